Source: an optimization exercise on an open RTL-to-GDS flow (aim: a short achievable clock period and few clock cycles per item). Production flows keep margins and buffers that such runs may drop.
RTL that was checked went through simulation tests only; none was proved equivalent to the original.
Runs are listed by start time; runs that overlapped did not see each other's results, and the first one shown may already differ from the original design.
The series may have gaps, and a smaller design here may also do less where the tests do not look.
Only the layout flow was run in runs 3 to 5, 8 and 9; the RTL was not checked for function there.
No activity file was given, so power comes from the tool's default toggle rates.

==> design.v <==
package dnsr_pkg;
    localparam int ID_W    = 16;
    localparam int ADDR_W  = 32;
    localparam int PORT_W  = 16;
    localparam int TIME_W  = 32;
    localparam int AGE_W   = 16;
    localparam int LIMIT_W = 4;
    localparam int REM_W   = 4;
    localparam int unsigned AGE_SCALE_MS = 1000;
    localparam logic [AGE_W-1:0]   AGE_RESET   = 16'd60;
    localparam logic [LIMIT_W-1:0] LIMIT_RESET = 4'd5;
    localparam logic REG_AGE_SECONDS = 1'b0;
    localparam logic REG_KEEP_LIMIT  = 1'b1;
    typedef enum logic [1:0] {
        CMD_ADD   = 2'd0,
        CMD_FIND  = 2'd1,
        CMD_SWEEP = 2'd2
    } cmd_t;
    typedef enum logic [2:0] {
        STAT_ADDED      = 3'd0,
        STAT_RETRANS    = 3'd1,
        STAT_REPLY_HIT  = 3'd2,
        STAT_REPLY_MISS = 3'd3,
        STAT_SWEEP_DONE = 3'd4
    } status_t;
    typedef enum logic [1:0] {
        S_IDLE,
        S_SCAN,
        S_WRITE,
        S_DONE
    } state_t;
    typedef struct packed {
        logic [ID_W-1:0]   local_id;
        logic [ID_W-1:0]   client_id;
        logic [ADDR_W-1:0] addr;
        logic [PORT_W-1:0] port;
        logic [TIME_W-1:0] stamp;
    } entry_t;
endpackage
module dns_relay_query_id_table_unit #(
    parameter int TABLE_DEPTH = 8
) (
    input  logic        aclk,
    input  logic        aresetn,
    input  logic        s_tvalid,
    output logic        s_tready,
    input  logic [95:0] s_tdata,
    input  logic [1:0]  s_tuser,
    output logic        m_tvalid,
    input  logic        m_tready,
    output logic [71:0] m_tdata,
    output logic [2:0]  m_tuser,
    input  logic        cfg_wr_en,
    input  logic        cfg_index,
    input  logic [15:0] cfg_wdata
);
    localparam int IDX_W   = (TABLE_DEPTH > 1) ? $clog2(TABLE_DEPTH) : 1;
    localparam int CNT_W   = $clog2(TABLE_DEPTH + 1);
    localparam int LIM_W   = dnsr_pkg::LIMIT_W;
    localparam int CMP_W   = (CNT_W > LIM_W) ? CNT_W : LIM_W;
    localparam int RM_W    = dnsr_pkg::REM_W;
    localparam logic [IDX_W:0]   DEPTH_X = (IDX_W+1)'(TABLE_DEPTH);
    localparam logic [CNT_W-1:0] DEPTH_C = CNT_W'(TABLE_DEPTH);
    function automatic logic [IDX_W-1:0] slot_at(input logic [IDX_W-1:0] base,
                                                 input logic [IDX_W-1:0] pos);
        logic [IDX_W:0] sum;
        sum = {1'b0, base} + {1'b0, pos};
        if (sum >= DEPTH_X) begin
            sum = sum - DEPTH_X;
        end
        slot_at = sum[IDX_W-1:0];
    endfunction
    function automatic logic [IDX_W-1:0] ring_inc(input logic [IDX_W-1:0] idx);
        logic [IDX_W:0] nxt;
        nxt = {1'b0, idx} + 1'b1;
        if (nxt >= DEPTH_X) begin
            nxt = '0;
        end
        ring_inc = nxt[IDX_W-1:0];
    endfunction
    localparam int ENTRY_W = 2 * dnsr_pkg::ID_W + dnsr_pkg::ADDR_W + dnsr_pkg::PORT_W +
                             dnsr_pkg::TIME_W;
    logic [ENTRY_W-1:0] mem [0:TABLE_DEPTH-1];
    dnsr_pkg::state_t     state_reg, state_next;
    logic [IDX_W-1:0]     oldest_reg, oldest_next;
    logic [CNT_W-1:0]     count_reg, count_next;
    logic [15:0]          next_id_reg, next_id_next;
    logic [15:0]          age_reg;
    logic [LIM_W-1:0]     limit_reg;
    logic [CNT_W-1:0]     issue_reg, issue_next;
    logic                 rd_vld_reg, rd_vld_next;
    logic                 m_tvalid_reg, m_tvalid_next;
    dnsr_pkg::cmd_t       cmd_reg, cmd_next;
    logic [15:0]          qid_reg, qid_next;
    logic [31:0]          addr_reg, addr_next;
    logic [15:0]          port_reg, port_next;
    logic [31:0]          now_reg, now_next;
    logic [31:0]          cutoff_reg, cutoff_next;
    logic [IDX_W-1:0]     base_reg, base_next;
    logic [CNT_W-1:0]     len_reg, len_next;
    logic [CNT_W-1:0]     removed_reg, removed_next;
    dnsr_pkg::status_t    res_status_reg, res_status_next;
    logic [15:0]          res_id_reg, res_id_next;
    logic [31:0]          res_addr_reg, res_addr_next;
    logic [15:0]          res_port_reg, res_port_next;
    dnsr_pkg::entry_t     rd_data_reg;
    logic [71:0]          m_tdata_reg, m_tdata_next;
    logic [2:0]           m_tuser_reg, m_tuser_next;
    logic                 in_fire;
    logic                 out_free;
    logic [31:0]          age_ms;
    logic                 issue_more;
    logic                 cid_hit;
    logic                 lid_hit;
    logic                 keep_head;
    logic                 stop;
    logic                 exhausted;
    logic                 rd_en;
    logic [IDX_W-1:0]     rd_addr;
    logic                 full;
    logic                 mem_we;
    logic [IDX_W-1:0]     wr_addr;
    dnsr_pkg::entry_t     wr_entry;
    assign s_tready = (state_reg == dnsr_pkg::S_IDLE);
    assign in_fire  = s_tvalid && s_tready;
    assign out_free = !m_tvalid_reg || m_tready;
    assign age_ms   = 32'(age_reg) * 32'(dnsr_pkg::AGE_SCALE_MS);
    assign issue_more = issue_reg < len_reg;
    assign cid_hit    = rd_data_reg.client_id == qid_reg;
    assign lid_hit    = rd_data_reg.local_id == qid_reg;
    assign keep_head  = !((rd_data_reg.stamp < cutoff_reg) ||
                          (CMP_W'(count_reg) > CMP_W'(limit_reg)));
    always_comb begin
        stop = 1'b0;
        if (rd_vld_reg) begin
            case (cmd_reg)
                dnsr_pkg::CMD_ADD:   stop = cid_hit;
                dnsr_pkg::CMD_FIND:  stop = lid_hit;
                dnsr_pkg::CMD_SWEEP: stop = keep_head;
                default:             stop = 1'b1;
            endcase
        end
    end
    assign exhausted = !stop && !issue_more && !rd_vld_reg;
    assign rd_en     = (state_reg == dnsr_pkg::S_SCAN) && !stop && issue_more;
    assign rd_addr   = slot_at(base_reg, issue_reg[IDX_W-1:0]);
    assign full     = count_reg == DEPTH_C;
    assign mem_we   = state_reg == dnsr_pkg::S_WRITE;
    assign wr_addr  = full ? oldest_reg : slot_at(oldest_reg, count_reg[IDX_W-1:0]);
    assign wr_entry = {next_id_reg, qid_reg, addr_reg, port_reg, now_reg};
    always_comb begin
        state_next = state_reg;
        unique case (state_reg)
            dnsr_pkg::S_IDLE: begin
                if (in_fire) begin
                    case (s_tuser)
                        dnsr_pkg::CMD_ADD,
                        dnsr_pkg::CMD_FIND,
                        dnsr_pkg::CMD_SWEEP: state_next = dnsr_pkg::S_SCAN;
                        default:             state_next = dnsr_pkg::S_IDLE;
                    endcase
                end
            end
            dnsr_pkg::S_SCAN: begin
                if (stop) begin
                    state_next = dnsr_pkg::S_DONE;
                end else if (exhausted) begin
                    state_next = (cmd_reg == dnsr_pkg::CMD_ADD) ? dnsr_pkg::S_WRITE
                                                                : dnsr_pkg::S_DONE;
                end
            end
            dnsr_pkg::S_WRITE: begin
                state_next = dnsr_pkg::S_DONE;
            end
            dnsr_pkg::S_DONE: begin
                if (out_free) begin
                    state_next = dnsr_pkg::S_IDLE;
                end
            end
        endcase
    end
    always_comb begin
        cmd_next        = cmd_reg;
        qid_next        = qid_reg;
        addr_next       = addr_reg;
        port_next       = port_reg;
        now_next        = now_reg;
        cutoff_next     = cutoff_reg;
        base_next       = base_reg;
        len_next        = len_reg;
        issue_next      = issue_reg;
        removed_next    = removed_reg;
        oldest_next     = oldest_reg;
        count_next      = count_reg;
        next_id_next    = next_id_reg;
        res_status_next = res_status_reg;
        res_id_next     = res_id_reg;
        res_addr_next   = res_addr_reg;
        res_port_next   = res_port_reg;
        rd_vld_next     = rd_en;
        m_tvalid_next   = m_tvalid_reg;
        m_tdata_next    = m_tdata_reg;
        m_tuser_next    = m_tuser_reg;
        if (m_tvalid_reg && m_tready) begin
            m_tvalid_next = 1'b0;
        end
        unique case (state_reg)
            dnsr_pkg::S_IDLE: begin
                if (in_fire) begin
                    cmd_next      = dnsr_pkg::cmd_t'(s_tuser);
                    qid_next      = s_tdata[15:0];
                    addr_next     = s_tdata[47:16];
                    port_next     = s_tdata[63:48];
                    now_next      = s_tdata[95:64];
                    cutoff_next   = s_tdata[95:64] - age_ms;
                    base_next     = oldest_reg;
                    len_next      = count_reg;
                    issue_next    = '0;
                    removed_next  = '0;
                    res_id_next   = '0;
                    res_addr_next = '0;
                    res_port_next = '0;
                end
            end
            dnsr_pkg::S_SCAN: begin
                if (rd_en) begin
                    issue_next = issue_reg + 1'b1;
                end
                if (rd_vld_reg && (cmd_reg == dnsr_pkg::CMD_SWEEP) && !keep_head) begin
                    oldest_next  = ring_inc(oldest_reg);
                    count_next   = count_reg - 1'b1;
                    removed_next = removed_reg + 1'b1;
                end
                case (cmd_reg)
                    dnsr_pkg::CMD_ADD: begin
                        if (stop) begin
                            res_status_next = dnsr_pkg::STAT_RETRANS;
                            res_id_next     = rd_data_reg.local_id;
                        end
                    end
                    dnsr_pkg::CMD_FIND: begin
                        if (stop) begin
                            res_status_next = dnsr_pkg::STAT_REPLY_HIT;
                            res_id_next     = rd_data_reg.client_id;
                            res_addr_next   = rd_data_reg.addr;
                            res_port_next   = rd_data_reg.port;
                        end else begin
                            res_status_next = dnsr_pkg::STAT_REPLY_MISS;
                        end
                    end
                    default: begin
                        res_status_next = dnsr_pkg::STAT_SWEEP_DONE;
                    end
                endcase
            end
            dnsr_pkg::S_WRITE: begin
                if (full) begin
                    oldest_next  = ring_inc(oldest_reg);
                    removed_next = CNT_W'(1);
                end else begin
                    count_next = count_reg + 1'b1;
                end
                next_id_next    = next_id_reg + 1'b1;
                res_status_next = dnsr_pkg::STAT_ADDED;
                res_id_next     = next_id_reg;
            end
            dnsr_pkg::S_DONE: begin
                if (out_free) begin
                    m_tvalid_next = 1'b1;
                    m_tdata_next  = {4'b0, RM_W'(removed_reg), res_port_reg,
                                     res_addr_reg, res_id_reg};
                    m_tuser_next  = res_status_reg;
                end
            end
        endcase
    end
    always_ff @(posedge aclk) begin
        if (mem_we) begin
            mem[wr_addr] <= wr_entry;
        end
        if (rd_en) begin
            rd_data_reg <= mem[rd_addr];
        end
    end
    always_ff @(posedge aclk) begin
        if (!aresetn) begin
            state_reg    <= dnsr_pkg::S_IDLE;
            oldest_reg   <= '0;
            count_reg    <= '0;
            next_id_reg  <= '0;
            issue_reg    <= '0;
            rd_vld_reg   <= 1'b0;
            m_tvalid_reg <= 1'b0;
            age_reg      <= dnsr_pkg::AGE_RESET;
            limit_reg    <= dnsr_pkg::LIMIT_RESET;
        end else begin
            state_reg    <= state_next;
            oldest_reg   <= oldest_next;
            count_reg    <= count_next;
            next_id_reg  <= next_id_next;
            issue_reg    <= issue_next;
            rd_vld_reg   <= rd_vld_next;
            m_tvalid_reg <= m_tvalid_next;
            if (cfg_wr_en) begin
                unique case (cfg_index)
                    dnsr_pkg::REG_AGE_SECONDS: age_reg   <= cfg_wdata;
                    dnsr_pkg::REG_KEEP_LIMIT:  limit_reg <= cfg_wdata[LIM_W-1:0];
                endcase
            end
        end
    end
    always_ff @(posedge aclk) begin
        cmd_reg        <= cmd_next;
        qid_reg        <= qid_next;
        addr_reg       <= addr_next;
        port_reg       <= port_next;
        now_reg        <= now_next;
        cutoff_reg     <= cutoff_next;
        base_reg       <= base_next;
        len_reg        <= len_next;
        removed_reg    <= removed_next;
        res_status_reg <= res_status_next;
        res_id_reg     <= res_id_next;
        res_addr_reg   <= res_addr_next;
        res_port_reg   <= res_port_next;
        m_tdata_reg    <= m_tdata_next;
        m_tuser_reg    <= m_tuser_next;
    end
    assign m_tvalid = m_tvalid_reg;
    assign m_tdata  = m_tdata_reg;
    assign m_tuser  = m_tuser_reg;
endmodule
==> run.sh <==
#!/bin/bash
# synth_recipe.tcl (not shown) runs the flow's synth.tcl, then flattens the netlist and writes it again
# the make line also repeats each setting of config.mk as NAME=value (left out here)
make -C /OpenROAD-flow-scripts/flow DESIGN_CONFIG=/design/flow/config.mk WORK_HOME=/design/flow/orfs CLKGATE_MAP_FILE= SYNTH_SCRIPT=/design/flow/synth_recipe.tcl finish
==> config.mk <==
export PLATFORM = sky130hd
export DESIGN_NAME = dns_relay_query_id_table_unit
export DESIGN_NICKNAME = dns_relay_query_id_table_unit
export VERILOG_FILES = /design/flow/design.v
export SDC_FILE = /design/flow/constraint.sdc
export NUM_CORES = 4
export LEC_CHECK = 0
export CAP_MARGIN = 20
export CORE_MARGIN = 2
export CORE_UTILIZATION = 40
export SLEW_MARGIN = 20
==> constraint.sdc <==
create_clock -name core_clock -period 7.5 [get_ports {aclk}]
set_input_delay 1.5000 -clock core_clock [delete_from_list [all_inputs] [get_ports {aclk}]]
set_output_delay 1.5000 -clock core_clock [all_outputs]
set_load 0.01 [all_outputs]
==> results list, run 1 <==
- Clock tree from TritonCTS: done
- Pint: 16.5 mW
- Number of I/O pins: 197
- The repair_antennas step left the layout with diodes totalling 0.
- The hold violation total from the final report is 0.
- Across the routed clock network, the largest skew measured is 30.3 ps.
- Buffers added to address setup during post-CTS repair amount to 0.
- Switching power of the nets: 6.58 mW
* Vias in the first global route: 27500
- Pin count of the biggest net entering global routing: 151
- Count of hold buffers inserted by post-cts repair: 0
* Cell Count, Final, Fillers Out: 4912
- Max clock buf depth: 3
- First-pass GRT wire length: 171 mm
* DP Area: 57900 sq um
* Fraction of layout instances using a drive strength above 1: 18.8%
- Dpl cells: 4662
- The register with the most flip-flops in the layout has 896 of them.
- Summing all non-filler instances in the final layout gives an area of 62400 sq um.
* H-tree depth: 4
* Number of design-rule violations left by the first detailed-router iteration: 1921
* Setup repair after global routing missed its margin: no
- The clock network burns 29.1% of the power.
- Initial Utilization: 40.2%
- Counting I/O delays and the setup requirement, the final critical path takes 6920 ps.
- The area growth from synthesis to layout is 16.3%.
- The worst hold path belongs to the class reg2reg.
* Sw frac: 28.5%
- After clock tree synthesis, the clock-pin slew on the worst setup and hold paths is 60 ps.
- For this run, the slowest stage of the critical path takes 650 ps.
* Most prevalent standard cell on the critical path: fa_1
- Data on the critical path arrives at its endpoint at 7430 ps.
- In the synthesized netlist the async set-or-reset flop fraction comes to 0%.
* Resized cells post-CTS: 0
- After synthesis the cells add up to 53600 sq um.
* Number of detailed-route iterations in the first pass: 4
* Final GP Congestion: 0.809
- Total via count in the routed design: 25500
- Worst hold path stage count: 0
- Cell area power density: 370 nW/um^2
* Synth top area cells: edfxtp_1 (72%), mux4_2 (9.4%), ha_1 (2.9%)
- The die covers 137000 sq um.
- Number of enable flip-flop cells after synthesis: 1284
* TritonCTS buffer count: 139
* Routed len/inst: 23.2 microns
- Leading cell types in the layout, fill and taps excluded: edfxtp_1 (1284), mux4_2 (224), clkdlybuf4s50_1 (192), inv_1 (148), clkbuf_16 (145)
- From bottom edge to top edge, the die measures 370 microns.
* Final critical-path share of the clock period: 92.3%
* Yosys warning total: 1
* Result of the run: complete, no violations
- Clock tree sinks: 1335
- Sort of element at the start of the critical path: flop
- Most used flip-flop cell after synthesis: edfxtp_1
- Total count of max-transition violations in the final report: 0
- Later-pin clock latency in the skew report: 760 ps
- Measured against its own limit, the worst slew margin works out to 29.1%.
- Worst r2r dst: cutoff_reg[30]
* Site Rows: 134
- The number of antenna violations at the first check in global routing was 3.
- Filler cell count: 10900
* Logic gate share of total power: 25.6%
- By startpoint and endpoint, the worst setup path is classified as reg2reg.
- Total Routed Length: 114 mm
* Fin Setup TNS: 0 ps
- The worst setup path is captured at a flop.
- Summing all multi-input logic gate instances after layout gives 13300 sq um.
- For this run, the post-layout net count is 3340.
* Worst vdd rail ir drop: 0.324 mV
- Synthesis produced 2751 cells.
* Worst Tran Pin Value: 1060 ps
* Mean Syn Cell Area: 19.5 sq um
- MaxCap Viol Count: 0
- In this run the most critical hold path is launched from res_addr_reg[13].
- Cell chosen for the clock root: clkbuf_16
* Chip width: 370 microns
- During placement, the flow inserted port buffers numbering 192.
* Min-Delay Endpoint: m_tdata_reg[29]
* Final antenna-violating net count: 0
- Ordered list of cells on the worst path: inv_1, fa_1, fa_1, fa_1, fa_1, inv_1, ha_1, a2111oi_0, o21ai_0, nand3_1, a21oi_1, o41ai_1, o21ai_0, a21o_1, ha_1, a211oi_1, nand2_1, nor3_1, a211oi_1, o21ai_0, nand3b_1, xnor2_1
- Floorplan core area: 133000 sq um
- Using the TritonRoute via totals, the vias-per-cell ratio works out to 5.20.
- After global routing the overflow that remains totals 0.
- Setup violations remaining at the end of the flow were counted as 0.
- Area occupied by registers: 39600 sq um
- Of all nets on the critical path, the largest fanout is 7.
- Share of synthesized area occupied by flip-flops and latches: 73.8%
- The setup check on the worst reg-to-reg path leaves a slack of 580 ps.
- DRC errors left: 0
* Sequential Power Share: 45.4%
- The share of synthesized area in the top cell type comes to 71.9%.
- Master of the slowest instance on the critical path: o41ai_1
- Placed wire-length estimate after detailed placement: 64.0 mm
- Leaving out fill and tap cells, the most frequent cell in the layout is edfxtp_1.
- Derived from the worst setup path, the maximum achievable clock frequency is 144 MHz.
* CP required: 8010 ps
- Leading area contributor after synthesis: edfxtp_1
- The worst register-to-register path has a depth of 22.
* Leakage dissipation: 21.2 nW
- The startpoint identified for the worst register-to-register timing path is age_reg[5].
- Global routing used 16.8% of the available tracks across all layers.
- The synthesized design contains 1335 register bits.
* Number of unique standard cell types used by synthesis: 62
-- per-stage QoR --
step	hold WS [ps]	worst slack, ps	utilization, %	power (mW)
2_1_floorplan	400	-2320	-	14.8
3_3_place_gp	403	572	43.4	16.4
3_5_place_dp	405	625	43.4	16.6
4_1_cts	405	623	46.8	23.4
5_1_grt	421	176	46.8	24.3
6_report	401	579	46.8	23.1
-- routing by layer --
metal	global-route usage, %	wire, microns	vias to the layer above
met5	0	19	-
li1	-	-	11400
met4	4.56	2270	4
met1	22.2	49500	13400
met3	3.50	5830	139
met2	28.2	56400	580
-- Yosys cell counts, drive strengths merged, types with 20 or more instances --
library cell	count
xnor2	45
a21boi	23
a21o	27
ha	126
fa	58
mux2	114
mux4	224
nand2	88
mux2i	25
nor2	57
edfxtp	1284
and2	67
a21oi	41
clkbuf	69
dfxtp	51
inv	148
o21ai	51
nor3	20
nand3	29
xor2	34
-- power groups by stage --
stage               Combinational (mW)  Sequential (mW)  Clock [mW]
floorplan                         4.31             10.5           0
global placement                  5.86             10.6           0
detailed placement                5.98             10.6           0
CTS                               6.01             10.5        6.88
global route                      6.52             10.6        7.15
finish                            5.91             10.5        6.71
-- worst max-delay path by stage --
stage            startpoint              to  slack (ps)  depth (start not counted)
2_1_floorplan  count_reg[1]       mem[6][0]       -2320                          4
3_3_place_gp     age_reg[3]  cutoff_reg[30]         570                         22
3_5_place_dp     age_reg[2]  cutoff_reg[30]         620                         22
4_1_cts          age_reg[2]  cutoff_reg[30]         620                         22
5_1_grt          age_reg[3]  cutoff_reg[26]         180                         22
6_report         age_reg[5]  cutoff_reg[30]         580                         22
-- worst max-delay path, delay by kind of cell, from the launching register on --
kind	cells	cell delay, ps
compound gates	9	2510
xor+xnor	1	140
fa+ha+maj	6	2710
buf+inv	2	300
flops	1	330
simple gates	4	690
-- cell type report --
type,count,share of cell area [%]
Inverter,148,0.890
Multi-Input combinational cell,1183,21.3
Sequential cell,1335,63.4
Clock buffer,175,6.03
Clock inverter,74,1.11
Tap cell,1768,3.55
Timing Repair Buffer,229,3.71
-- cell families after synthesis --
logic type | Yosys count | share of synthesized area [%]
adders and majority gates | 184 | 5.10
DFF | 1335 | 73.8
AOI/OAI and AO/OA | 216 | 2.66
muxes | 363 | 12.3
buffers and inverters | 236 | 1.68
other | 1 | 0.00699
and+or+nand+nor | 337 | 3.19
xor gates and xnor gates | 79 | 1.29
Testbench counts, summed over its fixed seeds: cycles 18,493, items 2,400.
==> run 2, diff against run 1 <==
==> design.v (replaced) <==
package dnsr_pkg;
    localparam int ID_W    = 16;
    localparam int ADDR_W  = 32;
    localparam int PORT_W  = 16;
    localparam int TIME_W  = 32;
    localparam int AGE_W   = 16;
    localparam int LIMIT_W = 4;
    localparam int REM_W   = 4;
    localparam int unsigned AGE_SCALE_MS = 1000;
    localparam logic [AGE_W-1:0]   AGE_RESET   = 16'd60;
    localparam logic [LIMIT_W-1:0] LIMIT_RESET = 4'd5;
    localparam logic REG_AGE_SECONDS = 1'b0;
    localparam logic REG_KEEP_LIMIT  = 1'b1;
    typedef enum logic [1:0] {
        CMD_ADD   = 2'd0,
        CMD_FIND  = 2'd1,
        CMD_SWEEP = 2'd2
    } cmd_t;
    typedef enum logic [2:0] {
        STAT_ADDED      = 3'd0,
        STAT_RETRANS    = 3'd1,
        STAT_REPLY_HIT  = 3'd2,
        STAT_REPLY_MISS = 3'd3,
        STAT_SWEEP_DONE = 3'd4
    } status_t;
    typedef enum logic [1:0] {
        S_IDLE,
        S_SCAN,
        S_WRITE,
        S_DONE
    } state_t;
    typedef struct packed {
        logic [ID_W-1:0]   local_id;
        logic [ID_W-1:0]   client_id;
        logic [ADDR_W-1:0] addr;
        logic [PORT_W-1:0] port;
        logic [TIME_W-1:0] stamp;
    } entry_t;
endpackage
module dns_relay_query_id_table_unit #(
    parameter int TABLE_DEPTH = 8
) (
    input  logic        aclk,
    input  logic        aresetn,
    input  logic        s_tvalid,
    output logic        s_tready,
    input  logic [95:0] s_tdata,
    input  logic [1:0]  s_tuser,
    output logic        m_tvalid,
    input  logic        m_tready,
    output logic [71:0] m_tdata,
    output logic [2:0]  m_tuser,
    input  logic        cfg_wr_en,
    input  logic        cfg_index,
    input  logic [15:0] cfg_wdata
);
    localparam int N      = TABLE_DEPTH;
    localparam int LIM_W  = dnsr_pkg::LIMIT_W;
    localparam int RM_W   = dnsr_pkg::REM_W;
    localparam int CAP    = 8;
    localparam int OBUF_N = 8;
    localparam int OB_W   = $clog2(OBUF_N);
    localparam int OC_W   = $clog2(CAP + 1);
    localparam int RES_W  = 3 + RM_W + 16 + 32 + 16;
    logic [15:0]      age_reg;
    logic [LIM_W-1:0] limit_reg;
    logic [N-1:0]     keep_t;      
    always_ff @(posedge aclk) begin
        if (!aresetn) begin
            age_reg   <= dnsr_pkg::AGE_RESET;
            limit_reg <= dnsr_pkg::LIMIT_RESET;
        end else if (cfg_wr_en) begin
            unique case (cfg_index)
                dnsr_pkg::REG_AGE_SECONDS: age_reg   <= cfg_wdata;
                dnsr_pkg::REG_KEEP_LIMIT:  limit_reg <= cfg_wdata[LIM_W-1:0];
            endcase
        end
    end
    always_ff @(posedge aclk) begin
        for (int n = 0; n < N; n++) begin
            keep_t[n] <= (LIM_W+1)'(n) < {1'b0, limit_reg};
        end
    end
    logic            rdy_reg;
    logic [OC_W-1:0] owed_reg;
    logic            in_fire;
    logic            in_res;
    logic            out_take;
    assign s_tready = rdy_reg;
    assign in_fire  = s_tvalid && rdy_reg;
    assign in_res   = in_fire && (s_tuser != 2'd3);
    logic        a_vld;
    logic [1:0]  a_cmd;
    logic [15:0] a_qid;
    logic [31:0] a_addr;
    logic [15:0] a_port;
    logic [31:0] a_now;
    always_ff @(posedge aclk) begin
        if (!aresetn) begin
            a_vld <= 1'b0;
        end else begin
            a_vld <= in_res;
        end
        if (rdy_reg) begin
            a_cmd  <= s_tuser;
            a_qid  <= s_tdata[15:0];
            a_addr <= s_tdata[47:16];
            a_port <= s_tdata[63:48];
            a_now  <= s_tdata[95:64];
        end
    end
    logic [31:0] t_na, t_a4, t_a3, s1, c1, s2, c2;
    assign t_na = ~(32'(age_reg) << 10);
    assign t_a4 = 32'(age_reg) << 4;
    assign t_a3 = 32'(age_reg) << 3;
    assign s1   = a_now ^ t_na ^ t_a4;
    assign c1   = {((a_now[30:0] & t_na[30:0]) | (a_now[30:0] & t_a4[30:0]) |
                    (t_na[30:0] & t_a4[30:0])), 1'b1};
    assign s2   = s1 ^ c1 ^ t_a3;
    assign c2   = {((s1[30:0] & c1[30:0]) | (s1[30:0] & t_a3[30:0]) |
                    (c1[30:0] & t_a3[30:0])), 1'b0};
    logic        a2_vld;
    logic [1:0]  a2_cmd;
    logic [15:0] a2_qid;
    logic [31:0] a2_addr;
    logic [15:0] a2_port;
    logic [31:0] a2_now;
    logic [31:0] a2_s, a2_c;
    always_ff @(posedge aclk) begin
        if (!aresetn) begin
            a2_vld <= 1'b0;
        end else begin
            a2_vld <= a_vld;
        end
        a2_cmd  <= a_cmd;
        a2_qid  <= a_qid;
        a2_addr <= a_addr;
        a2_port <= a_port;
        a2_now  <= a_now;
        a2_s    <= s2;
        a2_c    <= c2;
    end
    logic        b_vld;
    logic [1:0]  b_cmd;
    logic [15:0] b_qid;
    logic [31:0] b_addr;
    logic [15:0] b_port;
    logic [31:0] b_now;
    logic [31:0] b_cutoff;
    always_ff @(posedge aclk) begin
        if (!aresetn) begin
            b_vld <= 1'b0;
        end else begin
            b_vld <= a2_vld;
        end
        b_cmd    <= a2_cmd;
        b_qid    <= a2_qid;
        b_addr   <= a2_addr;
        b_port   <= a2_port;
        b_now    <= a2_now;
        b_cutoff <= a2_s + a2_c;
    end
    logic [15:0] t_lid   [N];
    logic [15:0] t_cid   [N];
    logic [31:0] t_addr  [N];
    logic [15:0] t_port  [N];
    logic [31:0] t_stamp [N];
    logic [N-1:0] fill_t;       
    logic [15:0]  nid_reg;      
    logic [15:0]  nid_p1_reg;   
    logic         last_ins;     
    logic         c_vld;
    logic [1:0]   c_cmd;
    logic [15:0]  c_qid;
    logic [31:0]  c_addr;
    logic [15:0]  c_port;
    logic [31:0]  c_now;
    logic [N-1:0] c_cid_m, c_lid_m, c_lt;
    logic         c_cid_f, c_lid_f, c_lt_f;
    logic [N-1:0] b_cid_m, b_lid_m, b_lt;
    always_comb begin
        for (int n = 0; n < N; n++) begin
            b_cid_m[n] = t_cid[n] == b_qid;
            b_lid_m[n] = t_lid[n] == b_qid;
            b_lt[n]    = t_stamp[n] < b_cutoff;
        end
    end
    always_ff @(posedge aclk) begin
        if (!aresetn) begin
            c_vld <= 1'b0;
        end else begin
            c_vld <= b_vld;
        end
        c_cmd   <= b_cmd;
        c_qid   <= b_qid;
        c_addr  <= b_addr;
        c_port  <= b_port;
        c_now   <= b_now;
        c_cid_m <= b_cid_m;
        c_lid_m <= b_lid_m;
        c_lt    <= b_lt;
        c_cid_f <= c_qid == b_qid;
        c_lid_f <= nid_reg == b_qid;
        c_lt_f  <= c_now < b_cutoff;
    end
    logic [N-1:0] cid_e, lid_e, lt_e;
    assign cid_e = last_ins ? {c_cid_m[N-2:0], c_cid_f} : c_cid_m;
    assign lid_e = last_ins ? {c_lid_m[N-2:0], c_lid_f} : c_lid_m;
    assign lt_e  = last_ins ? {c_lt[N-2:0], c_lt_f}     : c_lt;
    logic         is_add, is_find, is_sweep;
    logic [N-1:0] add_hv, find_hv, stay, kept;
    logic         add_hit, find_hit, ins;
    logic [N-1:0] fill_next;
    assign is_add   = c_vld && (c_cmd == dnsr_pkg::CMD_ADD);
    assign is_find  = c_vld && (c_cmd == dnsr_pkg::CMD_FIND);
    assign is_sweep = c_vld && (c_cmd == dnsr_pkg::CMD_SWEEP);
    assign add_hv   = cid_e & fill_t;
    assign find_hv  = lid_e & fill_t;
    assign add_hit  = |add_hv;
    assign find_hit = |find_hv;
    assign ins      = is_add && !add_hit;
    assign stay = fill_t & ~lt_e & keep_t;
    always_comb begin
        kept[N-1] = stay[N-1];
        for (int n = N - 2; n >= 0; n--) begin
            kept[n] = kept[n+1] | stay[n];
        end
    end
    always_comb begin
        if (ins) begin
            fill_next = {fill_t[N-2:0], 1'b1};
        end else if (is_sweep) begin
            fill_next = kept;
        end else begin
            fill_next = fill_t;
        end
    end
    always_ff @(posedge aclk) begin
        if (!aresetn) begin
            fill_t     <= '0;
            nid_reg    <= '0;
            nid_p1_reg <= 16'd1;
            last_ins   <= 1'b0;
        end else begin
            fill_t   <= fill_next;
            last_ins <= ins;
            if (ins) begin
                nid_reg    <= nid_p1_reg;
                nid_p1_reg <= nid_p1_reg + 1'b1;
            end
        end
    end
    always_ff @(posedge aclk) begin
        if (ins) begin
            t_lid[0]   <= nid_reg;
            t_cid[0]   <= c_qid;
            t_addr[0]  <= c_addr;
            t_port[0]  <= c_port;
            t_stamp[0] <= c_now;
            for (int n = 1; n < N; n++) begin
                t_lid[n]   <= t_lid[n-1];
                t_cid[n]   <= t_cid[n-1];
                t_addr[n]  <= t_addr[n-1];
                t_port[n]  <= t_port[n-1];
                t_stamp[n] <= t_stamp[n-1];
            end
        end
    end
    logic [15:0]     hit_lid, hit_cid, hit_port;
    logic [31:0]     hit_addr;
    logic [RM_W-1:0] swept;
    always_comb begin
        hit_lid  = '0;
        hit_cid  = '0;
        hit_addr = '0;
        hit_port = '0;
        for (int n = 0; n < N; n++) begin
            hit_lid  = hit_lid  | (t_lid[n]  & {16{add_hv[n]}});
            hit_cid  = hit_cid  | (t_cid[n]  & {16{find_hv[n]}});
            hit_addr = hit_addr | (t_addr[n] & {32{find_hv[n]}});
            hit_port = hit_port | (t_port[n] & {16{find_hv[n]}});
        end
        swept = '0;
        for (int n = 0; n < N; n++) begin
            swept = swept + RM_W'(fill_t[n] & ~kept[n]);
        end
    end
    logic        d_vld;
    logic [2:0]  d_status;
    logic [15:0] d_id;
    logic [31:0] d_addr;
    logic [15:0] d_port;
    logic [RM_W-1:0] d_rm;
    always_ff @(posedge aclk) begin
        if (!aresetn) begin
            d_vld <= 1'b0;
        end else begin
            d_vld <= c_vld;
        end
        d_id   <= '0;
        d_addr <= '0;
        d_port <= '0;
        d_rm   <= '0;
        if (is_add) begin
            if (add_hit) begin
                d_status <= dnsr_pkg::STAT_RETRANS;
                d_id     <= hit_lid;
            end else begin
                d_status <= dnsr_pkg::STAT_ADDED;
                d_id     <= nid_reg;
                d_rm     <= RM_W'(fill_t[N-1]);
            end
        end else if (is_find) begin
            if (find_hit) begin
                d_status <= dnsr_pkg::STAT_REPLY_HIT;
                d_id     <= hit_cid;
                d_addr   <= hit_addr;
                d_port   <= hit_port;
            end else begin
                d_status <= dnsr_pkg::STAT_REPLY_MISS;
            end
        end else begin
            d_status <= dnsr_pkg::STAT_SWEEP_DONE;
            d_rm     <= swept;
        end
    end
    logic [RES_W-1:0] d_res;
    logic [RES_W-1:0] ob_mem [OBUF_N];
    logic [OB_W-1:0]  ob_rd, ob_wr;
    logic [OB_W:0]    ob_cnt;
    logic             out_vld;
    logic [RES_W-1:0] out_res;
    logic             out_load, ob_pop, ob_push;
    assign d_res    = {d_status, d_rm, d_port, d_addr, d_id};
    assign out_take = out_vld && m_tready;
    assign out_load = !out_vld || m_tready;
    assign ob_pop   = out_load && (ob_cnt != '0);
    assign ob_push  = d_vld && !(out_load && (ob_cnt == '0));
    always_ff @(posedge aclk) begin
        if (!aresetn) begin
            out_vld <= 1'b0;
            ob_rd   <= '0;
            ob_wr   <= '0;
            ob_cnt  <= '0;
        end else begin
            if (out_load) begin
                out_vld <= (ob_cnt != '0) || d_vld;
            end
            if (ob_pop) begin
                ob_rd <= ob_rd + 1'b1;
            end
            if (ob_push) begin
                ob_wr <= ob_wr + 1'b1;
            end
            ob_cnt <= ob_cnt + (OB_W+1)'(ob_push) - (OB_W+1)'(ob_pop);
        end
    end
    always_ff @(posedge aclk) begin
        if (out_load) begin
            out_res <= (ob_cnt != '0) ? ob_mem[ob_rd] : d_res;
        end
        if (ob_push) begin
            ob_mem[ob_wr] <= d_res;
        end
    end
    logic [OC_W-1:0] owed_next;
    assign owed_next = owed_reg + OC_W'(in_res) - OC_W'(out_take);
    always_ff @(posedge aclk) begin
        if (!aresetn) begin
            owed_reg <= '0;
            rdy_reg  <= 1'b1;
        end else begin
            owed_reg <= owed_next;
            rdy_reg  <= owed_next < OC_W'(CAP);
        end
    end
    assign m_tvalid = out_vld;
    assign m_tuser  = out_res[RES_W-1 -: 3];
    assign m_tdata  = {4'b0, out_res[RES_W-4:0]};
endmodule
--- a/config.mk
+++ b/config.mk
@@ -7,2 +7,3 @@
 export LEC_CHECK = 0
+export ABC_CLOCK_PERIOD_IN_PS = 2500
 export CAP_MARGIN = 20
@@ -10,2 +11,3 @@
 export CORE_UTILIZATION = 40
+export SETUP_SLACK_MARGIN = 4.8
 export SLEW_MARGIN = 20
==> run 2 against run 1 <==
Compared with the run above: sequential cell count increased by 876; cell area is 64% higher; count of clock-buffer cells in the layout rose by 117; register-to-register slack improved by 2900 ps; first-iteration DRC count is 140% higher; non-clock buffer count up 307; fmax is 73% higher; area after synthesis up 55%; critical endpoint is now d_rm[1]; highest routed layer unchanged.
==> results list, run 2 <==
- The number of instances on the worst hold path was 0 (unchanged).
* Post-synthesis instance total: 5042 (+83%)
- Number of design-rule violations left by the first detailed-router iteration: 4706 (+140%)
- The synthesized flop and latch total came to 2211 (+66%).
- Number of cell instances on the worst register-to-register path: 16 (-27%)
* Chip width: 460 microns (+24%)
* Leakage dissipation: 36.3 nW (+71%)
* First-pass GRT wire length: 299 mm (+75%)
* Critical Path Fanout Max: 4 (-3)
- Setup repair after global routing could not meet its margin everywhere.
- Site Rows: 167 (+25%)
* Cell chosen for the clock root: clkbuf_16
- CP required: 8270 ps (+260 ps)
* Worst vdd rail ir drop: 0.276 mV (-15%)
- The number of I/O pins was 197 (unchanged).
- The aggregate routed wire length is 214 mm (+87%).
* H-tree depth: 4 (unchanged)
* Synth top area cells: edfxtp_1 (59%), dfxtp_1 (14%), ha_1 (5.3%)
* WP data arrival: 4780 ps (-2650 ps)
* Worst Tran Pin Value: 1040 ps (-21.5 ps)
- Leading area contributor after synthesis: edfxtp_1
- Final GP Congestion: 0.848 (+4.8%)
* Fraction of layout instances using a drive strength above 1: 18.9% (+0.10 points)
- The total die area came to 212000 sq um (+55%).
- The number of antenna violations at the first check in global routing was 8 (+5).
- The area fraction of the dominant cell type after synthesis was 58.8% (-13 points).
- Clock-pin slew reported for the worst setup and hold paths after clock tree synthesis: 70 ps (about the same)
- STA classifies the critical path endpoint as a flop.
- For hold timing, the worst endpoint is b_port[15].
* Commonest cells in the synthesized netlist: edfxtp_1 (1633), dfxtp_1 (578), ha_1 (350), xnor2_1 (317), nand2_1 (263)
* Pin count of the biggest net entering global routing: 143 (-5.3%)
- The floorplan die height was 460 microns (+24%).
- Area growth syn-to-layout: 22.5%
* Clock tree from TritonCTS: done
* Kind of cell adding the most delay to the critical path: adder cells
* Clock tree sinks: 2211 (+66%)
- The number of nets in the finished design was 6133 (+84%).
- Register-to-register setup slack: 3490 ps (+2910 ps)
- Vias in the first global route: 45000 (+63%)
* Delay of the slowest cell on the worst path: 540 ps (-110 ps)
* Number of unique standard cell types used by synthesis: 69 (+11%)
- In this run the critical register-to-register path is launched from last_ins.
* Leading cell types in the layout, fill and taps excluded: edfxtp_1 (1633), dfxtp_1 (570), ha_1 (348), xnor2_1 (316), clkbuf_16 (300)
* Filler cell count: 17100 (+57%)
- Final setup violating endpoints: 0 (unchanged)
- Most used flip-flop cell after synthesis: edfxtp_1
- Yosys warning total: 6 (+5)
* TritonCTS buffer count: 218 (+57%)
* Most common cell in the synthesized netlist: edfxtp_1
- Max clock buf depth: 3 (unchanged)
- The number of vias after detailed routing was 46500 (+82%).
* Worst-case headroom to the max-slew limit: 30.5% (+1.4 points)
- In this run the worst hold path is classified as reg2reg.
* Register with the most flip-flops: ob_mem
- The cell area after layout was 102000 sq um (+64%).
- Synth Cell Area: 83300 sq um (+55%)
- Share of synthesized area occupied by flip-flops and latches: 72.7% (-1.1 points)
- The critical path goes through mux2i_2, a32oi_2, nor3b_4, nand3_2, a31o_4, a31oi_4, and2_4, fa_1, inv_2, fa_1, fa_2, inv_2, ha_4, inv_2, fa_2, nor2_1.
- Final critical-path share of the clock period: 53.4% (-39 points)
- The worst path buffer plus inverter count came to 3 (+1).
- Count of final hold-check violations: 0 (unchanged)
- Mean Syn Cell Area: 16.5 sq um (-15%)
* Floorplan core area: 207000 sq um (+55%)
- The insertion delay of the later-clocked pin in the worst-skew pair is 870 ps (+110 ps).
- The all-layer global routing usage is 19.0% (+2.2 points).
- The starting density of the core came to 40.2% (about the same).
- The clock period minus worst slack was 4010 ps (-2910 ps).
* Hold Startpoint: a2_port[15]
* Fin Setup TNS: 0 ps (unchanged)
- DRC errors left: 0 (unchanged)
- The count of flip-flops with a built-in enable after synthesis is 1633 (+27%).
* Total overflow reported by the global router: 0 (unchanged)
* Result of the run: complete, no violations
* DP Area: 88800 sq um (+53%)
* Post-detailed-route via-to-cell ratio: 5.39 (+3.8%)
* Routed len/inst: 24.8 microns (+6.7%)
- Most prevalent standard cell on the critical path: inv_2
- The highest clock rate was 250 MHz (+73%).
- Most common library cell in the layout ignoring fill and taps: edfxtp_1
- Placed wire-length estimate after detailed placement: 123 mm (+92%)
- Largest clock skew in the final design: 91.5 ps (+61.2 ps)
- Worst r2r dst: d_rm[1]
* Async set or reset register ratio after synthesis: 0% (unchanged)
- The total of max-cap violations was 0 (unchanged).
* Max reg flops: 568 (-37%)
- Final antenna-violating net count: 0 (unchanged)
* Master of the slowest instance on the critical path: fa_2
* Sort of element at the start of the critical path: flop
* Critical path type: reg2reg
- Cell area power density: 306 nW/um^2 (-17%)
- The number of detailed-routing iterations run before antenna repair came to 6 (+2).
- The number of slew-limit violations in the final report came to 0 (unchanged).
* Port-buffer cells: 192 (unchanged)
## run 2: cell types whose count changed after synthesis, sizes merged, moves of 71 or more
cell	before	now
dfxtp	51	578
edfxtp	1284	1633
xnor2	45	317
ha	126	350
a22oi	0	194
nand2	88	263
mux2	114	0
nand4	10	110
a21oi	41	137
o21ai	51	147
mux4	224	142
mux2i	25	96
## run 2: how the worst max path moves through the flow
stage / slack [ps] / cells past startpoint / start / endpoint
after floorplan: 2910 / 6 / m_tready / ob_mem[0][0]
after global placement: 2480 / 17 / last_ins / d_rm[2]
after detailed placement: 2470 / 17 / last_ins / d_rm[2]
after CTS: 3510 / 17 / last_ins / d_rm[1]
after global routing: 3340 / 16 / last_ins / d_rm[1]
final: 3490 / 16 / last_ins / d_rm[1]
## run 2: through the flow
| step | std cells | setup WS (ps) | hold slack (ps) | total power, mW | utilization (%) |
|---|---|---|---|---|---|
| 6_report | 8617 | 3490 | 295 | 31.2 | 49.3 |
| 3_5_place_dp | 7898 | 2470 | 312 | 20.0 | 42.9 |
| 5_1_grt | 8615 | 3340 | 304 | 32.6 | 49.3 |
| 4_1_cts | 8427 | 3510 | 296 | 31.3 | 47.6 |
| 3_3_place_gp | 7898 | 2480 | 310 | 19.9 | 42.9 |
| 2_1_floorplan | 5045 | 2910 | 310 | 18.2 | - |
## run 2: logic make-up after synthesis
family | Yosys count | synth area share [%]
AO/OA/AOI/OAI | 875 | 7.27
XOR/XNOR | 340 | 3.57
adder cells (fa/ha/maj) | 383 | 6.05
buffers and inverters | 339 | 1.64
flip-flops | 2211 | 72.7
multiplexers | 238 | 4.99
other | 1 | 0.00450
AND/OR/NAND/NOR | 655 | 3.75
## run 2: power breakdown
part | internal, mW | switching, mW
Sequential | 14.0 | 0.451
Combinational | 2.20 | 3.25
Clock | 6.47 | 4.80
Total | 22.7 | 8.51
## run 2: per-layer routing
layer	up-vias	share of wire, %	track usage [%]
li1	20800	-	-
met1	23500	44	27.7
met2	1865	45	29.0
met3	334	7.6	3.52
met4	2	2.9	5.43
met5	-	0.0061	0
## run 2: cell type report
class	instances	area [sq um]	area share [%]
clock inverter	123	1330	1.30
clock buffer	292	6210	6.08
tap	2788	3490	3.42
antenna	4	10.0	0.00980
sequential	2211	60600	59.4
inverter	147	579	0.567
timing repair buffer	536	7420	7.27
multi-input combinational	2503	22200	21.7
timing repair inverter	13	238	0.233
## run 2: repair_timing
item                                    4_1_cts  5_1_grt
endpoints found under the setup margin     1685     1153
gates cloned                                 54      106
pin swaps                                    30       30
resized for setup                           483      195
setup buffers                                60       80
hold buffers                                  0        0
Testbench counts for the RTL of run 2, summed over its fixed seeds: cycles 2,448, items 2,400.
==> run 3, diff against run 2 <==
==> design.v (replaced) <==
package dnsr_pkg;
    localparam int ID_W    = 16;
    localparam int ADDR_W  = 32;
    localparam int PORT_W  = 16;
    localparam int TIME_W  = 32;
    localparam int AGE_W   = 16;
    localparam int LIMIT_W = 4;
    localparam int REM_W   = 4;
    localparam int unsigned AGE_SCALE_MS = 1000;
    localparam logic [AGE_W-1:0]   AGE_RESET   = 16'd60;
    localparam logic [LIMIT_W-1:0] LIMIT_RESET = 4'd5;
    localparam logic REG_AGE_SECONDS = 1'b0;
    localparam logic REG_KEEP_LIMIT  = 1'b1;
    typedef enum logic [1:0] {
        CMD_ADD   = 2'd0,
        CMD_FIND  = 2'd1,
        CMD_SWEEP = 2'd2
    } cmd_t;
    typedef enum logic [2:0] {
        STAT_ADDED      = 3'd0,
        STAT_RETRANS    = 3'd1,
        STAT_REPLY_HIT  = 3'd2,
        STAT_REPLY_MISS = 3'd3,
        STAT_SWEEP_DONE = 3'd4
    } status_t;
    typedef enum logic [1:0] {
        S_IDLE,
        S_SCAN,
        S_WRITE,
        S_DONE
    } state_t;
    typedef struct packed {
        logic [ID_W-1:0]   local_id;
        logic [ID_W-1:0]   client_id;
        logic [ADDR_W-1:0] addr;
        logic [PORT_W-1:0] port;
        logic [TIME_W-1:0] stamp;
    } entry_t;
endpackage
module dns_relay_query_id_table_unit #(
    parameter int TABLE_DEPTH = 8
) (
    input  logic        aclk,
    input  logic        aresetn,
    input  logic        s_tvalid,
    output logic        s_tready,
    input  logic [95:0] s_tdata,
    input  logic [1:0]  s_tuser,
    output logic        m_tvalid,
    input  logic        m_tready,
    output logic [71:0] m_tdata,
    output logic [2:0]  m_tuser,
    input  logic        cfg_wr_en,
    input  logic        cfg_index,
    input  logic [15:0] cfg_wdata
);
    localparam int N      = TABLE_DEPTH;
    localparam int IDX_W  = $clog2(N);
    localparam int LIM_W  = dnsr_pkg::LIMIT_W;
    localparam int RM_W   = dnsr_pkg::REM_W;
    localparam int CAP    = 6;
    localparam int OBUF_N = CAP - 1;
    localparam int OB_W   = $clog2(OBUF_N);
    localparam int RES_W  = 3 + RM_W + 16 + 32 + 16;
    function automatic logic [IDX_W:0] therm_count(input logic [N-1:0] t);
        logic [IDX_W:0] c;
        c = '0;
        for (int n = 0; n < N; n++) begin
            if (t[n] && ((n == N - 1) || !t[n+1])) begin
                c = c | (IDX_W+1)'(n + 1);
            end
        end
        therm_count = c;
    endfunction
    localparam logic [31:0] NEG_AGE_RESET = 32'(0) - 32'(dnsr_pkg::AGE_RESET) *
                                            32'(dnsr_pkg::AGE_SCALE_MS);
    logic [31:0]  nage_s, nage_c;
    logic [N-1:0] keep_t;           
    logic [31:0]  w_na, w_a4, w_a3;
    assign w_na = ~(32'(cfg_wdata) << 10);
    assign w_a4 = 32'(cfg_wdata) << 4;
    assign w_a3 = 32'(cfg_wdata) << 3;
    always_ff @(posedge aclk) begin
        if (!aresetn) begin
            nage_s <= NEG_AGE_RESET;
            nage_c <= '0;
            for (int n = 0; n < N; n++) begin
                keep_t[n] <= LIM_W'(n) < dnsr_pkg::LIMIT_RESET;
            end
        end else if (cfg_wr_en) begin
            unique case (cfg_index)
                dnsr_pkg::REG_AGE_SECONDS: begin
                    nage_s <= w_na ^ w_a4 ^ w_a3;
                    nage_c <= {((w_na[30:0] & w_a4[30:0]) | (w_na[30:0] & w_a3[30:0]) |
                                (w_a4[30:0] & w_a3[30:0])), 1'b1};
                end
                dnsr_pkg::REG_KEEP_LIMIT: begin
                    for (int n = 0; n < N; n++) begin
                        keep_t[n] <= (LIM_W+1)'(n) < {1'b0, cfg_wdata[LIM_W-1:0]};
                    end
                end
            endcase
        end
    end
    logic           rdy_reg;
    logic [CAP-1:0] owed_t;        
    logic           in_res;
    logic           out_take;
    assign s_tready = rdy_reg;
    assign in_res   = s_tvalid && rdy_reg && (s_tuser != 2'd3);
    logic        a_vld;
    logic [1:0]  a_cmd;
    logic [15:0] a_qid;
    logic [31:0] a_addr;
    logic [15:0] a_port;
    logic [31:0] a_now;
    logic [31:0] a_cs, a_cc;      
    logic [31:0] in_now;
    assign in_now = s_tdata[95:64];
    always_ff @(posedge aclk) begin
        if (!aresetn) begin
            a_vld <= 1'b0;
        end else begin
            a_vld <= in_res;
        end
        a_cmd  <= s_tuser;
        a_qid  <= s_tdata[15:0];
        a_addr <= s_tdata[47:16];
        a_port <= s_tdata[63:48];
        a_now  <= in_now;
        a_cs   <= in_now ^ nage_s ^ nage_c;
        a_cc   <= {((in_now[30:0] & nage_s[30:0]) | (in_now[30:0] & nage_c[30:0]) |
                    (nage_s[30:0] & nage_c[30:0])), 1'b0};
    end
    logic        b_vld;
    logic [1:0]  b_cmd;
    logic [15:0] b_qid;
    logic [31:0] b_addr;
    logic [15:0] b_port;
    logic [31:0] b_now;
    logic [31:0] b_cutoff;
    always_ff @(posedge aclk) begin
        if (!aresetn) begin
            b_vld <= 1'b0;
        end else begin
            b_vld <= a_vld;
        end
        b_cmd    <= a_cmd;
        b_qid    <= a_qid;
        b_addr   <= a_addr;
        b_port   <= a_port;
        b_now    <= a_now;
        b_cutoff <= a_cs + a_cc;
    end
    localparam int NP = N + 1;
    logic [15:0] t_cid   [NP];
    logic [31:0] t_addr  [NP];
    logic [15:0] t_port  [NP];
    logic [31:0] t_stamp [NP];
    logic [N-1:0] fill_t;       
    logic         p_head;       
    logic [15:0]  nid_reg;      
    logic [15:0]  nid_p1_reg;   
    logic [15:0]  nid_m1_reg;   
    logic         last_add;     
    logic         last_shift;   
    logic         last_ins;     
    logic [NP-1:0] b_cid_m, b_lt;
    logic [15:0]   b_ldiff;
    logic [N-1:0]  b_lid_m;
    always_comb begin
        for (int e = 0; e < NP; e++) begin
            b_cid_m[e] = t_cid[e] == b_qid;
            b_lt[e]    = t_stamp[e] < b_cutoff;
        end
        b_ldiff = nid_m1_reg - b_qid;
        for (int n = 0; n < N; n++) begin
            b_lid_m[n] = b_ldiff == 16'(n);
        end
    end
    logic          c_vld;
    logic [1:0]    c_cmd;
    logic [15:0]   c_qid;
    logic [31:0]   c_addr;
    logic [15:0]   c_port;
    logic [31:0]   c_now;
    logic [NP-1:0] c_cid_m, c_lt;
    logic [N-1:0]  c_lid_m;
    logic          c_cid_f, c_lid_f, c_lt_f;
    always_ff @(posedge aclk) begin
        if (!aresetn) begin
            c_vld <= 1'b0;
        end else begin
            c_vld <= b_vld;
        end
        c_cmd   <= b_cmd;
        c_qid   <= b_qid;
        c_addr  <= b_addr;
        c_port  <= b_port;
        c_now   <= b_now;
        c_cid_m <= b_cid_m;
        c_lt    <= b_lt;
        c_lid_m <= b_lid_m;
        c_cid_f <= c_qid == b_qid;
        c_lid_f <= nid_reg == b_qid;
        c_lt_f  <= c_now < b_cutoff;
    end
    logic          sel_lo, sel_hi, sel_flo, sel_fhi;
    logic [N-1:0]  cid_e, lt_e, lid_e;
    assign sel_lo  = last_add ? (last_shift && !p_head) : p_head;
    assign sel_hi  = !p_head && !(last_add && last_shift);
    assign sel_flo = last_add && last_shift && p_head;
    assign sel_fhi = last_add && !last_shift && p_head;
    function automatic logic [N-1:0] line_up(input logic [NP-1:0] m, input logic f,
                                             input logic s_lo, input logic s_hi,
                                             input logic s_flo, input logic s_fhi);
        line_up = ({N{s_lo}}  & m[N-1:0]) |
                  ({N{s_hi}}  & m[NP-1:1]) |
                  ({N{s_flo}} & {m[N-2:0], f}) |
                  ({N{s_fhi}} & {m[N-1:1], f});
    endfunction
    assign cid_e = line_up(c_cid_m, c_cid_f, sel_lo, sel_hi, sel_flo, sel_fhi);
    assign lt_e  = line_up(c_lt, c_lt_f, sel_lo, sel_hi, sel_flo, sel_fhi);
    assign lid_e = last_ins ? {c_lid_m[N-2:0], c_lid_f} : c_lid_m;
    logic          is_add, is_find, is_sweep;
    logic [N-1:0]  add_hv, find_hv, stay, kept;
    logic          add_hit, find_hit, ins;
    logic [N-1:0]  fill_next;
    logic [N-1:0]  hit_v;
    logic [NP-1:0] hit_p;
    logic [IDX_W-1:0] hit_n;
    assign is_add   = c_vld && (c_cmd == dnsr_pkg::CMD_ADD);
    assign is_find  = c_vld && (c_cmd == dnsr_pkg::CMD_FIND);
    assign is_sweep = c_vld && (c_cmd == dnsr_pkg::CMD_SWEEP);
    assign add_hv   = cid_e & fill_t;
    assign find_hv  = lid_e & fill_t;
    assign add_hit  = |add_hv;
    assign find_hit = |find_hv;
    assign ins      = is_add && !add_hit;
    assign stay = fill_t & ~lt_e & keep_t;
    always_comb begin
        kept[N-1] = stay[N-1];
        for (int n = N - 2; n >= 0; n--) begin
            kept[n] = kept[n+1] | stay[n];
        end
    end
    always_comb begin
        if (ins) begin
            fill_next = {fill_t[N-2:0], 1'b1};
        end else if (is_sweep) begin
            fill_next = kept;
        end else begin
            fill_next = fill_t;
        end
    end
    assign hit_v = add_hv | find_hv;
    assign hit_p = p_head ? {1'b0, hit_v} : {hit_v, 1'b0};
    always_comb begin
        hit_n = '0;
        for (int n = 0; n < N; n++) begin
            if (hit_v[n]) begin
                hit_n = hit_n | IDX_W'(n);
            end
        end
    end
    always_ff @(posedge aclk) begin
        if (!aresetn) begin
            fill_t     <= '0;
            p_head     <= 1'b0;
            nid_reg    <= '0;
            nid_p1_reg <= 16'd1;
            nid_m1_reg <= 16'hffff;
            last_add   <= 1'b0;
            last_shift <= 1'b0;
            last_ins   <= 1'b0;
        end else begin
            fill_t     <= fill_next;
            last_add   <= is_add;
            last_shift <= is_add && p_head;
            last_ins   <= ins;
            if (is_add) begin
                p_head <= !add_hit;
            end
            if (ins) begin
                nid_reg    <= nid_p1_reg;
                nid_p1_reg <= nid_p1_reg + 1'b1;
                nid_m1_reg <= nid_reg;
            end
        end
    end
    always_ff @(posedge aclk) begin
        if (is_add) begin
            t_cid[0]   <= c_qid;
            t_addr[0]  <= c_addr;
            t_port[0]  <= c_port;
            t_stamp[0] <= c_now;
        end
        if (is_add && p_head) begin
            for (int e = 1; e < NP; e++) begin
                t_cid[e]   <= t_cid[e-1];
                t_addr[e]  <= t_addr[e-1];
                t_port[e]  <= t_port[e-1];
                t_stamp[e] <= t_stamp[e-1];
            end
        end
    end
    logic            d_vld;
    logic [2:0]      d_status;
    logic            d_find_hit;
    logic [NP-1:0]   d_hit_p;
    logic [12:0]     d_id_hi, d_id_hi_m1;
    logic [IDX_W-1:0] d_id_lo;
    logic [IDX_W-1:0] d_id_sub;
    logic [N-1:0]    d_rm_a, d_rm_b;
    always_ff @(posedge aclk) begin
        if (!aresetn) begin
            d_vld <= 1'b0;
        end else begin
            d_vld <= c_vld;
        end
        d_find_hit <= is_find && find_hit;
        d_hit_p    <= is_find ? hit_p : '0;
        d_id_sub   <= '0;
        d_rm_a     <= '0;
        d_rm_b     <= '0;
        if (!is_add) begin
            d_id_hi    <= '0;
            d_id_hi_m1 <= '0;
            d_id_lo    <= '0;
        end else if (!add_hit) begin
            d_id_hi    <= nid_reg[15:IDX_W];
            d_id_hi_m1 <= nid_reg[15:IDX_W];
            d_id_lo    <= nid_reg[IDX_W-1:0];
        end else begin
            d_id_hi    <= nid_m1_reg[15:IDX_W];
            d_id_hi_m1 <= nid_m1_reg[15:IDX_W] - 1'b1;
            d_id_lo    <= nid_m1_reg[IDX_W-1:0];
        end
        if (is_add) begin
            if (add_hit) begin
                d_status <= dnsr_pkg::STAT_RETRANS;
                d_id_sub <= hit_n;
            end else begin
                d_status <= dnsr_pkg::STAT_ADDED;
                d_rm_a   <= N'(fill_t[N-1]);
            end
        end else if (is_find) begin
            d_status <= find_hit ? dnsr_pkg::STAT_REPLY_HIT : dnsr_pkg::STAT_REPLY_MISS;
        end else begin
            d_status <= dnsr_pkg::STAT_SWEEP_DONE;
            d_rm_a   <= fill_t;
            d_rm_b   <= kept;
        end
    end
    logic [15:0]     r_cid, r_port, r_id;
    logic [31:0]     r_addr;
    logic [IDX_W:0]  r_lo;
    logic [RM_W-1:0] r_rm;
    logic [RES_W-1:0] d_res;
    always_comb begin
        r_cid  = '0;
        r_addr = '0;
        r_port = '0;
        for (int e = 0; e < NP; e++) begin
            r_cid  = r_cid  | (t_cid[e]  & {16{d_hit_p[e]}});
            r_addr = r_addr | (t_addr[e] & {32{d_hit_p[e]}});
            r_port = r_port | (t_port[e] & {16{d_hit_p[e]}});
        end
        r_lo = {1'b0, d_id_lo} - {1'b0, d_id_sub};
        if (d_find_hit) begin
            r_id = r_cid;
        end else begin
            r_id = {r_lo[IDX_W] ? d_id_hi_m1 : d_id_hi, r_lo[IDX_W-1:0]};
        end
        r_rm = RM_W'(therm_count(d_rm_a)) - RM_W'(therm_count(d_rm_b));
    end
    assign d_res = {d_status, r_rm, r_port, r_addr, r_id};
    logic [RES_W-1:0] ob_mem [OBUF_N];
    logic [OB_W-1:0]  ob_rd, ob_wr;
    logic             ob_any;
    logic [OBUF_N:0]  ob_t;         
    logic             out_vld;
    logic [RES_W-1:0] out_res;
    logic             out_load, ob_pop, ob_push;
    function automatic logic [OB_W-1:0] ob_inc(input logic [OB_W-1:0] p);
        ob_inc = (p == OB_W'(OBUF_N - 1)) ? '0 : p + 1'b1;
    endfunction
    assign ob_any   = ob_t[0];
    assign out_take = out_vld && m_tready;
    assign out_load = !out_vld || m_tready;
    assign ob_pop   = out_load && ob_any;
    assign ob_push  = d_vld && !(out_load && !ob_any);
    always_ff @(posedge aclk) begin
        if (!aresetn) begin
            out_vld <= 1'b0;
            ob_rd   <= '0;
            ob_wr   <= '0;
            ob_t    <= '0;
        end else begin
            if (out_load) begin
                out_vld <= ob_any || d_vld;
            end
            if (ob_pop) begin
                ob_rd <= ob_inc(ob_rd);
            end
            if (ob_push) begin
                ob_wr <= ob_inc(ob_wr);
            end
            if (ob_push && !ob_pop) begin
                ob_t <= {ob_t[OBUF_N-1:0], 1'b1};
            end else if (ob_pop && !ob_push) begin
                ob_t <= {1'b0, ob_t[OBUF_N:1]};
            end
        end
    end
    always_ff @(posedge aclk) begin
        if (out_load) begin
            out_res <= ob_any ? ob_mem[ob_rd] : d_res;
        end
        if (ob_push) begin
            ob_mem[ob_wr] <= d_res;
        end
    end
    logic [CAP-1:0] owed_next;
    always_comb begin
        if (in_res && !out_take) begin
            owed_next = {owed_t[CAP-2:0], 1'b1};
        end else if (out_take && !in_res) begin
            owed_next = {1'b0, owed_t[CAP-1:1]};
        end else begin
            owed_next = owed_t;
        end
    end
    always_ff @(posedge aclk) begin
        if (!aresetn) begin
            owed_t  <= '0;
            rdy_reg <= 1'b1;
        end else begin
            owed_t  <= owed_next;
            rdy_reg <= !owed_next[CAP-1];
        end
    end
    assign m_tvalid = out_vld;
    assign m_tuser  = out_res[RES_W-1 -: 3];
    assign m_tdata  = {4'b0, out_res[RES_W-4:0]};
endmodule
==> run 3 against run 2 <==
Compared with the run above: count of clock-buffer cells in the layout is 18 lower; via count is 9.6% lower; cell area shrank 15%; power down 24%; clock power shrank 14%; combinational power decreased by 51%; non-clock buffer count down 177; sequential cell count shrank 311; critical path type is now reg2out; highest routed layer is now met4.
==> results list, run 3 <==
- Share of synthesized area occupied by flip-flops and latches: 69.4% (-3.3 points)
* Most used flip-flop cell after synthesis: edfxtp_1
- Stages on worst setup path: 1 (-15)
- The worst register-to-register path ends at c_lid_m[0].
- Switching power of the nets: 5.70 mW (-33%)
- The count of flip-flops with a built-in enable after synthesis came to 1290 (-21%).
- Total count of max-transition violations in the final report: 0 (unchanged)
- Worst Tran Pin Value: 1060 ps (+21.8 ps)
- Number of cell instances on the worst register-to-register path: 11 (-5)
- Bufs and invs on worst path: 1 (-2)
- The biggest fanout along the worst timing path came to 1 (-3).
- The number of buffers created by CTS came to 189 (-13%).
* Number of flip-flops and latches in the synthesized netlist: 1900 (-14%)
* Pint: 18.1 mW (-20%)
* Fraction of met2 tracks used by global routing: 31.3% (+2.3 points)
- The insertion delay of the later-clocked pin in the worst-skew pair is 850 ps (-20 ps).
- Clock-pin slew reported for the worst setup and hold paths after clock tree synthesis: 60 ps (about the same)
- Fraction of layout instances using a drive strength above 1: 14.6% (-4.3 points)
- The static leakage power is 31.0 nW (-15%).
* Count of nets after finishing: 5782 (-5.7%)
* Total Routed Length: 175 mm (-18%)
* Ordered list of cells on the worst path: buf_2
- met2 is the most crowded layer.
* MaxCap Viol Count: 0 (unchanged)
- The run finished with no timing, DRC or antenna violations.
- Vias in the first global route: 41900 (-6.8%)
* Register with the most flip-flops: ob_mem
- H-tree depth: 4 (unchanged)
* Sequential Power Share: 48.0% (+1.6 points)
* Post-Place Setup Slack: 3050 ps (+585 ps)
- The post-route clock period utilization came to 41.2% (-12 points).
- The overall overflow remaining after global route was 0 (unchanged).
- Clock Power Share: 40.8% (+4.7 points)
- The largest stage delay on the critical path is 550 ps (about the same).
- WP data arrival: 1590 ps (-3190 ps)
- Sort of element at the start of the critical path: flop
- Commonest cells in the synthesized netlist: edfxtp_1 (1290), dfxtp_1 (610), ha_1 (389), nor2_1 (304), a21oi_1 (238)
- The first-pass GRT wire length is 262 mm (-12%).
- Worst setup path start: out_res[5]
* Setup repair after global routing missed its margin: yes
- The via-per-instance ratio is 5.39 (about the same).
- Synth Cell Area: 73400 sq um (-12%)
* Chip width: 432 microns (-6.1%)
* Number of design-rule violations left by the first detailed-router iteration: 4033 (-14%)
- Area growth syn-to-layout: 18.1%
* Total via count in the routed design: 42000 (-9.6%)
- Sw frac: 24.0% (-3.3 points)
- Number of unique standard cell types used by synthesis: 79 (+14%)
* Site Rows: 157 (-6.0%)
* Count of final hold-check violations: 0 (unchanged)
- Setup WS post-layout: 4410 ps (+921 ps)
- The number of instances in the synthesized netlist was 4879 (-3.2%).
* Cell area power density: 274 nW/um^2 (-10%)
* Critical path type: reg2out
* Multi-input gate area: 22100 sq um (-0.48%)
- Reg2Reg Launch Point: b_qid[2]
* CP required: 6000 ps (-2270 ps)
- Following the worst setup path forward leads to its endpoint at m_tdata[5].
* Shortest clock period the worst path allows after layout: 3090 ps (-921 ps)
- The detailed-route wire length per cell was 22.4 microns (-9.5%).
* Number of detailed-route iterations in the first pass: 6 (unchanged)
- The flip-flop and latch area came to 51000 sq um (-16%).
* Filler cell count: 15600 (-8.7%)
- Hold crit path type: reg2reg
* Most common cell in the synthesized netlist: edfxtp_1
- The clock sink count came to 1900 (-14%).
* Met1 Use GR: 23.9% (-3.8 points)
* DRC errors left: 0 (unchanged)
- Most common library cell in the layout ignoring fill and taps: edfxtp_1
* Largest clock skew in the final design: 92.4 ps (+0.861 ps)
- The routability congestion estimate from global placement was 0.865 (+2.0%).
* Leading cell types in the layout, fill and taps excluded: edfxtp_1 (1290), dfxtp_1 (577), ha_1 (373), nor2_1 (302), a21oi_1 (229)
- Kind of cell adding the most delay to the critical path: flip-flops
- Synth top area cells: edfxtp_1 (53%), dfxtp_1 (17%), ha_1 (6.6%)
- Fraction of post-synthesis cell area in the top cell type by area: 52.8% (-6.1 points)
* Leading area contributor after synthesis: edfxtp_1
* Port-buffer cells: 192 (unchanged)
* Cell chosen for the clock root: clkbuf_16
- The share of synthesized flip-flops with an asynchronous set or reset is 0% (unchanged).
- Yosys warning total: 7 (+1)
* Final setup violating endpoints: 0 (unchanged)
* Mean Syn Cell Area: 15.0 sq um (-9.0%)
- Peak Freq: 324 MHz (+30%)
- The floorplan die height was 432 microns (-6.1%).
- Pin count of the biggest net entering global routing: 166 (+16%)
* Placed wire-length estimate after detailed placement: 108 mm (-12%)
- The overall power of the completed layout was 23.8 mW (-24%).
- The worst max-slew margin expressed relative to the limit came to 28.8% (-1.7 points).
* Met3 track demand over resource: 2.97% (-0.55 points)
- Worst vdd rail ir drop: 0.240 mV (-13%)
- Max reg flops: 355 (-38%)
- The buffer depth of the longest clock path came to 3 (unchanged).
* GRT Overall Usage: 18.4% (-0.57 points)
* Initial Utilization: 40.2% (-0.058 points)
- The number of antenna violations at the first check in global routing was 6 (-2).
* Clock tree from TritonCTS: done
- Number of I/O pins: 197 (unchanged)
- Logic gate share of total power: 11.2% (-6.3 points)
* Master of the slowest instance on the critical path: edfxtp_1
* Register-to-register setup slack: 4560 ps (+1070 ps)
- Floorplan core area: 183000 sq um (-12%)
* Final antenna-violating net count: 0 (unchanged)
- The total die area is 187000 sq um (-12%).
- Crit path capture type: primary output
[run 3: cell types whose count changed after synthesis, moves of 37 or more]
cell | previous run | this run
a21oi_1 | 136 | 238
xnor2_1 | 317 | 210
edfxtp_1 | 1633 | 1290
a31oi_1 | 57 | 11
nand2_1 | 263 | 144
a22oi_1 | 194 | 81
ha_1 | 350 | 389
nand3_1 | 55 | 92
a21o_1 | 60 | 133
nor2_1 | 98 | 304
mux4_2 | 142 | 71
a222oi_1 | 0 | 64
[run 3: routing by layer]
layer	share of wire (%)	up-vias
li1	-	19500
met1	41	21000
met2	49	1268
met3	5.7	281
met4	3.5	0
met5	0	-
[run 3: through the flow]
step,utilization [%],setup TNS [ps],std cells,area [sq um],hold WS [ps]
CTS,47.0,0,7755,85900,299
finish,47.5,0,7797,86700,297
floorplan,-,-3963010,4882,73600,310
global route,47.5,0,7797,86700,303
global placement,42.8,0,7324,78200,309
detailed placement,42.8,0,7324,78200,312
[run 3: what timing repair did]
item | in CTS | in global routing
hold buffers | 0 | 0
resized for setup | 463 | 112
endpoints found under the setup margin | 1421 | 440
pin swaps | 42 | 34
gates cloned | 14 | 2
setup buffers | 60 | 37
[run 3: power by group through the flow]
stage | sequential (mW) | combinational [mW] | clock, mW
6_report | 11.4 | 2.66 | 9.71
3_3_place_gp | 11.6 | 2.29 | 0
3_5_place_dp | 11.6 | 2.35 | 0
4_1_cts | 11.4 | 2.53 | 9.89
5_1_grt | 11.4 | 3.02 | 10.3
2_1_floorplan | 11.6 | 1.60 | 0
[run 3: kinds of logic after synthesis]
family	Yosys count	synth area share (%)
other cells	1	0.00511
buf+inv	321	1.69
mux	202	3.98
simple gates	857	5.64
flops	1900	69.4
compound gates	941	8.99
fa+ha+maj	419	7.45
xor+xnor	238	2.84
[run 3: how the worst min path moves through the flow]
stage	startpoint	cells past startpoint	slack, ps	end
global placement	a_port[10]	0	310	b_port[10]
floorplan	a_addr[0]	0	310	b_addr[0]
detailed placement	a_addr[31]	0	310	b_addr[31]
global route	b_now[23]	0	300	c_now[23]
finish	b_now[17]	0	300	c_now[17]
CTS	b_now[17]	0	300	c_now[17]
[run 3: area by class of cell]
class	instances	area share, %
inverter	127	0.610
timing repair buffer	359	4.16
tap	2385	3.44
sequential	1900	58.8
multi-input combinational	2666	25.5
clock buffer	274	6.30
clock inverter	83	1.18
antenna	3	0.00866
==> run 4, diff against run 3 <==
--- a/design.v
+++ b/design.v
@@ -164,2 +164,3 @@
     logic [15:0]  nid_m1_reg;   
+    logic [15-IDX_W:0] hm1_reg;   
     logic         last_add;     
@@ -168,3 +169,3 @@
     logic [NP-1:0] b_cid_m, b_lt;
-    logic [15:0]   b_ldiff;
+    logic          b_hi0, b_hi1;
     logic [N-1:0]  b_lid_m;
@@ -175,5 +176,7 @@
         end
-        b_ldiff = nid_m1_reg - b_qid;
+        b_hi0 = b_qid[15:IDX_W] == nid_m1_reg[15:IDX_W];
+        b_hi1 = b_qid[15:IDX_W] == hm1_reg;
         for (int n = 0; n < N; n++) begin
-            b_lid_m[n] = b_ldiff == 16'(n);
+            b_lid_m[n] = (b_qid[IDX_W-1:0] == IDX_W'(nid_m1_reg[IDX_W-1:0] - IDX_W'(n))) &&
+                         ((IDX_W+1)'(n) <= {1'b0, nid_m1_reg[IDX_W-1:0]} ? b_hi0 : b_hi1);
         end
@@ -272,2 +275,3 @@
             nid_m1_reg <= 16'hffff;
+            hm1_reg    <= {(16-IDX_W){1'b1}} - 1'b1;
             last_add   <= 1'b0;
@@ -287,2 +291,3 @@
                 nid_m1_reg <= nid_reg;
+                hm1_reg    <= nid_reg[15:IDX_W] - 1'b1;
             end
@@ -335,3 +340,3 @@
             d_id_hi    <= nid_m1_reg[15:IDX_W];
-            d_id_hi_m1 <= nid_m1_reg[15:IDX_W] - 1'b1;
+            d_id_hi_m1 <= hm1_reg;
             d_id_lo    <= nid_m1_reg[IDX_W-1:0];
@@ -380,6 +385,6 @@
     logic             ob_any;
-    logic [OBUF_N:0]  ob_t;         
+    logic [OBUF_N-1:0] ob_t;        
     logic             out_vld;
-    logic [RES_W-1:0] out_res;
-    logic             out_load, ob_pop, ob_push;
+    logic [RES_W-1:0] out_res, out_copy, out_new;
+    logic             out_load, out_next;
     function automatic logic [OB_W-1:0] ob_inc(input logic [OB_W-1:0] p);
@@ -390,4 +395,4 @@
     assign out_load = !out_vld || m_tready;
-    assign ob_pop   = out_load && ob_any;
-    assign ob_push  = d_vld && !(out_load && !ob_any);
+    assign out_next = out_load && (ob_any || d_vld);
+    assign out_new  = ob_any ? ob_mem[ob_rd] : d_res;
     always_ff @(posedge aclk) begin
@@ -402,12 +407,12 @@
             end
-            if (ob_pop) begin
+            if (out_next) begin
                 ob_rd <= ob_inc(ob_rd);
             end
-            if (ob_push) begin
+            if (d_vld) begin
                 ob_wr <= ob_inc(ob_wr);
             end
-            if (ob_push && !ob_pop) begin
-                ob_t <= {ob_t[OBUF_N-1:0], 1'b1};
-            end else if (ob_pop && !ob_push) begin
-                ob_t <= {1'b0, ob_t[OBUF_N:1]};
+            if (d_vld && !out_next) begin
+                ob_t <= {ob_t[OBUF_N-2:0], 1'b1};
+            end else if (out_next && !d_vld && ob_any) begin
+                ob_t <= {1'b0, ob_t[OBUF_N-1:1]};
             end
@@ -416,6 +421,7 @@
     always_ff @(posedge aclk) begin
+        out_res <= out_load ? out_new : out_copy;
         if (out_load) begin
-            out_res <= ob_any ? ob_mem[ob_rd] : d_res;
+            out_copy <= out_new;
         end
-        if (ob_push) begin
+        if (d_vld) begin
             ob_mem[ob_wr] <= d_res;
==> run 4 against run 3 <==
Compared with the run above: power up 0.63%; routed wire length is 2.2% lower; count of clock-buffer cells in the layout is 5 lower; sequential share of layout area grew 0.71 points; utilization shrank 0.49 points; clock skew is 30 ps lower; register-to-register slack better by 240 ps; clock power grew 2%; sequential cell count increased by 12.
==> results list, run 4 <==
- The critical path goes through buf_2.
* Site Rows: 157 (unchanged)
* Leading area contributor after synthesis: edfxtp_1
- Register with the most flip-flops: ob_mem
- The path class of the tightest hold or removal check is reg2reg.
- TritonCTS buffer count: 193 (+2.1%)
- The number of instances on the worst hold path was 0 (unchanged).
- Crit path capture type: primary output
* Number of cell instances on the worst register-to-register path: 5 (-6)
- Chip width: 434 microns (+0.31%)
* Initial Utilization: 40.3% (+0.12 points)
- Cell area power density: 278 nW/um^2 (+1.4%)
* H-tree depth: 4 (unchanged)
- Clock-pin slew reported for the worst setup and hold paths after clock tree synthesis: 60 ps (about the same)
- The startpoint identified for the worst register-to-register timing path is d_hit_p[1].
- The netlist area before placement was 73900 sq um (+0.62%).
- The count of routing violations after the opening detailed-route iteration was 3779 (-6.3%).
- The number of input and output port buffers inserted was 192 (unchanged).
- In this run the critical register-to-register path is captured at out_copy[53].
- Max reg flops: 355 (unchanged)
* Post-Place Setup Slack: 3770 ps (+715 ps)
* Area growth syn-to-layout: 16.6%
- Hold Startpoint: b_now[27]
* Final antenna-violating net count: 0 (unchanged)
* Count of nets after finishing: 5681 (-1.7%)
- The total core area came to 183000 sq um (+0.32%).
- The clock sink count is 1912 (+0.63%).
* Number of enable flip-flop cells after synthesis: 1290 (unchanged)
- Number of flip-flops and latches in the synthesized netlist: 1912 (+0.63%)
- Number of I/O pins: 197 (unchanged)
* Shortest clock period the worst path allows after layout: 3100 ps (+13.1 ps)
- Leakage dissipation: 31.2 nW (+0.66%)
- The first-pass GRT wire length came to 257 mm (-1.9%).
- The post-route clock period utilization is 41.3% (+0.18 points).
- The total of hold buffers inserted after clock tree synthesis was 0 (unchanged).
- The biggest fanout along the worst timing path came to 1 (unchanged).
* Vias in the first global route: 42000 (+0.16%)
- The all-layer global routing usage is 18.0% (-0.49 points).
- The path with the worst hold slack has its endpoint at c_now[27].
- The share of synthesized flip-flops with an asynchronous set or reset was 0% (unchanged).
* MaxCap Viol Count: 0 (unchanged)
* Fraction of post-synthesis cell area in the top cell type by area: 52.4% (-0.33 points)
* Post-detailed-route via-to-cell ratio: 5.35 (-0.70%)
- The final-layout fill cell count came to 15800 (+1.3%).
* Clock Power Share: 41.3% (+0.5 points)
* Post-synthesis instance total: 4871 (-0.16%)
- Die ar.: 188000 sq um (+0.61%)
- The power spent charging and discharging nets was 5.72 mW (+0.35%).
- The routability congestion estimate from global placement was 0.859 (-0.71%).
* Total count of max-transition violations in the final report: 0 (unchanged)
* Register-to-register setup slack: 4800 ps (+240 ps)
- Kind of cell adding the most delay to the critical path: flip-flops
- The arrival time of data at the critical path endpoint came to 1600 ps (about the same).
- The tree is rooted in a clkbuf_16.
- Largest clock skew in the final design: 62.7 ps (-29.7 ps)
- Routed len/inst: 22.0 microns (-2.0%)
- The worst path buffer plus inverter count was 1 (unchanged).
- The largest stage delay on the critical path is 550 ps (about the same).
- Peak Freq: 323 MHz (-0.42%)
- The critical path is of the reg2out type.
- Final setup violating endpoints: 0 (unchanged)
* Yosys warning total: 7 (unchanged)
- Worst-case headroom to the max-slew limit: 33.4% (+4.6 points)
- Fraction of layout instances using a drive strength above 1: 13.8% (-0.85 points)
- The fraction of power consumed by sequential logic is 48.2% (+0.2 points).
- The switching share of total power came to 23.9% (-0.067 points).
- The aggregate routed wire length came to 171 mm (-2.2%).
- The number of design rule violations left after detail routing was 0 (unchanged).
- Placed wire-length estimate after detailed placement: 106 mm (-1.7%)
* Share of synthesized area occupied by flip-flops and latches: 69.3% (-0.10 points)
- The worst setup path is launched from a flop.
* Leading cell types in the layout, fill and taps excluded: edfxtp_1 (1290), dfxtp_1 (584), ha_1 (370), xnor2_1 (232), nand2_1 (204)
- Setup repair after global routing missed its margin: yes
- Later-pin clock latency in the skew report: 840 ps (about the same)
- For this design, the slowest cell found on the critical path is edfxtp_1.
* Number of detailed-route iterations in the first pass: 6 (unchanged)
- Clock tree from TritonCTS: done
* Worst Tran Pin Value: 997 ps (-66.7 ps)
* Area occupied by registers: 51300 sq um (+0.48%)
* Most common library cell in the layout ignoring fill and taps: edfxtp_1
* CP required: 6000 ps (about the same)
- Pint: 18.2 mW (+0.72%)
- Worst vdd rail ir drop: 0.233 mV (-2.8%)
- Max clock buf depth: 3 (unchanged)
- The overall overflow remaining after global route was 0 (unchanged).
- Antenna violations before repair: 7 (+1)
- Setup WS post-layout: 4400 ps (-13.1 ps)
* Synth top area cells: edfxtp_1 (52%), dfxtp_1 (17%), ha_1 (6.5%)
- The sum of negative setup slack came to 0 ps (unchanged).
* Pin count of the biggest net entering global routing: 147 (-11%)
* Total via count in the routed design: 41700 (-0.86%)
- By count the netlist is led by edfxtp_1 (1290), dfxtp_1 (622), ha_1 (385), xnor2_1 (232), nand2_1 (206).
- The share of total power in combinational logic was 10.5% (-0.7 points).
- Number of unique standard cell types used by synthesis: 77 (-2.5%)
- Mean Syn Cell Area: 15.2 sq um (+0.79%)
* Result of the run: complete, no violations
- Multi-input gate area: 22000 sq um (-0.63%)
* Most common cell in the synthesized netlist: edfxtp_1
- The floorplan die height came to 434 microns (+0.31%).
* Count of final hold-check violations: 0 (unchanged)
* Most used flip-flop cell after synthesis: edfxtp_1
==> run 4: area by class of cell <==
| type | count | share of cell area (%) |
|---|---|---|
| flip-flops and latches | 1912 | 59.5 |
| multi-input cells | 2634 | 25.5 |
| clock buffers | 269 | 6.41 |
| well taps | 2464 | 3.58 |
| repair buffers | 298 | 3.12 |
| clock inverters | 95 | 1.33 |
| inverters | 106 | 0.498 |
| repair inverters | 2 | 0.0145 |
| diodes | 4 | 0.0116 |
==> run 4: kinds of logic after synthesis <==
group,synth area share (%)
XOR/XNOR,3.17
multiplexers,4.18
AO/OA/AOI/OAI,8.91
buffers and inverters,1.75
AND/OR/NAND/NOR,5.39
flip-flops,69.3
adder cells (fa/ha/maj),7.31
other,0.00508
==> run 4: per-stage QoR <==
stage                     utilization (%)  cell area [sq um]  hold WS, ps  cells  power, mW
after floorplan                         -              74000          309   4874       13.3
after global placement               42.8              78500          310   7351       14.0
after detailed placement             42.8              78500          312   7351       14.1
after CTS                            46.5              85300          315   7731       24.0
after global routing                 47.0              86100          314   7783       24.9
final                                47.0              86100          317   7784       23.9
==> run 4: power groups by stage <==
stage,Clock [mW],Combinational (mW),Sequential (mW)
final,9.89,2.51,11.5
after global routing,10.5,2.87,11.6
after CTS,10.1,2.38,11.5
after detailed placement,0,2.31,11.8
after global placement,0,2.24,11.8
after floorplan,0,1.61,11.7
==> run 4: what timing repair did <==
action,4_1_cts,5_1_grt
gates cloned,3,5
setup buffers,13,44
setup endpoints to repair,1161,589
pin swaps,14,27
gates resized for setup,386,107
==> run 4: worst reg2reg max path: stages, from the launching register on <==
cell and delay [ps]:
dfxtp_2 920, buf_6 540, a22oi_1 190, nand3_1 220, nor2_1 60, a21oi_1 490
==> run 4: worst max path at each step <==
| stage | cells after the start | end | from | slack (ps) |
|---|---|---|---|---|
| finish | 1 | m_tdata[67] | out_copy[67] | 4400 |
| floorplan | 5 | t_addr[1][0] | c_cmd[1] | -5060 |
| global placement | 4 | out_copy[53] | m_tready | 3810 |
| CTS | 1 | m_tdata[62] | out_copy[62] | 4300 |
| global route | 1 | m_tdata[67] | out_copy[67] | 4350 |
| detailed placement | 4 | out_copy[54] | m_tready | 3770 |
==> run 4: per-layer routing <==
layer,track usage [%],share of wire [%]
met5,0,0
met4,7.18,3.7
met3,2.67,5.2
met2,30.1,49
met1,23.4,42
==> run 5, diff against run 4 <==
--- a/config.mk
+++ b/config.mk
@@ -10,3 +10,5 @@
 export CORE_MARGIN = 2
-export CORE_UTILIZATION = 40
+export CORE_UTILIZATION = 55
+export CTS_CLUSTER_DIAMETER = 60
+export CTS_CLUSTER_SIZE = 25
 export SETUP_SLACK_MARGIN = 4.8
==> run 5 against run 4 <==
Compared with the run above: combinational power up 8.8%; clock skew shrank 29 ps; routed wire length up 2.0%; power fell by 7.1%; clock power decreased by 19%; count of clock-buffer cells in the layout decreased by 112; register-to-register slack barely moved; critical path depth unchanged; largest cell class unchanged.
==> results list, run 5 <==
* Initial Utilization: 55.4% (+15 points)
- Worst vdd rail ir drop: 0.255 mV (+9.4%)
* Vias in the first global route: 41000 (-2.3%)
* Post-synthesis instance total: 4871 (unchanged)
- STA classifies the critical path startpoint as a flop.
- WP data arrival: 1520 ps (-80 ps)
- The clock slew seen by the registers of the worst setup and hold paths is 90 ps (+30 ps).
- The number of slew-limit violations in the final report came to 0 (unchanged).
- The total core area was 133000 sq um (-27%).
- The area fraction of the dominant cell type after synthesis is 52.4% (unchanged).
- The via-per-instance ratio came to 5.96 (+11%).
- The overall overflow remaining after global route is 0 (unchanged).
* CP required: 6000 ps (about the same)
- Die Span Y: 370 microns (-15%)
- The worst setup path is of the reg2out kind.
- The insertion delay of the later-clocked pin in the worst-skew pair came to 770 ps (-70 ps).
- Number of flip-flops and latches in the synthesized netlist: 1912 (unchanged)
- Worst-case headroom to the max-slew limit: 29.2% (-4.2 points)
- The netlist area before placement was 73900 sq um (unchanged).
- Register-to-register setup slack: 4810 ps (about the same)
- The power density over the cells came to 266 nW/um^2 (-4.5%).
* Count of nets after finishing: 5625 (-0.99%)
* Port-buffer cells: 192 (unchanged)
- Leading cell types in the layout, fill and taps excluded: edfxtp_1 (1290), dfxtp_1 (590), ha_1 (361), xnor2_1 (230), nand2_1 (204)
- Most common library cell in the layout ignoring fill and taps: edfxtp_1
- The number of I/O pins came to 197 (unchanged).
- The final worst slack came to 4480 ps (+76.9 ps).
- Number of enable flip-flop cells after synthesis: 1290 (unchanged)
- In this design, the largest share of critical-path delay is due to flip-flops.
- ob_mem holds more flip-flops than any other register.
- Chip width: 370 microns (-15%)
- Max reg flops: 355 (unchanged)
* Delay of the slowest cell on the worst path: 540 ps (about the same)
- DRC errors left: 0 (unchanged)
- Ordered list of cells on the worst path: buf_2
* GRT Overall Usage: 25.2% (+7.2 points)
* Placed wire-length estimate after detailed placement: 105 mm (-1.0%)
- Master of the slowest instance on the critical path: edfxtp_1
- In this run the critical register-to-register path is captured at b_cutoff[30].
- Clock tree sinks: 1912 (unchanged)
* Yosys warning total: 7 (unchanged)
- The routability congestion estimate from global placement is 0.860 (+0.13%).
- The count of routing violations after the opening detailed-route iteration was 4029 (+6.6%).
- Share of synthesized area occupied by flip-flops and latches: 69.3% (unchanged)
- The number of instances on the worst hold path is 0 (unchanged).
- The first-pass GRT wire length was 259 mm (+0.79%).
- Tracing the worst setup path back leads to its startpoint at out_copy[65].
- The final-layout worst hold slack was 306 ps (-10.9 ps).
- Peak Freq: 331 MHz (+2.5%)
- The clock period minus worst slack was 3020 ps (-76.9 ps).
* Reg2Reg Launch Point: a_cc[17]
- The total of hold buffers inserted after clock tree synthesis is 0 (unchanged).
- H-tree depth: 4 (unchanged)
- Cell Count, Final, Fillers Out: 6970 (-10%)
- The total of max-cap violations came to 0 (unchanged).
- The post-route clock period utilization was 40.3% (-1.0 points).
- The overall power of the completed layout was 22.3 mW (-7.1%).
- Number of cell instances on the worst register-to-register path: 10 (+5)
- Sorting the synthesized cells by area gives the leading types as edfxtp_1 (52%), dfxtp_1 (17%), ha_1 (6.5%).
- Die ar.: 137000 sq um (-27%)
- In the synthesized netlist, the cells that appear most often are edfxtp_1 (1290), dfxtp_1 (622), ha_1 (385), xnor2_1 (232), nand2_1 (206).
* Critical Path Fanout Max: 1 (unchanged)
- The flow ran to the end and the layout has no timing, DRC or antenna violations.
* Dpl cells: 6657 (-9.4%)
- Pin count of the biggest net entering global routing: 185 (+26%)
- Hold Startpoint: b_now[3]
- The number of antenna violations at the first check in global routing is 8 (+1).
- Total via count in the routed design: 41600 (-0.26%)
- The number of core rows was 134 (-15%).
* Leading area contributor after synthesis: edfxtp_1
- Hold crit path type: reg2reg
* Bufs and invs on worst path: 1 (unchanged)
- The average instance area after synthesis was 15.2 sq um (unchanged).
* Area growth syn-to-layout: 13.5%
- TritonCTS built the clock tree.
- The static leakage power is 30.4 nW (-2.7%).
- Crit path capture type: primary output
* Post-Place Setup Slack: 3480 ps (-294 ps)
* Final setup violating endpoints: 0 (unchanged)
- The fraction of layout cells with a size suffix above 1 is 13.0% (-0.79 points).
- Number of detailed-route iterations in the first pass: 6 (unchanged)
- Most common cell in the synthesized netlist: edfxtp_1
* Async set or reset register ratio after synthesis: 0% (unchanged)
* Cell chosen for the clock root: clkbuf_16
- Count of final hold-check violations: 0 (unchanged)
- Total Routed Length: 174 mm (+2.0%)
* Min-Delay Endpoint: c_now[3]
- The count of nets left with antenna violations after detail routing is 0 (unchanged).
- The worst-case clock skew came to 33.8 ps (-28.9 ps).
- The slew at the pin closest to its max-slew limit is 1060 ps (+65.5 ps).
- The buffer depth of the longest clock path came to 3 (unchanged).
* Setup repair after global routing missed its margin: yes
- The count of different cell masters after synthesis came to 77 (unchanged).
- Most used flip-flop cell after synthesis: edfxtp_1
- Routed len/inst: 25.0 microns (+14%)
- The number of buffers created by CTS is 141 (-27%).
[run 5: cell count changes in the layout (fill, tap and decap cells not counted), sizes merged, moves of 2 or more]
cell / previous run / this run
diode: 4 / 2
clkbuf: 271 / 161
buf: 177 / 173
inv: 107 / 137
bufinv: 16 / 9
clkinv: 65 / 40
[run 5: logic make-up (layout without fill, tap and decap cells)]
family                   count (synthesis)  count (layout)  share of synthesized area (%)
other                                    1               6                        0.00508
flip-flops                            1912            1912                           69.3
buffers and inverters                  331             655                           1.75
XOR/XNOR                               267             267                           3.17
AO/OA/AOI/OAI                          920             920                           8.91
AND/OR/NAND/NOR                        808             810                           5.39
adder cells (fa/ha/maj)                414             414                           7.31
multiplexers                           218             218                           4.18
[run 5: layout make-up]
type                       instances  area (sq um)
timing repair inverter             1          7.51
sequential                      1912         51200
clock buffer                     157          3720
clock inverter                    95          1120
antenna                            2          5.00
multi-input combinational       2633         22300
inverter                         106           423
tap                             1768          2210
timing repair buffer             296          2760
fill                           10000         49600
[run 5: layer usage]
metal	track usage, %	vias to the layer above	share of wire (%)
li1	-	19100	-
met1	36.6	20800	44
met2	39.7	1371	47
met3	3.99	247	6.5
met4	6.77	2	2.4
met5	0	-	0.0046
[run 5: through the flow]
step,utilization [%],TNS [ps],cell area [sq um]
final,62.8,0,83800
after global routing,62.8,0,83800
after CTS,62.3,0,83200
after detailed placement,58.2,0,77600
after global placement,58.2,0,77600
after floorplan,-,-3888970,74000
[run 5: worst max-delay path by stage]
stage	slack, ps	cells after the start	to
finish	4480	1	m_tdata[65]
global route	4420	1	m_tdata[64]
CTS	4440	1	m_tdata[65]
detailed placement	3480	4	out_copy[21]
global placement	3470	4	out_copy[8]
floorplan	-5060	5	t_addr[1][0]
[run 5: where the power goes]
group	switching (mW)	internal [mW]	total, mW
registers	0.157	11.4	11.5
logic	1.55	1.18	2.73
clock network	3.94	4.07	8.01
[run 5: timing repair]
item                       4_1_cts  5_1_grt
pin swaps                       37       42
cloned                           4        4
resized for setup              462       88
setup buffers                   33       18
hold endpoints to repair         0        0
setup endpoints to repair      889      710
==> run 6, diff against run 5 <==
--- a/design.v
+++ b/design.v
@@ -61,3 +61,3 @@
     localparam int CAP    = 6;
-    localparam int OBUF_N = CAP - 1;
+    localparam int OBUF_N = CAP;
     localparam int OB_W   = $clog2(OBUF_N);
@@ -74,2 +74,36 @@
     endfunction
+    function automatic logic [31:0] add32(input logic [31:0] a, input logic [31:0] b);
+        logic [31:0] g, p, gg, pp, gn, pn;
+        g  = a & b;
+        p  = a ^ b;
+        gg = g;
+        pp = p;
+        for (int l = 1; l < 32; l = l * 2) begin
+            gn = gg;
+            pn = pp;
+            for (int i = l; i < 32; i++) begin
+                gn[i] = gg[i] | (pp[i] & gg[i-l]);
+                pn[i] = pp[i] & pp[i-l];
+            end
+            gg = gn;
+            pp = pn;
+        end
+        add32 = p ^ {gg[30:0], 1'b0};
+    endfunction
+    function automatic logic less32(input logic [31:0] a, input logic [31:0] b);
+        logic [31:0] lt, eq, ltn, eqn;
+        lt = ~a & b;
+        eq = ~(a ^ b);
+        for (int w = 32; w > 1; w = w / 2) begin
+            ltn = '0;
+            eqn = '0;
+            for (int i = 0; i < w / 2; i++) begin
+                ltn[i] = lt[2*i+1] | (eq[2*i+1] & lt[2*i]);
+                eqn[i] = eq[2*i+1] & eq[2*i];
+            end
+            lt = ltn;
+            eq = eqn;
+        end
+        less32 = lt[0];
+    endfunction
     localparam logic [31:0] NEG_AGE_RESET = 32'(0) - 32'(dnsr_pkg::AGE_RESET) *
@@ -152,3 +186,3 @@
         b_now    <= a_now;
-        b_cutoff <= a_cs + a_cc;
+        b_cutoff <= add32(a_cs, a_cc);
     end
@@ -168,2 +202,7 @@
     logic         last_ins;     
+    logic         p_we;         
+    logic         sh_we;        
+    logic         b_is_add;
+    logic         p_head_next;
+    assign b_is_add = b_vld && (b_cmd == dnsr_pkg::CMD_ADD);
     logic [NP-1:0] b_cid_m, b_lt;
@@ -174,3 +213,3 @@
             b_cid_m[e] = t_cid[e] == b_qid;
-            b_lt[e]    = t_stamp[e] < b_cutoff;
+            b_lt[e]    = less32(t_stamp[e], b_cutoff);
         end
@@ -208,3 +247,3 @@
         c_lid_f <= nid_reg == b_qid;
-        c_lt_f  <= c_now < b_cutoff;
+        c_lt_f  <= less32(c_now, b_cutoff);
     end
@@ -258,3 +297,3 @@
     end
-    assign hit_v = add_hv | find_hv;
+    assign hit_v = (c_cmd == dnsr_pkg::CMD_FIND) ? find_hv : add_hv;
     assign hit_p = p_head ? {1'b0, hit_v} : {hit_v, 1'b0};
@@ -279,2 +318,4 @@
             last_ins   <= 1'b0;
+            p_we       <= 1'b0;
+            sh_we      <= 1'b0;
         end else begin
@@ -284,5 +325,5 @@
             last_ins   <= ins;
-            if (is_add) begin
-                p_head <= !add_hit;
-            end
+            p_head     <= p_head_next;
+            p_we       <= b_is_add;
+            sh_we      <= b_is_add && p_head_next;
             if (ins) begin
@@ -295,4 +336,5 @@
     end
+    assign p_head_next = is_add ? !add_hit : p_head;
     always_ff @(posedge aclk) begin
-        if (is_add) begin
+        if (p_we) begin
             t_cid[0]   <= c_qid;
@@ -302,3 +344,3 @@
         end
-        if (is_add && p_head) begin
+        if (sh_we) begin
             for (int e = 1; e < NP; e++) begin
@@ -383,3 +425,3 @@
     logic [RES_W-1:0] ob_mem [OBUF_N];
-    logic [OB_W-1:0]  ob_rd, ob_wr;
+    logic [OB_W-1:0]  ob_rd, ob_wr, ob_shown;
     logic             ob_any;
@@ -387,3 +429,3 @@
     logic             out_vld;
-    logic [RES_W-1:0] out_res, out_copy, out_new;
+    logic [RES_W-1:0] out_res, out_new;
     logic             out_load, out_next;
@@ -402,2 +444,3 @@
             ob_wr   <= '0;
+            ob_shown <= '0;
             ob_t    <= '0;
@@ -408,3 +451,4 @@
             if (out_next) begin
-                ob_rd <= ob_inc(ob_rd);
+                ob_rd    <= ob_inc(ob_rd);
+                ob_shown <= ob_rd;
             end
@@ -421,6 +465,3 @@
     always_ff @(posedge aclk) begin
-        out_res <= out_load ? out_new : out_copy;
-        if (out_load) begin
-            out_copy <= out_new;
-        end
+        out_res <= out_load ? out_new : ob_mem[ob_shown];
         if (d_vld) begin
--- a/config.mk
+++ b/config.mk
@@ -7,8 +7,6 @@
 export LEC_CHECK = 0
-export ABC_CLOCK_PERIOD_IN_PS = 2500
+export ABC_CLOCK_PERIOD_IN_PS = 2000
 export CAP_MARGIN = 20
 export CORE_MARGIN = 2
-export CORE_UTILIZATION = 55
-export CTS_CLUSTER_DIAMETER = 60
-export CTS_CLUSTER_SIZE = 25
+export CORE_UTILIZATION = 45
 export SETUP_SLACK_MARGIN = 4.8
==> run 6 against run 5 <==
Compared with the run above: final cell count rose by 21%; setup slack better by 160 ps; first-iteration DRC count up 0.92%; clock skew grew 22 ps; hold slack improved by 2.8 ps; combinational power is 23% lower; utilization shrank 11 points; clock power is 27% higher.
==> results list, run 6 <==
- Most common library cell in the layout ignoring fill and taps: edfxtp_1
- The flip-flop and latch area was 53000 sq um (+3.5%).
* Most used flip-flop cell after synthesis: edfxtp_1
- The average instance area after synthesis came to 14.1 sq um (-7.2%).
- Counting instances in the post-synthesis netlist gives the leading cell types as edfxtp_1 (1290), dfxtp_1 (702), inv_1 (386), ha_1 (381), nor2_1 (258).
* DP Area: 85000 sq um (+9.5%)
* Number of detailed-route iterations in the first pass: 8 (+2)
* Filler cell count: 14700 (+46%)
* Async set or reset register ratio after synthesis: 0% (unchanged)
- The number of core rows is 155 (+16%).
* Floorplan core area: 178000 sq um (+34%)
- Initial Utilization: 45.3% (-10 points)
- Total Routed Length: 193 mm (+11%)
- Synth Cell Area: 80700 sq um (+9.2%)
- The count of routing violations after the opening detailed-route iteration came to 4066 (+0.92%).
- Crit path capture type: primary output
- Fin Setup TNS: 0 ps (unchanged)
- Fraction of layout instances using a drive strength above 1: 14.1% (+1.2 points)
- The path with the worst hold slack has its endpoint at b_now[11].
- Die ar.: 183000 sq um (+33%)
- The worst max-slew margin expressed relative to the limit was 19.7% (-9.5 points).
* Bufs and invs on worst path: 1 (unchanged)
- The proportion of synthesized chip area in sequential cells came to 65.5% (-3.8 points).
- Total overflow reported by the global router: 0 (unchanged)
* Final setup violating endpoints: 0 (unchanged)
- The top cell types in the final layout, fill and taps aside, are edfxtp_1 (1290), dfxtp_1 (589), inv_1 (383), ha_1 (378), nor2_1 (257).
* Setup repair after global routing missed its margin: yes
- The worst setup path is launched from a flop.
- Die Span Y: 427 microns (+15%)
- The largest stage delay on the critical path was 410 ps (-130 ps).
- The endpoint identified for the worst register-to-register timing path is c_cid_f.
- Later-pin clock latency in the skew report: 850 ps (+80 ps)
* Total count of max-transition violations in the final report: 0 (unchanged)
- The clock slew seen by the registers of the worst setup and hold paths was 60 ps (-30 ps).
- The final-layout worst hold slack came to 309 ps (+2.76 ps).
* First-pass GRT wire length: 289 mm (+12%)
- The worst register-to-register path begins at b_qid[0].
- Yosys warning total: 7 (unchanged)
* Number of cell instances on the worst register-to-register path: 3 (-7)
- Leading area contributor after synthesis: edfxtp_1
- The number of design rule violations left after detail routing is 0 (unchanged).
- Port-buffer cells: 192 (unchanged)
- The slew at the pin closest to its max-slew limit is 1190 ps (+132 ps).
- Traced cell by cell, the critical path runs through buf_6.
- H-tree depth: 4 (unchanged)
* Master of the slowest instance on the critical path: dfxtp_4
- The hold violation total from the final report is 0 (unchanged).
* Area growth syn-to-layout: 15.6%
- WP data arrival: 1370 ps (-150 ps)
* Largest clock skew in the final design: 56.2 ps (+22.3 ps)
- The total of max-cap violations came to 0 (unchanged).
* Vias in the first global route: 47700 (+16%)
- By startpoint and endpoint, the worst setup path is classified as reg2out.
- The synthesized flop and latch total came to 1992 (+4.2%).
- The number of vias after detailed routing was 47600 (+15%).
* Most common cell in the synthesized netlist: edfxtp_1
- Number of I/O pins: 197 (unchanged)
* Number of enable flip-flop cells after synthesis: 1290 (unchanged)
- The post-route clock period utilization was 38.2% (-2.1 points).
- The static leakage power was 33.5 nW (+10%).
* Critical Path Fanout Max: 1 (unchanged)
- Placed wire-length estimate after detailed placement: 119 mm (+13%)
* Cell area power density: 263 nW/um^2 (-1.0%)
* Result of the run: complete, no violations
- The via-per-instance ratio came to 5.62 (-5.7%).
* Hold crit path type: reg2reg
- Final antenna-violating net count: 0 (unchanged)
- Worst vdd rail ir drop: 0.229 mV (-10%)
* Worst hold path stage count: 0 (unchanged)
- CP required: 6000 ps (about the same)
* Post-synthesis instance total: 5729 (+18%)
- Final Core Density: 52.3% (-11 points)
* TritonCTS buffer count: 199 (+41%)
- The worst hold path begins at a_now[11].
* Multi-input gate area: 25900 sq um (+16%)
- The buffer depth of the longest clock path came to 3 (unchanged).
- Number of unique standard cell types used by synthesis: 70 (-9.1%)
- Synth top area cells: edfxtp_1 (48%), dfxtp_1 (17%), ha_1 (5.9%)
* Kind of cell adding the most delay to the critical path: flip-flops
* Chip width: 427 microns (+15%)
- Register with the most flip-flops: ob_mem
- Count of nets after finishing: 6465 (+15%)
* Antenna violations before repair: 5 (-3)
- The detailed-route wire length per cell came to 22.8 microns (-8.9%).
- Register-to-register setup slack: 4750 ps (-60 ps)
* Fraction of post-synthesis cell area in the top cell type by area: 48.0% (-4.4 points)
- Peak Freq: 349 MHz (+5.4%)
- Max reg flops: 426 (+20%)
* Overall Power: 24.5 mW (+10%)
- The maximum number of pins on one net before global-route repair is 209 (+13%).
- Cell chosen for the clock root: clkbuf_16
- GRT Overall Usage: 20.9% (-4.3 points)
* Clock tree from TritonCTS: done
- The total of hold buffers inserted after clock tree synthesis was 0 (unchanged).
- Clock tree sinks: 1992 (+4.2%)
- Shortest clock period the worst path allows after layout: 2870 ps (-156 ps)
- The routability congestion estimate from global placement is 0.831 (-3.4%).
- The cell area after layout came to 93200 sq um (+11%).
[run 6: cell count changes after synthesis, moves of 71 or more]
cell	previous run	this run
inv_1	105	386
a211oi_1	37	165
mux2i_1	135	230
dfxtp_1	622	702
nor2_1	183	258
mux4_2	71	142
[run 6: worst max-delay path by stage]
stage | cells after the start | end | from | slack (ps)
3_3_place_gp | 9 | nid_p1_reg[7] | p_head | 2990
2_1_floorplan | 0 | t_addr[1][0] | sh_we | 1530
6_report | 1 | m_tdata[1] | out_res[1] | 4630
4_1_cts | 1 | m_tuser[0] | out_res[68] | 4540
3_5_place_dp | 9 | nid_p1_reg[7] | p_head | 2870
5_1_grt | 1 | m_tuser[0] | out_res[68] | 4580
[run 6: area by class of cell]
cell class | instances | share of cell area, %
Tap cell | 2355 | 3.16
Timing Repair Buffer | 293 | 3.28
Multi-Input combinational cell | 3061 | 27.8
Inverter | 388 | 1.57
Sequential cell | 1992 | 56.9
Clock buffer | 254 | 5.93
Clock inverter | 121 | 1.41
Antenna cell | 4 | 0.0107
[run 6: cell families after synthesis]
| group | count (synthesis) | share of synthesized area [%] |
|---|---|---|
| fa+ha+maj | 410 | 6.63 |
| simple gates | 878 | 5.18 |
| other cells | 1 | 0.00465 |
| flops | 1992 | 65.5 |
| mux | 385 | 7.00 |
| compound gates | 1112 | 9.58 |
| buf+inv | 685 | 3.25 |
| xor+xnor | 266 | 2.89 |
[run 6: layer usage]
metal / vias up / global-route usage, % / routed length [microns]
li1: 22000 / - / -
met1: 23900 / 27.7 / 82100
met2: 1437 / 35.0 / 93400
met3: 308 / 2.97 / 10800
met4: 0 / 7.48 / 6630
met5: - / 0 / 0
[run 6: power breakdown]
group,total (mW),internal [mW],switching (mW)
Sequential,12.2,11.8,0.367
Clock,10.2,5.86,4.37
Combinational,2.10,0.992,1.11
Total,24.5,18.6,5.85
[run 6: what timing repair did]
item                                    in CTS  in global routing
gates resized for setup                    568                 86
endpoints found under the setup margin     387                477
pin swaps                                    7                 22
setup buffers                               19                 16
gates cloned                                 8                  4
hold endpoints to repair                     0                  0
[run 6: stage by stage]
stage / setup slack (ps) / instances
after floorplan: 1530 / 5732
after global placement: 2990 / 8042
after detailed placement: 2870 / 8042
after CTS: 4540 / 8444
after global routing: 4580 / 8465
final: 4630 / 8468
Testbench counts for the RTL of run 6, summed over its fixed seeds: cycles 2,440, items 2,400.
==> run 7, diff against run 6 <==
--- a/config.mk
+++ b/config.mk
@@ -7,6 +7,8 @@
 export LEC_CHECK = 0
-export ABC_CLOCK_PERIOD_IN_PS = 2000
+export ABC_CLOCK_PERIOD_IN_PS = 2500
 export CAP_MARGIN = 20
 export CORE_MARGIN = 2
-export CORE_UTILIZATION = 45
+export CORE_UTILIZATION = 55
+export CTS_CLUSTER_DIAMETER = 60
+export CTS_CLUSTER_SIZE = 25
 export SETUP_SLACK_MARGIN = 4.8
==> run 7 against run 6 <==
Compared with the run above: critical path type unchanged; via count is 0.13% lower; global-route usage up 5.1 points; final cell count fell by 6.5%; register-to-register slack better by 110 ps; routed wire length is 2.1% higher; largest power group unchanged; clock power down about 20%; non-clock buffer count shrank 1; still clean on timing, DRC and antenna; fmax rose by 0.51%; setup slack improved by 15 ps; first-iteration DRC count rose by 19%.
==> results list, run 7 <==
* Result of the run: complete, no violations
- Overall Power: 22.5 mW (-8.1%)
* Post-synthesis instance total: 5729 (unchanged)
- The synthesized flop and latch total is 1992 (unchanged).
- Number of enable flip-flop cells after synthesis: 1290 (unchanged)
- Antenna violations before repair: 1 (-4)
- The proportion of synthesized chip area in sequential cells came to 65.5% (unchanged).
- Worst-case headroom to the max-slew limit: 25.3% (+5.6 points)
* Leakage dissipation: 32.6 nW (-2.9%)
* Critical path type: reg2out
- Initial Utilization: 55.4% (+10 points)
- The flip-flop and latch area came to 53000 sq um (about the same).
- Multi-input gate area: 25800 sq um (-0.39%)
- Commonest cells in the synthesized netlist: edfxtp_1 (1290), dfxtp_1 (702), inv_1 (386), ha_1 (381), nor2_1 (258)
* Async set or reset register ratio after synthesis: 0% (unchanged)
- Filler cell count: 11000 (-25%)
* Worst hold slack after final layout: 316 ps (+7.76 ps)
- Number of unique standard cell types used by synthesis: 70 (unchanged)
- Number of I/O pins: 197 (unchanged)
* Pin count of the biggest net entering global routing: 199 (-4.8%)
- The clock sink count is 1992 (unchanged).
- The total core area was 146000 sq um (-18%).
* First-pass GRT wire length: 295 mm (+1.9%)
* Port-buffer cells: 192 (unchanged)
* Mean Syn Cell Area: 14.1 sq um (unchanged)
- The post-route clock period utilization was 38.0% (-0.19 points).
- The biggest fanout along the worst timing path is 1 (unchanged).
- More flip-flops sit in one register than any other, and that register is ob_mem.
- Bufs and invs on worst path: 1 (unchanged)
- The slowest stage of the critical path is the dfxtp_4 cell.
* Crit path capture type: primary output
- The synthesized design spends more area on one cell type than any other, namely edfxtp_1.
- The insertion delay of the later-clocked pin in the worst-skew pair was 800 ps (-50 ps).
- Hold crit path type: reg2reg
- Clock tree synthesis selected as its root buffer the cell clkbuf_16.
- The cell depth of the worst setup path was 1 (unchanged).
* Synth top area cells: edfxtp_1 (48%), dfxtp_1 (17%), ha_1 (5.9%)
- Final std cell area, no fill: 90700 sq um (-2.7%)
- The length in cells of the worst reg-to-reg path is 10 (+7).
- The via-per-instance ratio was 6.01 (+6.9%).
- The H-tree depth is 4 (unchanged).
- The count of routing violations after the opening detailed-route iteration is 4850 (+19%).
- Count of nets after finishing: 6405 (-0.93%)
* WP data arrival: 1350 ps (-20 ps)
- The largest stage delay on the critical path was 430 ps (+20 ps).
- The buffer depth of the longest clock path came to 3 (unchanged).
- The routability congestion estimate from global placement is 0.848 (+2.1%).
- The number of buffers created by CTS is 143 (-28%).
* Clock tree from TritonCTS: done
- The total of hold buffers inserted after clock tree synthesis came to 0 (unchanged).
- Final setup violating endpoints: 0 (unchanged)
* Most used flip-flop cell after synthesis: edfxtp_1
- The instance area at placement is 84600 sq um (-0.54%).
- Among all cell types in the netlist, the one instantiated most often is edfxtp_1.
- MaxCap Viol Count: 0 (unchanged)
- Total overflow reported by the global router: 0 (unchanged)
- Walking the worst path, the cells encountered are buf_6.
- Worst hold path stage count: 0 (unchanged)
* Fin Setup TNS: 0 ps (unchanged)
- Clock-pin slew reported for the worst setup and hold paths after clock tree synthesis: 90 ps (+30 ps)
- Kind of cell adding the most delay to the critical path: flip-flops
- The number of slew-limit violations in the final report came to 0 (unchanged).
- Placed wire-length estimate after detailed placement: 124 mm (+4.6%)
- The area growth from synthesis to layout is 12.4%.
* Most common library cell in the layout ignoring fill and taps: edfxtp_1
- Total via count in the routed design: 47600 (-0.13%)
- Yosys warning total: 7 (unchanged)
* Setup repair after global routing missed its margin: yes
* Fraction of layout instances using a drive strength above 1: 12.7% (-1.5 points)
* Leading cell types in the layout, fill and taps excluded: edfxtp_1 (1290), dfxtp_1 (604), inv_1 (383), ha_1 (377), nor2_1 (257)
- Count of final hold-check violations: 0 (unchanged)
- The number of flip-flops in the largest register is 426 (unchanged).
* Site Rows: 140 (-9.7%)
* Fraction of post-synthesis cell area in the top cell type by area: 48.0% (unchanged)
- Sort of element at the start of the critical path: flop
* DRC errors left: 0 (unchanged)
- The required time reported for the critical path endpoint is 6000 ps (about the same).
- The slew at the pin closest to its max-slew limit is 1120 ps (-74.2 ps).
- The die extent in x is 387 microns (-9.5%).
- Number of detailed-route iterations in the first pass: 6 (-2)
* Final antenna-violating net count: 0 (unchanged)
* Die Span Y: 387 microns (-9.5%)
* Die ar.: 150000 sq um (-18%)
- The power density over the cells was 248 nW/um^2 (-5.5%).
- The clock period minus worst slack is 2850 ps (-14.6 ps).
- The netlist area before placement was 80700 sq um (unchanged).
* Total Routed Length: 197 mm (+2.1%)
- The via count of the first global-routing pass came to 47200 (-1.0%).
* Worst vdd rail ir drop: 0.234 mV (+2.0%)
* Peak Freq: 351 MHz (+0.51%)
* Routed len/inst: 24.9 microns (+9.2%)
* Largest clock skew in the final design: 42.7 ps (-13.5 ps)
- GRT Overall Usage: 26.0% (+5.1 points)
==> run 7: cell families (layout without fill, tap and decap cells) <==
kind of cell	Yosys count	after routing	share of synthesized area, %
xor gates and xnor gates	266	266	2.89
DFF	1992	1992	65.5
other	1	5	0.00465
adders and majority gates	410	410	6.63
muxes	385	385	7.00
AOI/OAI and AO/OA	1112	1112	9.58
and+or+nand+nor	878	881	5.18
buffers and inverters	685	946	3.25
==> run 7: metrics by stage <==
step | setup WS (ps) | cells | utilization [%]
after detailed placement | 3350 | 7616 | 58.1
after global routing | 4600 | 7913 | 62.3
after floorplan | 1530 | 5732 | -
after CTS | 4610 | 7901 | 61.9
after global placement | 3420 | 7616 | 58.1
final | 4650 | 7914 | 62.3
==> run 7: layout make-up <==
| type | instances | area share (%) |
|---|---|---|
| clock buffers | 174 | 4.44 |
| well taps | 1917 | 2.65 |
| repair buffers | 292 | 3.34 |
| clock inverters | 92 | 1.04 |
| diodes | 1 | 0.00276 |
| flip-flops and latches | 1992 | 58.5 |
| inverters | 388 | 1.62 |
| multi-input cells | 3058 | 28.4 |
==> run 7: per-layer routing <==
layer | global-route usage (%) | up-vias | wire, microns
met5 | 0 | - | 0
met4 | 7.17 | 0 | 4750
met3 | 3.68 | 236 | 12600
met2 | 40.9 | 1547 | 91000
met1 | 38.0 | 23900 | 88600
li1 | - | 21900 | -
==> run 7: final timing paths <==
check	start	slack (ps)	to
max	out_res[67]	4650	m_tdata[67]
min	a_now[8]	320	b_now[8]
max reg2reg	p_head	4860	nid_p1_reg[8]
min reg2reg	a_now[8]	320	b_now[8]
==> run 7: what timing repair did <==
action,in CTS,in global routing
endpoints found under the setup margin,652,655
gates resized for setup,528,81
setup buffers,16,7
hold endpoints to repair,0,0
gates cloned,3,5
pin swaps,11,10
==> run 7: power by group <==
part           switching (mW)  leakage (nW)  internal, mW  total, mW
registers               0.427          16.7          11.8       12.2
clock network            4.09          2.43          4.12       8.21
logic                    1.12          13.4         0.993       2.11
total                    5.63          32.6          16.9       22.5
==> run 8, diff against run 7 <==
--- a/design.v
+++ b/design.v
@@ -60,3 +60,3 @@
     localparam int RM_W   = dnsr_pkg::REM_W;
-    localparam int CAP    = 6;
+    localparam int CAP    = 5;
     localparam int OBUF_N = CAP;
@@ -144,26 +144,2 @@
     assign in_res   = s_tvalid && rdy_reg && (s_tuser != 2'd3);
-    logic        a_vld;
-    logic [1:0]  a_cmd;
-    logic [15:0] a_qid;
-    logic [31:0] a_addr;
-    logic [15:0] a_port;
-    logic [31:0] a_now;
-    logic [31:0] a_cs, a_cc;      
-    logic [31:0] in_now;
-    assign in_now = s_tdata[95:64];
-    always_ff @(posedge aclk) begin
-        if (!aresetn) begin
-            a_vld <= 1'b0;
-        end else begin
-            a_vld <= in_res;
-        end
-        a_cmd  <= s_tuser;
-        a_qid  <= s_tdata[15:0];
-        a_addr <= s_tdata[47:16];
-        a_port <= s_tdata[63:48];
-        a_now  <= in_now;
-        a_cs   <= in_now ^ nage_s ^ nage_c;
-        a_cc   <= {((in_now[30:0] & nage_s[30:0]) | (in_now[30:0] & nage_c[30:0]) |
-                    (nage_s[30:0] & nage_c[30:0])), 1'b0};
-    end
     logic        b_vld;
@@ -175,2 +151,7 @@
     logic [31:0] b_cutoff;
+    logic [31:0] in_now, in_cs, in_cc;
+    assign in_now = s_tdata[95:64];
+    assign in_cs  = in_now ^ nage_s ^ nage_c;
+    assign in_cc  = {((in_now[30:0] & nage_s[30:0]) | (in_now[30:0] & nage_c[30:0]) |
+                      (nage_s[30:0] & nage_c[30:0])), 1'b0};
     always_ff @(posedge aclk) begin
@@ -179,10 +160,10 @@
         end else begin
-            b_vld <= a_vld;
+            b_vld <= in_res;
         end
-        b_cmd    <= a_cmd;
-        b_qid    <= a_qid;
-        b_addr   <= a_addr;
-        b_port   <= a_port;
-        b_now    <= a_now;
-        b_cutoff <= add32(a_cs, a_cc);
+        b_cmd    <= s_tuser;
+        b_qid    <= s_tdata[15:0];
+        b_addr   <= s_tdata[47:16];
+        b_port   <= s_tdata[63:48];
+        b_now    <= in_now;
+        b_cutoff <= add32(in_cs, in_cc);
     end
==> run 8 against run 7 <==
Compared with the run above: clock power down 3.0%; die area shrank 8.1%; fmax shrank 17%; still clean on timing, DRC and antenna; register-to-register slack got worse by 660 ps; largest cell class unchanged; sequential cell count fell by 230; power decreased by 5.2%; sequential share of layout area is 2.6 points lower.
==> results list, run 8 <==
- Result of the run: complete, no violations
- Master of the slowest instance on the critical path: fa_1
* Switching power of the nets: 5.45 mW (-3.2%)
- The final-layout worst hold slack is 313 ps (-2.84 ps).
- The number of buffers created by CTS was 141 (-1.4%).
- Combinational family with the most area after synthesis: compound AO/OA/AOI/OAI gates
- The synthesized flop and latch total was 1762 (-12%).
- Synth Cell Area: 74100 sq um (-8.1%)
- Relative to the synthesized area, the layout overhead comes to 15.2%.
- The tree is rooted in a clkbuf_16.
- The worst max-slew margin expressed relative to the limit came to 30.4% (+5.1 points).
- Fin Setup TNS: 0 ps (unchanged)
* Sequential Power Share: 50.3% (-3.9 points)
- ob_mem holds more flip-flops than any other register.
* Setup WS post-layout: 4080 ps (-571 ps)
- Compound-Gate Fraction of Synth Area: 9.30% (-0.28 points)
* Port-buffer cells: 192 (unchanged)
* Floorplan core area: 134000 sq um (-8.2%)
- Pint: 15.9 mW (-5.9%)
* GRT busiest layer: met1
- Routed len/inst: 25.2 microns (+1.2%)
- Worst Tran Pin Value: 1040 ps (-76.6 ps)
- The number of instances in the synthesized netlist was 5295 (-7.6%).
- The signal on the critical path passes through buf_8, fa_1, ha_4, a221oi_4, o211ai_1, a2111oi_4, nor2_4, a21oi_4, a21oi_2, a221oi_2, xnor2_1.
- Fraction of post-synthesis cell area in the top cell type by area: 49.4% (+1.4 points)
* Number of detailed-route iterations in the first pass: 7 (+1)
- Pin count of the biggest net entering global routing: 183 (-8.0%)
- The all-layer global routing usage was 26.9% (+0.92 points).
- Die Span Y: 371 microns (-4.1%)
- Clock Power Share: 37.3% (+0.8 points)
- The H-tree depth was 4 (unchanged).
- edfxtp_1 takes more of the synthesized area than any other cell.
- Final std cell area, no fill: 85300 sq um (-5.9%)
- Simple-gate share of the synthesized area: 5.57% (+0.40 points)
- STA classifies the critical path endpoint as a flop.
- The total of max-cap violations is 0 (unchanged).
- The via count of the first global-routing pass came to 43000 (-8.9%).
- Number of design-rule violations left by the first detailed-router iteration: 5108 (+5.3%)
* First-pass GRT wire length: 276 mm (-6.2%)
- Clock tree sinks: 1762 (-12%)
- The total of hold buffers inserted after clock tree synthesis came to 0 (unchanged).
- Final antenna-violating net count: 0 (unchanged)
- Total count of max-transition violations in the final report: 0 (unchanged)
* Adder and majority gate portion of the synthesized area: 7.23% (+0.59 points)
- Initial Utilization: 55.4% (about the same)
- The global routing usage on met2 came to 38.9% (-2.0 points).
- The post-route clock period utilization was 45.7% (+7.6 points).
* Total overflow reported by the global router: 0 (unchanged)
- Clock-pin slew reported for the worst setup and hold paths after clock tree synthesis: 80 ps (about the same)
- The static leakage power was 31.4 nW (-3.7%).
* Later-pin clock latency in the skew report: 770 ps (-30 ps)
- WP data arrival: 4110 ps (+2760 ps)
- Sort of element at the start of the critical path: input pin
- The count of yosys warnings during synthesis was 7 (unchanged).
- In this run the worst hold path is classified as reg2reg.
* Share of synthesized area occupied by flip-flops and latches: 64.1% (-1.4 points)
- Most used flip-flop cell after synthesis: edfxtp_1
* Post-Place Setup Slack: 2350 ps (-993 ps)
- Worst vdd rail ir drop: 0.217 mV (-7.1%)
- Critical Path Fanout Max: 6 (+5)
- Logic gate share of total power: 12.4% (+3.0 points)
- Shortest clock period the worst path allows after layout: 3420 ps (+571 ps)
- The total die area was 138000 sq um (-8.1%).
- Critical path type: in2reg
* Chip width: 371 microns (-4.1%)
- The aggregate routed wire length was 187 mm (-5.0%).
- The final setup violation count was 0 (unchanged).
- Number of I/O pins: 197 (unchanged)
* Final GP Congestion: 0.890 (+5.0%)
- The largest stage delay on the critical path was 550 ps (+120 ps).
* Max reg flops: 355 (-17%)
* Worst hold path stage count: 0 (unchanged)
* Max clock buf depth: 3 (unchanged)
- Yosys attributes the largest share of cell area to edfxtp_1 (49%), dfxtp_1 (15%), ha_1 (6.5%).
- Sw frac: 25.6% (+0.55 points)
* Met1 Use GR: 42.6% (+4.6 points)
- Clock tree from TritonCTS: done
- The met3 routing resource usage after global routing came to 5.02% (+1.3 points).
- Largest clock skew in the final design: 33.3 ps (-9.34 ps)
* Count of final hold-check violations: 0 (unchanged)
- Placed wire-length estimate after detailed placement: 118 mm (-4.5%)
- The count of flip-flops with a built-in enable after synthesis was 1219 (-5.5%).
* Cell area power density: 250 nW/um^2 (+0.72%)
- Share of the synthesized netlist area taken by xor and xnor gates: 3.07% (+0.19 points)
- The number of nets in the finished design came to 6076 (-5.1%).
* Mux cell area share after synthesis: 7.33% (+0.33 points)
- The top cell types in the final layout, fill and taps aside, are edfxtp_1 (1219), dfxtp_1 (444), inv_1 (390), ha_1 (360), nand2_1 (253).
- The highest clock rate is 292 MHz (-17%).
- Total via count in the routed design: 44900 (-5.5%)
- The fraction of layout cells with a size suffix above 1 was 16.3% (+3.6 points).
* CP required: 8190 ps (+2190 ps)
- Post-detailed-route via-to-cell ratio: 6.05 (+0.70%)
- The number of antenna violations at the first check in global routing came to 7 (+6).
* DRC errors left: 0 (unchanged)
* Number of unique standard cell types used by synthesis: 70 (unchanged)
- The commonest cells after synthesis are edfxtp_1 (1219), dfxtp_1 (543), inv_1 (396), ha_1 (383), nand2_1 (256).
- Setup repair after global routing could not meet its margin everywhere.
- The share of synthesized flip-flops with an asynchronous set or reset came to 0% (unchanged).
- The library cell used most frequently in the layout, excluding fill and tap cells, is edfxtp_1.
- Most common cell in the synthesized netlist: edfxtp_1
- The number of core rows came to 134 (-4.3%).
- The instance area at placement was 78100 sq um (-7.7%).
* Mean Syn Cell Area: 14.0 sq um (-0.62%)
* Number of cell instances on the worst register-to-register path: 8 (-2)
run 8: changes by cell type after synthesis, moves of 49 or more:
cell | before | now
a211oi_1 | 165 | 52
nor2_1 | 258 | 155
a221oi_1 | 9 | 58
a221o_1 | 51 | 2
dfxtp_1 | 702 | 543
o211ai_1 | 73 | 123
edfxtp_1 | 1290 | 1219
run 8: logic make-up after synthesis:
logic type	Yosys count
AOI/OAI and AO/OA	994
xor gates and xnor gates	260
adders and majority gates	411
buffers and inverters	662
DFF	1762
muxes	364
other	1
and+or+nand+nor	841
run 8: routing by layer:
layer / share of wire, % / wire (microns)
met5: 0 / 0
met4: 1.4 / 2570
met3: 8.0 / 15000
met2: 43 / 80100
met1: 48 / 89400
run 8: cell type report:
cell class | instances | area [sq um]
antenna | 5 | 12.5
inverter | 396 | 1490
clock buffer | 162 | 3830
sequential | 1762 | 47700
timing repair buffer | 365 | 3620
clock inverter | 91 | 1140
multi-input combinational | 2879 | 25300
fill | 9966 | 48300
tap | 1768 | 2210
run 8: power groups by stage:
stage | registers (mW) | logic (mW) | clock network, mW
2_1_floorplan | 10.9 | 1.45 | 0
3_3_place_gp | 11.0 | 2.25 | 0
3_5_place_dp | 11.0 | 2.29 | 0
4_1_cts | 10.7 | 2.50 | 8.14
5_1_grt | 10.8 | 2.96 | 8.48
6_report | 10.7 | 2.65 | 7.96
run 8: through the flow:
step	power [mW]	utilization, %	std cells
finish	21.3	63.8	7428
global route	22.2	63.8	7423
CTS	21.4	63.1	7382
detailed placement	13.3	58.4	7073
global placement	13.2	58.4	7073
floorplan	12.3	-	5298
run 8: what timing repair did:
| action | in CTS | in global routing |
|---|---|---|
| endpoints found under the hold margin | 0 | 0 |
| setup buffers | 49 | 35 |
| gates cloned | 7 | 4 |
| resized for setup | 639 | 143 |
| setup endpoints to repair | 644 | 353 |
| pin swaps | 90 | 61 |
run 8: path summary, 6_finish.rpt:
check             slack, ps    startpoint      endpoint
setup / recovery       4080   s_tdata[76]  b_cutoff[31]
hold / removal          310     b_now[15]     c_now[15]
setup reg to reg       4200  b_cutoff[31]       c_lt[1]
hold reg to reg         310     b_now[15]     c_now[15]
run 8: critical path, delay by kind of cell:
kind | cells | cell delay, ps
adders and majority gates | 2 | 790
buffers and inverters | 1 | 100
and+or+nand+nor | 1 | 110
AOI/OAI and AO/OA | 6 | 1460
xor gates and xnor gates | 1 | 140
==> run 9, diff against run 8 <==
--- a/config.mk
+++ b/config.mk
@@ -10,6 +10,7 @@
 export CORE_MARGIN = 2
-export CORE_UTILIZATION = 55
-export CTS_CLUSTER_DIAMETER = 60
-export CTS_CLUSTER_SIZE = 25
-export SETUP_SLACK_MARGIN = 4.8
+export CORE_UTILIZATION = 65
+export CTS_CLUSTER_DIAMETER = 50
+export CTS_CLUSTER_SIZE = 30
+export PLACE_DENSITY_LB_ADDON = 0.1
+export SETUP_SLACK_MARGIN = 5
 export SLEW_MARGIN = 20
==> run 9 against run 8 <==
Compared with the run above: largest power group unchanged; utilization up 12 points; final cell count down 3.2%; still clean; sequential share of layout area down 0.40 points; first-iteration DRC count up 15%; clock power up 1%; synthesized cell count unchanged; critical path depth up 2; hold slack better by 2.5 ps; via count up 3.3%; non-clock buffer count up 22.
==> results list, run 9 <==
- The wire length on met3 is 19.0 mm (+27%).
- The netlist area before placement came to 74100 sq um (unchanged).
- Number of enable flip-flop cells after synthesis: 1219 (unchanged)
- The highest clock rate came to 291 MHz (-0.32%).
- Leakage dissipation: 31.7 nW (+1.2%)
* Critical path type: in2reg
- Number of unique standard cell types used by synthesis: 70 (unchanged)
* Met2 Wirelength: 84.0 mm (+4.9%)
* TritonCTS buffer count: 143 (+1.4%)
- The post-layout instance count excluding filler cells came to 7190 (-3.2%).
* MaxCap Viol Count: 0 (unchanged)
* Mean Syn Cell Area: 14.0 sq um (unchanged)
- Worst Tran Pin Value: 1230 ps (+191 ps)
- The buffer depth of the longest clock path was 3 (unchanged).
- Post-synthesis instance total: 5295 (unchanged)
- Total Routed Length: 185 mm (-1.2%)
* DRC errors left: 0 (unchanged)
- Cell area power density: 252 nW/um^2 (+0.57%)
- The post-route clock period utilization came to 45.8% (+0.15 points).
- STA classifies the critical path endpoint as a flop.
* Worst vdd rail ir drop: 0.231 mV (+6.1%)
- Hold crit path type: reg2reg
- The detailed router used layers up to and including met5.
* Count of final hold-check violations: 0 (unchanged)
* Initial Utilization: 65.7% (+10 points)
- The insertion delay of the later-clocked pin in the worst-skew pair is 790 ps (+20 ps).
* Number of design-rule violations left by the first detailed-router iteration: 5871 (+15%)
- The total of hold buffers inserted after clock tree synthesis was 0 (unchanged).
- The root buffer cell chosen for the clock tree is clkbuf_16.
- Most used flip-flop cell after synthesis: edfxtp_1
* Antenna violations before repair: 4 (-3)
- Register with the most flip-flops: ob_mem
- Count of nets after finishing: 6100 (+0.39%)
- The clock period minus worst slack was 3440 ps (+11.0 ps).
- Clock tree sinks: 1762 (unchanged)
- Fraction of post-synthesis cell area in the top cell type by area: 49.4% (unchanged)
- Clock-pin slew reported for the worst setup and hold paths after clock tree synthesis: 70 ps (about the same)
- H-tree depth: 4 (unchanged)
- The final setup violation count came to 0 (unchanged).
* Yosys warning total: 7 (unchanged)
- The overall overflow remaining after global route came to 0 (unchanged).
* Chip width: 342 microns (-7.9%)
- Leading cell types in the layout, fill and taps excluded: edfxtp_1 (1219), dfxtp_1 (435), inv_1 (387), ha_1 (349), nand2_1 (250)
- The via count of the first global-routing pass came to 45800 (+6.5%).
- The number of flip-flops in the largest register is 355 (unchanged).
- The library cell used most frequently in the layout, excluding fill and tap cells, is edfxtp_1.
* Async set or reset register ratio after synthesis: 0% (unchanged)
* Setup repair after global routing missed its margin: yes
- The number of instances on the worst hold path is 0 (unchanged).
- Number of flip-flops and latches in the synthesized netlist: 1762 (unchanged)
* Result of the run: complete, no violations
- Number of cell instances on the worst register-to-register path: 12 (+4)
- Synth top area cells: edfxtp_1 (49%), dfxtp_1 (15%), ha_1 (6.5%)
* Post-detailed-route via-to-cell ratio: 6.46 (+6.7%)
- Total count of max-transition violations in the final report: 0 (unchanged)
- Clock tree from TritonCTS: done
* Fin Setup TNS: 0 ps (unchanged)
- Total via count in the routed design: 46400 (+3.3%)
* CP required: 8180 ps (about the same)
- GRT Overall Usage: 31.3% (+4.3 points)
- Final GP Congestion: 0.957 (+7.5%)
- Leading area contributor after synthesis: edfxtp_1
- Placed wire-length estimate after detailed placement: 114 mm (-4.0%)
- Number of I/O pins: 197 (unchanged)
* Final antenna-violating net count: 0 (unchanged)
- Among all cell types in the netlist, the one instantiated most often is edfxtp_1.
- Die ar.: 117000 sq um (-15%)
* Commonest cells in the synthesized netlist: edfxtp_1 (1219), dfxtp_1 (543), inv_1 (396), ha_1 (383), nand2_1 (256)
- Share of synthesized area occupied by flip-flops and latches: 64.1% (unchanged)
* Critical Path Fanout Max: 6 (unchanged)
- Floorplan core area: 113000 sq um (-16%)
- Worst-case headroom to the max-slew limit: 17.7% (-13 points)
- Pin count of the biggest net entering global routing: 214 (+17%)
- Site Rows: 123 (-8.2%)
- Fraction of layout instances using a drive strength above 1: 18.3% (+2.0 points)
- Largest clock skew in the final design: 37.6 ps (+4.29 ps)
- Routed len/inst: 25.7 microns (+2.1%)
- Port-buffer cells: 192 (unchanged)
- Sort of element at the start of the critical path: input pin
- Dpl cells: 6788 (-4.0%)
- The arrival time of data at the critical path endpoint was 4120 ps (about the same).
- The antenna diode count is 0 (-5).
- Number of detailed-route iterations in the first pass: 8 (+1)
- The first-pass GRT wire length is 275 mm (-0.47%).
* Die Span Y: 342 microns (-7.9%)
- The post-route met1 wirelength was 77.4 mm (-13%).
- Area growth syn-to-layout: 16.0%
-- run 9: report_power, final --
part           internal (mW)  leakage, nW  switching [mW]  total (mW)
clock network           4.31         2.46            3.74        8.05
logic                   1.30         13.4            1.49        2.79
registers               10.5         15.9           0.313        10.8
total                   16.1         31.7            5.54        21.6
-- run 9: worst max-delay path, cell delays in order --
cell,delay [ps]
buf_6,100
fa_1,540
ha_4,230
a221oi_4,260
o211ai_1,220
buf_4,190
a31oi_2,150
nor2_2,100
a21oi_4,260
buf_4,170
o21ai_2,70
a21oi_2,170
xnor2_1,140
-- run 9: layout make-up --
cell class	instances	area, sq um
clock buffer	176	3930
tap	1500	1880
clock inverter	90	1130
timing repair buffer	387	3890
multi-input combinational	2879	25900
fill	6605	26900
sequential	1762	47700
inverter	396	1500
-- run 9: per-stage QoR --
| stage | total power, mW | area, sq um | setup WS (ps) | hold slack [ps] | utilization [%] |
|---|---|---|---|---|---|
| 6_report | 21.6 | 85900 | 4060 | 316 | 76.2 |
| 5_1_grt | 22.4 | 85900 | 4020 | 331 | 76.2 |
| 2_1_floorplan | 12.3 | 74300 | 1530 | 310 | - |
| 4_1_cts | 21.4 | 84600 | 4140 | 320 | 75.0 |
| 3_5_place_dp | 13.2 | 77600 | 2540 | 312 | 68.8 |
| 3_3_place_gp | 13.1 | 77600 | 2580 | 310 | 68.8 |
-- run 9: logic make-up after synthesis --
kind of cell / count (synthesis) / synth area share [%]
multiplexers: 364 / 7.33
adder cells (fa/ha/maj): 411 / 7.23
AND/OR/NAND/NOR: 841 / 5.57
other: 1 / 0.00506
buffers and inverters: 662 / 3.40
XOR/XNOR: 260 / 3.07
AO/OA/AOI/OAI: 994 / 9.30
flip-flops: 1762 / 64.1
-- run 9: path summary, 6_finish.rpt --
check | start | slack [ps] | endpoint
worst min-delay path | b_now[4] | 320 | c_now[4]
worst max register to register | nage_c[14] | 4460 | b_cutoff[23]
worst min register to register | b_now[4] | 320 | c_now[4]
worst max-delay path | s_tdata[78] | 4060 | b_cutoff[23]
-- run 9: per-layer routing --
metal / global-route usage (%) / vias to the layer above
met5: 0 / -
met4: 8.48 / 4
met3: 6.48 / 302
met2: 47.7 / 2353
met1: 46.2 / 23200
li1: - / 20500
-- run 9: what timing repair did --
action	CTS	global route
gates resized for setup	751	189
gates cloned	9	3
pin swaps	113	99
setup buffers	69	54
endpoints found under the setup margin	496	549
==> run 10, diff against run 9 <==
--- a/design.v
+++ b/design.v
@@ -60,3 +60,3 @@
     localparam int RM_W   = dnsr_pkg::REM_W;
-    localparam int CAP    = 5;
+    localparam int CAP    = 6;
     localparam int OBUF_N = CAP;
@@ -144,2 +144,26 @@
     assign in_res   = s_tvalid && rdy_reg && (s_tuser != 2'd3);
+    logic        a_vld;
+    logic [1:0]  a_cmd;
+    logic [15:0] a_qid;
+    logic [31:0] a_addr;
+    logic [15:0] a_port;
+    logic [31:0] a_now;
+    logic [31:0] a_cs, a_cc;      
+    logic [31:0] in_now;
+    assign in_now = s_tdata[95:64];
+    always_ff @(posedge aclk) begin
+        if (!aresetn) begin
+            a_vld <= 1'b0;
+        end else begin
+            a_vld <= in_res;
+        end
+        a_cmd  <= s_tuser;
+        a_qid  <= s_tdata[15:0];
+        a_addr <= s_tdata[47:16];
+        a_port <= s_tdata[63:48];
+        a_now  <= in_now;
+        a_cs   <= in_now ^ nage_s ^ nage_c;
+        a_cc   <= {((in_now[30:0] & nage_s[30:0]) | (in_now[30:0] & nage_c[30:0]) |
+                    (nage_s[30:0] & nage_c[30:0])), 1'b0};
+    end
     logic        b_vld;
@@ -151,7 +175,2 @@
     logic [31:0] b_cutoff;
-    logic [31:0] in_now, in_cs, in_cc;
-    assign in_now = s_tdata[95:64];
-    assign in_cs  = in_now ^ nage_s ^ nage_c;
-    assign in_cc  = {((in_now[30:0] & nage_s[30:0]) | (in_now[30:0] & nage_c[30:0]) |
-                      (nage_s[30:0] & nage_c[30:0])), 1'b0};
     always_ff @(posedge aclk) begin
@@ -160,10 +179,10 @@
         end else begin
-            b_vld <= in_res;
+            b_vld <= a_vld;
         end
-        b_cmd    <= s_tuser;
-        b_qid    <= s_tdata[15:0];
-        b_addr   <= s_tdata[47:16];
-        b_port   <= s_tdata[63:48];
-        b_now    <= in_now;
-        b_cutoff <= add32(in_cs, in_cc);
+        b_cmd    <= a_cmd;
+        b_qid    <= a_qid;
+        b_addr   <= a_addr;
+        b_port   <= a_port;
+        b_now    <= a_now;
+        b_cutoff <= add32(a_cs, a_cc);
     end
--- a/config.mk
+++ b/config.mk
@@ -11,6 +11,5 @@
 export CORE_UTILIZATION = 65
-export CTS_CLUSTER_DIAMETER = 50
-export CTS_CLUSTER_SIZE = 30
-export PLACE_DENSITY_LB_ADDON = 0.1
-export SETUP_SLACK_MARGIN = 5
+export CTS_CLUSTER_DIAMETER = 60
+export CTS_CLUSTER_SIZE = 25
+export SETUP_SLACK_MARGIN = 4.8
 export SLEW_MARGIN = 20
==> run 10 against run 9 <==
Compared with the run above: critical path depth down 12; global-route usage down 1.6 points; via count up 3.9%; critical path type is now reg2out; area after synthesis up 8.9%; hold slack better by 1.6 ps.
==> results list, run 10 <==
- Result of the run: complete, no violations
- Synth top area cells: edfxtp_1 (48%), dfxtp_1 (17%), ha_1 (5.9%)
* Dpl cells: 7320 (+7.8%)
- The number of slew-limit violations in the final report is 0 (unchanged).
- Among all cell types in the netlist, the one instantiated most often is edfxtp_1.
- Final GP Congestion: 0.885 (-7.5%)
* H-tree depth: 4 (unchanged)
* Count of nets after finishing: 6387 (+4.7%)
- Max clock buf depth: 3 (unchanged)
* Commonest cells in the synthesized netlist: edfxtp_1 (1290), dfxtp_1 (702), inv_1 (386), ha_1 (381), nor2_1 (258)
* Final std cell area, no fill: 90200 sq um (+5.0%)
* Initial Utilization: 65.3% (-0.35 points)
* Area growth syn-to-layout: 11.9%
- Number of cell instances on the worst register-to-register path: 10 (-2)
- Post-synthesis instance total: 5729 (+8.2%)
- Synth Cell Area: 80700 sq um (+8.9%)
* Total via count in the routed design: 48200 (+3.9%)
- The worst-case vdd ir drop is 0.263 mV (+14%).
- TritonCTS built the clock tree.
* Register-to-register setup slack: 4800 ps (+340 ps)
- The worst hold path begins at b_now[26].
- The final setup violation count is 0 (unchanged).
* Number of detailed-route iterations in the first pass: 9 (+1)
- The path with the worst hold slack has its endpoint at c_now[26].
* Most common library cell in the layout ignoring fill and taps: edfxtp_1
- Fraction of post-synthesis cell area in the top cell type by area: 48.0% (-1.4 points)
- Total overflow reported by the global router: 0 (unchanged)
- MaxCap Viol Count: 0 (unchanged)
* Worst hold path stage count: 0 (unchanged)
- The instance area at placement is 84100 sq um (+8.4%).
- The number of antenna violations at the first check in global routing came to 2 (-2).
- Setup WS post-layout: 4670 ps (+610 ps)
- Cell area power density: 248 nW/um^2 (-1.5%)
- The number of I/O pins is 197 (unchanged).
- The aggregate routed wire length is 188 mm (+1.9%).
* Shortest clock period the worst path allows after layout: 2830 ps (-610 ps)
- Count of final hold-check violations: 0 (unchanged)
- The count of different cell masters after synthesis was 70 (unchanged).
- The library cells used most frequently in the layout, excluding fill and tap cells, are edfxtp_1 (1290), dfxtp_1 (602), inv_1 (382), ha_1 (376), nor2_1 (256).
- TritonCTS buffer count: 138 (-3.5%)
* Max reg flops: 426 (+20%)
* Most used flip-flop cell after synthesis: edfxtp_1
- GRT Overall Usage: 29.6% (-1.6 points)
- The highest clock rate came to 354 MHz (+22%).
* CP required: 6000 ps (-2180 ps)
* Async set or reset register ratio after synthesis: 0% (unchanged)
- Ordered list of cells on the worst path: buf_6
- The die extent in x is 356 microns (+4.3%).
* Site Rows: 129 (+4.9%)
- The post-place setup slack was 3700 ps (+1150 ps).
* Master of the slowest instance on the critical path: dfxtp_4
- Fin Setup TNS: 0 ps (unchanged)
- The worst setup path is of the reg2out kind.
* Die ar.: 127000 sq um (+8.8%)
- The slew at the pin closest to its max-slew limit came to 1150 ps (-88.2 ps).
- Port-buffer cells: 192 (unchanged)
- The total core area is 123000 sq um (+9.5%).
- The proportion of synthesized chip area in sequential cells came to 65.5% (+1.4 points).
* WP data arrival: 1330 ps (-2790 ps)
* Later-pin clock latency in the skew report: 790 ps (about the same)
* Kind of cell adding the most delay to the critical path: flip-flops
- Worst hold slack after final layout: 318 ps (+1.60 ps)
- The detailed placement HPWL is 118 mm (+3.5%).
- The detailed-route wire length per cell is 24.8 microns (-3.6%).
- Register with the most flip-flops: ob_mem
- Setup repair after global routing could not meet its margin everywhere.
- Final Core Density: 73.1% (-3.1 points)
- The floorplan die height came to 356 microns (+4.3%).
- The min-delay analysis places its worst path in the category reg2reg.
- DRC errors left: 0 (unchanged)
- Bufs and invs on worst path: 1 (-2)
* Sort of element at the start of the critical path: flop
- Cell Count, Final, Fillers Out: 7604 (+5.8%)
* Pin count of the biggest net entering global routing: 177 (-17%)
* Vias in the first global route: 47400 (+3.5%)
- The biggest fanout along the worst timing path is 1 (-5).
- Yosys warning total: 7 (unchanged)
- The worst setup path is captured at a primary output.
- Clock-pin slew reported for the worst setup and hold paths after clock tree synthesis: 80 ps (about the same)
- The fraction of layout cells with a size suffix above 1 came to 12.7% (-5.6 points).
- The post-route clock period utilization was 37.7% (-8.1 points).
- The overall power of the completed layout is 22.4 mW (+3.4%).
- The worst-case clock skew is 35.3 ps (-2.30 ps).
- Leading area contributor after synthesis: edfxtp_1
- The average instance area after synthesis came to 14.1 sq um (+0.62%).
- Worst-case headroom to the max-slew limit: 23.6% (+5.9 points)
* Delay of the slowest cell on the worst path: 430 ps (-110 ps)
* Reg2Reg Launch Point: t_stamp[2][1]
- Clock tree synthesis selected as its root buffer the cell clkbuf_16.
* Number of design-rule violations left by the first detailed-router iteration: 5958 (+1.5%)
- The synthesized flop and latch total is 1992 (+13%).
- Leakage dissipation: 32.5 nW (+2.4%)
* Post-detailed-route via-to-cell ratio: 6.34 (-1.8%)
- Number of enable flip-flop cells after synthesis: 1290 (+5.8%)
- Worst r2r dst: c_lt[2]
- The count of nets left with antenna violations after detail routing came to 0 (unchanged).
- The first-pass GRT wire length was 284 mm (+3.1%).
- Clock tree sinks: 1992 (+13%)
run 10: changes by cell type after synthesis, sizes merged, moves of 42 or more:
cell / previous run / this run
a22o: 63 / 15
edfxtp: 1219 / 1290
o211ai: 123 / 73
a221oi: 58 / 9
dfxtp: 543 / 702
a22oi: 85 / 128
nor2: 155 / 258
a211oi: 52 / 165
a221o: 2 / 51
a21oi: 182 / 224
run 10: timing repair:
item,4_1_cts,5_1_grt
hold buffers,0,0
gates resized for setup,517,94
pin swaps,15,26
setup buffers,12,13
gates cloned,5,4
endpoints found under the setup margin,678,389
endpoints found under the hold margin,0,0
run 10: report_power, final:
part | internal, mW | switching [mW] | total, mW
sequential | 11.8 | 0.434 | 12.2
combinational | 1.00 | 1.16 | 2.16
clock | 4.00 | 4.00 | 7.99
total | 16.8 | 5.59 | 22.4
run 10: worst max path at each step:
stage	end	cells after the start	slack, ps	startpoint
after floorplan	t_addr[1][0]	0	1530	sh_we
after global placement	out_res[15]	5	3730	m_tready
after detailed placement	out_res[15]	5	3700	m_tready
after CTS	m_tdata[8]	1	4620	out_res[8]
after global routing	m_tdata[8]	1	4620	out_res[8]
final	m_tdata[8]	1	4670	out_res[8]
run 10: cells by family after synthesis:
kind of cell	Yosys count	synth area share (%)
flops	1992	65.5
compound gates	1112	9.58
simple gates	878	5.18
buf+inv	685	3.25
fa+ha+maj	410	6.63
mux	385	7.00
xor+xnor	266	2.89
other cells	1	0.00465
run 10: cell type report:
type	instances	area, sq um
sequential	1992	53000
fill	7950	33200
multi-input combinational	3058	26000
clock buffer	164	3800
timing repair buffer	279	2930
tap	1637	2050
inverter	388	1460
clock inverter	84	995
antenna	2	5.00
run 10: routing by layer:
| layer | global-route usage, % | wire length (microns) |
|---|---|---|
| met1 | 44.2 | 82300 |
| met2 | 44.8 | 84000 |
| met3 | 6.41 | 18000 |
| met4 | 7.44 | 4060 |
| met5 | 0 | 0 |
Testbench counts for the RTL of run 10, summed over its fixed seeds: cycles 2,440, items 2,400.
==> run 11, diff against run 10 <==
--- a/config.mk
+++ b/config.mk
@@ -10,3 +10,3 @@
 export CORE_MARGIN = 2
-export CORE_UTILIZATION = 65
+export CORE_UTILIZATION = 75
 export CTS_CLUSTER_DIAMETER = 60
==> run 11 against run 10 <==
Compared with the run above: die area fell by 13%; sequential power barely moved; first-iteration DRC count is 11% higher; clock power shrank 1%; global-route usage is 4.9 points higher; final cell count fell by 3.1%; critical path depth is 1 higher; sequential cell count is the same; synthesized cell count unchanged.
==> results list, run 11 <==
- The share of total power in combinational logic came to 9.9% (+0.2 points).
- The min-delay analysis places its worst path in the category reg2reg.
- Register with the most flip-flops: ob_mem
- The final setup violation count is 0 (unchanged).
- DRC errors left: 0 (unchanged)
* GRT Overall Usage: 34.6% (+4.9 points)
- The maximum number of pins on one net before global-route repair is 174 (-1.7%).
- The count of flip-flops with a built-in enable after synthesis was 1290 (unchanged).
- Later-pin clock latency in the skew report: 790 ps (about the same)
- The critical path is of the reg2out type.
* Area growth syn-to-layout: 11.2%
- Final critical-path share of the clock period: 37.7% (about the same)
- The number of vias after detailed routing came to 49500 (+2.6%).
* Fin Setup TNS: 0 ps (unchanged)
- Sw frac: 25.6% (+0.58 points)
* CP required: 6000 ps (about the same)
- Setup repair after global routing could not meet its margin everywhere.
- Mean Syn Cell Area: 14.1 sq um (unchanged)
* Routed len/inst: 26.1 microns (+5.3%)
- Fraction of post-synthesis cell area in the top cell type by area: 48.0% (unchanged)
- The floorplan die height is 332 microns (-6.8%).
- In the post-synthesis netlist, the cell with the most instances is edfxtp_1.
- The first-pass GRT wire length is 289 mm (+1.9%).
- The netlist area before placement was 80700 sq um (unchanged).
- The static leakage power was 32.4 nW (-0.39%).
* Clock Power Share: 35.4% (-0.3 points)
- The number of instances in the synthesized netlist is 5729 (unchanged).
- The via-per-instance ratio came to 6.71 (+5.9%).
- Of all cell types, the one taking the most synthesized area is edfxtp_1.
- The fraction of power consumed by sequential logic is 54.7% (about the same).
- The worst max-slew margin expressed relative to the limit is 23.5% (-0.15 points).
- The flip-flop and latch area was 53000 sq um (about the same).
- Leading cell types in the layout, fill and taps excluded: edfxtp_1 (1290), dfxtp_1 (597), inv_1 (383), ha_1 (378), nor2_1 (257)
- The worst-case clock skew came to 44.1 ps (+8.80 ps).
- The highest clock rate came to 354 MHz (about the same).
* Commonest cells in the synthesized netlist: edfxtp_1 (1290), dfxtp_1 (702), inv_1 (386), ha_1 (381), nor2_1 (258)
- The flow ran to the end and the layout has no timing, DRC or antenna violations.
* Final Core Density: 83.9% (+11 points)
* Simple-gate share of the synthesized area: 5.18% (unchanged)
- The number of buffers created by CTS came to 133 (-3.6%).
- Final antenna-violating net count: 0 (unchanged)
* Initial Utilization: 75.4% (+10 points)
* Adder and majority gate portion of the synthesized area: 6.63% (unchanged)
- The number of input and output port buffers inserted came to 192 (unchanged).
- Final GP Congestion: 0.901 (+1.8%)
- Most used flip-flop cell after synthesis: edfxtp_1
* Cell chosen for the clock root: clkbuf_16
* Share of synthesized area occupied by flip-flops and latches: 65.5% (unchanged)
* Number of detailed-route iterations in the first pass: 6 (-3)
- WP data arrival: 1330 ps (about the same)
- Most common library cell in the layout ignoring fill and taps: edfxtp_1
- Die ar.: 110000 sq um (-13%)
- Number of I/O pins: 197 (unchanged)
- Switching power of the nets: 5.71 mW (+2.1%)
- Worst vdd rail ir drop: 0.287 mV (+9.2%)
- The clock period minus worst slack was 2830 ps (+2.20 ps).
- Count of final hold-check violations: 0 (unchanged)
* Yosys warning total: 7 (unchanged)
- STA classifies the critical path startpoint as a flop.
- Clock tree sinks: 1992 (unchanged)
- The count of different cell masters after synthesis was 70 (unchanged).
* Max clock buf depth: 3 (unchanged)
- The number of flip-flops in the largest register was 426 (unchanged).
- Cell area power density: 249 nW/um^2 (+0.39%)
- Pint: 16.6 mW (-0.98%)
- Share of the synthesized netlist area taken by xor and xnor gates: 2.89% (unchanged)
- The fraction of layout cells with a size suffix above 1 was 12.6% (-0.046 points).
- The count of routing violations after the opening detailed-route iteration came to 6638 (+11%).
- Total count of max-transition violations in the final report: 0 (unchanged)
- Compound-Gate Fraction of Synth Area: 9.58% (unchanged)
- Total overflow reported by the global router: 0 (unchanged)
- After synthesis, the largest family of logic cells by area is compound AO/OA/AOI/OAI gates.
* Async set or reset register ratio after synthesis: 0% (unchanged)
* Synth top area cells: edfxtp_1 (48%), dfxtp_1 (17%), ha_1 (5.9%)
- The share of synthesized area spent on multiplexers is 7.00% (unchanged).
- The total of hold buffers inserted after clock tree synthesis was 0 (unchanged).
- Clock tree from TritonCTS: done
* Multi-input gate area: 25900 sq um (-0.37%)
* Placed wire-length estimate after detailed placement: 120 mm (+1.8%)
- Crit path capture type: primary output
- The number of antenna violations at the first check in global routing is 4 (+2).
* DP Area: 83800 sq um (-0.35%)
- Final std cell area, no fill: 89700 sq um (-0.58%)
- Worst Tran Pin Value: 1150 ps (+0.679 ps)
- Total Routed Length: 192 mm (+2.0%)
- Number of flip-flops and latches in the synthesized netlist: 1992 (unchanged)
* Chip width: 332 microns (-6.8%)
* Clock-pin slew reported for the worst setup and hold paths after clock tree synthesis: 90 ps (about the same)
* Filler cell count: 5420 (-32%)
* Site Rows: 120 (-7.0%)
- Floorplan core area: 107000 sq um (-13%)
* Critical Path Fanout Max: 2 (+1)
* Vias in the first global route: 48600 (+2.6%)
- H-tree depth: 4 (unchanged)
* Count of nets after finishing: 6383 (-0.063%)
* MaxCap Viol Count: 0 (unchanged)
==> run 11: cell counts after synthesis <==
Identical to the previous run, type by type.
==> run 11: power by group through the flow <==
stage	combinational [mW]	clock [mW]	sequential, mW
floorplan	1.45	0	12.2
global placement	1.94	0	12.5
detailed placement	2.07	0	12.5
CTS	2.14	7.96	12.2
global route	2.47	8.34	12.3
finish	2.20	7.90	12.2
==> run 11: timing repair <==
| action | 4_1_cts | 5_1_grt |
|---|---|---|
| cloned | 3 | 4 |
| pin swaps | 9 | 21 |
| setup buffers | 12 | 11 |
| resized for setup | 510 | 82 |
| setup endpoints to repair | 544 | 446 |
==> run 11: final timing paths <==
check                           startpoint            to  slack (ps)  depth (start not counted)
worst min register to register   a_now[12]     b_now[12]         320                          0
worst max-delay path               out_vld      m_tvalid        4670                          2
worst max register to register     a_cs[1]  b_cutoff[29]        4830                         11
worst min-delay path             a_now[12]     b_now[12]         320                          0
==> run 11: per-stage QoR <==
step / instances / setup WS [ps] / hold slack [ps] / total power, mW
final: 7369 / 4670 / 321 / 22.3
after global routing: 7366 / 4630 / 321 / 23.1
after CTS: 7351 / 4630 / 323 / 22.3
after detailed placement: 7091 / 3490 / 312 / 14.5
after global placement: 7091 / 3620 / 310 / 14.4
after floorplan: 5732 / 1530 / 310 / 13.7
==> run 11: cell families after synthesis <==
kind of cell | Yosys count
fa+ha+maj | 410
simple gates | 878
other cells | 1
compound gates | 1112
mux | 385
buf+inv | 685
xor+xnor | 266
flops | 1992
==> run 11: critical path: stages, from the launching register on <==
cell and delay (ps):
dfxtp_2 320, buf_6 130, buf_6 120
==> run 11: routing by layer <==
metal / GRT usage (%) / vias up / wire [microns]
met5: 0 / - / 0
met4: 10.8 / 0 / 5470
met3: 7.42 / 339 / 21700
met2: 52.7 / 2830 / 87300
met1: 50.7 / 24500 / 77800
li1: - / 21800 / -
==> run 11: cell type report <==
cell class	instances	area share, %
clock buffer	150	3.99
antenna	3	0.00837
timing repair buffer	280	3.22
inverter	388	1.63
tap	1403	1.96
multi-input combinational	3058	28.9
clock inverter	95	1.25
sequential	1992	59.1
==> run 12, diff against run 11 <==
==> flow/run.sh (new file) <==
#!/bin/bash
# Standard layout, with one hook after global placement that moves the
# registers driving output ports next to their port buffers.
set -euo pipefail
export POST_GLOBAL_PLACE_TCL="$PWD/flow/move_out_flops.tcl"
bash standard.sh finish "POST_GLOBAL_PLACE_TCL=$POST_GLOBAL_PLACE_TCL" > make_finish.log 2>&1
==> flow/move_out_flops.tcl (new file) <==
# After global placement: move each register that drives only an output
# port's buffer next to that buffer, so the register's output wire is short.
# Detailed placement legalizes the moved registers afterwards.
set block [ord::get_db_block]
set moved 0
foreach bt [$block getBTerms] {
  if {[$bt getIoType] != "OUTPUT"} { continue }
  set net [$bt getNet]
  if {$net == "NULL"} { continue }
  set buf ""
  foreach it [$net getITerms] {
    if {[$it isOutputSignal]} { set buf [$it getInst] }
  }
  if {$buf == ""} { continue }
  set innet ""
  foreach it [$buf getITerms] {
    if {[$it isInputSignal]} { set innet [$it getNet] }
  }
  if {$innet == "" || $innet == "NULL"} { continue }
  set drv ""
  set nload 0
  foreach it [$innet getITerms] {
    if {[$it isOutputSignal]} { set drv [$it getInst] } else { incr nload }
  }
  if {$drv == "" || $nload != 1} { continue }
  if {![[$drv getMaster] isSequential]} { continue }
  set loc [$buf getLocation]
  $drv setLocation [lindex $loc 0] [lindex $loc 1]
  incr moved
}
puts "move_out_flops: moved $moved registers next to their output buffers"
==> standard.sh (new file) <==
#!/bin/bash
# synth_recipe.tcl (not shown) runs the flow's synth.tcl, then flattens the netlist and writes it again
# the make line also repeats each setting of config.mk as NAME=value (left out here)
make -C /OpenROAD-flow-scripts/flow DESIGN_CONFIG=/design/flow/config.mk WORK_HOME=/design/flow/orfs CLKGATE_MAP_FILE= SYNTH_SCRIPT=/design/flow/synth_recipe.tcl "${@:-finish}"
--- a/config.mk
+++ b/config.mk
@@ -10,3 +10,3 @@
 export CORE_MARGIN = 2
-export CORE_UTILIZATION = 75
+export CORE_UTILIZATION = 65
 export CTS_CLUSTER_DIAMETER = 60
removed: run.sh
==> run 12 against run 11 <==
Compared with the run above: synthesized cell count is the same; combinational power is essentially flat; die area grew 15%; clock power grew 0.6%; critical path depth shrank 1; first-iteration DRC count shrank 15%; via count shrank 2.5%.
==> results list, run 12 <==
- Result of the run: complete, no violations
* H-tree depth: 4 (unchanged)
- Setup repair after global routing could not meet its margin everywhere.
- The post-route clock period utilization came to 36.9% (-0.76 points).
* Crit path capture type: primary output
- The critical path is of the reg2out type.
- Placed wire-length estimate after detailed placement: 118 mm (-1.5%)
- Leaving out fill and tap cells, the most frequent cell in the layout is edfxtp_1.
- The required time reported for the critical path endpoint is 6000 ps (about the same).
* Kind of cell adding the most delay to the critical path: flip-flops
- Most used flip-flop cell after synthesis: edfxtp_1
- The worst-case vdd ir drop came to 0.256 mV (-11%).
* Master of the slowest instance on the critical path: dfxtp_4
- Yosys warning total: 7 (unchanged)
- The maximum number of pins on one net before global-route repair was 177 (+1.7%).
* Later-pin clock latency in the skew report: 790 ps (about the same)
- Post-Place Setup Slack: 3460 ps (-33.0 ps)
* Hold crit path type: reg2reg
- Final antenna-violating net count: 0 (unchanged)
* Reg2Reg Launch Point: d_hit_p[8]
- Sort of element at the start of the critical path: flop
- The overall overflow remaining after global route came to 0 (unchanged).
* Vias in the first global route: 47100 (-3.1%)
- The number of nets in the finished design came to 6402 (+0.30%).
* Total Routed Length: 189 mm (-1.7%)
* Clock tree from TritonCTS: done
* Antenna violations before repair: 8 (+4)
- The floorplan die height is 356 microns (+7.3%).
* Fraction of post-synthesis cell area in the top cell type by area: 48.0% (unchanged)
- The largest stage delay on the critical path came to 400 ps (+80 ps).
- The number of buffers created by CTS is 140 (+5.3%).
* Site Rows: 129 (+7.5%)
- The synthesized flop and latch total came to 1992 (unchanged).
- In the layout the commonest cells are edfxtp_1 (1290), dfxtp_1 (611), inv_1 (383), ha_1 (378), nor2_1 (257).
- Stages on worst setup path: 1 (-1)
- The number of instances in the synthesized netlist was 5729 (unchanged).
- Floorplan core area: 123000 sq um (+16%)
- By area the synthesized netlist is led by edfxtp_1 (48%), dfxtp_1 (17%), ha_1 (5.9%).
* Worst setup path start: out_vld
- The share of synthesized flip-flops with an asynchronous set or reset came to 0% (unchanged).
* Post-detailed-route via-to-cell ratio: 6.33 (-5.8%)
- Peak Freq: 361 MHz (+2.1%)
* DRC errors left: 0 (unchanged)
* Cell area power density: 247 nW/um^2 (-0.63%)
- Largest clock skew in the final design: 35.6 ps (-8.48 ps)
- End point of the critical path: m_tvalid
* Count of final hold-check violations: 0 (unchanged)
* Number of cell instances on the worst register-to-register path: 6 (-5)
* Initial Utilization: 65.3% (-10 points)
* Die ar.: 127000 sq um (+15%)
- Total count of max-transition violations in the final report: 0 (unchanged)
- The fraction of layout cells with a size suffix above 1 was 12.8% (+0.13 points).
- Chip width: 356 microns (+7.3%)
* Cell chosen for the clock root: clkbuf_16
- Setup WS post-layout: 4730 ps (+56.9 ps)
- Mean Syn Cell Area: 14.1 sq um (unchanged)
- The setup slack of the worst register-to-register path is 4850 ps (+20 ps).
- Worst-case headroom to the max-slew limit: 23.2% (-0.25 points)
- Filler cell count: 7954 (+47%)
- The count of routing violations after the opening detailed-route iteration is 5610 (-15%).
- The synthesized design spends more area on one cell type than any other, namely edfxtp_1.
- Final setup violating endpoints: 0 (unchanged)
- Number of enable flip-flop cells after synthesis: 1290 (unchanged)
- Total via count in the routed design: 48200 (-2.5%)
- Ordered list of cells on the worst path: buf_6
- The clock period minus worst slack came to 2770 ps (-56.9 ps).
* Max clock buf depth: 3 (unchanged)
- Number of I/O pins: 197 (unchanged)
* Routed len/inst: 24.8 microns (-5.0%)
- The sum of negative setup slack came to 0 ps (unchanged).
- The arrival time of data at the critical path endpoint came to 1270 ps (-60 ps).
* Commonest cells in the synthesized netlist: edfxtp_1 (1290), dfxtp_1 (702), inv_1 (386), ha_1 (381), nor2_1 (258)
- The slew at the pin closest to its max-slew limit is 1150 ps (+5.35 ps).
- The number of input and output port buffers inserted was 192 (unchanged).
- Clock tree sinks: 1992 (unchanged)
* Number of detailed-route iterations in the first pass: 9 (+3)
- Worst r2r dst: out_res[20]
- Critical Path Fanout Max: 2 (unchanged)
* Bufs and invs on worst path: 1 (-1)
- Synth Cell Area: 80700 sq um (unchanged)
- The first-pass GRT wire length was 283 mm (-2.2%).
* MaxCap Viol Count: 0 (unchanged)
- Clock-pin slew reported for the worst setup and hold paths after clock tree synthesis: 70 ps (-20 ps)
* Register with the most flip-flops: ob_mem
* Share of synthesized area occupied by flip-flops and latches: 65.5% (unchanged)
* Area growth syn-to-layout: 12.0%
* Leakage dissipation: 32.6 nW (+0.63%)
- The count of different cell masters after synthesis came to 70 (unchanged).
* Worst hold slack after final layout: 320 ps (-1.38 ps)
* GRT Overall Usage: 29.6% (-4.9 points)
- Most common cell in the synthesized netlist: edfxtp_1
- Max reg flops: 426 (unchanged)
-- run 12: area by class of cell --
type | count | area [sq um] | share of cell area (%)
diodes | 6 | 15.0 | 0.0166
well taps | 1637 | 2050 | 2.27
clock buffers | 160 | 3760 | 4.16
clock inverters | 91 | 990 | 1.10
multi-input cells | 3058 | 26000 | 28.8
repair buffers | 292 | 3040 | 3.36
inverters | 388 | 1460 | 1.62
flip-flops and latches | 1992 | 53000 | 58.6
-- run 12: through the flow --
| step | area [sq um] | power (mW) | utilization (%) | std cells |
|---|---|---|---|---|
| detailed placement | 84100 | 14.5 | 68.1 | 7320 |
| global placement | 84100 | 14.4 | 68.1 | 7319 |
| CTS | 89500 | 22.4 | 72.5 | 7589 |
| finish | 90300 | 22.3 | 73.1 | 7624 |
| floorplan | 80800 | 13.7 | - | 5732 |
| global route | 90300 | 23.2 | 73.1 | 7618 |
-- run 12: worst min-delay path by stage --
stage	depth (start not counted)	slack (ps)	end	from
after global routing	0	330	b_qid[10]	a_qid[10]
final	0	320	c_now[1]	b_now[1]
after global placement	0	310	b_now[2]	a_now[2]
after detailed placement	0	310	b_addr[7]	a_addr[7]
after floorplan	0	310	b_addr[0]	a_addr[0]
after CTS	0	320	c_now[1]	b_now[1]
-- run 12: per-layer routing --
layer	wire length, microns	global-route usage, %
met2	84200	44.5
met4	4100	7.92
met5	27	0
met3	19100	7.53
met1	81500	43.5
-- run 12: kinds of logic (layout without fill, tap and decap cells) --
kind of cell | count (synthesis) | count (layout) | share of synthesized area [%]
DFF | 1992 | 1992 | 65.5
AOI/OAI and AO/OA | 1112 | 1112 | 9.58
and+or+nand+nor | 878 | 881 | 5.18
buffers and inverters | 685 | 931 | 3.25
adders and majority gates | 410 | 410 | 6.63
muxes | 385 | 385 | 7.00
xor gates and xnor gates | 266 | 266 | 2.89
other | 1 | 10 | 0.00465
-- run 12: power breakdown --
group / internal (mW) / leakage [nW] / switching, mW
Clock: 3.96 / 2.30 / 3.99
Combinational: 1.00 / 13.6 / 1.16
Sequential: 11.8 / 16.7 / 0.433
Total: 16.7 / 32.6 / 5.59
-- run 12: what timing repair did --
action | 4_1_cts | 5_1_grt
gates resized for setup | 491 | 114
hold buffers | 0 | 0
setup buffers | 12 | 24
endpoints found under the setup margin | 683 | 629
pin swaps | 12 | 27
cloned | 6 | 5
==> run 13, diff against run 12 <==
--- a/design.v
+++ b/design.v
@@ -425,3 +425,6 @@
     logic [RES_W-1:0] ob_mem [OBUF_N];
-    logic [OB_W-1:0]  ob_rd, ob_wr, ob_shown;
+    logic [OB_W-1:0]  ob_rd, ob_shown;
+    logic [OBUF_N-1:0] ob_wr_oh;    
+    logic [OBUF_N-1:0] ob_we;       
+    logic [OBUF_N-1:0] ob_wr_oh_next;
     logic             ob_any;
@@ -435,2 +438,3 @@
     assign ob_any   = ob_t[0];
+    assign ob_wr_oh_next = d_vld ? {ob_wr_oh[OBUF_N-2:0], ob_wr_oh[OBUF_N-1]} : ob_wr_oh;
     assign out_take = out_vld && m_tready;
@@ -443,3 +447,4 @@
             ob_rd   <= '0;
-            ob_wr   <= '0;
+            ob_wr_oh <= OBUF_N'(1);
+            ob_we    <= '0;
             ob_shown <= '0;
@@ -454,5 +459,4 @@
             end
-            if (d_vld) begin
-                ob_wr <= ob_inc(ob_wr);
-            end
+            ob_wr_oh <= ob_wr_oh_next;
+            ob_we    <= c_vld ? ob_wr_oh_next : '0;
             if (d_vld && !out_next) begin
@@ -466,4 +470,6 @@
         out_res <= out_load ? out_new : ob_mem[ob_shown];
-        if (d_vld) begin
-            ob_mem[ob_wr] <= d_res;
+        for (int i = 0; i < OBUF_N; i++) begin
+            if (ob_we[i]) begin
+                ob_mem[i] <= d_res;
+            end
         end
==> run.sh (new file) <==
#!/bin/bash
# synth_recipe.tcl (not shown) runs the flow's synth.tcl, then flattens the netlist and writes it again
# the make line also repeats each setting of config.mk as NAME=value (left out here)
make -C /OpenROAD-flow-scripts/flow DESIGN_CONFIG=/design/flow/config.mk WORK_HOME=/design/flow/orfs CLKGATE_MAP_FILE= SYNTH_SCRIPT=/design/flow/synth_recipe.tcl finish
--- a/config.mk
+++ b/config.mk
@@ -13,3 +13,3 @@
 export CTS_CLUSTER_SIZE = 25
-export SETUP_SLACK_MARGIN = 4.8
+export SETUP_SLACK_MARGIN = 5
 export SLEW_MARGIN = 20
removed: flow/run.sh
removed: flow/move_out_flops.tcl
removed: standard.sh
==> run 13 against run 12 <==
Compared with the run above: clock skew fell by 7.6 ps; critical endpoint is now m_tdata[29]; routed wire length rose by 9.7%; sequential share of layout area fell by 1.0 points; fmax decreased by 1.7%; die area increased by 0.15%; critical path depth unchanged; sequential power hardly changed; hold slack lost 4.8 ps; area after synthesis is 0.15% higher; first-iteration DRC count up 34%; cell area is 2.1% higher.
==> results list, run 13 <==
* Result of the run: complete, no violations
* Die ar.: 127000 sq um (+0.15%)
* Post-Place Setup Slack: 3720 ps (+263 ps)
* Sort of element at the start of the critical path: flop
* Count of final hold-check violations: 0 (unchanged)
* Fin Setup TNS: 0 ps (unchanged)
- The worst max-slew margin expressed relative to the limit was 19.0% (-4.2 points).
- The average instance area after synthesis was 13.0 sq um (-7.4%).
- Async set or reset register ratio after synthesis: 0% (unchanged)
- The min-delay analysis places its worst path in the category reg2reg.
* GRT Overall Usage: 31.9% (+2.3 points)
- The static leakage power was 33.2 nW (+1.9%).
- The setup slack of the worst register-to-register path was 4720 ps (-130 ps).
- The proportion of synthesized chip area in sequential cells was 65.4% (about the same).
* Final critical-path share of the clock period: 37.6% (+0.65 points)
- ob_mem holds more flip-flops than any other register.
* Number of enable flip-flop cells after synthesis: 1290 (unchanged)
- The library cell used most frequently in the layout, excluding fill and tap cells, is edfxtp_1.
- The arrival time of data at the critical path endpoint came to 1320 ps (+50 ps).
* Sequential Power Share: 54.4% (-0.3 points)
- The slew at the pin closest to its max-slew limit came to 1220 ps (+63.7 ps).
* Switching power of the nets: 5.70 mW (+1.9%)
* Max reg flops: 426 (unchanged)
* Master of the slowest instance on the critical path: dfxtp_4
- Worst hold path stage count: 0 (unchanged)
- Number of cell instances on the worst register-to-register path: 10 (+4)
- Crit path capture type: primary output
- The synthesized design spends more area on one cell type than any other, namely edfxtp_1.
- Overall Power: 22.5 mW (+0.65%)
- Count of hold buffers inserted by post-cts repair: 0 (unchanged)
* Sw frac: 25.3% (+0.31 points)
* Critical Path Fanout Max: 1 (-1)
* Delay of the slowest cell on the worst path: 420 ps (+20 ps)
* Most used flip-flop cell after synthesis: edfxtp_1
- The number of instances in the placed design was 7761 (+6.0%).
- The final worst slack came to 4680 ps (-48.4 ps).
- The H-tree depth came to 4 (unchanged).
- Later-pin clock latency in the skew report: 790 ps (about the same)
- The count of yosys warnings during synthesis is 8 (+1).
* Post-synthesis instance total: 6198 (+8.2%)
- Clock tree from TritonCTS: done
- The number of I/O pins came to 197 (unchanged).
- The area fraction of the dominant cell type after synthesis was 48.0% (-0.074 points).
* Min-Delay Endpoint: c_addr[22]
- The number of vias after detailed routing was 53000 (+9.9%).
* Worst setup path start: out_res[29]
- Number of design-rule violations left by the first detailed-router iteration: 7496 (+34%)
- The count of different cell masters after synthesis was 64 (-8.6%).
* Port-buffer cells: 192 (unchanged)
- The maximum number of pins on one net before global-route repair is 199 (+12%).
- The startpoint identified for the worst register-to-register timing path is last_add.
- Shortest clock period the worst path allows after layout: 2820 ps (+48.4 ps)
* Chip width: 357 microns (about the same)
* Number of detailed-route iterations in the first pass: 9 (unchanged)
- Total count of max-transition violations in the final report: 0 (unchanged)
- Count of nets after finishing: 6903 (+7.8%)
* Cell area power density: 244 nW/um^2 (-1.5%)
- TritonCTS buffer count: 136 (-2.9%)
- MaxCap Viol Count: 0 (unchanged)
- The number of core rows was 129 (unchanged).
- Total Routed Length: 207 mm (+9.7%)
* Max clock buf depth: 3 (unchanged)
- Synth top area cells: edfxtp_1 (48%), dfxtp_1 (17%), ha_1 (5.9%)
* Final antenna-violating net count: 0 (unchanged)
* Ordered list of cells on the worst path: buf_6
- Cell Count, Final, Fillers Out: 8119 (+6.5%)
* Pint: 16.8 mW (+0.24%)
- Clock-pin slew reported for the worst setup and hold paths after clock tree synthesis: 90 ps (+20 ps)
* CP required: 6000 ps (about the same)
* Floorplan core area: 123000 sq um (unchanged)
- Initial Utilization: 65.4% (+0.10 points)
- The cell sitting at the root of the clock tree is a clkbuf_16.
- By startpoint and endpoint, the worst setup path is classified as reg2out.
- Worst r2r dst: fill_t[6]
- Post-detailed-route via-to-cell ratio: 6.53 (+3.2%)
- Synth Cell Area: 80800 sq um (+0.15%)
- The detailed-route wire length per cell is 25.5 microns (+3.0%).
- Worst vdd rail ir drop: 0.250 mV (-2.6%)
* Kind of cell adding the most delay to the critical path: flip-flops
- Final setup violating endpoints: 0 (unchanged)
- From synthesis to final layout, the design area changed by 14.2%.
- Antenna violations before repair: 7 (-1)
- Number of flip-flops and latches in the synthesized netlist: 1995 (+0.15%)
- The highest clock rate came to 355 MHz (-1.7%).
* DRC errors left: 0 (unchanged)
- Clock tree sinks: 1995 (+0.15%)
- Final GP Congestion: 0.910
* Worst hold slack after final layout: 315 ps (-4.82 ps)
* Commonest cells in the synthesized netlist: edfxtp_1 (1290), dfxtp_1 (705), inv_1 (387), ha_1 (382), a21oi_1 (362)
- Logic gate share of total power: 10.1% (+0.4 points)
- First-pass GRT wire length: 307 mm (+8.5%)
* Most common cell in the synthesized netlist: edfxtp_1
- Largest clock skew in the final design: 28.1 ps (-7.56 ps)
- Vias in the first global route: 50700 (+7.6%)
- Hold Startpoint: b_addr[22]
- The proportion of power drawn by the clock network is 35.5% (about the same).
* Total overflow reported by the global router: 0 (unchanged)
- Leading cell types in the layout, fill and taps excluded: edfxtp_1 (1290), dfxtp_1 (580), inv_1 (382), ha_1 (366), a21oi_1 (294)
* Die Span Y: 357 microns (about the same)
* Fraction of layout instances using a drive strength above 1: 14.7% (+1.9 points)
- Setup repair after global routing could not meet its margin everywhere.
- Bufs and invs on worst path: 1 (unchanged)
- Placed wire-length estimate after detailed placement: 124 mm (+5.4%)
-- run 13: changes by cell type in the layout (fill, tap and decap cells not counted), sizes merged, moves of 50 or more --
cell / change
buf: +72
a21oi: +138
a211oi: -106
o221ai: +50
nand2: +118
a221o: -51
o21ai: +158
a22o: +68
mux2i: -80
o22ai: +50
mux4: -141
a221oi: +98
-- run 13: cells by family (layout without fill, tap and decap cells) --
group / count (synthesis) / count (layout) / share of synthesized area (%)
buf+inv: 731 / 1000 / 3.45
fa+ha+maj: 411 / 411 / 6.64
flops: 1995 / 1995 / 65.4
simple gates: 1002 / 1012 / 5.79
compound gates: 1592 / 1592 / 13.2
other cells: 1 / 6 / 0.00464
mux: 202 / 202 / 2.60
xor+xnor: 264 / 264 / 2.86
-- run 13: worst max-delay path by stage --
stage          depth (start not counted)      endpoint  slack [ps]
2_1_floorplan                          0  t_addr[1][0]        1530
3_3_place_gp                           9    out_res[6]        3800
3_5_place_dp                           9   out_res[66]        3720
4_1_cts                                1   m_tdata[29]        4630
5_1_grt                                1   m_tdata[29]        4620
6_report                               1   m_tdata[29]        4680
-- run 13: per-stage QoR --
stage | utilization [%] | instance area, sq um
2_1_floorplan | - | 80900
3_3_place_gp | 68.2 | 84200
3_5_place_dp | 68.2 | 84200
4_1_cts | 73.5 | 90700
5_1_grt | 74.7 | 92200
6_report | 74.7 | 92300
-- run 13: layout make-up --
type	instances	area (sq um)
timing repair buffer	363	3970
clock inverter	85	1020
inverter	391	1480
multi-input combinational	3485	26900
tap	1637	2050
sequential	1995	53100
antenna	2	5.00
clock buffer	161	3730
fill	7858	31200
-- run 13: power by group through the flow --
stage	clock network, mW	logic, mW	registers [mW]
final	7.97	2.28	12.2
after global routing	8.48	2.57	12.3
after CTS	8.08	2.11	12.2
after detailed placement	0	1.97	12.5
after global placement	0	1.90	12.5
after floorplan	0	1.42	12.3
-- run 13: what timing repair did --
| item | 4_1_cts | 5_1_grt |
|---|---|---|
| endpoints found under the setup margin | 464 | 532 |
| resized for setup | 680 | 291 |
| cloned | 17 | 4 |
| setup buffers | 50 | 39 |
| hold endpoints to repair | 0 | 0 |
| pin swaps | 86 | 94 |
-- run 13: metal layers --
metal / global-route usage [%] / vias up / part of all wire, %
met3: 7.14 / 418 / 11
li1: - / 23500 / -
met2: 46.7 / 2938 / 44
met1: 47.9 / 26100 / 43
met5: 0 / - / 0.0072
met4: 9.77 / 2 / 2.5
Testbench counts for the RTL of run 13, summed over its fixed seeds: cycles 2,440, items 2,400.
==> run 14, diff against run 13 <==
--- a/design.v
+++ b/design.v
@@ -92,7 +92,7 @@
     endfunction
-    function automatic logic less32(input logic [31:0] a, input logic [31:0] b);
-        logic [31:0] lt, eq, ltn, eqn;
+    function automatic logic [1:0] less16(input logic [15:0] a, input logic [15:0] b);
+        logic [15:0] lt, eq, ltn, eqn;
         lt = ~a & b;
         eq = ~(a ^ b);
-        for (int w = 32; w > 1; w = w / 2) begin
+        for (int w = 16; w > 1; w = w / 2) begin
             ltn = '0;
@@ -106,3 +106,3 @@
         end
-        less32 = lt[0];
+        less16 = {lt[0], eq[0]};
     endfunction
@@ -138,3 +138,4 @@
     end
-    logic           rdy_reg;
+    logic           rdy_reg;       
+    logic           busy_reg;      
     logic [CAP-1:0] owed_t;        
@@ -143,3 +144,3 @@
     assign s_tready = rdy_reg;
-    assign in_res   = s_tvalid && rdy_reg && (s_tuser != 2'd3);
+    assign in_res   = s_tvalid && !busy_reg && (s_tuser != 2'd3);
     logic        a_vld;
@@ -207,3 +208,3 @@
     assign b_is_add = b_vld && (b_cmd == dnsr_pkg::CMD_ADD);
-    logic [NP-1:0] b_cid_m, b_lt;
+    logic [NP-1:0] b_cid_m, b_lt_hi, b_eq_hi, b_lt_lo;
     logic          b_hi0, b_hi1;
@@ -213,3 +214,4 @@
             b_cid_m[e] = t_cid[e] == b_qid;
-            b_lt[e]    = less32(t_stamp[e], b_cutoff);
+            {b_lt_hi[e], b_eq_hi[e]} = less16(t_stamp[e][31:16], b_cutoff[31:16]);
+            b_lt_lo[e] = less16(t_stamp[e][15:0], b_cutoff[15:0]) >> 1;
         end
@@ -228,5 +230,6 @@
     logic [31:0]   c_now;
-    logic [NP-1:0] c_cid_m, c_lt;
+    logic [NP-1:0] c_cid_m, c_lt, c_lt_hi, c_eq_hi, c_lt_lo;
     logic [N-1:0]  c_lid_m;
     logic          c_cid_f, c_lid_f, c_lt_f;
+    logic          c_lt_hi_f, c_eq_hi_f, c_lt_lo_f;
     always_ff @(posedge aclk) begin
@@ -243,3 +246,5 @@
         c_cid_m <= b_cid_m;
-        c_lt    <= b_lt;
+        c_lt_hi <= b_lt_hi;
+        c_eq_hi <= b_eq_hi;
+        c_lt_lo <= b_lt_lo;
         c_lid_m <= b_lid_m;
@@ -247,3 +252,4 @@
         c_lid_f <= nid_reg == b_qid;
-        c_lt_f  <= less32(c_now, b_cutoff);
+        {c_lt_hi_f, c_eq_hi_f} <= less16(c_now[31:16], b_cutoff[31:16]);
+        c_lt_lo_f <= less16(c_now[15:0], b_cutoff[15:0]) >> 1;
     end
@@ -251,2 +257,4 @@
     logic [N-1:0]  cid_e, lt_e, lid_e;
+    assign c_lt   = c_lt_hi | (c_eq_hi & c_lt_lo);
+    assign c_lt_f = c_lt_hi_f | (c_eq_hi_f & c_lt_lo_f);
     assign sel_lo  = last_add ? (last_shift && !p_head) : p_head;
@@ -431,3 +439,4 @@
     logic [OBUF_N-1:0] ob_t;        
-    logic             out_vld;
+    logic             out_vld;      
+    logic             out_none;     
     logic [RES_W-1:0] out_res, out_new;
@@ -439,4 +448,4 @@
     assign ob_wr_oh_next = d_vld ? {ob_wr_oh[OBUF_N-2:0], ob_wr_oh[OBUF_N-1]} : ob_wr_oh;
-    assign out_take = out_vld && m_tready;
-    assign out_load = !out_vld || m_tready;
+    assign out_take = !out_none && m_tready;
+    assign out_load = out_none || m_tready;
     assign out_next = out_load && (ob_any || d_vld);
@@ -445,3 +454,4 @@
         if (!aresetn) begin
-            out_vld <= 1'b0;
+            out_vld  <= 1'b0;
+            out_none <= 1'b1;
             ob_rd   <= '0;
@@ -453,3 +463,4 @@
             if (out_load) begin
-                out_vld <= ob_any || d_vld;
+                out_vld  <= ob_any || d_vld;
+                out_none <= !(ob_any || d_vld);
             end
@@ -489,6 +500,8 @@
             owed_t  <= '0;
-            rdy_reg <= 1'b1;
+            rdy_reg  <= 1'b1;
+            busy_reg <= 1'b0;
         end else begin
             owed_t  <= owed_next;
-            rdy_reg <= !owed_next[CAP-1];
+            rdy_reg  <= !owed_next[CAP-1];
+            busy_reg <= owed_next[CAP-1];
         end
==> flow/run.sh (new file) <==
#!/bin/bash
# Standard layout, with one hook after global placement that moves the
# registers driving output ports next to their port buffers.
set -euo pipefail
export POST_GLOBAL_PLACE_TCL="$PWD/flow/move_out_flops.tcl"
bash standard.sh finish "POST_GLOBAL_PLACE_TCL=$POST_GLOBAL_PLACE_TCL" > make_finish.log 2>&1
==> flow/move_out_flops.tcl (new file) <==
# After global placement: move each register that drives only an output
# port's buffer next to that buffer, so the register's output wire is short.
# Detailed placement legalizes the moved registers afterwards.
set block [ord::get_db_block]
set moved 0
foreach bt [$block getBTerms] {
  if {[$bt getIoType] != "OUTPUT"} { continue }
  set net [$bt getNet]
  if {$net == "NULL"} { continue }
  set buf ""
  foreach it [$net getITerms] {
    if {[$it isOutputSignal]} { set buf [$it getInst] }
  }
  if {$buf == ""} { continue }
  set innet ""
  foreach it [$buf getITerms] {
    if {[$it isInputSignal]} { set innet [$it getNet] }
  }
  if {$innet == "" || $innet == "NULL"} { continue }
  set drv ""
  set nload 0
  foreach it [$innet getITerms] {
    if {[$it isOutputSignal]} { set drv [$it getInst] } else { incr nload }
  }
  if {$drv == "" || $nload != 1} { continue }
  if {![[$drv getMaster] isSequential]} { continue }
  set loc [$buf getLocation]
  $drv setLocation [lindex $loc 0] [lindex $loc 1]
  incr moved
}
puts "move_out_flops: moved $moved registers next to their output buffers"
==> standard.sh (new file) <==
#!/bin/bash
# synth_recipe.tcl (not shown) runs the flow's synth.tcl, then flattens the netlist and writes it again
# the make line also repeats each setting of config.mk as NAME=value (left out here)
make -C /OpenROAD-flow-scripts/flow DESIGN_CONFIG=/design/flow/config.mk WORK_HOME=/design/flow/orfs CLKGATE_MAP_FILE= SYNTH_SCRIPT=/design/flow/synth_recipe.tcl "${@:-finish}"
removed: run.sh
==> run 14 against run 13 <==
Compared with the run above: fmax up 2.7%; routed wire length up 1.1%; still clean; final cell count up 0.74%; critical path depth unchanged; largest cell class unchanged; count of clock-buffer cells in the layout up 5; synthesized cell count up 1.2%.
==> results list, run 14 <==
- Floorplan core area: 124000 sq um (+0.39%)
* Setup repair after global routing missed its margin: yes
- The proportion of synthesized chip area in sequential cells came to 65.5% (about the same).
- The top cell types in the final layout, fill and taps aside, are edfxtp_1 (1290), dfxtp_1 (630), inv_1 (378), ha_1 (373), a21oi_1 (367).
* GRT Overall Usage: 32.2% (+0.34 points)
* Reg2Reg Launch Point: ob_shown[2]
* GRT busiest layer: met2
* Most common cell in the synthesized netlist: edfxtp_1
- Most used flip-flop cell after synthesis: edfxtp_1
- The detailed placement HPWL is 130 mm (+4.7%).
* Number of cell instances on the worst register-to-register path: 6 (-4)
* Count of final hold-check violations: 0 (unchanged)
* Count of nets after finishing: 6961 (+0.84%)
- Final antenna-violating net count: 0 (unchanged)
* Synth top area cells: edfxtp_1 (48%), dfxtp_1 (18%), ha_1 (5.9%)
- Async set or reset register ratio after synthesis: 0% (unchanged)
- Dpl cells: 7851 (+1.2%)
- Port-buffer cells: 192 (unchanged)
- The worst path buffer plus inverter count came to 1 (unchanged).
- Post-synthesis instance total: 6274 (+1.2%)
* Leading area contributor after synthesis: edfxtp_1
- Hold Startpoint: a_addr[2]
- The worst max-slew margin expressed relative to the limit came to 26.1% (+7.1 points).
- Most common library cell in the layout ignoring fill and taps: edfxtp_1
- Number of unique standard cell types used by synthesis: 72 (+13%)
- Largest clock skew in the final design: 28.3 ps (+0.217 ps)
* H-tree depth: 4 (unchanged)
* Peak Freq: 364 MHz (+2.7%)
- Number of flip-flops and latches in the synthesized netlist: 2016 (+1.1%)
- STA classifies the critical path startpoint as a flop.
- Die ar.: 128000 sq um (+0.72%)
- The average instance area after synthesis came to 13.0 sq um (-0.49%).
- Synth Cell Area: 81400 sq um (+0.73%)
- First-pass GRT wire length: 310 mm (+1.0%)
* Post-Place Setup Slack: 3680 ps (-44.6 ps)
- The global routing usage on met2 was 48.7% (+2.0 points).
- The critical path in this run is classified as reg2out.
- TritonCTS built the clock tree.
* Register with the most flip-flops: ob_mem
- Worst vdd rail ir drop: 0.302 mV (+21%)
* Total overflow reported by the global router: 0 (unchanged)
- The largest stage delay on the critical path is 350 ps (-70 ps).
- The number of antenna violations at the first check in global routing came to 14 (+7).
* Met3 track demand over resource: 7.28% (+0.15 points)
* Setup WS post-layout: 4760 ps (+75.4 ps)
- Count of hold buffers inserted by post-cts repair: 0 (unchanged)
- Clock tree sinks: 2016 (+1.1%)
* TritonCTS buffer count: 138 (+1.5%)
- The fraction of layout cells with a size suffix above 1 is 11.1% (-3.5 points).
- MaxCap Viol Count: 0 (unchanged)
- The maximum number of pins on one net before global-route repair came to 146 (-27%).
- The starting density of the core was 65.6% (+0.22 points).
* Register-to-register setup slack: 4970 ps (+250 ps)
* CP required: 6000 ps (about the same)
* Die Span Y: 358 microns (+0.36%)
- The worst hold path terminates at b_addr[2].
- The number of design rule violations left after detail routing was 0 (unchanged).
- The number of slew-limit violations in the final report is 0 (unchanged).
- Counting instances in the post-synthesis netlist gives the leading cell types as edfxtp_1 (1290), dfxtp_1 (726), a21oi_1 (389), inv_1 (386), ha_1 (382).
- Leakage dissipation: 33.6 nW (+1.0%)
* Hold crit path type: reg2reg
* Total Routed Length: 210 mm (+1.1%)
- Post-detailed-route via-to-cell ratio: 6.49 (-0.57%)
- Ordered list of cells on the worst path: buf_6
- Cell chosen for the clock root: clkbuf_16
- Number of I/O pins: 197 (unchanged)
- The count of yosys warnings during synthesis came to 8 (unchanged).
- Number of design-rule violations left by the first detailed-router iteration: 7777 (+3.7%)
* Chip width: 358 microns (+0.36%)
* Kind of cell adding the most delay to the critical path: flip-flops
* Cell Count, Final, Fillers Out: 8179 (+0.74%)
- Cell area power density: 246 nW/um^2 (+0.91%)
- Routed len/inst: 25.6 microns (+0.38%)
- The number of instances on the worst hold path came to 0 (unchanged).
- The count of flip-flops with a built-in enable after synthesis was 1290 (unchanged).
- Later-pin clock latency in the skew report: 800 ps (about the same)
* Max reg flops: 426 (unchanged)
* Final critical-path share of the clock period: 36.6% (-1.0 points)
- The largest individual stage delay along the critical path comes from the cell dfxtp_2.
* Total via count in the routed design: 53100 (+0.17%)
- The final core utilization came to 73.9% (-0.79 points).
- Shortest clock period the worst path allows after layout: 2740 ps (-75.4 ps)
* Worst Tran Pin Value: 1110 ps (-106 ps)
- The sum of negative setup slack was 0 ps (unchanged).
* Area growth syn-to-layout: 12.6%
- Worst r2r dst: out_res[32]
- Clock-pin slew reported for the worst setup and hold paths after clock tree synthesis: 90 ps (about the same)
- The via count of the first global-routing pass is 51500 (+1.5%).
- Crit path capture type: primary output
* WP data arrival: 1240 ps (-80 ps)
* Max clock buf depth: 3 (unchanged)
* Result of the run: complete, no violations
* Site Rows: 129 (unchanged)
- Met1 Use GR: 46.7% (-1.2 points)
* Critical Path Fanout Max: 1 (unchanged)
- The final setup violation count was 0 (unchanged).
- The number of detailed-routing iterations run before antenna repair is 11 (+2).
* Fraction of post-synthesis cell area in the top cell type by area: 47.6% (-0.35 points)
==> run 14: through the flow <==
stage / hold WS, ps / instance area [sq um] / power [mW]
floorplan: 310 / 81400 / 13.8
global placement: 310 / 84800 / 14.5
detailed placement: 312 / 84800 / 14.6
CTS: 327 / 90600 / 22.6
global route: 335 / 91600 / 23.4
finish: 319 / 91600 / 22.5
==> run 14: per-layer routing <==
metal  part of all wire [%]  routed length (microns)
met5                      0                        0
met4                    3.3                     6910
met3                     12                    24400
met2                     44                    92200
met1                     41                    86100
==> run 14: worst max-delay path by stage <==
stage,slack [ps],startpoint,endpoint,cells after the start
3_5_place_dp,3680,m_tready,ob_rd[2],7
3_3_place_gp,3740,m_tready,ob_rd[2],7
4_1_cts,4700,out_res[9],m_tdata[9],1
5_1_grt,4710,out_res[70],m_tuser[2],1
6_report,4760,out_res[9],m_tdata[9],1
2_1_floorplan,1530,sh_we,t_addr[1][0],0
==> run 14: kinds of logic (layout without fill, tap and decap cells) <==
group                      Yosys count  after routing  synth area share (%)
and+or+nand+nor                   1098           1106                  6.31
AOI/OAI and AO/OA                 1553           1553                  12.8
DFF                               2016           2016                  65.5
muxes                              204            204                  2.52
xor gates and xnor gates           261            261                  2.81
buffers and inverters              730            984                  3.49
adders and majority gates          411            411                  6.59
other                                1              7               0.00461
==> run 14: power breakdown <==
group | leakage, nW | total (mW) | switching (mW) | internal, mW
Clock | 2.34 | 8.10 | 4.05 | 4.05
Sequential | 18.0 | 12.4 | 0.469 | 11.9
Combinational | 13.2 | 2.03 | 1.09 | 0.941
Total | 33.6 | 22.5 | 5.61 | 16.9
==> run 14: repair_timing <==
action,4_1_cts,5_1_grt
gates resized for setup,528,176
pin swaps,23,34
gates cloned,8,9
setup endpoints to repair,720,289
setup buffers,34,25
endpoints found under the hold margin,0,0
==> run 14: layout make-up <==
type / count / area (sq um)
sequential: 2016 / 53400
fill: 8049 / 32300
multi-input combinational: 3539 / 26200
clock buffer: 166 / 3760
timing repair buffer: 345 / 3630
tap: 1637 / 2050
inverter: 390 / 1490
clock inverter: 83 / 1040
antenna: 3 / 7.51
Testbench counts for the RTL of run 14, summed over its fixed seeds: cycles 2,440, items 2,400.
==> run 15, diff against run 14 <==
--- a/config.mk
+++ b/config.mk
@@ -12,3 +12,3 @@
 export CTS_CLUSTER_DIAMETER = 60
-export CTS_CLUSTER_SIZE = 25
+export CTS_CLUSTER_SIZE = 40
 export SETUP_SLACK_MARGIN = 5
==> run 15 against run 14 <==
Compared with the run above: cell area rose by 0.27%; sequential share of layout area decreased by 0.16 points; hold slack better by 2.7 ps; power increased by 1.4%; utilization up 0.20 points; first-iteration DRC count grew 0.66%; setup slack worse by 23 ps; clock power rose by 3.8%; via count about the same; still clean on timing, DRC and antenna; non-clock buffer count rose by 1.
==> results list, run 15 <==
* Total count of max-transition violations in the final report: 0 (unchanged)
* Port-buffer cells: 192 (unchanged)
* Fin Setup TNS: 0 ps (unchanged)
- The final setup violation count came to 0 (unchanged).
* Kind of cell adding the most delay to the critical path: flip-flops
* CP required: 6000 ps (about the same)
- The count of different cell masters after synthesis came to 72 (unchanged).
- The netlist area before placement is 81400 sq um (unchanged).
- The total core area is 124000 sq um (unchanged).
- The number of I/O pins is 197 (unchanged).
- Ordered list of cells on the worst path: buf_6
- The H-tree depth came to 4 (unchanged).
- Total via count in the routed design: 53100 (+0.087%)
- Number of cell instances on the worst register-to-register path: 7 (+1)
* Stages on worst setup path: 1 (unchanged)
* Mean Syn Cell Area: 13.0 sq um (unchanged)
* WP data arrival: 1270 ps (+30 ps)
- The area fraction of the dominant cell type after synthesis was 47.6% (unchanged).
- The worst-case vdd ir drop came to 0.299 mV (-1.2%).
- The number of flip-flops in the largest register was 426 (unchanged).
* Clock tree from TritonCTS: done
- The number of buffers created by CTS is 138 (unchanged).
- Pin count of the biggest net entering global routing: 146 (unchanged)
* Die Span Y: 358 microns (unchanged)
- Result of the run: complete, no violations
* Critical Path Fanout Max: 1 (unchanged)
* Peak Freq: 361 MHz (-0.82%)
- Most used flip-flop cell after synthesis: edfxtp_1
- Antenna violations before repair: 13 (-1)
- Leading cell types in the layout, fill and taps excluded: edfxtp_1 (1290), dfxtp_1 (630), inv_1 (379), ha_1 (374), a21oi_1 (367)
- Final critical-path share of the clock period: 36.9% (+0.30 points)
- The final-layout fill cell count was 8008 (-0.51%).
- The clock period minus worst slack came to 2770 ps (+22.7 ps).
- The proportion of synthesized chip area in sequential cells came to 65.5% (unchanged).
- Post-Place Setup Slack: 3680 ps (unchanged)
* Crit path capture type: primary output
* Worst-case headroom to the max-slew limit: 23.4% (-2.7 points)
- The via-per-instance ratio was 6.49 (about the same).
* Final antenna-violating net count: 0 (unchanged)
- For this design, the slowest cell found on the critical path is dfxtp_2.
- The total die area was 128000 sq um (unchanged).
- Clock tree sinks: 2016 (unchanged)
- The number of detailed-routing iterations run before antenna repair came to 9 (-2).
- After synthesis, the cell types taking the most area are edfxtp_1 (48%), dfxtp_1 (18%), ha_1 (5.9%).
- Number of flip-flops and latches in the synthesized netlist: 2016 (unchanged)
- The count of routing violations after the opening detailed-route iteration was 7828 (+0.66%).
* Setup WS post-layout: 4730 ps (-22.7 ps)
- First-pass GRT wire length: 310 mm (+0.13%)
- The hold violation total from the final report was 0 (unchanged).
- The overall overflow remaining after global route came to 0 (unchanged).
- Leading area contributor after synthesis: edfxtp_1
* Number of enable flip-flop cells after synthesis: 1290 (unchanged)
- Counting instances in the post-synthesis netlist gives the leading cell types as edfxtp_1 (1290), dfxtp_1 (726), a21oi_1 (389), inv_1 (386), ha_1 (382).
- The number of instances on the worst hold path is 0 (unchanged).
- DRC errors left: 0 (unchanged)
- The worst-case clock skew was 39.1 ps (+10.8 ps).
- MaxCap Viol Count: 0 (unchanged)
- Async set or reset register ratio after synthesis: 0% (unchanged)
- Later-pin clock latency in the skew report: 810 ps (about the same)
* Vias in the first global route: 51500 (+0.17%)
* Count of nets after finishing: 6962 (+0.014%)
- The aggregate routed wire length came to 210 mm (+0.27%).
* Fraction of layout instances using a drive strength above 1: 11.3% (+0.18 points)
- The min-delay analysis places its worst path in the category reg2reg.
* Yosys warning total: 8 (unchanged)
- Initial Utilization: 65.6% (unchanged)
- Clock tree synthesis selected as its root buffer the cell clkbuf_16.
* Critical path type: reg2out
- Most common library cell in the layout ignoring fill and taps: edfxtp_1
* Routed len/inst: 25.7 microns (+0.24%)
* Area growth syn-to-layout: 12.9%
- The detailed placement HPWL was 130 mm (unchanged).
- Chip width: 358 microns (unchanged)
- Max clock buf depth: 3 (unchanged)
* GRT Overall Usage: 32.3% (+0.056 points)
- Most common cell in the synthesized netlist: edfxtp_1
- Setup repair after global routing could not meet its margin everywhere.
* Post-synthesis instance total: 6274 (unchanged)
- The clock slew seen by the registers of the worst setup and hold paths is 110 ps (+20 ps).
- The largest stage delay on the critical path is 360 ps (about the same).
- Count of hold buffers inserted by post-cts repair: 0 (unchanged)
* Leakage dissipation: 33.7 nW (+0.37%)
- Cell area power density: 249 nW/um^2 (+1.1%)
* Worst Tran Pin Value: 1150 ps (+40.2 ps)
- The number of core rows came to 129 (unchanged).
- Register with the most flip-flops: ob_mem
* Bufs and invs on worst path: 1 (unchanged)
- Sort of element at the start of the critical path: flop
run 15: cell counts after synthesis:
Identical to the previous run, type by type.
run 15: path summary, 6_finish.rpt:
path	startpoint	end	slack, ps
max reg2reg	d_hit_p[2]	out_res[6]	4990
min	a_addr[2]	b_addr[2]	320
min reg2reg	a_addr[2]	b_addr[2]	320
max	out_res[9]	m_tdata[9]	4730
run 15: cells by family (layout without fill, tap and decap cells):
logic type	Yosys count	after routing	synth area share (%)
other	1	8	0.00461
and+or+nand+nor	1098	1106	6.31
muxes	204	204	2.52
DFF	2016	2016	65.5
AOI/OAI and AO/OA	1553	1553	12.8
adders and majority gates	411	411	6.59
buffers and inverters	730	985	3.49
xor gates and xnor gates	261	261	2.81
run 15: layout make-up:
type	instances	area, sq um	share of cell area, %
diodes	4	10.0	0.0109
multi-input cells	3539	26200	28.5
clock inverters	93	1340	1.46
flip-flops and latches	2016	53400	58.2
inverters	390	1490	1.62
repair buffers	346	3620	3.94
well taps	1637	2050	2.23
clock buffers	156	3730	4.06
run 15: power by group:
part	leakage [nW]	internal (mW)	switching (mW)	total [mW]
registers	18.0	11.9	0.472	12.4
clock network	2.45	4.17	4.24	8.41
logic	13.2	0.942	1.09	2.03
run 15: timing repair:
action | 4_1_cts | 5_1_grt
resized for setup | 531 | 164
endpoints found under the hold margin | 0 | 0
gates cloned | 8 | 9
setup buffers | 34 | 26
setup endpoints to repair | 722 | 366
pin swaps | 23 | 34
run 15: through the flow:
step	hold WS, ps	cell area, sq um	utilization (%)	total power [mW]	std cells
final	322	91900	74.1	22.9	8181
after global routing	332	91900	74.1	23.7	8177
after CTS	328	90900	73.3	22.9	8142
after detailed placement	312	84800	68.4	14.6	7851
after global placement	310	84800	68.4	14.5	7851
after floorplan	310	81400	-	13.8	6277
run 15: metal layers:
metal / vias up / routed length, microns / GRT usage, %
met3: 442 / 24100 / 7.62
li1: 23700 / - / -
met2: 2996 / 92500 / 48.7
met4: 2 / 6990 / 10.9
met1: 26000 / 86500 / 46.5
met5: - / 13 / 0
==> run 16, diff against run 15 <==
--- a/config.mk
+++ b/config.mk
@@ -11,4 +11,4 @@
 export CORE_UTILIZATION = 65
-export CTS_CLUSTER_DIAMETER = 60
-export CTS_CLUSTER_SIZE = 40
+export CTS_CLUSTER_DIAMETER = 40
+export CTS_CLUSTER_SIZE = 16
 export SETUP_SLACK_MARGIN = 5
==> run 16 against run 15 <==
Compared with the run above: cell area rose by 2.9%; still clean; first-iteration DRC count fell by 3.3%; critical endpoint unchanged; area after synthesis did not move; largest power group unchanged; largest cell class unchanged; critical path depth did not move; power rose by 12%.
==> results list, run 16 <==
* Cell area power density: 270 nW/um^2 (+8.6%)
- Fraction of layout instances using a drive strength above 1: 13.4% (+2.1 points)
- Register-to-register setup slack: 4960 ps (-30 ps)
* Leading cell types in the layout, fill and taps excluded: edfxtp_1 (1290), dfxtp_1 (628), inv_1 (378), ha_1 (374), a21oi_1 (364)
* Sort of element at the start of the critical path: flop
- The number of antenna violations at the first check in global routing was 9 (-4).
* Cell chosen for the clock root: clkbuf_16
- The switching share of total power was 24.8% (-0.59 points).
* Kind of cell adding the most delay to the critical path: flip-flops
* Result of the run: complete, no violations
* Synth Cell Area: 81400 sq um (unchanged)
- The floorplan die height came to 358 microns (unchanged).
* Final setup violating endpoints: 0 (unchanged)
- The multi-input combinational cell area was 26300 sq um (+0.16%).
- Yosys warning total: 8 (unchanged)
- The count of different cell masters after synthesis was 72 (unchanged).
* Area occupied by registers: 53400 sq um (unchanged)
- Yosys attributes the largest share of cell area to edfxtp_1 (48%), dfxtp_1 (18%), ha_1 (5.9%).
- Critical path type: reg2out
- The via count of the first global-routing pass came to 52700 (+2.2%).
- Switching power of the nets: 6.33 mW (+9.1%)
- Die ar.: 128000 sq um (unchanged)
* Max reg flops: 426 (unchanged)
- Fin Setup TNS: 0 ps (unchanged)
- The library cell used most frequently in the layout, excluding fill and tap cells, is edfxtp_1.
- The number of slew-limit violations in the final report was 0 (unchanged).
- The worst hold path begins at b_port[5].
* Master of the slowest instance on the critical path: dfxtp_2
- Compared with the post-synthesis result, the final layout area differs by 16.2%.
* Commonest cells in the synthesized netlist: edfxtp_1 (1290), dfxtp_1 (726), a21oi_1 (389), inv_1 (386), ha_1 (382)
- The worst register-to-register path begins at a_cs[2].
- WP data arrival: 1300 ps (+30 ps)
* Most used flip-flop cell after synthesis: edfxtp_1
- STA classifies the critical path endpoint as a primary output.
- Setup repair after global routing could not meet its margin everywhere.
- TritonCTS built the clock tree.
- Clock Power Share: 43.3% (+6.5 points)
* Later-pin clock latency in the skew report: 850 ps (+40 ps)
- Clock-pin slew reported for the worst setup and hold paths after clock tree synthesis: 70 ps (-40 ps)
- Largest clock skew in the final design: 33.9 ps (-5.18 ps)
- Chip width: 358 microns (unchanged)
* Site Rows: 129 (unchanged)
* Max clock buf depth: 3 (unchanged)
- Fraction of post-synthesis cell area in the top cell type by area: 47.6% (unchanged)
- Mean Syn Cell Area: 13.0 sq um (unchanged)
- edfxtp_1 is the most common cell in the netlist.
- Ordered list of cells on the worst path: buf_6
* Logic gate share of total power: 8.0% (-0.9 points)
- The instance area at placement was 84800 sq um (unchanged).
- The detailed-route wire length per cell was 25.6 microns (-0.28%).
- The number of nets in the finished design was 7046 (+1.2%).
- First-pass GRT wire length: 315 mm (+1.4%)
- The overall overflow remaining after global route was 0 (unchanged).
- The total of max-cap violations came to 0 (unchanged).
- The synthesized flop and latch total is 2016 (unchanged).
- The share of synthesized flip-flops with an asynchronous set or reset is 0% (unchanged).
- In this run the worst setup path begins at out_res[9].
- The clock period minus worst slack came to 2800 ps (+30.3 ps).
* Placed wire-length estimate after detailed placement: 130 mm (unchanged)
- Number of design-rule violations left by the first detailed-router iteration: 7568 (-3.3%)
* Register with the most flip-flops: ob_mem
* Bufs and invs on worst path: 1 (unchanged)
* Total Routed Length: 214 mm (+1.7%)
- Post-synthesis instance total: 6274 (unchanged)
* Leakage dissipation: 35.0 nW (+3.8%)
- The number of buffers created by CTS came to 213 (+54%).
* Hold crit path type: reg2reg
* H-tree depth: 4 (unchanged)
- The total core area was 124000 sq um (unchanged).
- The number of detailed-routing iterations run before antenna repair is 7 (-2).
- The biggest fanout along the worst timing path is 1 (unchanged).
- Pin count of the biggest net entering global routing: 146 (unchanged)
- GRT Overall Usage: 32.7% (+0.40 points)
* Share of synthesized area occupied by flip-flops and latches: 65.5% (unchanged)
- Pint: 19.2 mW (+13%)
- Number of I/O pins: 197 (unchanged)
- Worst Tran Pin Value: 1130 ps (-20.7 ps)
* DRC errors left: 0 (unchanged)
- Initial Utilization: 65.6% (unchanged)
- Leading area contributor after synthesis: edfxtp_1
- The count of flip-flops with a built-in enable after synthesis is 1290 (unchanged).
- The fraction of power consumed by sequential logic is 48.7% (-5.6 points).
* Filler cell count: 7689 (-4.0%)
- Peak Freq: 358 MHz (-1.1%)
* Final antenna-violating net count: 0 (unchanged)
- Worst vdd rail ir drop: 0.366 mV (+22%)
* Total via count in the routed design: 54000 (+1.6%)
- The post-route clock period utilization came to 37.3% (+0.40 points).
- The worst max-slew margin expressed relative to the limit was 24.8% (+1.4 points).
- CP required: 6000 ps (about the same)
* Count of final hold-check violations: 0 (unchanged)
- The via-per-instance ratio came to 6.47 (-0.37%).
- The largest stage delay on the critical path is 350 ps (about the same).
- The number of input and output port buffers inserted was 192 (unchanged).
* Final std cell area, no fill: 94500 sq um (+2.9%)
- The antenna diode count was 0 (-4).
* Clock tree sinks: 2016 (unchanged)
==> run 16: cell counts after synthesis <==
No cell type changed its count.
==> run 16: path summary, 6_finish.rpt <==
kind,endpoint,depth (start not counted)
setup reg to reg,b_cutoff[30],12
setup / recovery,m_tdata[9],1
hold reg to reg,c_port[5],0
hold / removal,c_port[5],0
==> run 16: layer usage <==
layer,vias to the layer above,share of wire (%),GRT usage (%)
li1,24000,-,-
met1,26300,41,46.4
met2,3185,44,49.4
met3,519,12,7.93
met4,0,3.4,12.2
met5,-,0,0
==> run 16: timing repair <==
action | in CTS | in global routing
pin swaps | 23 | 38
endpoints found under the setup margin | 697 | 367
cloned | 8 | 9
setup buffers | 36 | 33
resized for setup | 532 | 186
hold buffers | 0 | 0
==> run 16: cells by family (layout without fill, tap and decap cells) <==
kind of cell,count (synthesis),after routing,synth area share [%]
buffers and inverters,730,1154,3.49
other,1,4,0.00461
adders and majority gates,411,411,6.59
AOI/OAI and AO/OA,1553,1553,12.8
and+or+nand+nor,1098,1105,6.31
muxes,204,204,2.52
xor gates and xnor gates,261,261,2.81
DFF,2016,2016,65.5
==> run 16: layout make-up <==
type                    count  share of cell area (%)
flip-flops and latches   2016                    56.5
clock inverters           157                    1.91
repair buffers            356                    3.96
multi-input cells        3538                    27.8
well taps                1637                    2.17
inverters                 390                    1.57
clock buffers             251                    6.07
==> run 16: power groups by stage <==
stage / Clock [mW] / Combinational [mW] / Sequential [mW]
after floorplan: 0 / 1.37 / 12.4
after global placement: 0 / 1.84 / 12.6
after detailed placement: 0 / 1.93 / 12.6
after CTS: 11.2 / 2.00 / 12.4
after global routing: 11.6 / 2.34 / 12.5
final: 11.1 / 2.04 / 12.4
==> run 16: through the flow <==
step                total power, mW  hold WS [ps]  util, %  setup WS [ps]  cells
global route                   26.4           328     76.2           4670   8345
detailed placement             14.6           312     68.4           3680   7851
CTS                            25.6           319     75.4           4650   8303
global placement               14.5           310     68.4           3740   7851
floorplan                      13.8           310        -           1530   6277
finish                         25.5           316     76.2           4700   8345
==> run 17, diff against run 16 <==
--- a/design.v
+++ b/design.v
@@ -60,3 +60,3 @@
     localparam int RM_W   = dnsr_pkg::REM_W;
-    localparam int CAP    = 6;
+    localparam int CAP    = 5;
     localparam int OBUF_N = CAP;
@@ -74,35 +74,28 @@
     endfunction
-    function automatic logic [31:0] add32(input logic [31:0] a, input logic [31:0] b);
-        logic [31:0] g, p, gg, pp, gn, pn;
-        g  = a & b;
-        p  = a ^ b;
-        gg = g;
-        pp = p;
-        for (int l = 1; l < 32; l = l * 2) begin
-            gn = gg;
-            pn = pp;
-            for (int i = l; i < 32; i++) begin
-                gn[i] = gg[i] | (pp[i] & gg[i-l]);
-                pn[i] = pp[i] & pp[i-l];
-            end
-            gg = gn;
-            pp = pn;
-        end
-        add32 = p ^ {gg[30:0], 1'b0};
-    endfunction
-    function automatic logic [1:0] less16(input logic [15:0] a, input logic [15:0] b);
-        logic [15:0] lt, eq, ltn, eqn;
-        lt = ~a & b;
-        eq = ~(a ^ b);
-        for (int w = 16; w > 1; w = w / 2) begin
-            ltn = '0;
-            eqn = '0;
+    function automatic logic carry32(input logic [31:0] a, input logic [31:0] b);
+        logic [31:0] g, p, gn, pn;
+        g = a & b;
+        p = a | b;
+        for (int w = 32; w > 1; w = w / 2) begin
+            gn = '0;
+            pn = '0;
             for (int i = 0; i < w / 2; i++) begin
-                ltn[i] = lt[2*i+1] | (eq[2*i+1] & lt[2*i]);
-                eqn[i] = eq[2*i+1] & eq[2*i];
+                gn[i] = g[2*i+1] | (p[2*i+1] & g[2*i]);
+                pn[i] = p[2*i+1] & p[2*i];
             end
-            lt = ltn;
-            eq = eqn;
+            g = gn;
+            p = pn;
         end
-        less16 = {lt[0], eq[0]};
+        carry32 = g[0];
+    endfunction
+    function automatic logic stamp_lt(input logic [31:0] stamp, input logic [31:0] cs,
+                                      input logic [31:0] cc, input logic k);
+        logic [31:0] ns, s2, c2;
+        logic        c2_top, c32;
+        ns     = ~stamp;
+        s2     = cs ^ cc ^ ns;
+        c2     = {((cs[30:0] & cc[30:0]) | (cs[30:0] & ns[30:0]) | (cc[30:0] & ns[30:0])), 1'b0};
+        c2_top = (cs[31] & cc[31]) | (cs[31] & ns[31]) | (cc[31] & ns[31]);
+        c32    = carry32(s2, c2);
+        stamp_lt = k ? (c2_top & c32) : (c2_top | c32);
     endfunction
@@ -145,26 +138,2 @@
     assign in_res   = s_tvalid && !busy_reg && (s_tuser != 2'd3);
-    logic        a_vld;
-    logic [1:0]  a_cmd;
-    logic [15:0] a_qid;
-    logic [31:0] a_addr;
-    logic [15:0] a_port;
-    logic [31:0] a_now;
-    logic [31:0] a_cs, a_cc;      
-    logic [31:0] in_now;
-    assign in_now = s_tdata[95:64];
-    always_ff @(posedge aclk) begin
-        if (!aresetn) begin
-            a_vld <= 1'b0;
-        end else begin
-            a_vld <= in_res;
-        end
-        a_cmd  <= s_tuser;
-        a_qid  <= s_tdata[15:0];
-        a_addr <= s_tdata[47:16];
-        a_port <= s_tdata[63:48];
-        a_now  <= in_now;
-        a_cs   <= in_now ^ nage_s ^ nage_c;
-        a_cc   <= {((in_now[30:0] & nage_s[30:0]) | (in_now[30:0] & nage_c[30:0]) |
-                    (nage_s[30:0] & nage_c[30:0])), 1'b0};
-    end
     logic        b_vld;
@@ -175,3 +144,7 @@
     logic [31:0] b_now;
-    logic [31:0] b_cutoff;
+    logic [31:0] b_cs, b_cc;
+    logic        b_k;          
+    logic [31:0] in_now;
+    assign in_now = s_tdata[95:64];
+    assign b_k    = carry32(b_cs, b_cc);
     always_ff @(posedge aclk) begin
@@ -180,10 +153,12 @@
         end else begin
-            b_vld <= a_vld;
+            b_vld <= in_res;
         end
-        b_cmd    <= a_cmd;
-        b_qid    <= a_qid;
-        b_addr   <= a_addr;
-        b_port   <= a_port;
-        b_now    <= a_now;
-        b_cutoff <= add32(a_cs, a_cc);
+        b_cmd  <= s_tuser;
+        b_qid  <= s_tdata[15:0];
+        b_addr <= s_tdata[47:16];
+        b_port <= s_tdata[63:48];
+        b_now  <= in_now;
+        b_cs   <= in_now ^ nage_s ^ nage_c;
+        b_cc   <= {((in_now[30:0] & nage_s[30:0]) | (in_now[30:0] & nage_c[30:0]) |
+                    (nage_s[30:0] & nage_c[30:0])), 1'b0};
     end
@@ -208,3 +183,3 @@
     assign b_is_add = b_vld && (b_cmd == dnsr_pkg::CMD_ADD);
-    logic [NP-1:0] b_cid_m, b_lt_hi, b_eq_hi, b_lt_lo;
+    logic [NP-1:0] b_cid_m, b_lt;
     logic          b_hi0, b_hi1;
@@ -214,4 +189,3 @@
             b_cid_m[e] = t_cid[e] == b_qid;
-            {b_lt_hi[e], b_eq_hi[e]} = less16(t_stamp[e][31:16], b_cutoff[31:16]);
-            b_lt_lo[e] = less16(t_stamp[e][15:0], b_cutoff[15:0]) >> 1;
+            b_lt[e]    = stamp_lt(t_stamp[e], b_cs, b_cc, b_k);
         end
@@ -230,6 +204,5 @@
     logic [31:0]   c_now;
-    logic [NP-1:0] c_cid_m, c_lt, c_lt_hi, c_eq_hi, c_lt_lo;
+    logic [NP-1:0] c_cid_m, c_lt;
     logic [N-1:0]  c_lid_m;
     logic          c_cid_f, c_lid_f, c_lt_f;
-    logic          c_lt_hi_f, c_eq_hi_f, c_lt_lo_f;
     always_ff @(posedge aclk) begin
@@ -246,5 +219,3 @@
         c_cid_m <= b_cid_m;
-        c_lt_hi <= b_lt_hi;
-        c_eq_hi <= b_eq_hi;
-        c_lt_lo <= b_lt_lo;
+        c_lt    <= b_lt;
         c_lid_m <= b_lid_m;
@@ -252,4 +223,3 @@
         c_lid_f <= nid_reg == b_qid;
-        {c_lt_hi_f, c_eq_hi_f} <= less16(c_now[31:16], b_cutoff[31:16]);
-        c_lt_lo_f <= less16(c_now[15:0], b_cutoff[15:0]) >> 1;
+        c_lt_f  <= stamp_lt(c_now, b_cs, b_cc, b_k);
     end
@@ -257,4 +227,2 @@
     logic [N-1:0]  cid_e, lt_e, lid_e;
-    assign c_lt   = c_lt_hi | (c_eq_hi & c_lt_lo);
-    assign c_lt_f = c_lt_hi_f | (c_eq_hi_f & c_lt_lo_f);
     assign sel_lo  = last_add ? (last_shift && !p_head) : p_head;
--- a/config.mk
+++ b/config.mk
@@ -11,4 +11,4 @@
 export CORE_UTILIZATION = 65
-export CTS_CLUSTER_DIAMETER = 40
-export CTS_CLUSTER_SIZE = 16
+export CTS_CLUSTER_DIAMETER = 60
+export CTS_CLUSTER_SIZE = 25
 export SETUP_SLACK_MARGIN = 5
==> run 17 against run 16 <==
Compared with the run above: count of clock-buffer cells in the layout shrank 93; critical path depth grew 8; routed wire length decreased by 0.42%; die area is 4.4% lower; critical endpoint is now c_lt[6]; largest cell class unchanged.
==> results list, run 17 <==
- The run finished with no timing, DRC or antenna violations.
- The slew at the pin closest to its max-slew limit came to 1110 ps (-17.7 ps).
* Antenna violations before repair: 10 (+1)
* Switching power of the nets: 5.44 mW (-14%)
* Overall Power: 21.0 mW (-18%)
- Final antenna-violating net count: 0 (unchanged)
- Sequential Power Share: 51.8% (+3.1 points)
- Most common library cell in the layout ignoring fill and taps: edfxtp_1
- The insertion delay of the later-clocked pin in the worst-skew pair came to 800 ps (-50 ps).
- Number of unique standard cell types used by synthesis: 83 (+15%)
- The floorplan die height was 350 microns (-2.2%).
- Synth Cell Area: 77700 sq um (-4.5%)
- The final-layout worst hold slack came to 326 ps (+9.42 ps).
* Total via count in the routed design: 51800 (-4.0%)
- Placed wire-length estimate after detailed placement: 126 mm (-3.2%)
- The all-layer global routing usage is 34.3% (+1.6 points).
- The share of synthesized area spent on multiplexers is 1.27% (-1.3 points).
* Count of final hold-check violations: 0 (unchanged)
* MaxCap Viol Count: 0 (unchanged)
- Floorplan core area: 118000 sq um (-4.5%)
* Cell chosen for the clock root: clkbuf_16
- Logic gate share of total power: 11.6% (+3.6 points)
- Area growth syn-to-layout: 16.4%
- Critical Path Fanout Max: 12 (+11)
* Setup WS post-layout: 4290 ps (-414 ps)
* Share of the synthesized netlist area taken by xor and xnor gates: 2.66% (-0.15 points)
- The worst-case clock skew was 37.5 ps (+3.61 ps).
- The total of hold buffers inserted after clock tree synthesis is 0 (unchanged).
- The cell area after layout came to 90500 sq um (-4.3%).
- The count of flip-flops with a built-in enable after synthesis came to 1219 (-5.5%).
* H-tree depth: 4 (unchanged)
- The post-layout instance count excluding filler cells came to 7871 (-5.7%).
* Most common cell in the synthesized netlist: edfxtp_1
- After synthesis, the largest family of logic cells by area is compound AO/OA/AOI/OAI gates.
- The static leakage power was 32.9 nW (-5.9%).
- The via count of the first global-routing pass was 50100 (-4.9%).
- The instance area at placement came to 81300 sq um (-4.1%).
- Shortest clock period the worst path allows after layout: 3210 ps (+414 ps)
* Routed len/inst: 27.0 microns (+5.6%)
- STA classifies the critical path startpoint as a flop.
* Cell area power density: 232 nW/um^2 (-14%)
* Yosys warning total: 8 (unchanged)
* Total count of max-transition violations in the final report: 0 (unchanged)
* Fraction of post-synthesis cell area in the top cell type by area: 47.1% (-0.52 points)
* Critical path type: reg2reg
* Post-Place Setup Slack: 3320 ps (-361 ps)
* Number of detailed-route iterations in the first pass: 6 (-1)
* Dpl cells: 7409 (-5.6%)
- Final setup violating endpoints: 0 (unchanged)
- Counting flops per register, the top entry is ob_mem.
- The internal power was 15.6 mW (-19%).
* Leading area contributor after synthesis: edfxtp_1
- Leaving out fill and tap cells, the most frequent cells in the layout are edfxtp_1 (1219), inv_1 (453), dfxtp_1 (421), fa_1 (333), nor2_1 (323).
* Compound-Gate Fraction of Synth Area: 12.7% (-0.078 points)
* Initial Utilization: 65.7% (about the same)
- By count the netlist is led by edfxtp_1 (1219), dfxtp_1 (571), inv_1 (472), nand2_1 (355), fa_1 (338).
* Number of design-rule violations left by the first detailed-router iteration: 7186 (-5.0%)
- The tightest min-delay check is of the reg2reg type.
* Pin count of the biggest net entering global routing: 180 (+23%)
- Port-buffer cells: 192 (unchanged)
- Clock Power Share: 36.6% (-6.7 points)
- DRC errors left: 0 (unchanged)
- Simple-gate share of the synthesized area: 6.56% (+0.25 points)
- The number of instances in the synthesized netlist came to 5853 (-6.7%).
* Peak Freq: 311 MHz (-13%)
- Synth top area cells: edfxtp_1 (47%), dfxtp_1 (15%), fa_1 (8.7%)
- The buffer depth of the longest clock path was 3 (unchanged).
- Worst-case headroom to the max-slew limit: 25.3% (+0.50 points)
- The share of synthesized flip-flops with an asynchronous set or reset was 0% (unchanged).
- Number of flip-flops and latches in the synthesized netlist: 1790 (-11%)
- The worst-case vdd ir drop was 0.281 mV (-23%).
- WP data arrival: 3870 ps (+2570 ps)
* Chip width: 350 microns (-2.2%)
- TritonCTS built the clock tree.
- The overall overflow remaining after global route was 0 (unchanged).
* First-pass GRT wire length: 313 mm (-0.60%)
* CP required: 8160 ps (+2160 ps)
- The total die area was 122000 sq um (-4.4%).
- The post-route clock period utilization was 42.8% (+5.5 points).
- The fraction of layout cells with a size suffix above 1 is 17.0% (+3.6 points).
- Number of I/O pins: 197 (unchanged)
* Setup repair after global routing missed its margin: yes
* Fin Setup TNS: 0 ps (unchanged)
- The clock sink count is 1790 (-11%).
- The number of buffers created by CTS was 136 (-36%).
- The number of nets in the finished design came to 6727 (-4.5%).
- In the synthesized netlist the dominant register cell turns out to be edfxtp_1.
* Mean Syn Cell Area: 13.3 sq um (+2.4%)
- The final core utilization came to 76.4% (+0.17 points).
- STA classifies the critical path endpoint as a flop.
- Max reg flops: 355 (-17%)
- Clock-pin slew reported for the worst setup and hold paths after clock tree synthesis: 80 ps (about the same)
- The number of core rows came to 126 (-2.3%).
- The aggregate routed wire length was 213 mm (-0.42%).
- The via-per-instance ratio was 6.59 (+1.8%).
* Adder and majority gate portion of the synthesized area: 11.2% (+4.7 points)
- The switching share of total power was 25.9% (+1.1 points).
- Share of synthesized area occupied by flip-flops and latches: 61.8% (-3.7 points)
[run 17: cell types whose count changed after synthesis, sizes merged, moves of 85 or more]
cell / previous run / this run
a22oi: 157 / 304
ha: 382 / 107
o21ai: 283 / 125
dfxtp: 726 / 571
a21oi: 389 / 166
inv: 387 / 472
mux2i: 195 / 77
fa: 29 / 338
[run 17: final cells by class]
cell class	count	area [sq um]
fillers	7195	27900
clock inverters	88	991
diodes	1	2.50
repair buffers	446	5020
inverters	473	1820
well taps	1600	2000
multi-input cells	3315	28600
clock buffers	158	3710
flip-flops and latches	1790	48400
[run 17: what timing repair did]
item,in CTS,in global routing
setup buffers,108,71
gates cloned,25,11
pin swaps,86,124
gates resized for setup,723,238
endpoints found under the hold margin,0,0
setup endpoints to repair,485,357
[run 17: worst max-delay path, cell delays in order (launching register included)]
cell and delay [ps]:
dfxtp_4 500, fa_1 490, nor2_2 140, o211ai_1 120, maj3_2 330, a222oi_1 510, o41ai_4 210, a211oi_2 340
o21ai_1 120, maj3_2 330
[run 17: worst paths after layout]
path / from / end / slack [ps] / cells past startpoint
min reg2reg: b_now[5] / c_now[5] / 330 / 0
max reg2reg: b_cc[2] / c_lt[6] / 4290 / 9
max: b_cc[2] / c_lt[6] / 4290 / 9
min: b_now[5] / c_now[5] / 330 / 0
[run 17: cell families (layout without fill, tap and decap cells)]
logic type                 after synthesis  after routing
AOI/OAI and AO/OA                     1354           1354
xor gates and xnor gates               236            236
adders and majority gates              507            507
buffers and inverters                  765           1165
DFF                                   1790           1790
muxes                                   92             92
other                                    1              5
and+or+nand+nor                       1108           1122
[run 17: routing by layer]
layer,global-route usage [%],vias up,part of all wire [%]
met5,0,-,0.0066
met4,9.90,4,2.8
met3,6.11,400,11
met2,52.2,3058,45
met1,51.3,26000,41
li1,-,22400,-
[run 17: power groups by stage]
| stage | combinational, mW | sequential (mW) | clock [mW] |
|---|---|---|---|
| 6_report | 2.44 | 10.9 | 7.69 |
| 5_1_grt | 2.68 | 10.9 | 8.12 |
| 4_1_cts | 2.26 | 10.9 | 7.78 |
| 3_5_place_dp | 1.99 | 11.1 | 0 |
| 3_3_place_gp | 1.91 | 11.1 | 0 |
| 2_1_floorplan | 1.41 | 11.0 | 0 |
Testbench counts for the RTL of run 17, summed over its fixed seeds: cycles 2,432, items 2,400.
==> run 18, diff against run 17 <==
--- a/config.mk
+++ b/config.mk
@@ -10,3 +10,3 @@
 export CORE_MARGIN = 2
-export CORE_UTILIZATION = 65
+export CORE_UTILIZATION = 70
 export CTS_CLUSTER_DIAMETER = 60
==> run 18 against run 17 <==
Compared with the run above: still clean on timing, DRC and antenna; sequential share of layout area up 0.29 points; combinational power up 5%; clock skew up 1.5 ps; global-route usage up 2.0 points; sequential cell count unchanged; setup slack worse by 13 ps; utilization up 5.1 points; critical path type unchanged; largest power group unchanged.
==> results list, run 18 <==
- The flip-flop and latch area came to 48400 sq um (about the same).
* Bufs and invs on worst path: 1 (+1)
- The count of flip-flops with a built-in enable after synthesis came to 1219 (unchanged).
* Final antenna-violating net count: 0 (unchanged)
* Delay of the slowest cell on the worst path: 530 ps (+20 ps)
* Master of the slowest instance on the critical path: a222oi_1
* Async set or reset register ratio after synthesis: 0% (unchanged)
* Clock-pin slew reported for the worst setup and hold paths after clock tree synthesis: 90 ps (about the same)
* Register-to-register setup slack: 4280 ps (about the same)
- Floorplan core area: 110000 sq um (-6.8%)
* Number of I/O pins: 197 (unchanged)
- The slew at the pin closest to its max-slew limit was 1150 ps (+39.7 ps).
- Yosys attributes the largest share of cell area to edfxtp_1 (47%), dfxtp_1 (15%), fa_1 (8.7%).
- The number of design rule violations left after detail routing is 0 (unchanged).
* GRT Overall Usage: 36.3% (+2.0 points)
- Worst hold path stage count: 0 (unchanged)
- The flow ran to the end and the layout has no timing, DRC or antenna violations.
- The worst max-slew margin expressed relative to the limit was 23.2% (-2.1 points).
- Max reg flops: 355 (unchanged)
* Largest clock skew in the final design: 39.0 ps (+1.51 ps)
- Relative to the synthesized area, the layout overhead comes to 15.7%.
- Critical path type: reg2reg
- The static leakage power was 32.7 nW (-0.65%).
- Worst r2r dst: c_lt[6]
- The detailed placement HPWL was 125 mm (-0.83%).
- ob_mem holds more flip-flops than any other register.
- The via-per-instance ratio is 6.82 (+3.6%).
* Sort of element at the start of the critical path: flop
- Crit path capture type: flop
- Met3 Wirelength: 27.2 mm (+16%)
- The number of antenna violations at the first check in global routing was 14 (+4).
- Top metal layer carrying routed signals: met5
- Filler cell count: 5900 (-18%)
- Total overflow reported by the global router: 0 (unchanged)
- Mean Syn Cell Area: 13.3 sq um (unchanged)
* Met2 Wirelength: 97.9 mm (+1.9%)
- The number of slew-limit violations in the final report came to 0 (unchanged).
* Cell area power density: 229 nW/um^2 (-1.3%)
- Synth Cell Area: 77700 sq um (unchanged)
* CP required: 8110 ps (-50 ps)
* Cell chosen for the clock root: clkbuf_16
- Yosys warning total: 8 (unchanged)
- Clock tree from TritonCTS: done
* Fraction of post-synthesis cell area in the top cell type by area: 47.1% (unchanged)
- In this run the critical register-to-register path is launched from t_stamp[6][2].
* Count of nets after finishing: 6737 (+0.15%)
- The worst-case vdd ir drop is 0.237 mV (-16%).
- The floorplan die height is 337 microns (-3.6%).
- Wire length the detailed router placed on met1: 83.1 mm (-4.8%)
- The highest clock rate came to 310 MHz (-0.41%).
- First-pass GRT wire length: 309 mm (-1.4%)
* Kind of cell adding the most delay to the critical path: compound AO/OA/AOI/OAI gates
- Max clock buf depth: 3 (unchanged)
- TritonCTS buffer count: 119 (-13%)
- Port-buffer cells: 192 (unchanged)
- The total die area is 114000 sq um (-7.1%).
- The count of routing violations after the opening detailed-route iteration is 7960 (+11%).
- In the synthesized netlist the dominant register cell turns out to be edfxtp_1.
- Total via count in the routed design: 53000 (+2.2%)
- Number of unique standard cell types used by synthesis: 83 (unchanged)
* Leading cell types in the layout, fill and taps excluded: edfxtp_1 (1219), inv_1 (454), dfxtp_1 (430), fa_1 (333), nor2_1 (322)
* Setup repair after global routing missed its margin: yes
- The length in cells of the worst reg-to-reg path was 10 (+1).
* Chip width: 337 microns (-3.6%)
- Clock tree sinks: 1790 (unchanged)
- The starting density of the core was 70.4% (+4.8 points).
- Number of detailed-route iterations in the first pass: 9 (+3)
- The number of core rows is 122 (-3.2%).
- Most common cell in the synthesized netlist: edfxtp_1
- The proportion of synthesized chip area in sequential cells is 61.8% (unchanged).
- The sum of negative setup slack is 0 ps (unchanged).
- Most common library cell in the layout ignoring fill and taps: edfxtp_1
- The instance area at placement came to 81200 sq um (-0.18%).
* Routed len/inst: 27.8 microns (+2.7%)
- Ordered list of cells on the worst path: inv_2, fa_1, nor2_2, o211ai_1, maj3_2, a222oi_1, o41ai_4, a211oi_2, o21ai_2, maj3_2
* Final std cell area, no fill: 90000 sq um (-0.57%)
- The H-tree depth is 3 (-1).
- The multi-input combinational cell area came to 28700 sq um (+0.54%).
* Commonest cells in the synthesized netlist: edfxtp_1 (1219), dfxtp_1 (571), inv_1 (472), nand2_1 (355), fa_1 (338)
* Min-Delay Endpoint: c_addr[15]
- The insertion delay of the later-clocked pin in the worst-skew pair was 760 ps (-40 ps).
* Shortest clock period the worst path allows after layout: 3220 ps (+13.2 ps)
- Critical Path Fanout Max: 2 (-10)
- Hold Startpoint: b_addr[15]
- Count of final hold-check violations: 0 (unchanged)
- The maximum number of pins on one net before global-route repair is 183 (+1.7%).
- Final critical-path share of the clock period: 43.0% (+0.18 points)
* Final setup violating endpoints: 0 (unchanged)
- Fraction of layout instances using a drive strength above 1: 17.0% (+0.048 points)
- The tightest min-delay check is of the reg2reg type.
* Leading area contributor after synthesis: edfxtp_1
- Most prevalent standard cell on the critical path: maj3_2
- MaxCap Viol Count: 0 (unchanged)
* Post-synthesis instance total: 5853 (unchanged)
* Number of flip-flops and latches in the synthesized netlist: 1790 (unchanged)
- Total Routed Length: 216 mm (+1.3%)
* Vias in the first global route: 50800 (+1.4%)
* WP data arrival: 3830 ps (-40 ps)
-- run 18: cell count changes in the layout (fill, tap and decap cells not counted), moves of 10 or more --
cell / change
inv_12: +10
buf_6: -14
buf_2: +10
clkbuf_16: -12
buf_4: +38
-- run 18: how the worst max path moves through the flow --
stage,to,start,depth (start not counted)
3_5_place_dp,out_res[18],m_tready,4
4_1_cts,c_lt[8],b_cs[1],10
6_report,c_lt[6],t_stamp[6][2],10
2_1_floorplan,t_addr[1][0],sh_we,0
3_3_place_gp,c_lt[8],b_cs[30],10
5_1_grt,c_lt[6],t_stamp[6][2],10
-- run 18: cell families after synthesis --
family | Yosys count | synth area share [%]
adder cells (fa/ha/maj) | 507 | 11.2
XOR/XNOR | 236 | 2.66
buffers and inverters | 765 | 3.75
flip-flops | 1790 | 61.8
AND/OR/NAND/NOR | 1108 | 6.56
other | 1 | 0.00482
AO/OA/AOI/OAI | 1354 | 12.7
multiplexers | 92 | 1.27
-- run 18: area by class of cell --
class | count | share of cell area (%)
Inverter | 473 | 2.03
Tap cell | 1488 | 2.07
Timing Repair Buffer | 468 | 5.43
Sequential cell | 1790 | 53.8
Multi-Input combinational cell | 3319 | 31.9
Antenna cell | 3 | 0.00834
Timing Repair inverter | 1 | 0.00834
Clock buffer | 139 | 3.56
Clock inverter | 86 | 1.22
-- run 18: per-layer routing --
metal	global-route usage [%]	vias to the layer above
met2	54.9	3769
met5	0	-
met3	7.89	510
met4	12.2	8
met1	52.9	26300
li1	-	22400
-- run 18: repair_timing --
item / in CTS / in global routing
endpoints found under the hold margin: 0 / 0
setup buffers: 129 / 76
pin swaps: 76 / 122
cloned: 17 / 21
resized for setup: 649 / 287
hold buffers: 0 / 0
endpoints found under the setup margin: 607 / 361
-- run 18: stage by stage --
stage / setup slack, ps / cells / util (%) / hold slack (ps) / power [mW]
6_report: 4280 / 7767 / 81.5 / 327 / 20.6
5_1_grt: 4190 / 7764 / 81.5 / 334 / 21.3
4_1_cts: 4380 / 7667 / 79.6 / 327 / 20.4
3_5_place_dp: 3090 / 7296 / 73.6 / 312 / 13.1
3_3_place_gp: 3600 / 7296 / 73.5 / 310 / 13.0
2_1_floorplan: 1530 / 5856 / - / 310 / 12.4
-- run 18: power by group --
part           switching, mW  internal (mW)  leakage (nW)  total, mW
clock                   3.80           3.41          2.10       7.22
combinational           1.42           1.14          14.8       2.56
sequential             0.280           10.6          15.8       10.8
-- run 18: worst reg2reg max path, stage by stage, from the launching register on --
cell      delay, ps
edfxtp_1        430
inv_2            90
fa_1            450
nor2_2          180
o211ai_1        100
maj3_2          330
a222oi_1        530
o41ai_4         180
a211oi_2        360
o21ai_2         100
maj3_2          340
==> run 19, diff against run 18 <==
--- a/design.v
+++ b/design.v
@@ -74,6 +74,6 @@
     endfunction
-    function automatic logic carry32(input logic [31:0] a, input logic [31:0] b);
+    function automatic logic carry32gp(input logic [31:0] g_in, input logic [31:0] p_in);
         logic [31:0] g, p, gn, pn;
-        g = a & b;
-        p = a | b;
+        g = g_in;
+        p = p_in;
         for (int w = 32; w > 1; w = w / 2) begin
@@ -88,6 +88,10 @@
         end
-        carry32 = g[0];
+        carry32gp = g[0];
+    endfunction
+    function automatic logic carry32(input logic [31:0] a, input logic [31:0] b);
+        carry32 = carry32gp(a & b, a | b);
     endfunction
-    function automatic logic stamp_lt(input logic [31:0] stamp, input logic [31:0] cs,
-                                      input logic [31:0] cc, input logic k);
+    function automatic logic stamp_lt(input logic [31:0] stamp, input logic [31:0] cx,
+                                      input logic [31:0] ca, input logic [31:0] co,
+                                      input logic k);
         logic [31:0] ns, s2, c2;
@@ -95,5 +99,5 @@
         ns     = ~stamp;
-        s2     = cs ^ cc ^ ns;
-        c2     = {((cs[30:0] & cc[30:0]) | (cs[30:0] & ns[30:0]) | (cc[30:0] & ns[30:0])), 1'b0};
-        c2_top = (cs[31] & cc[31]) | (cs[31] & ns[31]) | (cc[31] & ns[31]);
+        s2     = cx ^ ns;
+        c2     = {(ca[30:0] | (co[30:0] & ns[30:0])), 1'b0};
+        c2_top = ca[31] | (co[31] & ns[31]);
         c32    = carry32(s2, c2);
@@ -144,7 +148,10 @@
     logic [31:0] b_now;
-    logic [31:0] b_cs, b_cc;
-    logic        b_k;          
-    logic [31:0] in_now;
+    logic [31:0] b_cx, b_ca, b_co;    
+    logic        b_k;                 
+    logic [31:0] in_now, in_cs, in_cc;
     assign in_now = s_tdata[95:64];
-    assign b_k    = carry32(b_cs, b_cc);
+    assign in_cs  = in_now ^ nage_s ^ nage_c;
+    assign in_cc  = {((in_now[30:0] & nage_s[30:0]) | (in_now[30:0] & nage_c[30:0]) |
+                      (nage_s[30:0] & nage_c[30:0])), 1'b0};
+    assign b_k    = carry32gp(b_ca, b_co);
     always_ff @(posedge aclk) begin
@@ -160,5 +167,5 @@
         b_now  <= in_now;
-        b_cs   <= in_now ^ nage_s ^ nage_c;
-        b_cc   <= {((in_now[30:0] & nage_s[30:0]) | (in_now[30:0] & nage_c[30:0]) |
-                    (nage_s[30:0] & nage_c[30:0])), 1'b0};
+        b_cx   <= in_cs ^ in_cc;
+        b_ca   <= in_cs & in_cc;
+        b_co   <= in_cs | in_cc;
     end
@@ -189,3 +196,3 @@
             b_cid_m[e] = t_cid[e] == b_qid;
-            b_lt[e]    = stamp_lt(t_stamp[e], b_cs, b_cc, b_k);
+            b_lt[e]    = stamp_lt(t_stamp[e], b_cx, b_ca, b_co, b_k);
         end
@@ -223,3 +230,3 @@
         c_lid_f <= nid_reg == b_qid;
-        c_lt_f  <= stamp_lt(c_now, b_cs, b_cc, b_k);
+        c_lt_f  <= stamp_lt(c_now, b_cx, b_ca, b_co, b_k);
     end
--- a/config.mk
+++ b/config.mk
@@ -10,3 +10,3 @@
 export CORE_MARGIN = 2
-export CORE_UTILIZATION = 70
+export CORE_UTILIZATION = 65
 export CTS_CLUSTER_DIAMETER = 60
==> run 19 against run 18 <==
Compared with the run above: synthesized cell count increased by 9.4%; count of clock-buffer cells in the layout is 16 higher; register-to-register slack gained 230 ps; fmax up 7.7%; via count increased by 4.0%; first-iteration DRC count up 3.7%; hold slack got worse by 7.6 ps; critical path type unchanged; power grew 3.6%; non-clock buffer count fell by 50; sequential share of layout area up 0.84 points.
==> results list, run 19 <==
* Most common cell in the synthesized netlist: edfxtp_1
- Most common library cell in the layout ignoring fill and taps: edfxtp_1
- The fraction of layout cells with a size suffix above 1 is 15.7% (-1.3 points).
* Leakage dissipation: 31.8 nW (-2.6%)
- Final antenna-violating net count: 0 (unchanged)
* DRC errors left: 0 (unchanged)
* Worst hold path stage count: 0 (unchanged)
- MaxCap Viol Count: 0 (unchanged)
- Total overflow reported by the global router: 0 (unchanged)
- Die Span Y: 350 microns (+3.9%)
* Mean Syn Cell Area: 12.2 sq um (-8.3%)
- Critical Path Fanout Max: 12 (+10)
- The worst setup path is of the reg2reg kind.
- The synthesized flop and latch total came to 1826 (+2.0%).
* Number of design-rule violations left by the first detailed-router iteration: 8257 (+3.7%)
* Register with the most flip-flops: ob_mem
- Leading area contributor after synthesis: edfxtp_1
- Largest clock skew in the final design: 33.4 ps (-5.61 ps)
- The final setup violation count was 0 (unchanged).
* Post-synthesis instance total: 6405 (+9.4%)
* Max clock buf depth: 3 (unchanged)
- The run finished with no timing, DRC or antenna violations.
- The clock period minus worst slack was 2990 ps (-231 ps).
- STA classifies the critical path endpoint as a flop.
- The netlist area before placement was 78000 sq um (+0.36%).
- The number of nets in the finished design was 6814 (+1.1%).
- The clock sink count was 1826 (+2.0%).
* Number of enable flip-flop cells after synthesis: 1219 (unchanged)
- Cell area power density: 238 nW/um^2 (+3.6%)
* Number of I/O pins: 197 (unchanged)
- Sort of element at the start of the critical path: flop
* Leading cell types in the layout, fill and taps excluded: edfxtp_1 (1219), dfxtp_1 (449), nand2_1 (355), nor2_1 (345), xnor2_1 (341)
* Peak Freq: 334 MHz (+7.7%)
- The length in cells of the worst reg-to-reg path was 11 (+1).
- The maximum number of pins on one net before global-route repair was 191 (+4.4%).
- Compared with the post-synthesis result, the final layout area differs by 15.2%.
* Number of detailed-route iterations in the first pass: 7 (-2)
- The slowest stage of the critical path is the dfxtp_4 cell.
- Filler cell count: 7755 (+31%)
* Number of unique standard cell types used by synthesis: 91 (+9.6%)
- Share of synthesized area occupied by flip-flops and latches: 62.5% (+0.70 points)
- The aggregate routed wire length is 216 mm (+0.20%).
- Antenna violations before repair: 13 (-1)
- Delay of the slowest cell on the worst path: 400 ps (-130 ps)
- The clock slew seen by the registers of the worst setup and hold paths was 90 ps (about the same).
- Total count of max-transition violations in the final report: 0 (unchanged)
* Worst Tran Pin Value: 1080 ps (-69.5 ps)
- Initial Utilization: 65.3% (-5.1 points)
- GRT Overall Usage: 33.8% (-2.5 points)
* Later-pin clock latency in the skew report: 780 ps (+20 ps)
* Setup WS post-layout: 4510 ps (+231 ps)
* Port-buffer cells: 192 (unchanged)
- The count of yosys warnings during synthesis came to 8 (unchanged).
* Dpl cells: 7882 (+8.0%)
* WP data arrival: 3640 ps (-190 ps)
- TritonCTS buffer count: 132 (+11%)
- Count of final hold-check violations: 0 (unchanged)
- Simple-gate share of the synthesized area: 7.68% (+1.1 points)
* Total via count in the routed design: 55100 (+4.0%)
- CP required: 8150 ps (+40 ps)
- In the synthesized netlist the dominant register cell turns out to be edfxtp_1.
- Floorplan core area: 119000 sq um (+8.3%)
- The post-place setup slack was 3210 ps (+118 ps).
* Synth top area cells: edfxtp_1 (47%), dfxtp_1 (16%), xnor2_1 (3.9%)
- In this run the worst hold path is classified as reg2reg.
- The detailed-route wire length per cell was 26.1 microns (-6.1%).
- Cell Count, Final, Fillers Out: 8291 (+6.7%)
- After synthesis, the largest family of logic cells by area is compound AO/OA/AOI/OAI gates.
- Counting stages on the worst path, the most repeated cell is maj3_2.
* Compound-Gate Fraction of Synth Area: 15.3% (+2.6 points)
- The share of synthesized flip-flops with an asynchronous set or reset was 0% (unchanged).
- The detailed placement HPWL was 133 mm (+6.4%).
- The total die area came to 123000 sq um (+8.0%).
- The xor/xnor share of the synthesized area was 5.90% (+3.2 points).
* Chip width: 350 microns (+3.9%)
- Setup repair after global routing could not meet its margin everywhere.
- H-tree depth: 4 (+1)
- The number of core rows was 127 (+4.1%).
- Mux cell area share after synthesis: 1.07% (-0.20 points)
- Ordered list of cells on the worst path: buf_4, xnor2_1, a211oi_2, o41ai_2, maj3_2, maj3_2, o31ai_4, a21oi_4, o41ai_4, nand3_1, maj3_2
- Post-detailed-route via-to-cell ratio: 6.64 (-2.6%)
- TritonCTS built the clock tree.
* Cell chosen for the clock root: clkbuf_16
- The worst-case vdd ir drop came to 0.250 mV (+5.6%).
- The number of flip-flops in the largest register came to 355 (unchanged).
- The area fraction of the dominant cell type after synthesis was 46.9% (-0.17 points).
- Counting instances in the post-synthesis netlist gives the leading cell types as edfxtp_1 (1219), dfxtp_1 (607), nand2_1 (386), nor2_1 (366), xnor2_1 (348).
- First-pass GRT wire length: 314 mm (+1.9%)
- The post-route clock period utilization was 39.9% (-3.1 points).
* Vias in the first global route: 50800 (-0.087%)
- The share of synthesized cell area in full adder, half adder and majority cells is 3.81% (-7.4 points).
- The sum of negative setup slack was 0 ps (unchanged).
* Worst-case headroom to the max-slew limit: 27.9% (+4.7 points)
run 19: changes by cell type in the layout (fill, tap and decap cells not counted), sizes merged, moves of 41 or more:
| cell | previous run | this run |
|---|---|---|
| fa | 338 | 28 |
| maj3 | 62 | 110 |
| a21o | 11 | 52 |
| inv | 516 | 388 |
| o22ai | 71 | 23 |
| xnor2 | 203 | 348 |
| buf | 335 | 284 |
| nor2b | 37 | 85 |
| xor2 | 33 | 177 |
| a21oi | 166 | 300 |
| o21ai | 125 | 213 |
run 19: worst paths after layout:
kind	from	to	slack [ps]
setup / recovery	b_cx[1]	c_lt[0]	4510
hold / removal	b_now[10]	c_now[10]	320
setup reg to reg	b_cx[1]	c_lt[0]	4510
hold reg to reg	b_now[10]	c_now[10]	320
run 19: through the flow:
step,hold slack [ps],cell area (sq um),total power [mW],utilization [%]
CTS,321,87500,21.2,73.2
global route,334,89900,22.0,75.2
detailed placement,312,81100,13.5,67.9
floorplan,310,78100,12.8,-
finish,319,89900,21.4,75.2
global placement,310,81100,13.5,67.9
run 19: area by class of cell:
| cell class | count | area, sq um | share of cell area (%) |
|---|---|---|---|
| Inverter | 349 | 1330 | 1.48 |
| Multi-Input combinational cell | 3835 | 28300 | 31.5 |
| Clock inverter | 86 | 1000 | 1.12 |
| Tap cell | 1612 | 2020 | 2.24 |
| Antenna cell | 10 | 25.0 | 0.0278 |
| Sequential cell | 1826 | 49100 | 54.6 |
| Clock buffer | 155 | 3640 | 4.05 |
| Timing Repair Buffer | 418 | 4490 | 5.00 |
run 19: worst max-delay path, delay by kind of cell, from the launching register on:
family / cells / cell delay (ps)
AOI/OAI and AO/OA: 5 / 1020
adders and majority gates: 3 / 1020
DFF: 1 / 400
buffers and inverters: 1 / 150
xor gates and xnor gates: 1 / 140
and+or+nand+nor: 1 / 140
run 19: repair_timing:
| item | in CTS | in global routing |
|---|---|---|
| setup endpoints to repair | 383 | 436 |
| hold buffers | 0 | 0 |
| setup buffers | 59 | 67 |
| cloned | 13 | 19 |
| pin swaps | 50 | 113 |
| resized for setup | 713 | 377 |
run 19: power by group:
group,switching [mW],internal [mW],leakage [nW]
sequential,0.443,10.8,16.1
clock,3.82,3.85,2.25
combinational,1.35,1.09,13.5
total,5.61,15.8,31.8
run 19: logic make-up after synthesis:
| logic type | Yosys count |
|---|---|
| buffers and inverters | 754 |
| adders and majority gates | 242 |
| muxes | 82 |
| DFF | 1826 |
| other | 1 |
| xor gates and xnor gates | 525 |
| AOI/OAI and AO/OA | 1680 |
| and+or+nand+nor | 1295 |
run 19: layer usage:
| metal | share of wire, % | GRT usage [%] |
|---|---|---|
| met5 | 0.029 | 0 |
| met1 | 43 | 51.9 |
| met2 | 44 | 48.9 |
| met4 | 2.4 | 9.81 |
| met3 | 11 | 6.76 |
Testbench counts for the RTL of run 19, summed over its fixed seeds: cycles 2,432, items 2,400.
==> run 20, diff against run 19 <==
--- a/design.v
+++ b/design.v
@@ -90,10 +90,25 @@
     endfunction
-    function automatic logic carry32(input logic [31:0] a, input logic [31:0] b);
-        carry32 = carry32gp(a & b, a | b);
+    function automatic logic [1:0] gp16(input logic [15:0] g_in, input logic [15:0] p_in);
+        logic [15:0] g, p, gn, pn;
+        g = g_in;
+        p = p_in;
+        for (int w = 16; w > 1; w = w / 2) begin
+            gn = '0;
+            pn = '0;
+            for (int i = 0; i < w / 2; i++) begin
+                gn[i] = g[2*i+1] | (p[2*i+1] & g[2*i]);
+                pn[i] = p[2*i+1] & p[2*i];
+            end
+            g = gn;
+            p = pn;
+        end
+        gp16 = {g[0], p[0]};
     endfunction
-    function automatic logic stamp_lt(input logic [31:0] stamp, input logic [31:0] cx,
-                                      input logic [31:0] ca, input logic [31:0] co,
-                                      input logic k);
+    function automatic logic [3:0] stamp_lt_parts(input logic [31:0] stamp,
+                                                  input logic [31:0] cx,
+                                                  input logic [31:0] ca,
+                                                  input logic [31:0] co);
         logic [31:0] ns, s2, c2;
-        logic        c2_top, c32;
+        logic        c2_top;
+        logic [1:0]  hi, lo;
         ns     = ~stamp;
@@ -102,4 +117,10 @@
         c2_top = ca[31] | (co[31] & ns[31]);
-        c32    = carry32(s2, c2);
-        stamp_lt = k ? (c2_top & c32) : (c2_top | c32);
+        hi     = gp16(s2[31:16] & c2[31:16], s2[31:16] | c2[31:16]);
+        lo     = gp16(s2[15:0] & c2[15:0], s2[15:0] | c2[15:0]);
+        stamp_lt_parts = {c2_top, hi, lo[1]};
+    endfunction
+    function automatic logic stamp_lt_join(input logic [3:0] parts, input logic k);
+        logic c32;
+        c32 = parts[2] | (parts[1] & parts[0]);
+        stamp_lt_join = k ? (parts[3] & c32) : (parts[3] | c32);
     endfunction
@@ -190,3 +211,4 @@
     assign b_is_add = b_vld && (b_cmd == dnsr_pkg::CMD_ADD);
-    logic [NP-1:0] b_cid_m, b_lt;
+    logic [NP-1:0] b_cid_m;
+    logic [NP-1:0][3:0] b_ltp;
     logic          b_hi0, b_hi1;
@@ -196,3 +218,3 @@
             b_cid_m[e] = t_cid[e] == b_qid;
-            b_lt[e]    = stamp_lt(t_stamp[e], b_cx, b_ca, b_co, b_k);
+            b_ltp[e]   = stamp_lt_parts(t_stamp[e], b_cx, b_ca, b_co);
         end
@@ -212,2 +234,5 @@
     logic [NP-1:0] c_cid_m, c_lt;
+    logic [NP-1:0][3:0] c_ltp;
+    logic [3:0]    c_ltp_f;
+    logic          c_k;
     logic [N-1:0]  c_lid_m;
@@ -226,3 +251,4 @@
         c_cid_m <= b_cid_m;
-        c_lt    <= b_lt;
+        c_ltp   <= b_ltp;
+        c_k     <= b_k;
         c_lid_m <= b_lid_m;
@@ -230,3 +256,3 @@
         c_lid_f <= nid_reg == b_qid;
-        c_lt_f  <= stamp_lt(c_now, b_cx, b_ca, b_co, b_k);
+        c_ltp_f <= stamp_lt_parts(c_now, b_cx, b_ca, b_co);
     end
@@ -247,2 +273,8 @@
     assign cid_e = line_up(c_cid_m, c_cid_f, sel_lo, sel_hi, sel_flo, sel_fhi);
+    always_comb begin
+        for (int e = 0; e < NP; e++) begin
+            c_lt[e] = stamp_lt_join(c_ltp[e], c_k);
+        end
+    end
+    assign c_lt_f = stamp_lt_join(c_ltp_f, c_k);
     assign lt_e  = line_up(c_lt, c_lt_f, sel_lo, sel_hi, sel_flo, sel_fhi);
==> run 20 against run 19 <==
Compared with the run above: non-clock buffer count is 29 lower; via count decreased by 1.2%; final cell count is 0.36% lower; synthesized cell count shrank 0.14%.
==> results list, run 20 <==
* Result of the run: complete, no violations
- Shortest clock period the worst path allows after layout: 2760 ps (-228 ps)
* Number of design-rule violations left by the first detailed-router iteration: 7998 (-3.1%)
- The number of design rule violations left after detail routing was 0 (unchanged).
* Critical Path Fanout Max: 3 (-9)
- The number of instances in the synthesized netlist is 6396 (-0.14%).
- Post-detailed-route via-to-cell ratio: 6.59 (-0.84%)
- Count of nets after finishing: 6787 (-0.40%)
- Vias in the first global route: 51100 (+0.64%)
- Filler cell count: 7766 (+0.14%)
- Fin Setup TNS: 0 ps (unchanged)
* Sort of element at the start of the critical path: flop
- The detailed-route wire length per cell is 25.9 microns (-0.65%).
- Die ar.: 123000 sq um (+0.31%)
* CP required: 8210 ps (+60 ps)
- Async set or reset register ratio after synthesis: 0% (unchanged)
- In the post-synthesis netlist, the cell with the most instances is edfxtp_1.
* Later-pin clock latency in the skew report: 810 ps (+30 ps)
* DP Area: 81400 sq um (+0.35%)
- The proportion of synthesized chip area in sequential cells came to 63.1% (+0.60 points).
- Number of flip-flops and latches in the synthesized netlist: 1857 (+1.7%)
- The library cells used most frequently in the layout, excluding fill and tap cells, are edfxtp_1 (1219), dfxtp_1 (502), nand2_1 (403), inv_1 (375), a21oi_1 (332).
- Clock tree from TritonCTS: done
- Yosys warning total: 8 (unchanged)
- The overall overflow remaining after global route was 0 (unchanged).
* Worst hold slack after final layout: 323 ps (+3.57 ps)
- The slew at the pin closest to its max-slew limit is 1140 ps (+64.0 ps).
- Max reg flops: 355 (unchanged)
- Final setup violating endpoints: 0 (unchanged)
* Largest clock skew in the final design: 38.3 ps (+4.87 ps)
- Clock-pin slew reported for the worst setup and hold paths after clock tree synthesis: 70 ps (-20 ps)
- Final std cell area, no fill: 89400 sq um (-0.53%)
- The aggregate routed wire length was 214 mm (-1.0%).
- Leaving out fill and tap cells, the most frequent cell in the layout is edfxtp_1.
- The number of core rows is 127 (unchanged).
- STA classifies the critical path endpoint as a flop.
* Clock tree sinks: 1857 (+1.7%)
- TritonCTS buffer count: 135 (+2.3%)
- The netlist area before placement is 78300 sq um (+0.32%).
* WP data arrival: 3480 ps (-160 ps)
- Cell chosen for the clock root: clkbuf_16
- Count of final hold-check violations: 0 (unchanged)
* Initial Utilization: 65.4% (+0.12 points)
- Setup repair after global routing could not meet its margin everywhere.
- First-pass GRT wire length: 313 mm (-0.42%)
* Port-buffer cells: 192 (unchanged)
- Fraction of post-synthesis cell area in the top cell type by area: 46.8% (-0.15 points)
- Of all cell types, the one taking the most synthesized area is edfxtp_1.
* Most used flip-flop cell after synthesis: edfxtp_1
- Leakage dissipation: 31.7 nW (-0.42%)
- Placed wire-length estimate after detailed placement: 130 mm (-1.9%)
* GRT Overall Usage: 33.7% (-0.15 points)
- Die Span Y: 351 microns (+0.16%)
- Register with the most flip-flops: ob_mem
- Peak Freq: 362 MHz (+8.2%)
- The number of antenna violations at the first check in global routing was 21 (+8).
- The worst setup path is of the reg2reg kind.
* H-tree depth: 4 (unchanged)
- The count of different cell masters after synthesis came to 78 (-14%).
- The worst-case vdd ir drop is 0.271 mV (+8.3%).
- The total of max-cap violations was 0 (unchanged).
* Final antenna-violating net count: 0 (unchanged)
* Total count of max-transition violations in the final report: 0 (unchanged)
- The total core area is 120000 sq um (+0.13%).
- The die extent in x was 351 microns (+0.16%).
- Number of enable flip-flop cells after synthesis: 1219 (unchanged)
* Total via count in the routed design: 54400 (-1.2%)
* Synth top area cells: edfxtp_1 (47%), dfxtp_1 (16%), xnor2_1 (3.9%)
- The buffer depth of the longest clock path was 3 (unchanged).
* Fraction of layout instances using a drive strength above 1: 13.9% (-1.8 points)
* Pin count of the biggest net entering global routing: 176 (-7.9%)
* Number of detailed-route iterations in the first pass: 9 (+2)
- The average instance area after synthesis was 12.2 sq um (+0.46%).
- Commonest cells in the synthesized netlist: edfxtp_1 (1219), dfxtp_1 (638), nand2_1 (423), inv_1 (382), a21oi_1 (363)
* Cell area power density: 242 nW/um^2 (+1.9%)
* Worst-case headroom to the max-slew limit: 22.7% (-5.2 points)
* Number of I/O pins: 197 (unchanged)
* Hold crit path type: reg2reg
- Relative to the synthesized area, the layout overhead comes to 14.2%.
- The post-route clock period utilization was 36.9% (-3.0 points).
run 20: changes by cell type after synthesis, moves of 36 or more:
| cell | change |
|---|---|
| a21oi_1 | +63 |
| a21o_1 | +37 |
| inv_1 | +38 |
| a22oi_1 | -36 |
| nand2_1 | +37 |
| nor2_1 | -37 |
| nand3_1 | -47 |
run 20: worst max-delay path: stages (launching register included):
cell and delay (ps):
edfxtp_1 450, buf_4 170, inv_1 40, a21oi_1 80
maj3_2 330, maj3_1 360, o211ai_1 300, o21ai_1 150
a221oi_2 350, maj3_2 290, maj3_1 160
run 20: cells by family (layout without fill, tap and decap cells):
logic type | Yosys count | in the layout | share of synthesized area, %
fa+ha+maj | 266 | 266 | 4.10
compound gates | 1682 | 1683 | 15.1
simple gates | 1209 | 1218 | 7.06
other cells | 1 | 9 | 0.00479
xor+xnor | 535 | 536 | 5.99
buf+inv | 788 | 1022 | 3.86
mux | 58 | 58 | 0.818
flops | 1857 | 1857 | 63.1
run 20: repair_timing:
item / 4_1_cts / 5_1_grt
cloned: 14 / 15
hold buffers: 0 / 0
setup endpoints to repair: 614 / 287
setup buffers: 53 / 51
pin swaps: 51 / 88
gates resized for setup: 669 / 269
run 20: worst paths after layout:
check / from / end / slack (ps) / cells after the start
hold reg to reg: b_now[16] / c_now[16] / 320 / 0
hold / removal: b_now[16] / c_now[16] / 320 / 0
setup / recovery: t_stamp[3][8] / c_ltp[12] / 4740 / 10
setup reg to reg: t_stamp[3][8] / c_ltp[12] / 4740 / 10
run 20: layout make-up:
cell class	count	area, sq um	share of cell area (%)
Multi-Input combinational cell	3765	27400	30.6
Tap cell	1612	2020	2.26
Clock inverter	74	816	0.912
Timing Repair Buffer	389	4130	4.62
Sequential cell	1857	49700	55.5
Inverter	387	1480	1.66
Antenna cell	5	12.5	0.0140
Clock buffer	172	3960	4.43
run 20: routing by layer:
layer / up-vias / wire length, microns / global-route usage (%)
li1: 24000 / - / -
met1: 26700 / 90500 / 50.4
met2: 3244 / 93100 / 49.2
met3: 400 / 24200 / 7.06
met4: 14 / 6210 / 11.2
met5: - / 87 / 0
run 20: power breakdown:
part           internal (mW)  switching (mW)  leakage, nW  total, mW
combinational           1.05            1.31         13.0       2.36
sequential              11.0           0.434         16.4       11.4
clock                   4.02            3.83         2.34       7.85
run 20: metrics by stage:
| step | std cells | power (mW) | utilization, % | setup slack [ps] |
|---|---|---|---|---|
| after global placement | 7875 | 13.6 | 68.0 | 3250 |
| after detailed placement | 7876 | 13.7 | 68.0 | 3540 |
| after floorplan | 6399 | 13.0 | - | 1530 |
| after global routing | 8257 | 22.3 | 74.7 | 4710 |
| after CTS | 8189 | 21.5 | 73.3 | 4700 |
| final | 8261 | 21.7 | 74.7 | 4740 |
Testbench counts for the RTL of run 20, summed over its fixed seeds: cycles 2,432, items 2,400.

separate check: timing with driven ports:
In the flow no input, the clock included, has a driving cell. The finished layouts below were timed again as built, in two steps. Step 1 (the two cells are an assumption about what drives the block):
set clk [get_ports {aclk}]
set_driving_cell -lib_cell sky130_fd_sc_hd__clkbuf_16 $clk
set_driving_cell -lib_cell sky130_fd_sc_hd__buf_2 [delete_from_list [all_inputs] $clk]
Step 2, shift: input delay + t, output delay - t, t = (earliest + latest rising clock arrival at the registers) / 2. This alone moves slack from input paths to output paths. Slacks: no drivers / after step 1 / after step 2; pairs: no drivers / after step 1.
run	t (ns)	setup WS [ns]	worst register clock-pin slew, ns
run 1	0.811	0.579 / 0.579 / 0.579	0.06 / 0.06
run 2	0.918	3.492 / 3.492 / 3.492	0.07 / 0.07
run 3	0.888	4.413 / 4.325 / 3.970	0.07 / 0.07
run 4	0.896	4.400 / 4.318 / 4.146	0.07 / 0.07
run 5	0.832	4.477 / 4.401 / 4.194	0.10 / 0.10
run 6	0.899	4.633 / 4.553 / 4.101	0.07 / 0.07
run 7	0.865	4.647 / 4.564 / 4.121	0.10 / 0.10
run 8	0.836	4.076 / 4.119 / 3.283	0.09 / 0.09
run 9	0.843	4.065 / 4.107 / 3.264	0.10 / 0.10
run 10	0.849	4.675 / 4.596 / 4.098	0.10 / 0.10
run 11	0.847	4.673 / 4.596 / 4.112	0.10 / 0.10
run 12	0.845	4.730 / 4.656 / 4.084	0.09 / 0.09
run 13	0.859	4.681 / 4.598 / 4.254	0.10 / 0.10
run 14	0.855	4.756 / 4.681 / 4.149	0.10 / 0.10
run 15	0.855	4.734 / 4.658 / 4.214	0.11 / 0.11
run 16	0.909	4.703 / 4.628 / 4.149	0.07 / 0.07
run 17	0.859	4.289 / 4.289 / 4.229	0.09 / 0.09
run 18	0.811	4.276 / 4.276 / 4.193	0.10 / 0.10
run 19	0.840	4.507 / 4.507 / 4.233	0.09 / 0.09
run 20	0.865	4.735 / 4.659 / 4.198	0.09 / 0.09
After both steps every run listed still meets setup and hold. For run 9, which loses most, drivers alone change the setup slack by +0.042 ns; drivers and shift together by -0.801 ns.
